This is an optimization exercise on Yosys and OpenROAD, whose aim is small area, a short achievable clock period and few clock cycles per item, not a production implementation.
RTL that was checked went through simulation tests only; none was proved equivalent to the original.
Runs are listed by start time; runs that overlapped did not see each other's results, and the first one shown may already differ from the original design.
The series may have gaps, and a smaller design here may also do less where the tests do not look.
No functional check of the RTL was part of runs 2 to 4, 7, 9, 12, 14 and 20 to 22.
Power and IR drop assume default switching activity.

--- config.mk ---
export PLATFORM = sky130hd
export DESIGN_NAME = window_stack_hit_test
export DESIGN_NICKNAME = window_stack_hit_test
export VERILOG_FILES = /design/flow/design.v
export SDC_FILE = /design/flow/constraint.sdc
export NUM_CORES = 4
export LEC_CHECK = 0
export CAP_MARGIN = 30
export CELL_PAD_IN_SITES_DETAIL_PLACEMENT = 2
export CELL_PAD_IN_SITES_GLOBAL_PLACEMENT = 2
export CORE_MARGIN = 2
export CORE_UTILIZATION = 35
export SLEW_MARGIN = 20
--- constraint.sdc ---
create_clock -name core_clock -period 8.0 [get_ports {clk_i}]
set_input_delay 1.6000 -clock core_clock [delete_from_list [all_inputs] [get_ports {clk_i}]]
set_output_delay 1.6000 -clock core_clock [all_outputs]
set_load 0.01 [all_outputs]
--- run.sh ---
#!/bin/bash
# synth_recipe.tcl (not shown) runs the flow's synth.tcl, then flattens the netlist and writes it again
# the make line also repeats each setting of config.mk as NAME=value (left out here)
make -C /OpenROAD-flow-scripts/flow DESIGN_CONFIG=/design/flow/config.mk WORK_HOME=/design/flow/orfs CLKGATE_MAP_FILE= SYNTH_SCRIPT=/design/flow/synth_recipe.tcl finish
--- design.v ---
package wsh_pkg;
  localparam int MAX_WINDOWS = 16;
  localparam int COORD_BITS  = 12;
  localparam int SLOT_W   = 5;
  localparam int ID_OUT_W = 5;
  localparam int CNT_W    = 5;
  localparam int APB_AW   = 3;
  localparam int APB_DW   = 32;
  localparam int POS_W = $clog2(MAX_WINDOWS + 1);
  localparam logic CMD_LOAD  = 1'b0;
  localparam logic CMD_CLICK = 1'b1;
  localparam logic REG_WINDOW_COUNT = 1'b0;
  typedef logic [COORD_BITS-1:0] coord_t;
  typedef logic [POS_W-1:0]      pos_t;
  typedef struct packed {
    coord_t left;
    coord_t bottom;
    coord_t right;
    coord_t top;
  } rect_t;
  typedef struct packed {
    logic load_we;
    logic point_we;
    logic search_en;
    logic shift_en;
  } wsh_cmd_t;
  localparam logic [2:0] ST_IDLE   = 3'b001;
  localparam logic [2:0] ST_SEARCH = 3'b010;
  localparam logic [2:0] ST_SHIFT  = 3'b100;
endpackage
module wsh_ctrl (
  input  logic                           clk_i,
  input  logic                           rst_ni,
  input  logic                           in_valid_i,
  input  logic                           command_i,
  input  logic                           out_ready_i,
  input  logic                           res_we_i,
  input  logic                           res_hit_i,
  input  logic [wsh_pkg::ID_OUT_W-1:0]   res_id_i,
  output logic                           in_ready_o,
  output logic                           accept_o,
  output logic                           out_valid_o,
  output logic                           hit_o,
  output logic [wsh_pkg::ID_OUT_W-1:0]   window_id_o
);
  localparam int RW = wsh_pkg::ID_OUT_W + 1;
  logic [1:0]    cred_q, cred_d;
  logic          rdy_q;
  logic          take;
  logic [2:0]    v_q, v_d;
  logic [RW-1:0] e0_q, e1_q, e2_q;
  logic [RW-1:0] e0_d, e1_d, e2_d;
  logic [2:0]    sv;
  logic [RW-1:0] s0, s1, s2;
  logic [RW-1:0] w;
  assign in_ready_o = rdy_q;
  assign accept_o   = in_valid_i && rdy_q;
  assign take       = v_q[0] && out_ready_i;
  always_comb begin
    cred_d = cred_q;
    if (accept_o && (command_i == wsh_pkg::CMD_CLICK) && !take) cred_d = cred_q + 2'd1;
    if (!(accept_o && (command_i == wsh_pkg::CMD_CLICK)) && take) cred_d = cred_q - 2'd1;
  end
  assign w = {res_hit_i, res_id_i};
  always_comb begin
    if (take) begin
      sv = {1'b0, v_q[2:1]};
      s0 = e1_q;
      s1 = e2_q;
    end else begin
      sv = v_q;
      s0 = e0_q;
      s1 = e1_q;
    end
    s2   = e2_q;
    v_d  = sv;
    e0_d = s0;
    e1_d = s1;
    e2_d = s2;
    if (res_we_i) begin
      if (!sv[0]) begin
        v_d[0] = 1'b1;
        e0_d   = w;
      end else if (!sv[1]) begin
        v_d[1] = 1'b1;
        e1_d   = w;
      end else begin
        v_d[2] = 1'b1;
        e2_d   = w;
      end
    end
  end
  always_ff @(posedge clk_i or negedge rst_ni) begin
    if (!rst_ni) begin
      cred_q <= '0;
      rdy_q  <= 1'b1;
      v_q    <= '0;
    end else begin
      cred_q <= cred_d;
      rdy_q  <= (cred_d != 2'd3);
      v_q    <= v_d;
    end
  end
  always_ff @(posedge clk_i) begin
    e0_q <= e0_d;
    e1_q <= e1_d;
    e2_q <= e2_d;
  end
  assign out_valid_o = v_q[0];
  assign hit_o       = e0_q[RW-1];
  assign window_id_o = e0_q[RW-2:0];
endmodule
module wsh_dp (
  input  logic                           clk_i,
  input  logic                           rst_ni,
  input  logic                           accept_i,
  input  logic                           command_i,
  input  logic [wsh_pkg::CNT_W-1:0]      window_count_i,
  input  logic [wsh_pkg::SLOT_W-1:0]     slot_i,
  input  logic [wsh_pkg::COORD_BITS-1:0] left_i,
  input  logic [wsh_pkg::COORD_BITS-1:0] bottom_i,
  input  logic [wsh_pkg::COORD_BITS-1:0] right_i,
  input  logic [wsh_pkg::COORD_BITS-1:0] top_i,
  input  logic [wsh_pkg::COORD_BITS-1:0] point_x_i,
  input  logic [wsh_pkg::COORD_BITS-1:0] point_y_i,
  output logic                           res_we_o,
  output logic                           hit_o,
  output logic [wsh_pkg::ID_OUT_W-1:0]   window_id_o
);
  localparam int NW = wsh_pkg::MAX_WINDOWS;
  localparam int CB = wsh_pkg::COORD_BITS;
  localparam int RW = 4 * CB;
  logic          ld_q;       
  logic          ck_q;       
  logic [3:0]    idx_q;      
  logic [RW-1:0] dat_q;      
  logic [RW-1:0] dat_d;
  logic          slot_ok;
  assign slot_ok = (slot_i >= 1) && (slot_i <= NW);
  assign dat_d   = (command_i == wsh_pkg::CMD_CLICK)
                 ? {left_i, bottom_i, point_x_i, point_y_i}
                 : {left_i, bottom_i, right_i, top_i};
  always_ff @(posedge clk_i or negedge rst_ni) begin
    if (!rst_ni) begin
      ld_q <= 1'b0;
      ck_q <= 1'b0;
    end else begin
      ld_q <= accept_i && (command_i == wsh_pkg::CMD_LOAD) && slot_ok;
      ck_q <= accept_i && (command_i == wsh_pkg::CMD_CLICK);
    end
  end
  always_ff @(posedge clk_i) begin
    idx_q <= 4'(slot_i - 5'd1);
    dat_q <= dat_d;
  end
  logic [NW-1:0][RW-1:0] rect_q;
  logic [NW-1:0][3:0]    idm_q;
  logic [NW-1:0][3:0]    perm_q;
  logic [NW-1:0][3:0]    perm_d;
  logic [CB-1:0]         px, py;
  logic [NW-1:0]         match_e;
  logic [NW-1:0]         act;
  logic [NW-1:0]         last;
  logic [NW-1:0]         mp;
  logic [NW-1:0]         above;
  logic [NW-1:0]         hsel;
  logic                  found;
  logic [3:0]            win_e;
  logic [3:0]            ld_e;
  logic [3:0]            win_idm;
  assign px = dat_q[2*CB-1:CB];
  assign py = dat_q[CB-1:0];
  always_comb begin
    for (int p = 0; p < NW; p++) begin
      act[p]  = (window_count_i > p);
      last[p] = (window_count_i > NW) ? (p == NW - 1) : (window_count_i == p + 1);
    end
  end
  for (genvar e = 0; e < NW; e++) begin : g_cmp
    logic [CB-1:0] r_left, r_bottom, r_right, r_top;
    assign r_left     = rect_q[e][4*CB-1:3*CB];
    assign r_bottom   = rect_q[e][3*CB-1:2*CB];
    assign r_right    = rect_q[e][2*CB-1:CB];
    assign r_top      = rect_q[e][CB-1:0];
    assign match_e[e] = (px >= r_left) && (px <= r_right)
                     && (py >= r_bottom) && (py <= r_top);
  end
  always_comb begin
    for (int p = 0; p < NW; p++) begin
      mp[p] = match_e[perm_q[p]] && act[p];
    end
    above[NW-1] = 1'b0;
    for (int p = NW - 2; p >= 0; p--) begin
      above[p] = above[p+1] || mp[p+1];
    end
    found = above[0] || mp[0];
    for (int p = 0; p < NW; p++) begin
      hsel[p] = mp[p] && !above[p];
    end
    win_e = '0;
    for (int p = 0; p < NW; p++) begin
      win_e = win_e | (hsel[p] ? perm_q[p] : 4'd0);
    end
  end
  always_comb begin
    for (int p = 0; p < NW; p++) begin
      perm_d[p] = perm_q[p];
      if (ck_q && found) begin
        if (last[p]) begin
          perm_d[p] = win_e;
        end else if (!above[p] && act[p]) begin
          perm_d[p] = perm_q[(p + 1) % NW];
        end
      end
    end
  end
  always_ff @(posedge clk_i or negedge rst_ni) begin
    if (!rst_ni) begin
      for (int p = 0; p < NW; p++) perm_q[p] <= 4'(p);
    end else begin
      perm_q <= perm_d;
    end
  end
  assign ld_e = perm_q[idx_q];
  for (genvar e = 0; e < NW; e++) begin : g_entry
    always_ff @(posedge clk_i) begin
      if (ld_q && (ld_e == e)) begin
        rect_q[e] <= dat_q;
      end
    end
    always_ff @(posedge clk_i or negedge rst_ni) begin
      if (!rst_ni) begin
        idm_q[e] <= 4'(e);
      end else if (ld_q && (ld_e == e)) begin
        idm_q[e] <= idx_q;
      end
    end
  end
  assign win_idm     = idm_q[win_e];
  assign res_we_o    = ck_q;
  assign hit_o       = found;
  assign window_id_o = found ? {1'b0, win_idm} + 5'd1 : 5'd0;
endmodule
module window_stack_hit_test (
  input  logic                                clk_i,
  input  logic                                rst_ni,
  input  logic                                in_valid_i,
  output logic                                in_ready_o,
  input  logic                                command_i,
  input  logic [wsh_pkg::SLOT_W-1:0]          slot_i,
  input  logic [wsh_pkg::COORD_BITS-1:0]      left_i,
  input  logic [wsh_pkg::COORD_BITS-1:0]      bottom_i,
  input  logic [wsh_pkg::COORD_BITS-1:0]      right_i,
  input  logic [wsh_pkg::COORD_BITS-1:0]      top_i,
  input  logic [wsh_pkg::COORD_BITS-1:0]      point_x_i,
  input  logic [wsh_pkg::COORD_BITS-1:0]      point_y_i,
  output logic                                out_valid_o,
  input  logic                                out_ready_i,
  output logic                                hit_o,
  output logic [wsh_pkg::ID_OUT_W-1:0]        window_id_o,
  input  logic                                psel,
  input  logic                                penable,
  input  logic                                pwrite,
  input  logic [wsh_pkg::APB_AW-1:0]          paddr,
  input  logic [wsh_pkg::APB_DW-1:0]          pwdata,
  output logic [wsh_pkg::APB_DW-1:0]          prdata,
  output logic                                pready
);
  localparam int CB = wsh_pkg::COORD_BITS;
  logic [wsh_pkg::CNT_W-1:0] window_count_q;
  logic                      reg_sel;
  logic                      accept;
  logic                      res_we;
  logic                      res_hit;
  logic [wsh_pkg::ID_OUT_W-1:0] res_id;
  assign pready  = 1'b1;
  assign reg_sel = (paddr[wsh_pkg::APB_AW-1] == wsh_pkg::REG_WINDOW_COUNT);
  always_ff @(posedge clk_i or negedge rst_ni) begin
    if (!rst_ni) begin
      window_count_q <= 1;
    end else if (psel && penable && pwrite && reg_sel) begin
      window_count_q <= pwdata[wsh_pkg::CNT_W-1:0];
    end
  end
  assign prdata = reg_sel ? {{(wsh_pkg::APB_DW-wsh_pkg::CNT_W){1'b0}}, window_count_q} : '0;
  wsh_ctrl u_ctrl (
    .clk_i       (clk_i),
    .rst_ni      (rst_ni),
    .in_valid_i  (in_valid_i),
    .command_i   (command_i),
    .out_ready_i (out_ready_i),
    .res_we_i    (res_we),
    .res_hit_i   (res_hit),
    .res_id_i    (res_id),
    .in_ready_o  (in_ready_o),
    .accept_o    (accept),
    .out_valid_o (out_valid_o),
    .hit_o       (hit_o),
    .window_id_o (window_id_o)
  );
  wsh_dp u_dp (
    .clk_i          (clk_i),
    .rst_ni         (rst_ni),
    .accept_i       (accept),
    .command_i      (command_i),
    .window_count_i (window_count_q),
    .slot_i         (slot_i),
    .left_i         (left_i),
    .bottom_i       (bottom_i),
    .right_i        (right_i),
    .top_i          (top_i),
    .point_x_i      (point_x_i),
    .point_y_i      (point_y_i),
    .res_we_o       (res_we),
    .hit_o          (res_hit),
    .window_id_o    (res_id)
  );
endmodule
==> impl_metrics.env, run 1 <==
export IMPL_drtIter0Drc=2174
export IMPL_wl_met3_um=5869
export IMPL_end_kind="flop"
export IMPL_finalClockSkew_ns=0.03635
export IMPL_critPathMaxStageDelay_ns=0.79
export IMPL_grt_first_pass_wirelength_um=289100
export IMPL_syn_avg_cell_area_um2=11.34
export IMPL_synth_top_area_share=0.4149
export IMPL_cts_resized_gates=0
export IMPL_hp_class="reg2reg"
export IMPL_hold_viol=0
export IMPL_vias_per_cell=5.471
export IMPL_wirelength_um=193300
export IMPL_status="timing/DRC/antenna clean"
export IMPL_drt_met1_wl_um=88920
export IMPL_ys_top_cells_by_area="edfxtp_1 (41%), ha_1 (17%), inv_1 (5.2%)"
export IMPL_period_share=0.9068
export IMPL_vias=40920
export IMPL_fin_crit_ns=7.254
export IMPL_async_flop_share=0.1440
export IMPL_crit_family="simple AND/OR/NAND/NOR gates"
export IMPL_ys_seq_area_frac=0.5022
export IMPL_initial_utilization=0.3529
export IMPL_maxCapViolCount=0
export IMPL_internal_power_uw=10990
export IMPL_cp_cell_sequence="buf_4, ha_1, a21oi_1, o21ai_0, a211oi_1, a21o_1, and4_1, a221oi_1, o32ai_2, nor4_4, buf_4, nand3_4, a31oi_1, nor4_4, buf_12, mux2i_1, mux2i_1, a222oi_1, nand3_1, and3b_1, xnor2_1, and2_1"
export IMPL_wl_met2_um=93320
export IMPL_syn_area_um2=56020
export IMPL_track_usage=0.2372
export IMPL_dp_hpwl_um=134300
export IMPL_irDropWorstVdd_mv=0.2253
export IMPL_first_pass_iters=5
export IMPL_ys_seq_elements=979
export IMPL_htreeDepth=3
export IMPL_finalPower_uw=17030
export IMPL_fp_row_count=146
export IMPL_crit_buf_inv=3
export IMPL_clockRootBuffer="clkbuf_16"
export IMPL_post_cts_buffers=0
export IMPL_die_x_um=404.1
export IMPL_cts_sinks=979
export IMPL_synth_edff_count=774
export IMPL_path_max_fanout=18
export IMPL_clock_path_buffers=3
export IMPL_area_growth_syn_to_layout_pct=16.61
export IMPL_path_clk_slew_ns=0.05
export IMPL_route_detailed_drc=0
export IMPL_netSwitchingFraction=0.3546
export IMPL_finalMaxSlewViolations=0
export IMPL_setup_viol=0
export IMPL_r2r_start="u_dp.dat_q[21]$_DFF_P_"
export IMPL_cellPowerDensity_nw_per_um2=260.6
export IMPL_required_ns=8.51
export IMPL_yosysTopAreaCell="edfxtp_1"
export IMPL_timing_setup_tns_ns=0
export IMPL_ios=161
export IMPL_pwr_share_comb=0.292
export IMPL_syn_inst=4940
export IMPL_start_kind="flop"
export IMPL_grt_max_degree=87
export IMPL_yosys_top_cells_count="inv_1 (778), edfxtp_1 (774), ha_1 (771)"
export IMPL_seqPwrFrac=0.384
export IMPL_ys_flop_type="edfxtp_1"
export IMPL_cp_slowest_cell="and4_1"
export IMPL_rsz0062_at_grt="no"
export IMPL_yosysWarnings=3
export IMPL_clk_latency_ns=0.77
export IMPL_p_clk_frac=0.323
export IMPL_post_drt_wl_per_cell_um=25.84
export IMPL_p_leak_uw=0.02788
export IMPL_dieArea_um2=163300
export IMPL_fmax_mhz=137.9
export IMPL_yosysUniqueCellTypes=118
export IMPL_p_switching_uw=6038
export IMPL_highest_layer="met5"
export IMPL_grt_antenna_before_repair=8
export IMPL_holdBufCountCts=0
export IMPL_arrival_ns=7.77
export IMPL_worstSetupPathType="reg2reg"
export IMPL_overflow=0
export IMPL_hp_start="u_dp.idm_q[18]$_DFFE_PN1P_"
export IMPL_nets=6189
export IMPL_fp_dieH_um=404.1
export IMPL_cts_made_buffers=120
export IMPL_cts_tree="built"
export IMPL_portBuffers=103
export IMPL_core_area_um2=158700
export IMPL_routabilityCongestion=0.8994
export IMPL_ant_nets=0
export IMPL_grt_pass1_vias=44270
export IMPL_synth_most_common_cell="inv_1"
export IMPL_startpoint="u_dp.dat_q[21]$_DFF_P_"
export IMPL_worst_slew_pin_slew_ns=1.020
export IMPL_relSlewSlack=0.3199
export IMPL_drive_gt1_frac=0.1345
path summary, 6_finish.rpt:
check / to / slack (ns) / cells past startpoint
min in group asynchronous: u_dp.idm_q[8]$_DFFE_PN0P_ / 0.92 / 1
min reg2reg: u_dp.idm_q[18]$_DFFE_PN1P_ / 0.46 / 2
max in group asynchronous: u_dp.perm_q[42]$_DFFE_PN0P_ / 5.73 / 2
max reg2reg: u_ctrl.e2_q[3]$_DFFE_PP_ / 0.75 / 22
max: u_ctrl.e2_q[3]$_DFFE_PP_ / 0.75 / 22
min: u_dp.idm_q[18]$_DFFE_PN1P_ / 0.46 / 2
registers in the layout (all words and copies together) (netlist names), 4 cells and up:
register / count
u_ctrl.e0_q: 6
u_dp.rect_q: 768
u_dp.dat_q: 48
u_dp.idm_q: 64
u_ctrl.e2_q: 6
u_dp.idx_q: 4
window_count_q: 5
u_ctrl.e1_q: 6
u_dp.perm_q: 64
metal layers:
layer,up-vias,global-route usage
met5,-,0
met4,4,0.06121
met3,258,0.03003
met2,551,0.4071
met1,21260,0.3153
li1,18850,-
through the flow:
stage	cells	area [um^2]	setup WS, ns	utilization	hold WS, ns
floorplan	4966	56120	1.366	-	0.4360
global placement	7235	61080	0.6858	0.3848	0.4507
detailed placement	7242	61210	0.5426	0.3856	0.4543
CTS	7472	65190	0.4904	0.4107	0.4645
global route	7478	65320	0.3269	0.4115	0.4972
finish	7479	65330	0.7460	0.4115	0.4586
kinds of logic (layout without fill, tap and decap cells):
logic type	count (synthesis)	in the layout	share of synthesized area
AOI/OAI and AO/OA	1026	1026	0.1226
buffers and inverters	917	1357	0.06448
adders and majority gates	771	771	0.1722
DFF	979	979	0.5022
xor gates and xnor gates	7	7	0.001094
other	2	29	0.0001341
muxes	174	174	0.03882
and+or+nand+nor	1064	1064	0.09843
worst min-delay path, delay by kind of cell (launching register included):
| kind | cells | cell delay, ns |
|---|---|---|
| simple gates | 2 | 0.10 |
| flops | 1 | 0.36 |
power by group through the flow:
stage	Sequential [uW]	Combinational [uW]	Clock, uW
2_1_floorplan	6240	3030	0
3_3_place_gp	6640	4820	0
3_5_place_dp	6630	4950	0
4_1_cts	6540	4980	5660
5_1_grt	6580	5430	5830
6_report	6550	4980	5500
placed cells by master, fill, tap and decap left out, types with 20 or more instances in the layout:
cell type | netlist | layout
nor2_1 | 194 | 182
o21ai_1 | 33 | 33
mux4_2 | 22 | 22
clkbuf_16 | 0 | 125
buf_4 | 30 | 222
or3_1 | 20 | 20
nand4_1 | 159 | 159
dfstp_2 | 66 | 66
inv_1 | 778 | 772
clkdlybuf4s50_1 | 0 | 101
a211oi_1 | 75 | 75
nor2b_1 | 52 | 52
a21o_1 | 94 | 94
a21oi_1 | 255 | 255
nand3_1 | 84 | 84
a211o_1 | 22 | 22
nand2_1 | 306 | 306
dfxtp_1 | 64 | 41
clkbuf_8 | 0 | 28
dfxtp_2 | 0 | 23
nor3_1 | 73 | 72
ha_1 | 771 | 771
edfxtp_1 | 774 | 774
o211ai_1 | 68 | 68
dfrtp_1 | 75 | 75
o21ai_0 | 206 | 206
mux2_2 | 104 | 104
and3_1 | 20 | 20
conb_1 | 2 | 28
clkbuf_1 | 84 | 41
mux2i_1 | 40 | 40
a31oi_1 | 26 | 26
nand2b_1 | 40 | 40
cell type report:
type	count	area [um^2]
fillers	16340	93420
flip-flops and latches	979	28160
multi-input cells	3070	24490
clock buffers	194	3667
repair buffers	348	3169
inverters	779	2924
well taps	2072	2592
clock inverters	36	311.5
diodes	1	2.502
Testbench counts, summed over its fixed seeds: cycles 9,616, items 9,600.
==> run 2, diff against run 1 <==
--- a/design.v
+++ b/design.v
@@ -130,16 +130,49 @@
   localparam int NW = wsh_pkg::MAX_WINDOWS;
   localparam int CB = wsh_pkg::COORD_BITS;
   localparam int RW = 4 * CB;
+  function automatic logic ge(input logic [11:0] a, input logic [11:0] b);
+    logic [11:0] g1, q1;
+    logic [5:0]  g2, q2;
+    logic [2:0]  g3, q3;
+    logic        g4;
+    g1    = a & ~b;
+    q1    = a | ~b;
+    g1[0] = a[0] | ~b[0];
+    for (int i = 0; i < 6; i++) begin
+      g2[i] = g1[2*i+1] | (q1[2*i+1] & g1[2*i]);
+      q2[i] = q1[2*i+1] & q1[2*i];
+    end
+    for (int i = 0; i < 3; i++) begin
+      g3[i] = g2[2*i+1] | (q2[2*i+1] & g2[2*i]);
+      q3[i] = q2[2*i+1] & q2[2*i];
+    end
+    g4 = g3[1] | (q3[1] & g3[0]);
+    ge = g3[2] | (q3[2] & g4);
+  endfunction
+  function automatic logic in_rect(input logic [RW-1:0] r, input logic [CB-1:0] x,
+                                  input logic [CB-1:0] y);
+    in_rect = ge(x, r[4*CB-1:3*CB]) && ge(r[2*CB-1:CB], x)
+          && ge(y, r[3*CB-1:2*CB]) && ge(r[CB-1:0], y);
+  endfunction
+  logic [NW-1:0][RW-1:0] rect_q;
+  logic [NW-1:0][3:0]    idm_q;
+  logic [NW-1:0][3:0]    perm_q;
+  logic [NW-1:0][3:0]    perm_d;
   logic          ld_q;       
   logic          ck_q;       
   logic [3:0]    idx_q;      
   logic [RW-1:0] dat_q;      
-  logic [RW-1:0] dat_d;
+  logic [NW-1:0] m_q;        
+  logic          ml_q;       
+  logic          fw_q;       
+  logic [3:0]    fe_q;
   logic          slot_ok;
+  logic [NW-1:0] m_d;
+  logic [3:0]    ld_e;
   assign slot_ok = (slot_i >= 1) && (slot_i <= NW);
-  assign dat_d   = (command_i == wsh_pkg::CMD_CLICK)
-                 ? {left_i, bottom_i, point_x_i, point_y_i}
-                 : {left_i, bottom_i, right_i, top_i};
+  for (genvar e = 0; e < NW; e++) begin : g_cmp
+    assign m_d[e] = in_rect(rect_q[e], point_x_i, point_y_i);
+  end
   always_ff @(posedge clk_i or negedge rst_ni) begin
     if (!rst_ni) begin
       ld_q <= 1'b0;
@@ -150,41 +183,33 @@
     end
   end
   always_ff @(posedge clk_i) begin
-    idx_q <= 4'(slot_i - 5'd1);
-    dat_q <= dat_d;
+    idx_q <= slot_i[3:0];
+    dat_q <= {left_i, bottom_i, right_i, top_i};
+    m_q   <= m_d;
+    ml_q  <= in_rect(dat_q, point_x_i, point_y_i);
+    fw_q  <= ld_q;
+    fe_q  <= ld_e;
+  end
+  logic [NW-1:0] match_e;
+  logic [NW-1:0] act;
+  logic [NW-1:0] last;
+  logic [NW-1:0] mp;
+  logic [NW-1:0] above;
+  logic [NW-1:0] hsel;
+  logic          found;
+  logic [3:0]    win_e;
+  logic [3:0]    win_id;
+  always_comb begin
+    for (int e = 0; e < NW; e++) begin
+      match_e[e] = (fw_q && (fe_q == e)) ? ml_q : m_q[e];
+    end
   end
-  logic [NW-1:0][RW-1:0] rect_q;
-  logic [NW-1:0][3:0]    idm_q;
-  logic [NW-1:0][3:0]    perm_q;
-  logic [NW-1:0][3:0]    perm_d;
-  logic [CB-1:0]         px, py;
-  logic [NW-1:0]         match_e;
-  logic [NW-1:0]         act;
-  logic [NW-1:0]         last;
-  logic [NW-1:0]         mp;
-  logic [NW-1:0]         above;
-  logic [NW-1:0]         hsel;
-  logic                  found;
-  logic [3:0]            win_e;
-  logic [3:0]            ld_e;
-  logic [3:0]            win_idm;
-  assign px = dat_q[2*CB-1:CB];
-  assign py = dat_q[CB-1:0];
   always_comb begin
     for (int p = 0; p < NW; p++) begin
       act[p]  = (window_count_i > p);
       last[p] = (window_count_i > NW) ? (p == NW - 1) : (window_count_i == p + 1);
     end
   end
-  for (genvar e = 0; e < NW; e++) begin : g_cmp
-    logic [CB-1:0] r_left, r_bottom, r_right, r_top;
-    assign r_left     = rect_q[e][4*CB-1:3*CB];
-    assign r_bottom   = rect_q[e][3*CB-1:2*CB];
-    assign r_right    = rect_q[e][2*CB-1:CB];
-    assign r_top      = rect_q[e][CB-1:0];
-    assign match_e[e] = (px >= r_left) && (px <= r_right)
-                     && (py >= r_bottom) && (py <= r_top);
-  end
   always_comb begin
     for (int p = 0; p < NW; p++) begin
       mp[p] = match_e[perm_q[p]] && act[p];
@@ -221,7 +246,7 @@
       perm_q <= perm_d;
     end
   end
-  assign ld_e = perm_q[idx_q];
+  assign ld_e = perm_q[idx_q - 4'd1];
   for (genvar e = 0; e < NW; e++) begin : g_entry
     always_ff @(posedge clk_i) begin
       if (ld_q && (ld_e == e)) begin
@@ -230,16 +255,16 @@
     end
     always_ff @(posedge clk_i or negedge rst_ni) begin
       if (!rst_ni) begin
-        idm_q[e] <= 4'(e);
+        idm_q[e] <= 4'(e + 1);
       end else if (ld_q && (ld_e == e)) begin
         idm_q[e] <= idx_q;
       end
     end
   end
-  assign win_idm     = idm_q[win_e];
+  assign win_id      = idm_q[win_e];
   assign res_we_o    = ck_q;
   assign hit_o       = found;
-  assign window_id_o = found ? {1'b0, win_idm} + 5'd1 : 5'd0;
+  assign window_id_o = found ? {(win_id == 4'd0), win_id} : 5'd0;
 endmodule
 module window_stack_hit_test (
   input  logic                                clk_i,
--- a/config.mk
+++ b/config.mk
@@ -5,9 +5,11 @@
 export SDC_FILE = /design/flow/constraint.sdc
 export NUM_CORES = 4
 export LEC_CHECK = 0
+export ABC_CLOCK_PERIOD_IN_PS = 3000
 export CAP_MARGIN = 30
 export CELL_PAD_IN_SITES_DETAIL_PLACEMENT = 2
 export CELL_PAD_IN_SITES_GLOBAL_PLACEMENT = 2
 export CORE_MARGIN = 2
 export CORE_UTILIZATION = 35
+export SETUP_SLACK_MARGIN = 4.5
 export SLEW_MARGIN = 20
==> impl_metrics.env, run 2 <==
export IMPL_vias_per_cell=5.623
export IMPL_multi_input_area_um2=20540
export IMPL_end_kind="flop"
export IMPL_async_flop_share=0.1409
export IMPL_hp_class="reg2reg"
export IMPL_cts_made_buffers=113
export IMPL_fin_crit_ns=5.036
export IMPL_timing_setup_tns_ns=0
export IMPL_ios=161
export IMPL_yosysWarnings=3
export IMPL_path_max_fanout=8
export IMPL_largest_reg_flops=768
export IMPL_clk_latency_ns=0.75
export IMPL_path_clk_slew_ns=0.06
export IMPL_synthXorXnorAreaFrac=0.002947
export IMPL_die_x_um=372.6
export IMPL_rsz0062_at_grt="yes"
export IMPL_portBuffers=103
export IMPL_drtIter0Drc=2420
export IMPL_final_seq_area_um2=28620
export IMPL_cellPowerDensity_nw_per_um2=308.9
export IMPL_htreeDepth=3
export IMPL_grt_antenna_before_repair=2
export IMPL_period_share=0.6295
export IMPL_core_area_um2=135100
export IMPL_worst_slew_pin_slew_ns=0.9693
export IMPL_vias=32510
export IMPL_required_ns=8.58
export IMPL_relSlewSlack=0.3538
export IMPL_final_fill_count=13050
export IMPL_irDropWorstVdd_mv=0.2290
export IMPL_finalMaxSlewViolations=0
export IMPL_fp_row_count=135
export IMPL_first_pass_iters=5
export IMPL_track_usage=0.2499
export IMPL_synth_top_area_share=0.4889
export IMPL_route_detailed_drc=0
export IMPL_holdWs_ns=0.4711
export IMPL_clock_path_buffers=3
export IMPL_routabilityCongestion=0.9360
export IMPL_syn_inst=3549
export IMPL_initial_utilization=0.3518
export IMPL_ant_nets=0
export IMPL_ys_seq_elements=1001
export IMPL_muxShareOfSynthArea=0.04353
export IMPL_grt_max_degree=86
export IMPL_top_regs="u_dp.rect_q x768, u_dp.idm_q x64, u_dp.perm_q x64"
export IMPL_drive_gt1_frac=0.4403
export IMPL_hold_viol=0
export IMPL_post_drt_wl_per_cell_um=30.64
export IMPL_synth_compound_area_frac=0.08463
export IMPL_grt_first_pass_wirelength_um=252900
export IMPL_holdBufCountCts=0
export IMPL_arrival_ns=5.62
export IMPL_finalClockSkew_ns=0.05127
export IMPL_cts_tree="built"
export IMPL_nets=4021
export IMPL_syn_area_um2=47540
export IMPL_p_leak_uw=0.02017
export IMPL_grt_pass1_vias=34820
export IMPL_dp_hpwl_um=111800
export IMPL_start_kind="primary input"
export IMPL_status="timing/DRC/antenna clean"
export IMPL_ys_top_cells_by_area="edfxtp_1 (49%), maj3_2 (7.9%), maj3_1 (6.8%)"
export IMPL_clockRootBuffer="clkbuf_16"
export IMPL_dieArea_um2=138800
export IMPL_ys_flop_type="edfxtp_1"
export IMPL_maxCapViolCount=0
export IMPL_syn_avg_cell_area_um2=13.40
export IMPL_yosysTopAreaCell="edfxtp_1"
export IMPL_ys_seq_area_frac=0.6010
export IMPL_synth_comb_area_leader="adder cells"
export IMPL_yosysUniqueCellTypes=115
export IMPL_fp_dieH_um=372.6
export IMPL_wirelength_um=177100
export IMPL_yosys_top_cells_count="edfxtp_1 (774), maj3_2 (335), maj3_1 (325)"
export IMPL_cts_sinks=1001
export IMPL_synthSimpleGateAreaFrac=0.08808
export IMPL_worstSetupPathType="in2reg"
export IMPL_regMostFlops="u_dp.rect_q"
export IMPL_synth_edff_count=774
export IMPL_fmax_mhz=198.6
export IMPL_synth_adder_area_share=0.1480
export IMPL_final_cell_mix="edfxtp_1 (774), maj3_2 (647), nand2_1 (218)"
export IMPL_r2r_slack_ns=2.98
export IMPL_setup_viol=0
export IMPL_overflow=0
export IMPL_synth_most_common_cell="edfxtp_1"
export IMPL_final_common_cell="edfxtp_1"
export IMPL_area_growth_syn_to_layout_pct=26.43
-- run 2: changes by cell type in the layout (fill, tap and decap cells not counted), sizes merged, moves of 51 or more --
cell and change:
ha -770, inv -728, maj3 +660, a21oi -139, nand4 -134, o21ai -88
a21o -85, buf +64, clkinv +53, a211oi -51
-- run 2: power by group --
group / switching (uW) / internal, uW
clock: 2210 / 2830
sequential: 657 / 6000
combinational: 3910 / 2960
-- run 2: what timing repair did --
action                                  in CTS  in global routing
gates resized for setup                    427                192
cloned                                      31                  2
hold endpoints to repair                     0                  0
setup buffers                              136                 71
endpoints found under the setup margin     933                228
pin swaps                                  181                141
-- run 2: metal layers --
metal  track usage  wire length, um  vias up
met2        0.4184            85860      827
met5             0                0        -
met3       0.02822             6561      287
met4       0.07352             5686        0
li1              -                -    14210
met1        0.3409            79030    17190
-- run 2: critical path, stage by stage --
cell      delay (ns)
buf_12          0.10
buf_12          0.13
buf_4           0.12
nand2b_1        0.05
maj3_2          0.35
maj3_2          0.33
maj3_2          0.34
maj3_2          0.30
maj3_2          0.35
maj3_2          0.34
maj3_2          0.30
maj3_2          0.30
maj3_2          0.29
maj3_2          0.34
o211ai_1        0.28
a22oi_2         0.10
-- run 2: cell type report --
| cell class | count | share of cell area |
|---|---|---|
| clock inverter | 58 | 0.007993 |
| multi-input combinational | 2283 | 0.3418 |
| clock buffer | 157 | 0.05195 |
| tap | 1781 | 0.03707 |
| timing repair buffer | 411 | 0.07712 |
| inverter | 84 | 0.007077 |
| sequential | 1001 | 0.4762 |
| antenna | 1 | 0.00004163 |
| timing repair inverter | 6 | 0.0007910 |
-- run 2: logic make-up (layout without fill, tap and decap cells) --
logic type,after synthesis,count (layout)
DFF,1001,1001
buffers and inverters,300,716
and+or+nand+nor,820,829
other,2,29
muxes,163,163
adders and majority gates,661,661
AOI/OAI and AO/OA,586,586
xor gates and xnor gates,16,16
-- run 2: stage by stage --
step / setup WS (ns) / utilization / power (uW) / cells / instance area [um^2]
floorplan: 2.879 / - / 9519 / 3575 / 49130
global placement: 1.357 / 0.3809 / 11040 / 5319 / 51470
detailed placement: 1.369 / 0.3817 / 11190 / 5325 / 51580
CTS: 3.034 / 0.4337 / 17640 / 5707 / 58600
global route: 2.887 / 0.4448 / 19220 / 5781 / 60110
finish: 2.964 / 0.4448 / 18570 / 5782 / 60110
-- run 2: final timing paths --
kind                                            start                           to  depth (start not counted)
setup / recovery                         point_y_i[0]          u_dp.m_q[1]$_DFF_P_                         16
hold / removal             u_dp.idm_q[50]$_DFFE_PN1P_   u_dp.idm_q[50]$_DFFE_PN1P_                          2
setup reg to reg                 u_dp.fe_q[1]$_DFF_P_     u_ctrl.e2_q[4]$_DFFE_PP_                         20
hold reg to reg            u_dp.idm_q[50]$_DFFE_PN1P_   u_dp.idm_q[50]$_DFFE_PN1P_                          2
max in group asynchronous                      rst_ni   u_dp.perm_q[8]$_DFFE_PN0P_                          2
min in group asynchronous                      rst_ni  u_dp.perm_q[37]$_DFFE_PN0P_                          1
==> run 3, diff against run 2 <==
--- a/design.v
+++ b/design.v
@@ -110,26 +110,13 @@
   assign hit_o       = e0_q[RW-1];
   assign window_id_o = e0_q[RW-2:0];
 endmodule
-module wsh_dp (
-  input  logic                           clk_i,
-  input  logic                           rst_ni,
-  input  logic                           accept_i,
-  input  logic                           command_i,
-  input  logic [wsh_pkg::CNT_W-1:0]      window_count_i,
-  input  logic [wsh_pkg::SLOT_W-1:0]     slot_i,
-  input  logic [wsh_pkg::COORD_BITS-1:0] left_i,
-  input  logic [wsh_pkg::COORD_BITS-1:0] bottom_i,
-  input  logic [wsh_pkg::COORD_BITS-1:0] right_i,
-  input  logic [wsh_pkg::COORD_BITS-1:0] top_i,
-  input  logic [wsh_pkg::COORD_BITS-1:0] point_x_i,
-  input  logic [wsh_pkg::COORD_BITS-1:0] point_y_i,
-  output logic                           res_we_o,
-  output logic                           hit_o,
-  output logic [wsh_pkg::ID_OUT_W-1:0]   window_id_o
+module wsh_cmp (
+  input  logic [4*wsh_pkg::COORD_BITS-1:0] rect_i,
+  input  logic [wsh_pkg::COORD_BITS-1:0]   x_i,
+  input  logic [wsh_pkg::COORD_BITS-1:0]   y_i,
+  output logic                             in_o
 );
-  localparam int NW = wsh_pkg::MAX_WINDOWS;
   localparam int CB = wsh_pkg::COORD_BITS;
-  localparam int RW = 4 * CB;
   function automatic logic ge(input logic [11:0] a, input logic [11:0] b);
     logic [11:0] g1, q1;
     logic [5:0]  g2, q2;
@@ -149,30 +136,58 @@
     g4 = g3[1] | (q3[1] & g3[0]);
     ge = g3[2] | (q3[2] & g4);
   endfunction
-  function automatic logic in_rect(input logic [RW-1:0] r, input logic [CB-1:0] x,
-                                  input logic [CB-1:0] y);
-    in_rect = ge(x, r[4*CB-1:3*CB]) && ge(r[2*CB-1:CB], x)
-          && ge(y, r[3*CB-1:2*CB]) && ge(r[CB-1:0], y);
-  endfunction
+  assign in_o = ge(x_i, rect_i[4*CB-1:3*CB]) && ge(rect_i[2*CB-1:CB], x_i)
+             && ge(y_i, rect_i[3*CB-1:2*CB]) && ge(rect_i[CB-1:0], y_i);
+endmodule
+module wsh_dp (
+  input  logic                           clk_i,
+  input  logic                           rst_ni,
+  input  logic                           accept_i,
+  input  logic                           command_i,
+  input  logic [wsh_pkg::CNT_W-1:0]      window_count_i,
+  input  logic [wsh_pkg::SLOT_W-1:0]     slot_i,
+  input  logic [wsh_pkg::COORD_BITS-1:0] left_i,
+  input  logic [wsh_pkg::COORD_BITS-1:0] bottom_i,
+  input  logic [wsh_pkg::COORD_BITS-1:0] right_i,
+  input  logic [wsh_pkg::COORD_BITS-1:0] top_i,
+  input  logic [wsh_pkg::COORD_BITS-1:0] point_x_i,
+  input  logic [wsh_pkg::COORD_BITS-1:0] point_y_i,
+  output logic                           res_we_o,
+  output logic                           hit_o,
+  output logic [wsh_pkg::ID_OUT_W-1:0]   window_id_o
+);
+  localparam int NW = wsh_pkg::MAX_WINDOWS;
+  localparam int CB = wsh_pkg::COORD_BITS;
+  localparam int RW = 4 * CB;
   logic [NW-1:0][RW-1:0] rect_q;
-  logic [NW-1:0][3:0]    idm_q;
   logic [NW-1:0][3:0]    perm_q;
   logic [NW-1:0][3:0]    perm_d;
+  logic [NW-1:0][3:0]    idp_q;
+  logic [NW-1:0][3:0]    idp_d;
   logic          ld_q;       
   logic          ck_q;       
-  logic [3:0]    idx_q;      
+  logic [3:0]    pos_q;      
   logic [RW-1:0] dat_q;      
   logic [NW-1:0] m_q;        
-  logic          ml_q;       
-  logic          fw_q;       
-  logic [3:0]    fe_q;
   logic          slot_ok;
   logic [NW-1:0] m_d;
+  logic          ml;
   logic [3:0]    ld_e;
   assign slot_ok = (slot_i >= 1) && (slot_i <= NW);
   for (genvar e = 0; e < NW; e++) begin : g_cmp
-    assign m_d[e] = in_rect(rect_q[e], point_x_i, point_y_i);
-  end
+    wsh_cmp u_cmp (
+      .rect_i (rect_q[e]),
+      .x_i    (point_x_i),
+      .y_i    (point_y_i),
+      .in_o   (m_d[e])
+    );
+  end
+  wsh_cmp u_cmp_ld (
+    .rect_i (dat_q),
+    .x_i    (point_x_i),
+    .y_i    (point_y_i),
+    .in_o   (ml)
+  );
   always_ff @(posedge clk_i or negedge rst_ni) begin
     if (!rst_ni) begin
       ld_q <= 1'b0;
@@ -183,36 +198,30 @@
     end
   end
   always_ff @(posedge clk_i) begin
-    idx_q <= slot_i[3:0];
+    pos_q <= 4'(slot_i - 5'd1);
     dat_q <= {left_i, bottom_i, right_i, top_i};
-    m_q   <= m_d;
-    ml_q  <= in_rect(dat_q, point_x_i, point_y_i);
-    fw_q  <= ld_q;
-    fe_q  <= ld_e;
+    for (int e = 0; e < NW; e++) begin
+      m_q[e] <= (ld_q && (ld_e == e)) ? ml : m_d[e];
+    end
   end
-  logic [NW-1:0] match_e;
   logic [NW-1:0] act;
   logic [NW-1:0] last;
   logic [NW-1:0] mp;
   logic [NW-1:0] above;
   logic [NW-1:0] hsel;
   logic          found;
-  logic [3:0]    win_e;
-  logic [3:0]    win_id;
-  always_comb begin
-    for (int e = 0; e < NW; e++) begin
-      match_e[e] = (fw_q && (fe_q == e)) ? ml_q : m_q[e];
-    end
-  end
+  logic [8:0]    win;
+  logic [NW-1:0] is16;
   always_comb begin
     for (int p = 0; p < NW; p++) begin
       act[p]  = (window_count_i > p);
       last[p] = (window_count_i > NW) ? (p == NW - 1) : (window_count_i == p + 1);
+      is16[p] = (idp_q[p] == 4'd0);
     end
   end
   always_comb begin
     for (int p = 0; p < NW; p++) begin
-      mp[p] = match_e[perm_q[p]] && act[p];
+      mp[p] = m_q[perm_q[p]] && act[p];
     end
     above[NW-1] = 1'b0;
     for (int p = NW - 2; p >= 0; p--) begin
@@ -222,49 +231,51 @@
     for (int p = 0; p < NW; p++) begin
       hsel[p] = mp[p] && !above[p];
     end
-    win_e = '0;
+    win = '0;
     for (int p = 0; p < NW; p++) begin
-      win_e = win_e | (hsel[p] ? perm_q[p] : 4'd0);
+      win = win | (hsel[p] ? {is16[p], idp_q[p], perm_q[p]} : 9'd0);
     end
   end
   always_comb begin
     for (int p = 0; p < NW; p++) begin
       perm_d[p] = perm_q[p];
+      idp_d[p]  = idp_q[p];
       if (ck_q && found) begin
         if (last[p]) begin
-          perm_d[p] = win_e;
+          perm_d[p] = win[3:0];
+          idp_d[p]  = win[7:4];
         end else if (!above[p] && act[p]) begin
           perm_d[p] = perm_q[(p + 1) % NW];
+          idp_d[p]  = idp_q[(p + 1) % NW];
         end
       end
+      if (ld_q && (pos_q == p)) begin
+        idp_d[p] = pos_q + 4'd1;
+      end
     end
   end
   always_ff @(posedge clk_i or negedge rst_ni) begin
     if (!rst_ni) begin
-      for (int p = 0; p < NW; p++) perm_q[p] <= 4'(p);
+      for (int p = 0; p < NW; p++) begin
+        perm_q[p] <= 4'(p);
+        idp_q[p]  <= 4'(p + 1);
+      end
     end else begin
       perm_q <= perm_d;
+      idp_q  <= idp_d;
     end
   end
-  assign ld_e = perm_q[idx_q - 4'd1];
+  assign ld_e = perm_q[pos_q];
   for (genvar e = 0; e < NW; e++) begin : g_entry
     always_ff @(posedge clk_i) begin
       if (ld_q && (ld_e == e)) begin
         rect_q[e] <= dat_q;
       end
     end
-    always_ff @(posedge clk_i or negedge rst_ni) begin
-      if (!rst_ni) begin
-        idm_q[e] <= 4'(e + 1);
-      end else if (ld_q && (ld_e == e)) begin
-        idm_q[e] <= idx_q;
-      end
-    end
   end
-  assign win_id      = idm_q[win_e];
   assign res_we_o    = ck_q;
   assign hit_o       = found;
-  assign window_id_o = found ? {(win_id == 4'd0), win_id} : 5'd0;
+  assign window_id_o = {win[8], win[7:4]};
 endmodule
 module window_stack_hit_test (
   input  logic                                clk_i,
--- a/config.mk
+++ b/config.mk
@@ -5,11 +5,10 @@
 export SDC_FILE = /design/flow/constraint.sdc
 export NUM_CORES = 4
 export LEC_CHECK = 0
-export ABC_CLOCK_PERIOD_IN_PS = 3000
 export CAP_MARGIN = 30
 export CELL_PAD_IN_SITES_DETAIL_PLACEMENT = 2
 export CELL_PAD_IN_SITES_GLOBAL_PLACEMENT = 2
 export CORE_MARGIN = 2
 export CORE_UTILIZATION = 35
-export SETUP_SLACK_MARGIN = 4.5
+export SETUP_SLACK_MARGIN = 4.4
 export SLEW_MARGIN = 20
==> impl_metrics.env, run 3 <==
export IMPL_drtIter0Drc=2657
export IMPL_worstSetupPathType="reg2reg"
export IMPL_cp_cell_sequence="or3_4, nor2_4, buf_6, or4_4, a31oi_4, buf_6, buf_6, buf_6, buf_6, nor4_4, buf_6, nand3_4, o211ai_1, a2111oi_4, buf_4, buf_6, buf_8, a31oi_1, mux2_2"
export IMPL_clk_latency_ns=0.79
export IMPL_wirelength_um=211800
export IMPL_hp_class="reg2reg"
export IMPL_dieArea_um2=143100
export IMPL_vias=38380
export IMPL_start_kind="flop"
export IMPL_yosys_top_cells_count="edfxtp_1 (774), maj3_1 (331), nor2_1 (253)"
export IMPL_maxCapViolCount=0
export IMPL_cp_slowest_cell="dfstp_4"
export IMPL_irDropWorstVdd_mv=0.1946
export IMPL_htreeDepth=3
export IMPL_ys_top_cells_by_area="edfxtp_1 (47%), maj3_1 (6.8%), dfrtp_1 (3.8%)"
export IMPL_required_ns=8.61
export IMPL_cts_made_buffers=117
export IMPL_fp_dieH_um=378.3
export IMPL_final_cells=6483
export IMPL_largest_reg_flops=768
export IMPL_holdWs_ns=0.4634
export IMPL_synth_top_area_share=0.4741
export IMPL_holdPathStages=1
export IMPL_cts_sinks=995
export IMPL_path_max_fanout=5
export IMPL_overflow=0
export IMPL_route_detailed_drc=0
export IMPL_final_util=0.4583
export IMPL_final_cell_mix="edfxtp_1 (774), buf_4 (283), nor2_1 (214)"
export IMPL_relSlewSlack=0.3091
export IMPL_clock_path_buffers=3
export IMPL_yosysUniqueCellTypes=96
export IMPL_startpoint="window_count_q[0]$_DFFE_PN1P_"
export IMPL_dp_hpwl_um=127700
export IMPL_ys_seq_area_frac=0.5804
export IMPL_cts_tree="built"
export IMPL_grt_antenna_before_repair=1
export IMPL_grt_max_degree=62
export IMPL_first_pass_iters=5
export IMPL_path_clk_slew_ns=0.06
export IMPL_fp_row_count=137
export IMPL_clockRootBuffer="clkbuf_16"
export IMPL_drive_gt1_frac=0.3197
export IMPL_ios=161
export IMPL_nets=4628
export IMPL_place_inst=5932
export IMPL_syn_avg_cell_area_um2=12.07
export IMPL_syn_area_um2=49020
export IMPL_final_fill_count=13570
export IMPL_top_regs="u_dp.rect_q x768, u_dp.idp_q x64, u_dp.perm_q x64"
export IMPL_track_usage=0.2844
export IMPL_ys_flop_type="edfxtp_1"
export IMPL_initial_utilization=0.3522
export IMPL_die_x_um=378.3
export IMPL_final_common_cell="edfxtp_1"
export IMPL_vias_per_cell=5.919
export IMPL_fin_crit_ns=4.126
export IMPL_fmax_mhz=242.3
export IMPL_worst_r2r_endpoint="u_dp.perm_q[15]$_DFFE_PN0P_"
export IMPL_ant_nets=0
export IMPL_hold_viol=0
export IMPL_core_area_um2=139200
export IMPL_finalPower_uw=18040
export IMPL_routabilityCongestion=0.8607
export IMPL_hp_start="u_ctrl.cred_q[1]$_DFF_PN0_"
export IMPL_period_share=0.5158
export IMPL_holdBufCountCts=0
export IMPL_end_kind="flop"
export IMPL_synth_most_common_cell="edfxtp_1"
export IMPL_finalMaxSlewViolations=0
export IMPL_r2r_slack_ns=3.87
export IMPL_syn_inst=4063
export IMPL_path_common_cell="buf_6"
export IMPL_arrival_ns=4.74
export IMPL_antennaDiodeCount=0
export IMPL_post_drt_wl_per_cell_um=32.67
export IMPL_worst_slew_pin_slew_ns=1.032
export IMPL_synth_edff_count=774
export IMPL_grt_pass1_vias=39690
export IMPL_critPathMaxStageDelay_ns=0.66
export IMPL_hold_path_end="u_ctrl.cred_q[1]$_DFF_PN0_"
export IMPL_r2r_start="window_count_q[0]$_DFFE_PN1P_"
export IMPL_grt_first_pass_wirelength_um=294500
export IMPL_cellPowerDensity_nw_per_um2=282.9
export IMPL_regMostFlops="u_dp.rect_q"
export IMPL_portBuffers=103
export IMPL_rsz0062_at_grt="yes"
export IMPL_yosysWarnings=4
export IMPL_r2r_cells=19
export IMPL_status="timing/DRC/antenna clean"
export IMPL_setup_viol=0
export IMPL_finalClockSkew_ns=0.07378
export IMPL_area_growth_syn_to_layout_pct=30.11
export IMPL_timing_setup_tns_ns=0
export IMPL_yosysTopAreaCell="edfxtp_1"
export IMPL_ys_seq_elements=995
export IMPL_p_leak_uw=0.02183
export IMPL_async_flop_share=0.1417
-- run 3: cell types whose count changed after synthesis, moves of 71 or more --
| cell | before | now |
|---|---|---|
| maj3_2 | 335 | 0 |
| inv_1 | 57 | 167 |
| nor2_1 | 143 | 253 |
| clkbuf_1 | 94 | 200 |
| nand2b_1 | 56 | 143 |
| nor2b_1 | 57 | 128 |
-- run 3: routing by layer --
| layer | vias up | routed length (um) | track usage |
|---|---|---|---|
| li1 | 16520 | - | - |
| met1 | 20370 | 86550 | 0.3523 |
| met2 | 1051 | 104900 | 0.4948 |
| met3 | 440 | 8287 | 0.03429 |
| met4 | 0 | 12110 | 0.1292 |
| met5 | - | 0 | 0 |
-- run 3: timing repair --
action / 4_1_cts / 5_1_grt
setup buffers: 187 / 101
cloned: 28 / 9
endpoints found under the setup margin: 926 / 231
pin swaps: 206 / 174
resized for setup: 706 / 294
endpoints found under the hold margin: 0 / 0
-- run 3: worst max path at each step --
stage	endpoint	slack, ns	cells past startpoint
after floorplan	u_dp.m_q[13]$_DFF_P_	3.92	11
after global placement	u_dp.m_q[1]$_DFF_P_	1.98	11
after detailed placement	u_dp.m_q[1]$_DFF_P_	1.97	11
after CTS	u_dp.m_q[7]$_DFF_P_	3.99	12
after global routing	u_dp.perm_q[11]$_DFFE_PN0P_	3.85	19
final	u_dp.perm_q[15]$_DFFE_PN0P_	3.87	19
-- run 3: area by class of cell --
type                    instances  area [um^2]  area share
flip-flops and latches        995        28500      0.4468
multi-input cells            2632        21920      0.3437
repair buffers                579         6197     0.09715
clock buffers                 180         3448     0.05406
well taps                    1876         2347     0.03680
inverters                     174        755.7     0.01185
clock inverters                44        591.8    0.009278
repair inverters                3        26.28   0.0004119
-- run 3: worst max-delay path: cells and delay by family (launching register included) --
| kind | cells | cell delay [ns] |
|---|---|---|
| flops | 1 | 0.66 |
| buf+inv | 9 | 1.15 |
| compound gates | 4 | 1.05 |
| mux | 1 | 0.27 |
| simple gates | 5 | 0.86 |
-- run 3: power breakdown --
part	leakage, uW	switching [uW]	internal, uW	total, uW
clock	0.00196	2320	3270	5590
combinational	0.0106	3230	2600	5830
sequential	0.00930	589	6040	6620
-- run 3: cell families (layout without fill, tap and decap cells) --
kind of cell | after synthesis | in the layout | synth area share
simple gates | 1084 | 1095 | 0.1153
xor+xnor | 5 | 5 | 0.0008932
compound gates | 981 | 981 | 0.1391
buf+inv | 473 | 980 | 0.03935
other cells | 2 | 28 | 0.0001532
mux | 186 | 186 | 0.05559
fa+ha+maj | 337 | 337 | 0.06911
flops | 995 | 995 | 0.5804
-- run 3: metrics by stage --
stage / setup slack (ns) / instance area (um^2)
3_3_place_gp: 1.982 / 52780
3_5_place_dp: 1.965 / 52950
2_1_floorplan: 3.919 / 49660
6_report: 3.874 / 63790
5_1_grt: 3.850 / 63790
4_1_cts: 3.994 / 61480
==> run 4, diff against run 3 <==
--- a/config.mk
+++ b/config.mk
@@ -12,3 +12,4 @@
 export CORE_UTILIZATION = 35
 export SETUP_SLACK_MARGIN = 4.4
 export SLEW_MARGIN = 20
+export SYNTH_HIERARCHICAL = 1
==> impl_metrics.env, run 4 <==
export IMPL_status="timing/DRC/antenna clean"
export IMPL_cp_cell_sequence="mux4_2, o2bb2ai_4, o221a_4, nor3_4, nand4_4, buf_6, buf_6, nor3_4, buf_4, buf_4, a221o_1, buf_4, or3b_4, nor3_2, o31ai_1"
export IMPL_area_growth_syn_to_layout_pct=24.52
export IMPL_cp_slowest_cell="dfstp_2"
export IMPL_synth_most_common_cell="edfxtp_1"
export IMPL_dpl_cell_area_um2=57680
export IMPL_relSlewSlack=0.3082
export IMPL_wirelength_um=226900
export IMPL_synth_top_area_share=0.4329
export IMPL_dp_hpwl_um=148900
export IMPL_maxCapViolCount=0
export IMPL_final_cells=7349
export IMPL_cts_tree="built"
export IMPL_fp_row_count=143
export IMPL_irDropWorstVdd_mv=0.1855
export IMPL_post_drt_wl_per_cell_um=30.88
export IMPL_cellPowerDensity_nw_per_um2=261.1
export IMPL_grt_max_degree=77
export IMPL_worstSetupPathType="reg2reg"
export IMPL_end_kind="flop"
export IMPL_clk_latency_ns=0.78
export IMPL_ios=161
export IMPL_path_max_fanout=7
export IMPL_grt_pass1_vias=45890
export IMPL_hp_class="reg2reg"
export IMPL_setup_viol=0
export IMPL_place_inst=6844
export IMPL_required_ns=8.57
export IMPL_period_share=0.5185
export IMPL_final_cell_mix="edfxtp_1 (774), inv_1 (546), buf_4 (242)"
export IMPL_die_x_um=395.7
export IMPL_grt_antenna_before_repair=13
export IMPL_rsz0062_at_grt="yes"
export IMPL_nets=5333
export IMPL_finalClockSkew_ns=0.06977
export IMPL_drive_gt1_frac=0.2553
export IMPL_track_usage=0.2775
export IMPL_hp_start="u_dp.dat_q[42]$_DFF_P_"
export IMPL_hold_viol=0
export IMPL_fp_dieH_um=395.7
export IMPL_p_leak_uw=0.02404
export IMPL_ys_seq_elements=995
export IMPL_overflow=0
export IMPL_route_detailed_drc=0
export IMPL_core_area_um2=152100
export IMPL_worst_r2r_endpoint="u_dp.perm_q[50]$_DFFE_PN1P_"
export IMPL_cts_sinks=995
export IMPL_initial_utilization=0.3530
export IMPL_dieArea_um2=156500
export IMPL_first_pass_iters=7
export IMPL_synth_edff_count=774
export IMPL_grt_first_pass_wirelength_um=320000
export IMPL_clockRootBuffer="clkbuf_16"
export IMPL_final_util=0.4395
export IMPL_async_flop_share=0.1417
export IMPL_clock_path_buffers=3
export IMPL_final_fill_count=15340
export IMPL_holdPathStages=0
export IMPL_r2r_slack_ns=3.85
export IMPL_vias_per_cell=5.905
export IMPL_start_kind="flop"
export IMPL_yosysWarnings=10
export IMPL_timing_setup_tns_ns=0
export IMPL_portBuffers=103
export IMPL_path_common_cell="buf_4"
export IMPL_htreeDepth=3
export IMPL_routabilityCongestion=0.8636
export IMPL_ys_flop_type="edfxtp_1"
export IMPL_yosys_top_cells_count="edfxtp_1 (774), inv_1 (547), nor2b_1 (229)"
export IMPL_path_clk_slew_ns=0.07
export IMPL_fin_crit_ns=4.148
export IMPL_r2r_start="u_dp.perm_q[60]$_DFFE_PN1P_"
export IMPL_holdBufCountCts=0
export IMPL_fmax_mhz=241.1
export IMPL_regMostFlops="u_dp.rect_q"
export IMPL_drtIter0Drc=3248
export IMPL_cts_made_buffers=117
export IMPL_worst_slack_ns=3.852
export IMPL_yosysTopAreaCell="edfxtp_1"
export IMPL_syn_area_um2=53690
export IMPL_ys_top_cells_by_area="edfxtp_1 (43%), inv_1 (3.8%), dfrtp_1 (3.5%)"
export IMPL_worst_slew_pin_slew_ns=1.036
export IMPL_ant_nets=0
export IMPL_largest_reg_flops=768
export IMPL_critPathMaxStageDelay_ns=0.66
export IMPL_dp_slack_ns=2.629
export IMPL_syn_avg_cell_area_um2=11.38
export IMPL_finalMaxSlewViolations=0
export IMPL_top_regs="u_dp.rect_q x768, u_dp.idp_q x64, u_dp.perm_q x64"
export IMPL_design_area_um2=66850
export IMPL_ys_seq_area_frac=0.5300
export IMPL_r2r_cells=15
export IMPL_syn_inst=4717
export IMPL_yosysUniqueCellTypes=103
export IMPL_hold_path_end="u_dp.rect_q[522]$_DFFE_PP_"
export IMPL_vias=43400
export IMPL_arrival_ns=4.72
export IMPL_final_common_cell="edfxtp_1"
-- run 4: cell count changes after synthesis, moves of 54 or more --
cell,previous run,this run
nor2b_1,128,229
nor2_1,253,198
inv_1,167,547
maj3_1,331,170
a31oi_1,88,34
a211oi_1,58,114
clkbuf_1,200,79
maj3_2,0,85
-- run 4: worst max-delay path by stage --
stage,to,from
global placement,u_dp.perm_q[15]$_DFFE_PN0P_,window_count_q[1]$_DFFE_PN0P_
finish,u_dp.perm_q[50]$_DFFE_PN1P_,u_dp.perm_q[60]$_DFFE_PN1P_
detailed placement,u_dp.idp_q[26]$_DFFE_PN1P_,u_dp.perm_q[60]$_DFFE_PN1P_
floorplan,u_dp.m_q[10]$_DFF_P_,u_dp.pos_q[1]$_DFF_P_
global route,u_dp.perm_q[50]$_DFFE_PN1P_,u_dp.perm_q[60]$_DFFE_PN1P_
CTS,u_dp.idp_q[2]$_DFFE_PN0P_,u_dp.perm_q[15]$_DFFE_PN0P_
-- run 4: cell type report --
cell class | count | area [um^2] | area share
clock buffers | 156 | 3299 | 0.04936
multi-input cells | 3043 | 24630 | 0.3684
flip-flops and latches | 995 | 28530 | 0.4267
well taps | 2030 | 2540 | 0.03800
inverters | 548 | 2061 | 0.03083
diodes | 7 | 17.52 | 0.0002620
repair buffers | 502 | 5036 | 0.07534
clock inverters | 68 | 739.5 | 0.01106
-- run 4: per-module statistics from Yosys, one instance, submodules excluded --
module,cell area [um^2],cells inside,flops+latches,times used
wsh_cmp,909.6,135,0,17
wsh_ctrl,1110,78,24,1
window_stack_hit_test,467.9,46,5,1
wsh_dp,36650,2298,966,1
-- run 4: critical path, delay by kind of cell (launching register included) --
family,cells,cell delay [ns]
buffers and inverters,5,0.76
DFF,1,0.66
muxes,1,0.56
AOI/OAI and AO/OA,4,1.13
and+or+nand+nor,5,0.88
-- run 4: repair_timing --
action                     4_1_cts  5_1_grt
pin swaps                      128      130
cloned                          11        3
setup buffers                  191       68
setup endpoints to repair      350      173
gates resized for setup        491      244
-- run 4: cell families after synthesis --
kind of cell | count (synthesis) | synth area share
buffers and inverters | 712 | 0.05321
adders and majority gates | 261 | 0.05092
xor gates and xnor gates | 5 | 0.0008158
muxes | 226 | 0.05649
other | 2 | 0.0001399
DFF | 995 | 0.5300
and+or+nand+nor | 1311 | 0.1411
AOI/OAI and AO/OA | 1205 | 0.1673
-- run 4: through the flow --
step,hold slack (ns),power [uW]
finish,0.4350,17450
global route,0.4438,18000
CTS,0.4355,16790
detailed placement,0.4201,9669
global placement,0.4154,9583
floorplan,0.4554,8294
-- run 4: metal layers --
| metal | part of all wire | wire, um | GRT usage | up-vias |
|---|---|---|---|---|
| met4 | 0.032 | 7352 | 0.07808 | 2 |
| met1 | 0.44 | 99400 | 0.3682 | 23130 |
| met2 | 0.49 | 110700 | 0.4743 | 1067 |
| met3 | 0.042 | 9468 | 0.03551 | 323 |
| li1 | - | - | - | 18880 |
| met5 | 0.000066 | 15 | 0 | - |
-- run 4: power breakdown --
| group | total, uW | internal, uW | switching (uW) |
|---|---|---|---|
| registers | 6610 | 5990 | 617 |
| logic | 5230 | 2300 | 2940 |
| clock network | 5610 | 3240 | 2380 |
==> run 5, diff against run 4 <==
--- a/design.v
+++ b/design.v
@@ -44,13 +44,13 @@
   output logic [wsh_pkg::ID_OUT_W-1:0]   window_id_o
 );
   localparam int RW = wsh_pkg::ID_OUT_W + 1;
-  logic [1:0]    cred_q, cred_d;
+  logic [2:0]    cred_q, cred_d;
   logic          rdy_q;
   logic          take;
-  logic [2:0]    v_q, v_d;
-  logic [RW-1:0] e0_q, e1_q, e2_q;
-  logic [RW-1:0] e0_d, e1_d, e2_d;
-  logic [2:0]    sv;
+  logic [3:0]    v_q, v_d;
+  logic [RW-1:0] e0_q, e1_q, e2_q, e3_q;
+  logic [RW-1:0] e0_d, e1_d, e2_d, e3_d;
+  logic [3:0]    sv;
   logic [RW-1:0] s0, s1, s2;
   logic [RW-1:0] w;
   assign in_ready_o = rdy_q;
@@ -58,25 +58,27 @@
   assign take       = v_q[0] && out_ready_i;
   always_comb begin
     cred_d = cred_q;
-    if (accept_o && (command_i == wsh_pkg::CMD_CLICK) && !take) cred_d = cred_q + 2'd1;
-    if (!(accept_o && (command_i == wsh_pkg::CMD_CLICK)) && take) cred_d = cred_q - 2'd1;
+    if (accept_o && (command_i == wsh_pkg::CMD_CLICK) && !take) cred_d = cred_q + 3'd1;
+    if (!(accept_o && (command_i == wsh_pkg::CMD_CLICK)) && take) cred_d = cred_q - 3'd1;
   end
   assign w = {res_hit_i, res_id_i};
   always_comb begin
     if (take) begin
-      sv = {1'b0, v_q[2:1]};
+      sv = {1'b0, v_q[3:1]};
       s0 = e1_q;
       s1 = e2_q;
+      s2 = e3_q;
     end else begin
       sv = v_q;
       s0 = e0_q;
       s1 = e1_q;
+      s2 = e2_q;
     end
-    s2   = e2_q;
     v_d  = sv;
     e0_d = s0;
     e1_d = s1;
     e2_d = s2;
+    e3_d = e3_q;
     if (res_we_i) begin
       if (!sv[0]) begin
         v_d[0] = 1'b1;
@@ -84,9 +86,12 @@
       end else if (!sv[1]) begin
         v_d[1] = 1'b1;
         e1_d   = w;
-      end else begin
+      end else if (!sv[2]) begin
         v_d[2] = 1'b1;
         e2_d   = w;
+      end else begin
+        v_d[3] = 1'b1;
+        e3_d   = w;
       end
     end
   end
@@ -97,7 +102,7 @@
       v_q    <= '0;
     end else begin
       cred_q <= cred_d;
-      rdy_q  <= (cred_d != 2'd3);
+      rdy_q  <= (cred_d < 3'd4);
       v_q    <= v_d;
     end
   end
@@ -105,6 +110,7 @@
     e0_q <= e0_d;
     e1_q <= e1_d;
     e2_q <= e2_d;
+    e3_q <= e3_d;
   end
   assign out_valid_o = v_q[0];
   assign hit_o       = e0_q[RW-1];
@@ -144,7 +150,7 @@
   input  logic                           rst_ni,
   input  logic                           accept_i,
   input  logic                           command_i,
-  input  logic [wsh_pkg::CNT_W-1:0]      window_count_i,
+  input  logic [wsh_pkg::MAX_WINDOWS-1:0] act_i,
   input  logic [wsh_pkg::SLOT_W-1:0]     slot_i,
   input  logic [wsh_pkg::COORD_BITS-1:0] left_i,
   input  logic [wsh_pkg::COORD_BITS-1:0] bottom_i,
@@ -164,93 +170,121 @@
   logic [NW-1:0][3:0]    perm_d;
   logic [NW-1:0][3:0]    idp_q;
   logic [NW-1:0][3:0]    idp_d;
-  logic          ld_q;       
-  logic          ck_q;       
-  logic [3:0]    pos_q;      
-  logic [RW-1:0] dat_q;      
-  logic [NW-1:0] m_q;        
+  logic          ld_a_q;     
+  logic          ck_a_q;     
+  logic [3:0]    pos_a_q;    
+  logic [RW-1:0] dat_a_q;    
   logic          slot_ok;
-  logic [NW-1:0] m_d;
-  logic          ml;
+  logic          ld_b_q;
+  logic          ck_b_q;
+  logic [3:0]    pos_b_q;
+  logic [RW-1:0] dat_b_q;
+  logic [NW-1:0] m_b_q;      
+  logic [CB-1:0] px, py;
+  logic [NW-1:0] m_a;
+  logic          m_fw;
   logic [3:0]    ld_e;
   assign slot_ok = (slot_i >= 1) && (slot_i <= NW);
+  always_ff @(posedge clk_i or negedge rst_ni) begin
+    if (!rst_ni) begin
+      ld_a_q <= 1'b0;
+      ck_a_q <= 1'b0;
+      ld_b_q <= 1'b0;
+      ck_b_q <= 1'b0;
+    end else begin
+      ld_a_q <= accept_i && (command_i == wsh_pkg::CMD_LOAD) && slot_ok;
+      ck_a_q <= accept_i && (command_i == wsh_pkg::CMD_CLICK);
+      ld_b_q <= ld_a_q;
+      ck_b_q <= ck_a_q;
+    end
+  end
+  always_ff @(posedge clk_i) begin
+    pos_a_q <= 4'(slot_i - 5'd1);
+    dat_a_q <= (command_i == wsh_pkg::CMD_CLICK) ? {left_i, bottom_i, point_x_i, point_y_i}
+                                                 : {left_i, bottom_i, right_i, top_i};
+    pos_b_q <= pos_a_q;
+    dat_b_q <= dat_a_q;
+  end
+  assign px = dat_a_q[2*CB-1:CB];
+  assign py = dat_a_q[CB-1:0];
   for (genvar e = 0; e < NW; e++) begin : g_cmp
     wsh_cmp u_cmp (
       .rect_i (rect_q[e]),
-      .x_i    (point_x_i),
-      .y_i    (point_y_i),
-      .in_o   (m_d[e])
+      .x_i    (px),
+      .y_i    (py),
+      .in_o   (m_a[e])
     );
   end
   wsh_cmp u_cmp_ld (
-    .rect_i (dat_q),
-    .x_i    (point_x_i),
-    .y_i    (point_y_i),
-    .in_o   (ml)
+    .rect_i (dat_b_q),
+    .x_i    (px),
+    .y_i    (py),
+    .in_o   (m_fw)
   );
-  always_ff @(posedge clk_i or negedge rst_ni) begin
-    if (!rst_ni) begin
-      ld_q <= 1'b0;
-      ck_q <= 1'b0;
-    end else begin
-      ld_q <= accept_i && (command_i == wsh_pkg::CMD_LOAD) && slot_ok;
-      ck_q <= accept_i && (command_i == wsh_pkg::CMD_CLICK);
-    end
-  end
   always_ff @(posedge clk_i) begin
-    pos_q <= 4'(slot_i - 5'd1);
-    dat_q <= {left_i, bottom_i, right_i, top_i};
     for (int e = 0; e < NW; e++) begin
-      m_q[e] <= (ld_q && (ld_e == e)) ? ml : m_d[e];
+      m_b_q[e] <= (ld_b_q && (ld_e == e)) ? m_fw : m_a[e];
     end
   end
-  logic [NW-1:0] act;
   logic [NW-1:0] last;
   logic [NW-1:0] mp;
   logic [NW-1:0] above;
-  logic [NW-1:0] hsel;
+  logic [NW-1:0] upto;
+  logic [NW-1:0] shift;
   logic          found;
+  logic [NW-1:0][8:0] wd;
   logic [8:0]    win;
-  logic [NW-1:0] is16;
   always_comb begin
     for (int p = 0; p < NW; p++) begin
-      act[p]  = (window_count_i > p);
-      last[p] = (window_count_i > NW) ? (p == NW - 1) : (window_count_i == p + 1);
-      is16[p] = (idp_q[p] == 4'd0);
+      mp[p]   = m_b_q[perm_q[p]] && act_i[p];
+      last[p] = act_i[p] && ((p == NW - 1) || !act_i[(p + 1) % NW]);
+      wd[p]   = {(idp_q[p] == 4'd0), idp_q[p], perm_q[p]};
     end
   end
-  always_comb begin
-    for (int p = 0; p < NW; p++) begin
-      mp[p] = m_q[perm_q[p]] && act[p];
+  function automatic logic [9:0] pick(input logic [NW-1:0] m, input logic [NW-1:0][8:0] d);
+    logic [7:0][9:0] l1;
+    logic [3:0][9:0] l2;
+    logic [1:0][9:0] l3;
+    for (int i = 0; i < 8; i++) begin
+      l1[i] = {m[2*i+1] || m[2*i], m[2*i+1] ? d[2*i+1] : d[2*i]};
+    end
+    for (int i = 0; i < 4; i++) begin
+      l2[i] = {l1[2*i+1][9] || l1[2*i][9], l1[2*i+1][9] ? l1[2*i+1][8:0] : l1[2*i][8:0]};
+    end
+    for (int i = 0; i < 2; i++) begin
+      l3[i] = {l2[2*i+1][9] || l2[2*i][9], l2[2*i+1][9] ? l2[2*i+1][8:0] : l2[2*i][8:0]};
     end
+    pick = {l3[1][9] || l3[0][9], l3[1][9] ? l3[1][8:0] : l3[0][8:0]};
+  endfunction
+  always_comb begin
+    {found, win} = pick(mp, wd);
     above[NW-1] = 1'b0;
     for (int p = NW - 2; p >= 0; p--) begin
       above[p] = above[p+1] || mp[p+1];
     end
-    found = above[0] || mp[0];
-    for (int p = 0; p < NW; p++) begin
-      hsel[p] = mp[p] && !above[p];
+    upto[0] = mp[0];
+    for (int p = 1; p < NW; p++) begin
+      upto[p] = upto[p-1] || mp[p];
     end
-    win = '0;
     for (int p = 0; p < NW; p++) begin
-      win = win | (hsel[p] ? {is16[p], idp_q[p], perm_q[p]} : 9'd0);
+      shift[p] = upto[p] && !above[p] && act_i[p] && !last[p];
     end
   end
   always_comb begin
     for (int p = 0; p < NW; p++) begin
       perm_d[p] = perm_q[p];
       idp_d[p]  = idp_q[p];
-      if (ck_q && found) begin
-        if (last[p]) begin
+      if (ck_b_q) begin
+        if (last[p] && found) begin
           perm_d[p] = win[3:0];
           idp_d[p]  = win[7:4];
-        end else if (!above[p] && act[p]) begin
+        end else if (shift[p]) begin
           perm_d[p] = perm_q[(p + 1) % NW];
           idp_d[p]  = idp_q[(p + 1) % NW];
         end
       end
-      if (ld_q && (pos_q == p)) begin
-        idp_d[p] = pos_q + 4'd1;
+      if (ld_b_q && (pos_b_q == p)) begin
+        idp_d[p] = pos_b_q + 4'd1;
       end
     end
   end
@@ -265,17 +299,17 @@
       idp_q  <= idp_d;
     end
   end
-  assign ld_e = perm_q[pos_q];
+  assign ld_e = perm_q[pos_b_q];
   for (genvar e = 0; e < NW; e++) begin : g_entry
     always_ff @(posedge clk_i) begin
-      if (ld_q && (ld_e == e)) begin
-        rect_q[e] <= dat_q;
+      if (ld_b_q && (ld_e == e)) begin
+        rect_q[e] <= dat_b_q;
       end
     end
   end
-  assign res_we_o    = ck_q;
+  assign res_we_o    = ck_b_q;
   assign hit_o       = found;
-  assign window_id_o = {win[8], win[7:4]};
+  assign window_id_o = found ? {win[8], win[7:4]} : 5'd0;
 endmodule
 module window_stack_hit_test (
   input  logic                                clk_i,
@@ -319,6 +353,16 @@
     end
   end
   assign prdata = reg_sel ? {{(wsh_pkg::APB_DW-wsh_pkg::CNT_W){1'b0}}, window_count_q} : '0;
+  logic [wsh_pkg::MAX_WINDOWS-1:0] act_q;
+  always_ff @(posedge clk_i or negedge rst_ni) begin
+    if (!rst_ni) begin
+      act_q <= 1;
+    end else if (psel && penable && pwrite && reg_sel) begin
+      for (int p = 0; p < wsh_pkg::MAX_WINDOWS; p++) begin
+        act_q[p] <= (pwdata[wsh_pkg::CNT_W-1:0] > p);
+      end
+    end
+  end
   wsh_ctrl u_ctrl (
     .clk_i       (clk_i),
     .rst_ni      (rst_ni),
@@ -339,7 +383,7 @@
     .rst_ni         (rst_ni),
     .accept_i       (accept),
     .command_i      (command_i),
-    .window_count_i (window_count_q),
+    .act_i          (act_q),
     .slot_i         (slot_i),
     .left_i         (left_i),
     .bottom_i       (bottom_i),
==> config.mk (replaced) <==
export PLATFORM = sky130hd
export DESIGN_NAME = window_stack_hit_test
export DESIGN_NICKNAME = window_stack_hit_test
export VERILOG_FILES = /design/flow/design.v
export SDC_FILE = /design/flow/constraint.sdc
export NUM_CORES = 4
export LEC_CHECK = 0
export CAP_MARGIN = 30
export CELL_PAD_IN_SITES_DETAIL_PLACEMENT = 1
export CELL_PAD_IN_SITES_GLOBAL_PLACEMENT = 1
export CORE_MARGIN = 2
export CORE_UTILIZATION = 55
export SETUP_SLACK_MARGIN = 4.4
export SLEW_MARGIN = 20
==> impl_metrics.env, run 5 <==
export IMPL_cp_cell_sequence="mux4_2, o22a_1, and3_4, or2_4, buf_12, buf_4, buf_4, a211oi_4, o221ai_4, mux2i_2, buf_12, nand2_1, o21ai_0"
export IMPL_finalMaxSlewViolations=15
export IMPL_hold_viol=0
export IMPL_netSwitchingFraction=0.3808
export IMPL_maxCapViolCount=1
export IMPL_synth_comb_area_leader="compound AO/OA/AOI/OAI gates"
export IMPL_grt_max_degree=84
export IMPL_ant_nets=0
export IMPL_arrival_ns=5.05
export IMPL_route_detailed_drc=0
export IMPL_vias_per_cell=7.087
export IMPL_ys_flop_type="edfxtp_1"
export IMPL_dpl_cell_area_um2=54990
export IMPL_internal_power_uw=13240
export IMPL_ys_top_cells_by_area="edfxtp_1 (44%), maj3_1 (6.1%), dfxtp_1 (5.3%)"
export IMPL_ys_seq_elements=1073
export IMPL_wl_met3_um=19460
export IMPL_initial_utilization=0.5545
export IMPL_finalClockSkew_ns=0.04393
export IMPL_start_kind="flop"
export IMPL_final_common_cell="edfxtp_1"
export IMPL_cts_sinks=1073
export IMPL_ios=161
export IMPL_die_x_um=313.3
export IMPL_yosysTopAreaCell="edfxtp_1"
export IMPL_r2r_slack_ns=3.55
export IMPL_routabilityCongestion=0.9523
export IMPL_synth_compound_area_frac=0.1400
export IMPL_period_share=0.5557
export IMPL_synthSimpleGateAreaFrac=0.1209
export IMPL_grt_first_pass_wirelength_um=278400
export IMPL_path_max_fanout=16
export IMPL_fin_crit_ns=4.446
export IMPL_ys_seq_area_frac=0.5726
export IMPL_drtIter0Drc=5749
export IMPL_grt_pass1_vias=43330
export IMPL_cellPowerDensity_nw_per_um2=326.9
export IMPL_critPathMaxStageDelay_ns=0.68
export IMPL_clock_path_buffers=3
export IMPL_crit_family="compound AO/OA/AOI/OAI gates"
export IMPL_vias=43980
export IMPL_crit_buf_inv=4
export IMPL_p_switching_uw=8144
export IMPL_status="finished with violations"
export IMPL_portBuffers=103
export IMPL_seqPwrFrac=0.344
export IMPL_first_pass_iters=6
export IMPL_worst_r2r_endpoint="u_ctrl.e0_q[0]$_DFF_P_"
export IMPL_dieArea_um2=98130
export IMPL_p_clk_frac=0.267
export IMPL_overflow=0
export IMPL_highest_layer="met5"
export IMPL_pwr_share_comb=0.389
export IMPL_wirelength_um=212900
export IMPL_wl_met2_um=100600
export IMPL_post_drt_wl_per_cell_um=34.30
export IMPL_async_flop_share=0.1500
export IMPL_track_usage=0.3801
export IMPL_rsz0062_at_grt="yes"
export IMPL_fmax_mhz=224.9
export IMPL_synth_top_area_share=0.4419
export IMPL_worst_slew_pin_slew_ns=1.527
export IMPL_dp_hpwl_um=113400
export IMPL_worstSetupPathType="reg2reg"
export IMPL_syn_avg_cell_area_um2=11.80
export IMPL_cts_made_buffers=111
export IMPL_core_area_um2=94870
export IMPL_clockRootBuffer="clkbuf_16"
export IMPL_holdBufCountCts=0
export IMPL_p_leak_uw=0.02273
export IMPL_synth_adder_area_share=0.06327
export IMPL_irDropWorstVdd_mv=0.2658
export IMPL_design_area_um2=65430
export IMPL_failed_checks="capacitance limit"
export IMPL_startpoint="u_dp.perm_q[44]$_DFFE_PN1P_"
export IMPL_syn_area_um2=52600
export IMPL_crit_path_end="u_ctrl.e0_q[0]$_DFF_P_"
export IMPL_final_cell_mix="edfxtp_1 (774), nand2_1 (301), buf_4 (287)"
export IMPL_regMostFlops="u_dp.rect_q"
export IMPL_muxShareOfSynthArea=0.06258
export IMPL_synth_edff_count=774
export IMPL_timing_setup_tns_ns=0
export IMPL_final_fill_count=9019
export IMPL_r2r_start="u_dp.perm_q[44]$_DFFE_PN1P_"
export IMPL_hp_class="reg2reg"
export IMPL_yosysUniqueCellTypes=106
export IMPL_largest_reg_flops=768
export IMPL_path_clk_slew_ns=0.07
export IMPL_nets=4970
export IMPL_synth_most_common_cell="edfxtp_1"
export IMPL_htreeDepth=3
export IMPL_required_ns=8.60
export IMPL_top_regs="u_dp.rect_q x768, u_dp.idp_q x64, u_dp.perm_q x64"
export IMPL_fp_row_count=113
export IMPL_syn_inst=4459
export IMPL_holdPathStages=0
export IMPL_drt_met1_wl_um=74380
export IMPL_area_growth_syn_to_layout_pct=24.39
export IMPL_drive_gt1_frac=0.2756
export IMPL_cts_tree="built"
export IMPL_yosysWarnings=4
export IMPL_synthXorXnorAreaFrac=0.0004995
export IMPL_setup_viol=0
export IMPL_r2r_cells=13
export IMPL_cp_slowest_cell="dfstp_4"
export IMPL_end_kind="flop"
export IMPL_fp_dieH_um=313.3
export IMPL_clk_latency_ns=0.74
export IMPL_yosys_top_cells_count="edfxtp_1 (774), nand2_1 (332), maj3_1 (320)"
export IMPL_relSlewSlack=-0.01778
export IMPL_path_depth=13
export IMPL_grt_antenna_before_repair=9
## run 5: timing repair
item	CTS	global route
pin swaps	64	169
gates cloned	19	11
hold endpoints to repair	0	0
resized for setup	366	480
setup buffers	155	145
setup endpoints to repair	857	419
## run 5: per-stage QoR
| step | power (uW) | hold WS, ns | util | setup slack, ns | instances |
|---|---|---|---|---|---|
| after global routing | 21750 | 0.3323 | 0.6896 | 3.644 | 6204 |
| final | 21390 | 0.3256 | 0.6897 | 3.554 | 6206 |
| after floorplan | 9942 | 0.3095 | - | 4.354 | 4485 |
| after CTS | 18550 | 0.3268 | 0.6536 | 4.291 | 6043 |
| after global placement | 11380 | 0.3107 | 0.5783 | 2.477 | 5647 |
| after detailed placement | 11530 | 0.3144 | 0.5797 | 2.381 | 5657 |
## run 5: worst min-delay path by stage
stage / startpoint / end / slack [ns]
floorplan: u_dp.pos_a_q[0]$_DFF_P_ / u_dp.pos_b_q[0]$_DFF_P_ / 0.31
global placement: u_dp.dat_a_q[28]$_DFF_P_ / u_dp.dat_b_q[28]$_DFF_P_ / 0.31
detailed placement: u_dp.dat_a_q[42]$_DFF_P_ / u_dp.dat_b_q[42]$_DFF_P_ / 0.31
CTS: u_dp.pos_a_q[1]$_DFF_P_ / u_dp.pos_b_q[1]$_DFF_P_ / 0.33
global route: u_dp.dat_a_q[44]$_DFF_P_ / u_dp.dat_b_q[44]$_DFF_P_ / 0.33
finish: u_dp.dat_a_q[42]$_DFF_P_ / u_dp.dat_b_q[42]$_DFF_P_ / 0.33
## run 5: layout make-up
cell class              count  area (um^2)  area share
inverters                 186        765.7     0.01170
clock inverters            59        847.1     0.01295
multi-input cells        2922        23230      0.3550
diodes                      2        5.005  0.00007649
repair buffers            544         5637     0.08615
flip-flops and latches   1073        30200      0.4616
well taps                1265         1583     0.02419
clock buffers             153         3148     0.04811
repair inverters            2        12.51   0.0001912
## run 5: power groups by stage
stage | Combinational (uW) | Sequential [uW] | Clock [uW]
5_1_grt | 8460 | 7360 | 5920
6_report | 8320 | 7350 | 5720
3_5_place_dp | 4200 | 7320 | 0
3_3_place_gp | 4070 | 7310 | 0
4_1_cts | 5660 | 7200 | 5690
2_1_floorplan | 3050 | 6900 | 0
## run 5: cells by family (layout without fill, tap and decap cells)
group / after synthesis / count (layout)
AO/OA/AOI/OAI: 1053 / 1056
XOR/XNOR: 3 / 3
adder cells (fa/ha/maj): 330 / 330
buffers and inverters: 501 / 944
flip-flops: 1073 / 1073
multiplexers: 227 / 227
other: 2 / 30
AND/OR/NAND/NOR: 1270 / 1278
## run 5: routing by layer
metal | global-route usage | vias up
met1 | 0.4652 | 22270
met5 | 0 | -
met4 | 0.2455 | 10
met3 | 0.05081 | 1035
met2 | 0.6365 | 2967
li1 | - | 17700
Testbench counts for the RTL of run 5, summed over its fixed seeds: cycles 9,624, items 9,600.
==> run 6, diff against run 5 <==
--- a/config.mk
+++ b/config.mk
@@ -6,9 +6,9 @@
 export NUM_CORES = 4
 export LEC_CHECK = 0
 export CAP_MARGIN = 30
-export CELL_PAD_IN_SITES_DETAIL_PLACEMENT = 1
-export CELL_PAD_IN_SITES_GLOBAL_PLACEMENT = 1
+export CELL_PAD_IN_SITES_DETAIL_PLACEMENT = 2
+export CELL_PAD_IN_SITES_GLOBAL_PLACEMENT = 2
 export CORE_MARGIN = 2
-export CORE_UTILIZATION = 55
+export CORE_UTILIZATION = 35
 export SETUP_SLACK_MARGIN = 4.4
 export SLEW_MARGIN = 20
==> impl_metrics.env, run 6 <==
export IMPL_finalMaxSlewViolations=0
export IMPL_worst_slew_pin_slew_ns=1.101
export IMPL_largest_reg_flops=768
export IMPL_crit_buf_inv=6
export IMPL_hold_viol=0
export IMPL_track_usage=0.2725
export IMPL_vias_per_cell=5.864
export IMPL_seqPwrFrac=0.335
export IMPL_relSlewSlack=0.2580
export IMPL_end_kind="flop"
export IMPL_worst_slack_ns=4.186
export IMPL_overflow=0
export IMPL_vias=40800
export IMPL_yosysTopAreaCell="edfxtp_1"
export IMPL_internal_power_uw=13700
export IMPL_area_growth_syn_to_layout_pct=27.12
export IMPL_p_clk_frac=0.280
export IMPL_cts_sinks=1073
export IMPL_drive_gt1_frac=0.2717
export IMPL_fin_crit_ns=3.814
export IMPL_cp_cell_sequence="mux4_2, mux2_4, a22o_4, nor3_4, buf_4, nand3_4, buf_4, buf_6, buf_4, nor4_4, buf_4, a22o_4, buf_4, nand3_1, o221ai_2"
export IMPL_design_area_um2=66870
export IMPL_ant_nets=0
export IMPL_maxCapViolCount=0
export IMPL_nets=4960
export IMPL_timing_setup_tns_ns=0
export IMPL_top_regs="u_dp.rect_q x768, u_dp.idp_q x64, u_dp.perm_q x64"
export IMPL_grt_pass1_vias=43540
export IMPL_finalClockSkew_ns=0.04426
export IMPL_ys_seq_area_frac=0.5726
export IMPL_cts_tree="built"
export IMPL_clock_path_buffers=3
export IMPL_clk_latency_ns=0.78
export IMPL_status="timing/DRC/antenna clean"
export IMPL_fp_dieH_um=391.7
export IMPL_netSwitchingFraction=0.3714
export IMPL_p_switching_uw=8092
export IMPL_ys_seq_elements=1073
export IMPL_syn_inst=4459
export IMPL_dpl_cell_area_um2=56110
export IMPL_fp_row_count=142
export IMPL_rsz0062_at_grt="yes"
export IMPL_cellPowerDensity_nw_per_um2=325.9
export IMPL_final_util=0.4470
export IMPL_start_kind="flop"
export IMPL_drt_met1_wl_um=90480
export IMPL_syn_avg_cell_area_um2=11.80
export IMPL_synth_most_common_cell="edfxtp_1"
export IMPL_highest_layer="met5"
export IMPL_clockRootBuffer="clkbuf_16"
export IMPL_ys_flop_type="edfxtp_1"
export IMPL_wirelength_um=215600
export IMPL_ios=161
export IMPL_die_x_um=391.7
export IMPL_regMostFlops="u_dp.rect_q"
export IMPL_yosysUniqueCellTypes=106
export IMPL_drtIter0Drc=3048
export IMPL_wl_met2_um=107800
export IMPL_portBuffers=103
export IMPL_post_drt_wl_per_cell_um=30.98
export IMPL_period_share=0.4767
export IMPL_first_pass_iters=5
export IMPL_dieArea_um2=153400
export IMPL_grt_max_degree=125
export IMPL_hp_class="reg2reg"
export IMPL_critPathMaxStageDelay_ns=0.62
export IMPL_synth_edff_count=774
export IMPL_grt_antenna_before_repair=5
export IMPL_setup_viol=0
export IMPL_pwr_share_comb=0.385
export IMPL_crit_family="buffers and inverters"
export IMPL_required_ns=8.65
export IMPL_p_leak_uw=0.02292
export IMPL_arrival_ns=4.46
export IMPL_wl_met3_um=7512
export IMPL_path_max_fanout=6
export IMPL_grt_first_pass_wirelength_um=305900
export IMPL_fmax_mhz=262.2
export IMPL_routabilityCongestion=0.8362
export IMPL_final_cell_mix="edfxtp_1 (774), nand2_1 (288), maj3_1 (274)"
export IMPL_core_area_um2=149600
export IMPL_synth_top_area_share=0.4419
export IMPL_dp_hpwl_um=129500
export IMPL_route_detailed_drc=0
export IMPL_htreeDepth=4
export IMPL_syn_area_um2=52600
export IMPL_path_common_cell="buf_4"
export IMPL_initial_utilization=0.3516
export IMPL_dp_slack_ns=2.463
export IMPL_irDropWorstVdd_mv=0.2919
export IMPL_ys_top_cells_by_area="edfxtp_1 (44%), maj3_1 (6.1%), dfxtp_1 (5.3%)"
export IMPL_path_clk_slew_ns=0.06
export IMPL_yosysWarnings=4
export IMPL_yosys_top_cells_count="edfxtp_1 (774), nand2_1 (332), maj3_1 (320)"
export IMPL_worstSetupPathType="reg2reg"
export IMPL_async_flop_share=0.1500
export IMPL_final_common_cell="edfxtp_1"
export IMPL_cts_made_buffers=133
export IMPL_cp_slowest_cell="dfstp_2"
run 6: cell counts after synthesis:
Identical to the previous run, type by type.
run 6: final timing paths:
| kind | slack (ns) | start | cells after the start | endpoint |
|---|---|---|---|---|
| hold reg to reg | 0.32 | u_dp.dat_a_q[32]$_DFF_P_ | 0 | u_dp.dat_b_q[32]$_DFF_P_ |
| max in group asynchronous | 6.11 | rst_ni | 2 | act_q[1]$_DFFE_PN0P_ |
| setup reg to reg | 4.19 | u_dp.perm_q[60]$_DFFE_PN1P_ | 15 | u_dp.perm_q[32]$_DFFE_PN0P_ |
| hold / removal | 0.32 | u_dp.dat_a_q[32]$_DFF_P_ | 0 | u_dp.dat_b_q[32]$_DFF_P_ |
| min in group asynchronous | 0.77 | rst_ni | 1 | u_dp.idp_q[10]$_DFFE_PN0P_ |
| setup / recovery | 4.19 | u_dp.perm_q[60]$_DFFE_PN1P_ | 15 | u_dp.perm_q[32]$_DFFE_PN0P_ |
run 6: cells by family after synthesis:
group,Yosys count,synth area share
AO/OA/AOI/OAI,1053,0.1400
XOR/XNOR,3,0.0004996
adder cells (fa/ha/maj),330,0.06327
buffers and inverters,501,0.04008
flip-flops,1073,0.5726
multiplexers,227,0.06258
other,2,0.0001428
AND/OR/NAND/NOR,1270,0.1209
run 6: power groups by stage:
stage	combinational, uW	clock [uW]	sequential, uW
after global placement	4520	0	7360
after floorplan	3050	0	6900
after global routing	8710	6450	7350
final	8390	6110	7290
after detailed placement	4620	0	7370
after CTS	7450	6240	7260
run 6: final cells by class:
cell class / count / area (um^2)
timing repair inverter: 2 / 16.27
fill: 14750 / 82730
multi-input combinational: 2919 / 23250
timing repair buffer: 515 / 5677
sequential: 1073 / 30190
inverter: 186 / 767.0
clock inverter: 43 / 543.0
tap: 2016 / 2522
clock buffer: 201 / 3897
antenna: 3 / 7.507
run 6: what timing repair did:
| item | in CTS | in global routing |
|---|---|---|
| resized for setup | 622 | 227 |
| pin swaps | 138 | 95 |
| setup endpoints to repair | 887 | 432 |
| setup buffers | 187 | 52 |
| cloned | 26 | 11 |
| hold buffers | 0 | 0 |
run 6: worst register-to-register path, cell delays in order (launching register included):
cell      delay [ns]
dfstp_2         0.62
mux4_2          0.52
mux2_4          0.30
a22o_4          0.27
nor3_4          0.28
buf_4           0.17
nand3_4         0.18
buf_4           0.22
buf_6           0.11
buf_4           0.14
nor4_4          0.21
buf_4           0.19
a22o_4          0.14
buf_4           0.15
nand3_1         0.12
o221ai_2        0.09
run 6: per-layer routing:
layer	up-vias	GRT usage
met2	947	0.4730
met1	21780	0.3461
met3	364	0.03138
met5	-	0
li1	17710	-
met4	2	0.1072
run 6: through the flow:
| stage | cells | power (uW) | hold WS [ns] |
|---|---|---|---|
| after floorplan | 4485 | 9942 | 0.3095 |
| after global placement | 6424 | 11880 | 0.3105 |
| after detailed placement | 6431 | 11990 | 0.3136 |
| after CTS | 6888 | 20950 | 0.3266 |
| after global routing | 6955 | 22510 | 0.3351 |
| final | 6958 | 21790 | 0.3246 |
==> run 7, diff against run 6 <==
--- a/design.v
+++ b/design.v
@@ -47,11 +47,11 @@
   logic [2:0]    cred_q, cred_d;
   logic          rdy_q;
   logic          take;
-  logic [3:0]    v_q, v_d;
-  logic [RW-1:0] e0_q, e1_q, e2_q, e3_q;
-  logic [RW-1:0] e0_d, e1_d, e2_d, e3_d;
-  logic [3:0]    sv;
-  logic [RW-1:0] s0, s1, s2;
+  logic [4:0]    v_q, v_d;
+  logic [RW-1:0] e0_q, e1_q, e2_q, e3_q, e4_q;
+  logic [RW-1:0] e0_d, e1_d, e2_d, e3_d, e4_d;
+  logic [4:0]    sv;
+  logic [RW-1:0] s0, s1, s2, s3;
   logic [RW-1:0] w;
   assign in_ready_o = rdy_q;
   assign accept_o   = in_valid_i && rdy_q;
@@ -64,21 +64,24 @@
   assign w = {res_hit_i, res_id_i};
   always_comb begin
     if (take) begin
-      sv = {1'b0, v_q[3:1]};
+      sv = {1'b0, v_q[4:1]};
       s0 = e1_q;
       s1 = e2_q;
       s2 = e3_q;
+      s3 = e4_q;
     end else begin
       sv = v_q;
       s0 = e0_q;
       s1 = e1_q;
       s2 = e2_q;
+      s3 = e3_q;
     end
     v_d  = sv;
     e0_d = s0;
     e1_d = s1;
     e2_d = s2;
-    e3_d = e3_q;
+    e3_d = s3;
+    e4_d = e4_q;
     if (res_we_i) begin
       if (!sv[0]) begin
         v_d[0] = 1'b1;
@@ -89,9 +92,12 @@
       end else if (!sv[2]) begin
         v_d[2] = 1'b1;
         e2_d   = w;
-      end else begin
+      end else if (!sv[3]) begin
         v_d[3] = 1'b1;
         e3_d   = w;
+      end else begin
+        v_d[4] = 1'b1;
+        e4_d   = w;
       end
     end
   end
@@ -102,7 +108,7 @@
       v_q    <= '0;
     end else begin
       cred_q <= cred_d;
-      rdy_q  <= (cred_d < 3'd4);
+      rdy_q  <= (cred_d < 3'd5);
       v_q    <= v_d;
     end
   end
@@ -111,6 +117,7 @@
     e1_q <= e1_d;
     e2_q <= e2_d;
     e3_q <= e3_d;
+    e4_q <= e4_d;
   end
   assign out_valid_o = v_q[0];
   assign hit_o       = e0_q[RW-1];
@@ -167,9 +174,11 @@
   localparam int RW = 4 * CB;
   logic [NW-1:0][RW-1:0] rect_q;
   logic [NW-1:0][3:0]    perm_q;
-  logic [NW-1:0][3:0]    perm_d;
   logic [NW-1:0][3:0]    idp_q;
-  logic [NW-1:0][3:0]    idp_d;
+  logic [NW-1:0]         sh_q;       
+  logic [NW-1:0]         hs_q;       
+  logic                  fd_q;       
+  logic                  rv_q;       
   logic          ld_a_q;     
   logic          ck_a_q;     
   logic [3:0]    pos_a_q;    
@@ -180,6 +189,8 @@
   logic [3:0]    pos_b_q;
   logic [RW-1:0] dat_b_q;
   logic [NW-1:0] m_b_q;      
+  logic [NW-1:0] fws_q;      
+  logic          mfw_q;      
   logic [CB-1:0] px, py;
   logic [NW-1:0] m_a;
   logic          m_fw;
@@ -222,42 +233,65 @@
     .in_o   (m_fw)
   );
   always_ff @(posedge clk_i) begin
+    m_b_q <= m_a;
+    mfw_q <= m_fw;
     for (int e = 0; e < NW; e++) begin
-      m_b_q[e] <= (ld_b_q && (ld_e == e)) ? m_fw : m_a[e];
+      fws_q[e] <= ld_b_q && (ld_e == e);
     end
   end
-  logic [NW-1:0] last;
-  logic [NW-1:0] mp;
-  logic [NW-1:0] above;
-  logic [NW-1:0] upto;
-  logic [NW-1:0] shift;
-  logic          found;
-  logic [NW-1:0][8:0] wd;
-  logic [8:0]    win;
+  logic [NW-1:0]      last;
+  logic [NW-1:0]      topw;
+  logic [3:0]         pw;
+  logic [3:0]         iw;
+  logic [NW-1:0][3:0] perm_c;
+  logic [NW-1:0][3:0] idp_c;
   always_comb begin
+    pw = '0;
+    iw = '0;
     for (int p = 0; p < NW; p++) begin
-      mp[p]   = m_b_q[perm_q[p]] && act_i[p];
       last[p] = act_i[p] && ((p == NW - 1) || !act_i[(p + 1) % NW]);
-      wd[p]   = {(idp_q[p] == 4'd0), idp_q[p], perm_q[p]};
+      topw[p] = last[p] && fd_q;
+      pw      = pw | (hs_q[p] ? perm_q[p] : 4'd0);
+      iw      = iw | (hs_q[p] ? idp_q[p] : 4'd0);
+    end
+    for (int p = 0; p < NW; p++) begin
+      if (topw[p]) begin
+        perm_c[p] = pw;
+        idp_c[p]  = iw;
+      end else if (sh_q[p]) begin
+        perm_c[p] = perm_q[(p + 1) % NW];
+        idp_c[p]  = idp_q[(p + 1) % NW];
+      end else begin
+        perm_c[p] = perm_q[p];
+        idp_c[p]  = idp_q[p];
+      end
     end
   end
-  function automatic logic [9:0] pick(input logic [NW-1:0] m, input logic [NW-1:0][8:0] d);
-    logic [7:0][9:0] l1;
-    logic [3:0][9:0] l2;
-    logic [1:0][9:0] l3;
-    for (int i = 0; i < 8; i++) begin
-      l1[i] = {m[2*i+1] || m[2*i], m[2*i+1] ? d[2*i+1] : d[2*i]};
+  logic [NW-1:0] m_e;
+  logic [NW-1:0] ml;
+  logic          tophit;
+  logic [NW-1:0] mp;
+  logic [NW-1:0] above;
+  logic [NW-1:0] upto;
+  logic          found;
+  always_comb begin
+    for (int e = 0; e < NW; e++) begin
+      m_e[e] = fws_q[e] ? mfw_q : m_b_q[e];
     end
-    for (int i = 0; i < 4; i++) begin
-      l2[i] = {l1[2*i+1][9] || l1[2*i][9], l1[2*i+1][9] ? l1[2*i+1][8:0] : l1[2*i][8:0]};
+    tophit = 1'b0;
+    for (int p = 0; p < NW; p++) begin
+      ml[p]  = m_e[perm_q[p]];
+      tophit = tophit | (hs_q[p] && ml[p]);
     end
-    for (int i = 0; i < 2; i++) begin
-      l3[i] = {l2[2*i+1][9] || l2[2*i][9], l2[2*i+1][9] ? l2[2*i+1][8:0] : l2[2*i][8:0]};
+    for (int p = 0; p < NW; p++) begin
+      if (topw[p]) begin
+        mp[p] = tophit;
+      end else if (sh_q[p]) begin
+        mp[p] = ml[(p + 1) % NW] && act_i[p];
+      end else begin
+        mp[p] = ml[p] && act_i[p];
+      end
     end
-    pick = {l3[1][9] || l3[0][9], l3[1][9] ? l3[1][8:0] : l3[0][8:0]};
-  endfunction
-  always_comb begin
-    {found, win} = pick(mp, wd);
     above[NW-1] = 1'b0;
     for (int p = NW - 2; p >= 0; p--) begin
       above[p] = above[p+1] || mp[p+1];
@@ -266,26 +300,21 @@
     for (int p = 1; p < NW; p++) begin
       upto[p] = upto[p-1] || mp[p];
     end
-    for (int p = 0; p < NW; p++) begin
-      shift[p] = upto[p] && !above[p] && act_i[p] && !last[p];
-    end
+    found = upto[NW-1];
   end
-  always_comb begin
-    for (int p = 0; p < NW; p++) begin
-      perm_d[p] = perm_q[p];
-      idp_d[p]  = idp_q[p];
-      if (ck_b_q) begin
-        if (last[p] && found) begin
-          perm_d[p] = win[3:0];
-          idp_d[p]  = win[7:4];
-        end else if (shift[p]) begin
-          perm_d[p] = perm_q[(p + 1) % NW];
-          idp_d[p]  = idp_q[(p + 1) % NW];
-        end
-      end
-      if (ld_b_q && (pos_b_q == p)) begin
-        idp_d[p] = pos_b_q + 4'd1;
+  always_ff @(posedge clk_i or negedge rst_ni) begin
+    if (!rst_ni) begin
+      sh_q <= '0;
+      hs_q <= '0;
+      fd_q <= 1'b0;
+      rv_q <= 1'b0;
+    end else begin
+      for (int p = 0; p < NW; p++) begin
+        sh_q[p] <= ck_b_q && upto[p] && !above[p] && act_i[p] && !last[p];
+        hs_q[p] <= ck_b_q && mp[p] && !above[p];
       end
+      fd_q <= ck_b_q && found;
+      rv_q <= ck_b_q;
     end
   end
   always_ff @(posedge clk_i or negedge rst_ni) begin
@@ -295,11 +324,13 @@
         idp_q[p]  <= 4'(p + 1);
       end
     end else begin
-      perm_q <= perm_d;
-      idp_q  <= idp_d;
+      perm_q <= perm_c;
+      for (int p = 0; p < NW; p++) begin
+        idp_q[p] <= (ld_b_q && (pos_b_q == p)) ? pos_b_q + 4'd1 : idp_c[p];
+      end
     end
   end
-  assign ld_e = perm_q[pos_b_q];
+  assign ld_e = perm_c[pos_b_q];
   for (genvar e = 0; e < NW; e++) begin : g_entry
     always_ff @(posedge clk_i) begin
       if (ld_b_q && (ld_e == e)) begin
@@ -307,9 +338,16 @@
       end
     end
   end
-  assign res_we_o    = ck_b_q;
-  assign hit_o       = found;
-  assign window_id_o = found ? {win[8], win[7:4]} : 5'd0;
+  logic [3:0] rid;
+  always_comb begin
+    rid = '0;
+    for (int p = 0; p < NW; p++) begin
+      rid = rid | (hs_q[p] ? idp_q[p] : 4'd0);
+    end
+  end
+  assign res_we_o    = rv_q;
+  assign hit_o       = fd_q;
+  assign window_id_o = fd_q ? {(rid == 4'd0), rid} : 5'd0;
 endmodule
 module window_stack_hit_test (
   input  logic                                clk_i,
--- a/config.mk
+++ b/config.mk
@@ -10,5 +10,6 @@
 export CELL_PAD_IN_SITES_GLOBAL_PLACEMENT = 2
 export CORE_MARGIN = 2
 export CORE_UTILIZATION = 35
-export SETUP_SLACK_MARGIN = 4.4
+export CTS_BUF_LIST = sky130_fd_sc_hd__clkbuf_8
+export SETUP_SLACK_MARGIN = 4.3
 export SLEW_MARGIN = 20
==> impl_metrics.env, run 7 <==
export IMPL_critPathMaxStageDelay_ns=0.61
export IMPL_grt_max_degree=108
export IMPL_async_flop_share=0.1733
export IMPL_drtIter0Drc=2989
export IMPL_holdPathStages=0
export IMPL_syn_inst=4093
export IMPL_ant_nets=0
export IMPL_status="timing/DRC/antenna clean"
export IMPL_path_depth=16
export IMPL_dp_hpwl_um=126700
export IMPL_setup_viol=0
export IMPL_p_clk_frac=0.346
export IMPL_dp_slack_ns=2.384
export IMPL_regMostFlops="u_dp.rect_q"
export IMPL_die_x_um=391.5
export IMPL_worst_slack_ns=3.758
export IMPL_dpl_cell_area_um2=56260
export IMPL_vias_per_cell=5.740
export IMPL_cts_made_buffers=205
export IMPL_cp_slowest_cell="mux4_2"
export IMPL_maxCapViolCount=0
export IMPL_multi_input_area_um2=21230
export IMPL_end_kind="flop"
export IMPL_path_max_fanout=7
export IMPL_track_usage=0.2731
export IMPL_final_common_cell="edfxtp_1"
export IMPL_crit_family="buffers and inverters"
export IMPL_yosysUniqueCellTypes=107
export IMPL_worst_slew_pin_slew_ns=1.090
export IMPL_ys_seq_area_frac=0.5985
export IMPL_vias=39550
export IMPL_hold_viol=0
export IMPL_hp_class="reg2reg"
export IMPL_seqPwrFrac=0.462
export IMPL_post_drt_wl_per_cell_um=32.34
export IMPL_grt_antenna_before_repair=12
export IMPL_timing_setup_tns_ns=0
export IMPL_r2r_cells=16
export IMPL_wirelength_um=222800
export IMPL_final_cell_mix="edfxtp_1 (774), maj3_1 (298), nand2_1 (275)"
export IMPL_place_inst=6106
export IMPL_yosysTopAreaCell="edfxtp_1"
export IMPL_start_kind="flop"
export IMPL_period_share=0.5303
export IMPL_netSwitchingFraction=0.3179
export IMPL_cts_tree="built"
export IMPL_final_cells=6889
export IMPL_overflow=0
export IMPL_worstSetupPathType="reg2reg"
export IMPL_p_leak_uw=0.02370
export IMPL_clk_latency_ns=0.96
export IMPL_holdBufCountCts=0
export IMPL_dieArea_um2=153300
export IMPL_route_detailed_drc=0
export IMPL_finalMaxSlewViolations=0
export IMPL_arrival_ns=4.92
export IMPL_initial_utilization=0.3517
export IMPL_clock_path_buffers=3
export IMPL_internal_power_uw=11060
export IMPL_synth_top_area_share=0.4423
export IMPL_first_pass_iters=5
export IMPL_area_growth_syn_to_layout_pct=29.06
export IMPL_drive_gt1_frac=0.2913
export IMPL_synth_most_common_cell="edfxtp_1"
export IMPL_syn_avg_cell_area_um2=12.84
export IMPL_portBuffers=103
export IMPL_ys_flop_type="edfxtp_1"
export IMPL_pwr_share_comb=0.192
export IMPL_grt_pass1_vias=41510
export IMPL_nets=4810
export IMPL_finalClockSkew_ns=0.06835
export IMPL_cellPowerDensity_nw_per_um2=239.0
export IMPL_yosys_top_cells_count="edfxtp_1 (774), maj3_1 (420), nand2_1 (286)"
export IMPL_synth_edff_count=774
export IMPL_fp_row_count=142
export IMPL_path_common_cell="buf_12"
export IMPL_rsz0062_at_grt="yes"
export IMPL_design_area_um2=67830
export IMPL_ys_top_cells_by_area="edfxtp_1 (44%), maj3_1 (8.0%), dfrtp_1 (6.1%)"
export IMPL_required_ns=8.68
export IMPL_fin_crit_ns=4.242
export IMPL_ys_seq_elements=1131
export IMPL_core_area_um2=149400
export IMPL_final_fill_count=14650
export IMPL_final_seq_area_um2=31530
export IMPL_path_clk_slew_ns=0.06
export IMPL_irDropWorstVdd_mv=0.1484
export IMPL_top_regs="u_dp.rect_q x768, u_dp.idp_q x64, u_dp.perm_q x64"
export IMPL_ios=161
export IMPL_htreeDepth=4
export IMPL_fmax_mhz=235.7
export IMPL_syn_area_um2=52550
export IMPL_clockRootBuffer="clkbuf_8"
export IMPL_cts_sinks=1131
export IMPL_cp_cell_sequence="a22o_1, a221oi_2, nand4_1, buf_4, clkbuf_16, nor2_1, a21oi_1, mux4_2, mux4_2, buf_4, nand3b_1, buf_6, nor2_4, buf_12, buf_12, buf_12"
export IMPL_crit_buf_inv=7
export IMPL_grt_first_pass_wirelength_um=301800
export IMPL_relSlewSlack=0.2731
export IMPL_largest_reg_flops=768
export IMPL_yosysWarnings=4
export IMPL_p_switching_uw=5153
export IMPL_routabilityCongestion=0.8918
export IMPL_fp_dieH_um=391.5
-- run 7: cell count changes after synthesis, moves of 33 or more --
cell      change
nand3_1      -41
dfrtp_1      +35
buf_2        -34
inv_1        -57
mux2i_1     +109
a22o_1       +41
nand2_1      -46
nand2b_1     -33
nor2_1       -81
nor3_1       -43
maj3_1      +100
nor2b_1      -44
-- run 7: final timing paths --
path,start,to,slack (ns)
worst max-delay path,u_dp.hs_q[1]$_DFF_PN0_,u_dp.rect_q[466]$_DFFE_PP_,3.76
worst min register to register,u_dp.dat_a_q[43]$_DFF_P_,u_dp.dat_b_q[43]$_DFF_P_,0.31
worst min-delay path,u_dp.dat_a_q[43]$_DFF_P_,u_dp.dat_b_q[43]$_DFF_P_,0.31
min in group asynchronous,rst_ni,u_dp.idp_q[1]$_DFFE_PN0P_,0.74
max in group asynchronous,rst_ni,u_dp.hs_q[7]$_DFF_PN0_,6.07
worst max register to register,u_dp.hs_q[1]$_DFF_PN0_,u_dp.rect_q[466]$_DFFE_PP_,3.76
-- run 7: kinds of logic after synthesis --
kind of cell             count (synthesis)  synth area share
AO/OA/AOI/OAI                          861            0.1131
XOR/XNOR                                 5         0.0008334
multiplexers                           303           0.07804
adder cells (fa/ha/maj)                439           0.08426
other                                    2         0.0001429
buffers and inverters                  408           0.03445
AND/OR/NAND/NOR                        944           0.09068
flip-flops                            1131            0.5985
-- run 7: what timing repair did --
action / in CTS / in global routing
setup buffers: 200 / 96
gates cloned: 43 / 45
resized for setup: 455 / 315
pin swaps: 80 / 137
endpoints found under the setup margin: 839 / 833
-- run 7: final cells by class --
type	instances	area share
well taps	2016	0.03719
clock inverters	141	0.01120
multi-input cells	2590	0.3130
repair buffers	623	0.1149
flip-flops and latches	1131	0.4649
inverters	131	0.007951
diodes	8	0.0002952
clock buffers	249	0.05053
-- run 7: routing by layer --
| metal | track usage | vias to the layer above | routed length [um] |
|---|---|---|---|
| met1 | 0.3407 | 20890 | 90000 |
| met5 | 0 | - | 13 |
| li1 | - | 16880 | - |
| met3 | 0.04047 | 468 | 10410 |
| met2 | 0.4611 | 1308 | 109600 |
| met4 | 0.1367 | 2 | 12740 |
-- run 7: per-stage QoR --
stage,total power (uW),util,hold WS [ns]
6_report,16210,0.4539,0.3130
5_1_grt,16840,0.4539,0.3299
4_1_cts,16040,0.4336,0.3102
3_5_place_dp,10030,0.3765,0.3132
3_3_place_gp,9948,0.3758,0.3097
2_1_floorplan,8883,-,0.3096
-- run 7: power by group through the flow --
stage	Clock (uW)	Combinational, uW	Sequential (uW)
after detailed placement	0	2450	7580
after CTS	5710	2860	7470
after global placement	0	2380	7570
final	5610	3110	7490
after floorplan	0	1680	7210
after global routing	5980	3330	7530
==> run 8, diff against run 7 <==
==> design.v: back to that of run 5 <==
--- a/config.mk
+++ b/config.mk
@@ -10,6 +10,6 @@
 export CELL_PAD_IN_SITES_GLOBAL_PLACEMENT = 2
 export CORE_MARGIN = 2
 export CORE_UTILIZATION = 35
-export CTS_BUF_LIST = sky130_fd_sc_hd__clkbuf_8
-export SETUP_SLACK_MARGIN = 4.3
+export CTS_BUF_LIST = sky130_fd_sc_hd__clkbuf_4
+export SETUP_SLACK_MARGIN = 4.1
 export SLEW_MARGIN = 20
==> impl_metrics.env, run 8 <==
export IMPL_syn_avg_cell_area_um2=11.80
export IMPL_first_pass_iters=5
export IMPL_initial_utilization=0.3516
export IMPL_track_usage=0.2542
export IMPL_grt_first_pass_wirelength_um=288000
export IMPL_relSlewSlack=0.3202
export IMPL_yosysTopAreaCell="edfxtp_1"
export IMPL_fp_dieH_um=391.7
export IMPL_holdBufCountCts=0
export IMPL_drtIter0Drc=2170
export IMPL_path_clk_slew_ns=0.08
export IMPL_syn_inst=4459
export IMPL_portBuffers=103
export IMPL_p_clk_frac=0.296
export IMPL_drive_gt1_frac=0.2447
export IMPL_syn_area_um2=52600
export IMPL_period_share=0.4870
export IMPL_holdWs_ns=0.3171
export IMPL_worstSetupPathType="reg2reg"
export IMPL_final_cell_mix="edfxtp_1 (774), clkbuf_4 (511), nand2_1 (328)"
export IMPL_synth_edff_count=774
export IMPL_cts_tree="built"
export IMPL_finalMaxSlewViolations=0
export IMPL_ys_seq_elements=1073
export IMPL_crit_buf_inv=2
export IMPL_seqPwrFrac=0.395
export IMPL_dieArea_um2=153400
export IMPL_die_x_um=391.7
export IMPL_yosysUniqueCellTypes=106
export IMPL_design_area_um2=62640
export IMPL_path_max_fanout=16
export IMPL_rsz0062_at_grt="yes"
export IMPL_cp_cell_sequence="mux4_2, mux2_2, a22o_4, nor3_4, and3_4, buf_4, nand2_1, o221ai_4, mux2i_2, buf_6, nor4_1, a21oi_1"
export IMPL_netSwitchingFraction=0.3623
export IMPL_hold_viol=0
export IMPL_p_leak_uw=0.02181
export IMPL_route_detailed_drc=0
export IMPL_vias=40280
export IMPL_ys_seq_area_frac=0.5726
export IMPL_grt_pass1_vias=43020
export IMPL_regMostFlops="u_dp.rect_q"
export IMPL_async_flop_share=0.1500
export IMPL_pwr_share_comb=0.309
export IMPL_hp_class="reg2reg"
export IMPL_critPathMaxStageDelay_ns=0.63
export IMPL_internal_power_uw=11670
export IMPL_fp_row_count=142
export IMPL_nets=5032
export IMPL_overflow=0
export IMPL_dp_hpwl_um=128200
export IMPL_grt_max_degree=61
export IMPL_ios=161
export IMPL_status="timing/DRC/antenna clean"
export IMPL_routabilityCongestion=0.8324
export IMPL_grt_antenna_before_repair=4
export IMPL_final_cells=7164
export IMPL_cp_slowest_cell="dfstp_2"
export IMPL_clock_path_buffers=4
export IMPL_top_regs="u_dp.rect_q x768, u_dp.idp_q x64, u_dp.perm_q x64"
export IMPL_irDropWorstVdd_mv=0.2578
export IMPL_core_area_um2=149600
export IMPL_start_kind="flop"
export IMPL_synth_most_common_cell="edfxtp_1"
export IMPL_yosys_top_cells_count="edfxtp_1 (774), nand2_1 (332), maj3_1 (320)"
export IMPL_clockRootBuffer="clkbuf_4"
export IMPL_worst_slew_pin_slew_ns=0.9939
export IMPL_synth_top_area_share=0.4419
export IMPL_final_fill_count=15360
export IMPL_final_common_cell="edfxtp_1"
export IMPL_cts_sinks=1073
export IMPL_arrival_ns=4.93
export IMPL_timing_setup_tns_ns=0
export IMPL_finalClockSkew_ns=0.1277
export IMPL_setup_viol=0
export IMPL_ant_nets=0
export IMPL_largest_reg_flops=768
export IMPL_area_growth_syn_to_layout_pct=19.08
export IMPL_maxCapViolCount=0
export IMPL_vias_per_cell=5.623
export IMPL_htreeDepth=5
export IMPL_place_inst=6427
export IMPL_final_util=0.4187
export IMPL_required_ns=9.03
export IMPL_p_switching_uw=6630
export IMPL_wirelength_um=197900
export IMPL_dpl_cell_area_um2=56020
export IMPL_cellPowerDensity_nw_per_um2=292.1
export IMPL_crit_family="simple AND/OR/NAND/NOR gates"
export IMPL_end_kind="flop"
export IMPL_clk_latency_ns=1.25
export IMPL_yosysWarnings=4
export IMPL_post_drt_wl_per_cell_um=27.62
export IMPL_ys_top_cells_by_area="edfxtp_1 (44%), maj3_1 (6.1%), dfxtp_1 (5.3%)"
export IMPL_cts_made_buffers=330
export IMPL_fmax_mhz=256.7
export IMPL_fin_crit_ns=3.896
export IMPL_ys_flop_type="edfxtp_1"
run 8: power groups by stage:
stage               Sequential (uW)  Combinational [uW]  Clock (uW)
global placement               7350                4370           0
floorplan                      6890                3020           0
CTS                            7240                5300        5640
global route                   7300                6010        5910
finish                         7240                5650        5410
detailed placement             7350                4480           0
run 8: cell type report:
cell class / count / area (um^2) / share of cell area
well taps: 2016 / 2522 / 0.04027
diodes: 7 / 17.52 / 0.0002796
multi-input cells: 2917 / 21370 / 0.3412
repair buffers: 394 / 3701 / 0.05909
clock inverters: 61 / 259.0 / 0.004135
inverters: 186 / 752.0 / 0.01200
clock buffers: 510 / 3829 / 0.06112
flip-flops and latches: 1073 / 30190 / 0.4819
run 8: worst paths after layout:
kind | startpoint | to | slack (ns) | cells past startpoint
max in group asynchronous | rst_ni | u_ctrl.v_q[0]$_DFF_PN0_ | 6.28 | 2
min in group asynchronous | rst_ni | u_dp.idp_q[2]$_DFFE_PN0P_ | 0.34 | 1
hold reg to reg | u_dp.dat_a_q[43]$_DFF_P_ | u_dp.dat_b_q[43]$_DFF_P_ | 0.32 | 0
hold / removal | u_dp.dat_a_q[43]$_DFF_P_ | u_dp.dat_b_q[43]$_DFF_P_ | 0.32 | 0
setup / recovery | u_dp.perm_q[60]$_DFFE_PN1P_ | u_dp.idp_q[1]$_DFFE_PN0P_ | 4.10 | 12
setup reg to reg | u_dp.perm_q[60]$_DFFE_PN1P_ | u_dp.idp_q[1]$_DFFE_PN0P_ | 4.10 | 12
run 8: cell families (layout without fill, tap and decap cells):
| logic type | count (synthesis) | count (layout) | synth area share |
|---|---|---|---|
| fa+ha+maj | 330 | 330 | 0.06327 |
| mux | 227 | 227 | 0.06258 |
| simple gates | 1270 | 1275 | 0.1209 |
| xor+xnor | 3 | 3 | 0.0004996 |
| other cells | 2 | 35 | 0.0001428 |
| buf+inv | 501 | 1151 | 0.04008 |
| flops | 1073 | 1073 | 0.5726 |
| compound gates | 1053 | 1054 | 0.1400 |
run 8: metal layers:
metal	global-route usage	routed length (um)	vias up
li1	-	-	18000
met1	0.3163	84830	21090
met2	0.4401	99210	836
met3	0.03704	6781	352
met4	0.1070	7069	0
met5	0	0	-
run 8: what timing repair did:
item                       4_1_cts  5_1_grt
pin swaps                       34       35
cloned                           5        6
setup buffers                   73       69
gates resized for setup        177       92
setup endpoints to repair      556      224
run 8: stage by stage:
step	worst slack (ns)	power, uW
4_1_cts	4.036	18170
3_5_place_dp	2.158	11840
6_report	4.104	18300
3_3_place_gp	2.332	11730
2_1_floorplan	4.142	9911
5_1_grt	3.987	19220
Testbench counts for the RTL of run 8, summed over its fixed seeds: cycles 9,624, items 9,600.
==> run 9, diff against run 8 <==
--- a/design.v
+++ b/design.v
@@ -47,11 +47,11 @@
   logic [2:0]    cred_q, cred_d;
   logic          rdy_q;
   logic          take;
-  logic [3:0]    v_q, v_d;
-  logic [RW-1:0] e0_q, e1_q, e2_q, e3_q;
-  logic [RW-1:0] e0_d, e1_d, e2_d, e3_d;
-  logic [3:0]    sv;
-  logic [RW-1:0] s0, s1, s2;
+  logic [4:0]    v_q, v_d;
+  logic [RW-1:0] e0_q, e1_q, e2_q, e3_q, e4_q;
+  logic [RW-1:0] e0_d, e1_d, e2_d, e3_d, e4_d;
+  logic [4:0]    sv;
+  logic [RW-1:0] s0, s1, s2, s3;
   logic [RW-1:0] w;
   assign in_ready_o = rdy_q;
   assign accept_o   = in_valid_i && rdy_q;
@@ -64,21 +64,24 @@
   assign w = {res_hit_i, res_id_i};
   always_comb begin
     if (take) begin
-      sv = {1'b0, v_q[3:1]};
+      sv = {1'b0, v_q[4:1]};
       s0 = e1_q;
       s1 = e2_q;
       s2 = e3_q;
+      s3 = e4_q;
     end else begin
       sv = v_q;
       s0 = e0_q;
       s1 = e1_q;
       s2 = e2_q;
+      s3 = e3_q;
     end
     v_d  = sv;
     e0_d = s0;
     e1_d = s1;
     e2_d = s2;
-    e3_d = e3_q;
+    e3_d = s3;
+    e4_d = e4_q;
     if (res_we_i) begin
       if (!sv[0]) begin
         v_d[0] = 1'b1;
@@ -89,9 +92,12 @@
       end else if (!sv[2]) begin
         v_d[2] = 1'b1;
         e2_d   = w;
-      end else begin
+      end else if (!sv[3]) begin
         v_d[3] = 1'b1;
         e3_d   = w;
+      end else begin
+        v_d[4] = 1'b1;
+        e4_d   = w;
       end
     end
   end
@@ -102,7 +108,7 @@
       v_q    <= '0;
     end else begin
       cred_q <= cred_d;
-      rdy_q  <= (cred_d < 3'd4);
+      rdy_q  <= (cred_d < 3'd5);
       v_q    <= v_d;
     end
   end
@@ -111,6 +117,7 @@
     e1_q <= e1_d;
     e2_q <= e2_d;
     e3_q <= e3_d;
+    e4_q <= e4_d;
   end
   assign out_valid_o = v_q[0];
   assign hit_o       = e0_q[RW-1];
@@ -167,9 +174,11 @@
   localparam int RW = 4 * CB;
   logic [NW-1:0][RW-1:0] rect_q;
   logic [NW-1:0][3:0]    perm_q;
-  logic [NW-1:0][3:0]    perm_d;
   logic [NW-1:0][3:0]    idp_q;
-  logic [NW-1:0][3:0]    idp_d;
+  logic [NW-1:0]         sh_q;       
+  logic [NW-1:0]         hs_q;       
+  logic                  fd_q;       
+  logic                  rv_q;       
   logic          ld_a_q;     
   logic          ck_a_q;     
   logic [3:0]    pos_a_q;    
@@ -180,6 +189,11 @@
   logic [3:0]    pos_b_q;
   logic [RW-1:0] dat_b_q;
   logic [NW-1:0] m_b_q;      
+  logic          fwv_q;      
+  logic [3:0]    fwp_q;      
+  logic          mfw_q;      
+  logic [3:0]    la_q;       
+  logic [3:0]    lb_q;       
   logic [CB-1:0] px, py;
   logic [NW-1:0] m_a;
   logic          m_fw;
@@ -221,43 +235,69 @@
     .y_i    (py),
     .in_o   (m_fw)
   );
+  always_ff @(posedge clk_i or negedge rst_ni) begin
+    if (!rst_ni) begin
+      fwv_q <= 1'b0;
+    end else begin
+      fwv_q <= ld_b_q;
+    end
+  end
   always_ff @(posedge clk_i) begin
-    for (int e = 0; e < NW; e++) begin
-      m_b_q[e] <= (ld_b_q && (ld_e == e)) ? m_fw : m_a[e];
+    m_b_q <= m_a;
+    mfw_q <= m_fw;
+    fwp_q <= pos_b_q;
+    la_q  <= perm_c[pos_a_q];
+    lb_q  <= perm_c[(pos_a_q + 4'd1) % NW];
+  end
+  logic [NW-1:0]      last;
+  logic [NW-1:0]      topw;
+  logic [3:0]         pw;
+  logic [3:0]         iw;
+  logic [NW-1:0][3:0] perm_c;
+  logic [NW-1:0][3:0] idp_c;
+  always_comb begin
+    pw = '0;
+    iw = '0;
+    for (int p = 0; p < NW; p++) begin
+      last[p] = act_i[p] && ((p == NW - 1) || !act_i[(p + 1) % NW]);
+      topw[p] = last[p] && fd_q;
+      pw      = pw | (hs_q[p] ? perm_q[p] : 4'd0);
+      iw      = iw | (hs_q[p] ? idp_q[p] : 4'd0);
+    end
+    for (int p = 0; p < NW; p++) begin
+      if (topw[p]) begin
+        perm_c[p] = pw;
+        idp_c[p]  = iw;
+      end else if (sh_q[p]) begin
+        perm_c[p] = perm_q[(p + 1) % NW];
+        idp_c[p]  = idp_q[(p + 1) % NW];
+      end else begin
+        perm_c[p] = perm_q[p];
+        idp_c[p]  = idp_q[p];
+      end
     end
   end
-  logic [NW-1:0] last;
+  logic [NW-1:0] ml;
+  logic          tophit;
   logic [NW-1:0] mp;
   logic [NW-1:0] above;
   logic [NW-1:0] upto;
-  logic [NW-1:0] shift;
   logic          found;
-  logic [NW-1:0][8:0] wd;
-  logic [8:0]    win;
   always_comb begin
+    tophit = 1'b0;
     for (int p = 0; p < NW; p++) begin
-      mp[p]   = m_b_q[perm_q[p]] && act_i[p];
-      last[p] = act_i[p] && ((p == NW - 1) || !act_i[(p + 1) % NW]);
-      wd[p]   = {(idp_q[p] == 4'd0), idp_q[p], perm_q[p]};
-    end
-  end
-  function automatic logic [9:0] pick(input logic [NW-1:0] m, input logic [NW-1:0][8:0] d);
-    logic [7:0][9:0] l1;
-    logic [3:0][9:0] l2;
-    logic [1:0][9:0] l3;
-    for (int i = 0; i < 8; i++) begin
-      l1[i] = {m[2*i+1] || m[2*i], m[2*i+1] ? d[2*i+1] : d[2*i]};
-    end
-    for (int i = 0; i < 4; i++) begin
-      l2[i] = {l1[2*i+1][9] || l1[2*i][9], l1[2*i+1][9] ? l1[2*i+1][8:0] : l1[2*i][8:0]};
+      ml[p]  = m_b_q[perm_q[p]];
+      tophit = tophit | (hs_q[p] && ml[p]);
     end
-    for (int i = 0; i < 2; i++) begin
-      l3[i] = {l2[2*i+1][9] || l2[2*i][9], l2[2*i+1][9] ? l2[2*i+1][8:0] : l2[2*i][8:0]};
+    for (int p = 0; p < NW; p++) begin
+      if (fwv_q && (fwp_q == p)) begin
+        mp[p] = mfw_q && act_i[p];
+      end else if (sh_q[p]) begin
+        mp[p] = ml[(p + 1) % NW] && act_i[p];
+      end else begin
+        mp[p] = ml[p] && act_i[p] && !topw[p];
+      end
     end
-    pick = {l3[1][9] || l3[0][9], l3[1][9] ? l3[1][8:0] : l3[0][8:0]};
-  endfunction
-  always_comb begin
-    {found, win} = pick(mp, wd);
     above[NW-1] = 1'b0;
     for (int p = NW - 2; p >= 0; p--) begin
       above[p] = above[p+1] || mp[p+1];
@@ -266,26 +306,21 @@
     for (int p = 1; p < NW; p++) begin
       upto[p] = upto[p-1] || mp[p];
     end
-    for (int p = 0; p < NW; p++) begin
-      shift[p] = upto[p] && !above[p] && act_i[p] && !last[p];
-    end
+    found = upto[NW-1];
   end
-  always_comb begin
-    for (int p = 0; p < NW; p++) begin
-      perm_d[p] = perm_q[p];
-      idp_d[p]  = idp_q[p];
-      if (ck_b_q) begin
-        if (last[p] && found) begin
-          perm_d[p] = win[3:0];
-          idp_d[p]  = win[7:4];
-        end else if (shift[p]) begin
-          perm_d[p] = perm_q[(p + 1) % NW];
-          idp_d[p]  = idp_q[(p + 1) % NW];
-        end
-      end
-      if (ld_b_q && (pos_b_q == p)) begin
-        idp_d[p] = pos_b_q + 4'd1;
+  always_ff @(posedge clk_i or negedge rst_ni) begin
+    if (!rst_ni) begin
+      sh_q <= '0;
+      hs_q <= '0;
+      fd_q <= 1'b0;
+      rv_q <= 1'b0;
+    end else begin
+      for (int p = 0; p < NW; p++) begin
+        sh_q[p] <= ck_b_q && !tophit && upto[p] && !above[p] && act_i[p] && !last[p];
+        hs_q[p] <= ck_b_q && (tophit ? topw[p] : (mp[p] && !above[p]));
       end
+      fd_q <= ck_b_q && (tophit || found);
+      rv_q <= ck_b_q;
     end
   end
   always_ff @(posedge clk_i or negedge rst_ni) begin
@@ -295,11 +330,24 @@
         idp_q[p]  <= 4'(p + 1);
       end
     end else begin
-      perm_q <= perm_d;
-      idp_q  <= idp_d;
+      perm_q <= perm_c;
+      for (int p = 0; p < NW; p++) begin
+        idp_q[p] <= (ld_b_q && (pos_b_q == p)) ? pos_b_q + 4'd1 : idp_c[p];
+      end
+    end
+  end
+  always_comb begin
+    ld_e = la_q;
+    for (int p = 0; p < NW; p++) begin
+      if (pos_b_q == p) begin
+        if (topw[p]) begin
+          ld_e = pw;
+        end else if (sh_q[p]) begin
+          ld_e = lb_q;
+        end
+      end
     end
   end
-  assign ld_e = perm_q[pos_b_q];
   for (genvar e = 0; e < NW; e++) begin : g_entry
     always_ff @(posedge clk_i) begin
       if (ld_b_q && (ld_e == e)) begin
@@ -307,9 +355,16 @@
       end
     end
   end
-  assign res_we_o    = ck_b_q;
-  assign hit_o       = found;
-  assign window_id_o = found ? {win[8], win[7:4]} : 5'd0;
+  logic [3:0] rid;
+  always_comb begin
+    rid = '0;
+    for (int p = 0; p < NW; p++) begin
+      rid = rid | (hs_q[p] ? idp_q[p] : 4'd0);
+    end
+  end
+  assign res_we_o    = rv_q;
+  assign hit_o       = fd_q;
+  assign window_id_o = fd_q ? {(rid == 4'd0), rid} : 5'd0;
 endmodule
 module window_stack_hit_test (
   input  logic                                clk_i,
--- a/config.mk
+++ b/config.mk
@@ -10,6 +10,6 @@
 export CELL_PAD_IN_SITES_GLOBAL_PLACEMENT = 2
 export CORE_MARGIN = 2
 export CORE_UTILIZATION = 35
-export CTS_BUF_LIST = sky130_fd_sc_hd__clkbuf_4
-export SETUP_SLACK_MARGIN = 4.1
+export CTS_BUF_LIST = sky130_fd_sc_hd__clkbuf_8
+export SETUP_SLACK_MARGIN = 4.3
 export SLEW_MARGIN = 20
==> impl_metrics.env, run 9 <==
export IMPL_status="timing/DRC/antenna clean"
export IMPL_synth_compound_area_frac=0.1480
export IMPL_p_leak_uw=0.02593
export IMPL_dieArea_um2=164200
export IMPL_finalClockSkew_ns=0.05870
export IMPL_regMostFlops="u_dp.rect_q"
export IMPL_r2r_start="u_dp.perm_q[63]$_DFF_PN1_"
export IMPL_clk_latency_ns=0.97
export IMPL_hold_viol=0
export IMPL_relSlewSlack=0.2971
export IMPL_vias=46290
export IMPL_grt_antenna_before_repair=17
export IMPL_ant_nets=0
export IMPL_vias_per_cell=6.048
export IMPL_hp_start="u_dp.dat_a_q[35]$_DFF_P_"
export IMPL_finalMaxSlewViolations=0
export IMPL_grt_first_pass_wirelength_um=368500
export IMPL_irDropWorstVdd_mv=0.1757
export IMPL_startpoint="u_dp.perm_q[63]$_DFF_PN1_"
export IMPL_route_detailed_drc=0
export IMPL_first_pass_iters=5
export IMPL_end_kind="flop"
export IMPL_synth_adder_area_share=0.05404
export IMPL_clockRootBuffer="clkbuf_8"
export IMPL_yosysUniqueCellTypes=104
export IMPL_dpl_cell_area_um2=60200
export IMPL_synthSimpleGateAreaFrac=0.1131
export IMPL_grt_max_degree=146
export IMPL_routabilityCongestion=0.8970
export IMPL_cts_made_buffers=202
export IMPL_yosysWarnings=4
export IMPL_die_x_um=405.3
export IMPL_grt_pass1_vias=48890
export IMPL_htreeDepth=4
export IMPL_worst_r2r_endpoint="u_dp.rect_q[577]$_DFFE_PP_"
export IMPL_synth_edff_count=774
export IMPL_drtIter0Drc=3673
export IMPL_maxCapViolCount=0
export IMPL_worst_slew_pin_slew_ns=1.054
export IMPL_async_flop_share=0.1746
export IMPL_fp_dieH_um=405.3
export IMPL_design_area_um2=72550
export IMPL_holdBufCountCts=0
export IMPL_ys_top_cells_by_area="edfxtp_1 (41%), dfrtp_1 (5.8%), dfxtp_1 (5.6%)"
export IMPL_dp_slack_ns=2.228
export IMPL_wirelength_um=264400
export IMPL_path_clk_slew_ns=0.06
export IMPL_drive_gt1_frac=0.2438
export IMPL_period_share=0.5505
export IMPL_worst_slack_ns=3.596
export IMPL_worstSetupPathType="reg2reg"
export IMPL_overflow=0
export IMPL_top_regs="u_dp.rect_q x768, u_dp.idp_q x64, u_dp.perm_q x64"
export IMPL_syn_area_um2=56360
export IMPL_syn_avg_cell_area_um2=11.79
export IMPL_ys_seq_elements=1128
export IMPL_post_drt_wl_per_cell_um=34.55
export IMPL_final_common_cell="edfxtp_1"
export IMPL_ys_seq_area_frac=0.5572
export IMPL_portBuffers=103
export IMPL_synth_top_area_share=0.4124
export IMPL_r2r_cells=16
export IMPL_cts_tree="built"
export IMPL_synthXorXnorAreaFrac=0.001399
export IMPL_cellPowerDensity_nw_per_um2=229.4
export IMPL_nets=5448
export IMPL_required_ns=8.66
export IMPL_fp_row_count=147
export IMPL_largest_reg_flops=768
export IMPL_initial_utilization=0.3518
export IMPL_fin_crit_ns=4.404
export IMPL_ys_flop_type="edfxtp_1"
export IMPL_arrival_ns=5.06
export IMPL_r2r_slack_ns=3.60
export IMPL_synth_most_common_cell="edfxtp_1"
export IMPL_syn_inst=4779
export IMPL_track_usage=0.3141
export IMPL_crit_path_end="u_dp.rect_q[577]$_DFFE_PP_"
export IMPL_muxShareOfSynthArea=0.08630
export IMPL_dp_hpwl_um=145600
export IMPL_finalPower_uw=16650
export IMPL_yosysTopAreaCell="edfxtp_1"
export IMPL_clock_path_buffers=3
export IMPL_fmax_mhz=227.1
export IMPL_setup_viol=0
export IMPL_synth_comb_area_leader="compound AO/OA/AOI/OAI gates"
export IMPL_timing_setup_tns_ns=0
export IMPL_core_area_um2=160200
export IMPL_yosys_top_cells_count="edfxtp_1 (774), nand2_1 (389), maj3_1 (284)"
export IMPL_rsz0062_at_grt="yes"
export IMPL_area_growth_syn_to_layout_pct=28.73
export IMPL_start_kind="flop"
export IMPL_final_cell_mix="edfxtp_1 (774), nand2_1 (376), maj3_1 (277)"
export IMPL_ios=161
export IMPL_cts_sinks=1128
export IMPL_hp_class="reg2reg"
export IMPL_path_max_fanout=8
[run 9: cell count changes after synthesis, sizes merged, moves of 29 or more]
cell    delta
mux2i     +94
clkbuf    +79
a221oi    +46
mux4      +43
o211ai    +45
nor3      -41
dfrtp     +36
mux2      -44
o21ai     +29
nand2     +53
[run 9: layout make-up]
class                           count  area (um^2)
Timing Repair Buffer              670         9204
Clock inverter                    126        666.9
Sequential cell                  1128        31480
Inverter                          183        723.2
Timing Repair inverter              1        7.507
Clock buffer                      248         3413
Multi-Input combinational cell   3133        24340
Fill cell                       15740        87650
Antenna cell                        5        12.51
Tap cell                         2160         2703
[run 9: routing by layer]
metal | wire, um | global-route usage | vias to the layer above | share of wire
li1 | - | - | 19480 | -
met1 | 102900 | 0.3763 | 24520 | 0.39
met2 | 129700 | 0.5331 | 1686 | 0.49
met3 | 13760 | 0.05093 | 603 | 0.052
met4 | 18090 | 0.1831 | 2 | 0.068
met5 | 7 | 0 | - | 0.000026
[run 9: cell families after synthesis]
family | after synthesis
simple gates | 1265
compound gates | 1204
flops | 1128
buf+inv | 550
mux | 320
fa+ha+maj | 301
xor+xnor | 9
other cells | 2
[run 9: how the worst min path moves through the flow]
| stage | end | slack, ns | depth (start not counted) |
|---|---|---|---|
| floorplan | u_dp.dat_b_q[24]$_DFF_P_ | 0.31 | 0 |
| CTS | u_dp.dat_b_q[34]$_DFF_P_ | 0.33 | 0 |
| finish | u_dp.dat_b_q[35]$_DFF_P_ | 0.32 | 0 |
| detailed placement | u_dp.dat_b_q[30]$_DFF_P_ | 0.31 | 0 |
| global placement | u_dp.dat_b_q[30]$_DFF_P_ | 0.31 | 0 |
| global route | u_dp.dat_b_q[40]$_DFF_P_ | 0.33 | 0 |
[run 9: worst max-delay path, cell delays in order (launching register included)]
cell and delay [ns]:
dfstp_2 0.63, a22oi_1 0.13, nand4_1 0.17, or3_4 0.24, buf_6 0.18, buf_4 0.13
nor2_1 0.05, o32a_1 0.35, a221oi_2 0.34, a21oi_4 0.16, buf_4 0.17, o31a_4 0.45
nor4_4 0.49, buf_6 0.24, buf_6 0.13, buf_6 0.11, buf_16 0.15
[run 9: timing repair]
item | CTS | global route
pin swaps | 52 | 22
endpoints found under the setup margin | 830 | 803
cloned | 105 | 16
resized for setup | 541 | 92
setup buffers | 257 | 50
[run 9: through the flow]
stage               utilization  std cells  hold slack, ns
floorplan                     -       4806          0.3096
global placement         0.3751       6835          0.3096
detailed placement       0.3758       6844          0.3132
CTS                      0.4442       7580          0.3259
global route             0.4528       7652          0.3269
finish                   0.4529       7654          0.3243
[run 9: report_power, final]
group          internal [uW]  switching (uW)
registers               6850             769
logic                   1500            1990
clock network           2850            2690
==> run 10, diff against run 9 <==
==> design.v: back to that of run 5 <==
--- a/config.mk
+++ b/config.mk
@@ -11,5 +11,5 @@
 export CORE_MARGIN = 2
 export CORE_UTILIZATION = 35
 export CTS_BUF_LIST = sky130_fd_sc_hd__clkbuf_8
-export SETUP_SLACK_MARGIN = 4.3
+export SETUP_SLACK_MARGIN = 4.1
 export SLEW_MARGIN = 20
==> impl_metrics.env, run 10 <==
export IMPL_status="timing/DRC/antenna clean"
export IMPL_fin_crit_ns=3.901
export IMPL_ys_seq_area_frac=0.5726
export IMPL_place_inst=6427
export IMPL_area_growth_syn_to_layout_pct=18.40
export IMPL_timing_setup_tns_ns=0
export IMPL_synthXorXnorAreaFrac=0.0004995
export IMPL_wirelength_um=194600
export IMPL_cts_tree="built"
export IMPL_fp_row_count=142
export IMPL_relSlewSlack=0.3538
export IMPL_path_max_fanout=27
export IMPL_hold_viol=0
export IMPL_fp_dieH_um=391.7
export IMPL_finalMaxSlewViolations=0
export IMPL_cts_sinks=1073
export IMPL_worstSetupPathType="reg2reg"
export IMPL_holdWs_ns=0.3248
export IMPL_path_clk_slew_ns=0.06
export IMPL_post_drt_wl_per_cell_um=27.99
export IMPL_syn_inst=4459
export IMPL_first_pass_iters=7
export IMPL_ys_top_cells_by_area="edfxtp_1 (44%), maj3_1 (6.1%), dfxtp_1 (5.3%)"
export IMPL_clock_path_buffers=3
export IMPL_regMostFlops="u_dp.rect_q"
export IMPL_worst_slack_ns=4.099
export IMPL_yosysUniqueCellTypes=106
export IMPL_route_detailed_drc=0
export IMPL_synth_most_common_cell="edfxtp_1"
export IMPL_start_kind="flop"
export IMPL_yosysTopAreaCell="edfxtp_1"
export IMPL_irDropWorstVdd_mv=0.2882
export IMPL_hp_class="reg2reg"
export IMPL_final_common_cell="edfxtp_1"
export IMPL_syn_avg_cell_area_um2=11.80
export IMPL_synth_compound_area_frac=0.1400
export IMPL_muxShareOfSynthArea=0.06258
export IMPL_portBuffers=103
export IMPL_synthSimpleGateAreaFrac=0.1209
export IMPL_setup_viol=0
export IMPL_die_x_um=391.7
export IMPL_dieArea_um2=153400
export IMPL_top_regs="u_dp.rect_q x768, u_dp.idp_q x64, u_dp.perm_q x64"
export IMPL_rsz0062_at_grt="yes"
export IMPL_initial_utilization=0.3516
export IMPL_finalClockSkew_ns=0.06460
export IMPL_drive_gt1_frac=0.1985
export IMPL_synth_comb_area_leader="compound AO/OA/AOI/OAI gates"
export IMPL_ys_flop_type="edfxtp_1"
export IMPL_grt_first_pass_wirelength_um=284700
export IMPL_final_fill_count=15220
export IMPL_grt_antenna_before_repair=6
export IMPL_largest_reg_flops=768
export IMPL_drt_met1_wl_um=84190
export IMPL_cts_made_buffers=194
export IMPL_wl_met3_um=6325
export IMPL_synth_adder_area_share=0.06327
export IMPL_dp_slack_ns=2.158
export IMPL_dp_hpwl_um=128200
export IMPL_yosys_top_cells_count="edfxtp_1 (774), nand2_1 (332), maj3_1 (320)"
export IMPL_drtIter0Drc=2229
export IMPL_synth_edff_count=774
export IMPL_arrival_ns=4.68
export IMPL_routabilityCongestion=0.8324
export IMPL_grt_pass1_vias=41890
export IMPL_maxCapViolCount=0
export IMPL_final_cell_mix="edfxtp_1 (774), nand2_1 (328), maj3_1 (316)"
export IMPL_yosysWarnings=4
export IMPL_htreeDepth=4
export IMPL_overflow=0
export IMPL_ys_seq_elements=1073
export IMPL_highest_layer="met4"
export IMPL_async_flop_share=0.1500
export IMPL_ant_nets=0
export IMPL_worst_slew_pin_slew_ns=0.9658
export IMPL_grt_max_degree=61
export IMPL_required_ns=8.78
export IMPL_fmax_mhz=256.4
export IMPL_track_usage=0.2517
export IMPL_clk_latency_ns=0.93
export IMPL_nets=4885
export IMPL_p_leak_uw=0.02154
export IMPL_syn_area_um2=52600
export IMPL_final_cells=6950
export IMPL_cellPowerDensity_nw_per_um2=288.8
export IMPL_ios=161
export IMPL_end_kind="flop"
export IMPL_vias=39270
export IMPL_synth_top_area_share=0.4419
export IMPL_core_area_um2=149600
export IMPL_vias_per_cell=5.650
export IMPL_wl_met2_um=96770
export IMPL_clockRootBuffer="clkbuf_8"
export IMPL_period_share=0.4876
==> run 10: layout make-up <==
cell class,instances,area [um^2],area share
sequential,1073,30190,0.4847
multi-input combinational,2912,21320,0.3424
timing repair buffer,388,3565,0.05724
clock buffer,228,3138,0.05039
tap,2016,2522,0.04050
clock inverter,140,790.8,0.01270
inverter,186,737.0,0.01183
antenna,7,17.52,0.0002813
==> run 10: cells by family (layout without fill, tap and decap cells) <==
logic type,count (synthesis),count (layout)
AOI/OAI and AO/OA,1053,1053
xor gates and xnor gates,3,3
adders and majority gates,330,330
buffers and inverters,501,942
DFF,1073,1073
muxes,227,227
other,2,35
and+or+nand+nor,1270,1271
==> run 10: final timing paths <==
kind	from	endpoint	slack, ns	cells after the start
setup / recovery	u_dp.dat_a_q[9]$_DFF_P_	u_dp.m_b_q[0]$_DFF_P_	4.10	13
max in group asynchronous	rst_ni	u_dp.perm_q[42]$_DFFE_PN0P_	6.05	2
min in group asynchronous	rst_ni	u_dp.idp_q[4]$_DFFE_PN0P_	0.63	1
hold reg to reg	u_dp.pos_a_q[1]$_DFF_P_	u_dp.pos_b_q[1]$_DFF_P_	0.32	0
setup reg to reg	u_dp.dat_a_q[9]$_DFF_P_	u_dp.m_b_q[0]$_DFF_P_	4.10	13
hold / removal	u_dp.pos_a_q[1]$_DFF_P_	u_dp.pos_b_q[1]$_DFF_P_	0.32	0
==> run 10: metal layers <==
layer | GRT usage | up-vias
li1 | - | 17560
met1 | 0.3185 | 20650
met2 | 0.4374 | 729
met3 | 0.03265 | 330
met4 | 0.09531 | 0
met5 | 0 | -
==> run 10: what timing repair did <==
item	4_1_cts	5_1_grt
gates cloned	3	0
resized for setup	167	85
setup endpoints to repair	561	217
hold endpoints to repair	0	0
pin swaps	30	25
hold buffers	0	0
setup buffers	74	65
==> run 10: per-stage QoR <==
stage / util / total power, uW / instance area (um^2)
3_5_place_dp: 0.3745 / 11840 / 56020
3_3_place_gp: 0.3739 / 11730 / 55940
4_1_cts: 0.4096 / 17860 / 61280
2_1_floorplan: - / 9911 / 52780
6_report: 0.4163 / 17980 / 62280
5_1_grt: 0.4162 / 18830 / 62260
==> run 10: worst max-delay path: stages (launching register included) <==
cell      delay [ns]
dfxtp_1         0.29
buf_4           0.24
clkinv_1        0.14
buf_6           0.27
buf_12          0.24
nor2_1          0.07
maj3_1          0.36
o22ai_1         0.14
nand4_1         0.33
nor3_4          0.35
o21ai_0         0.27
a311oi_2        0.38
nor3b_4         0.42
o21bai_1        0.20
==> run 10: where the power goes <==
group / switching (uW) / internal, uW / total (uW)
Sequential: 699 / 6540 / 7240
Clock: 2510 / 2730 / 5240
Combinational: 3370 / 2140 / 5510
Testbench counts for the RTL of run 10, summed over its fixed seeds: cycles 9,624, items 9,600.
==> run 11, diff against run 10 <==
--- a/config.mk
+++ b/config.mk
@@ -11,5 +11,6 @@
 export CORE_MARGIN = 2
 export CORE_UTILIZATION = 35
 export CTS_BUF_LIST = sky130_fd_sc_hd__clkbuf_8
+export PLACE_DENSITY = 0.75
 export SETUP_SLACK_MARGIN = 4.1
 export SLEW_MARGIN = 20
==> impl_metrics.env, run 11 <==
export IMPL_muxShareOfSynthArea=0.06258
export IMPL_die_x_um=391.7
export IMPL_rsz0062_at_grt="yes"
export IMPL_required_ns=8.57
export IMPL_worstSetupPathType="reg2reg"
export IMPL_first_pass_iters=8
export IMPL_hp_start="u_dp.dat_a_q[33]$_DFF_P_"
export IMPL_fp_dieH_um=391.7
export IMPL_arrival_ns=4.62
export IMPL_setup_viol=0
export IMPL_final_cells=6962
export IMPL_syn_area_um2=52600
export IMPL_syn_avg_cell_area_um2=11.80
export IMPL_final_seq_area_um2=30180
export IMPL_regMostFlops="u_dp.rect_q"
export IMPL_synth_comb_area_leader="compound AO/OA/AOI/OAI gates"
export IMPL_cts_tree="built"
export IMPL_wirelength_um=214200
export IMPL_hp_class="reg2reg"
export IMPL_synth_most_common_cell="edfxtp_1"
export IMPL_end_kind="flop"
export IMPL_yosysTopAreaCell="edfxtp_1"
export IMPL_grt_antenna_before_repair=4
export IMPL_ant_nets=0
export IMPL_cts_made_buffers=188
export IMPL_p_leak_uw=0.02174
export IMPL_fp_row_count=142
export IMPL_route_detailed_drc=0
export IMPL_start_kind="flop"
export IMPL_ys_seq_area_frac=0.5726
export IMPL_ys_top_cells_by_area="edfxtp_1 (44%), maj3_1 (6.1%), dfxtp_1 (5.3%)"
export IMPL_synthSimpleGateAreaFrac=0.1209
export IMPL_area_growth_syn_to_layout_pct=19.43
export IMPL_dpl_cell_area_um2=55930
export IMPL_r2r_start="u_dp.pos_b_q[0]$_DFF_P_"
export IMPL_initial_utilization=0.3516
export IMPL_clockRootBuffer="clkbuf_8"
export IMPL_finalClockSkew_ns=0.06099
export IMPL_holdBufCountCts=0
export IMPL_synth_adder_area_share=0.06327
export IMPL_clk_latency_ns=0.94
export IMPL_period_share=0.5054
export IMPL_synthXorXnorAreaFrac=0.0004995
export IMPL_irDropWorstVdd_mv=0.2970
export IMPL_dp_slack_ns=2.403
export IMPL_overflow=0
export IMPL_path_max_fanout=26
export IMPL_track_usage=0.2676
export IMPL_finalMaxSlewViolations=0
export IMPL_cp_slowest_cell="mux4_2"
export IMPL_path_common_cell="mux4_2"
export IMPL_startpoint="u_dp.pos_b_q[0]$_DFF_P_"
export IMPL_final_common_cell="edfxtp_1"
export IMPL_ys_seq_elements=1073
export IMPL_clock_path_buffers=3
export IMPL_critPathMaxStageDelay_ns=0.59
export IMPL_cp_cell_sequence="buf_12, buf_4, mux4_2, mux4_2, nor2b_1, nand2_1, or2_2, clkinvlp_4, buf_6"
export IMPL_yosys_top_cells_count="edfxtp_1 (774), nand2_1 (332), maj3_1 (320)"
export IMPL_core_area_um2=149600
export IMPL_yosysWarnings=4
export IMPL_dp_hpwl_um=129700
export IMPL_path_clk_slew_ns=0.06
export IMPL_post_drt_wl_per_cell_um=30.76
export IMPL_timing_setup_tns_ns=0
export IMPL_grt_max_degree=89
export IMPL_drtIter0Drc=3492
export IMPL_vias=41590
export IMPL_vias_per_cell=5.973
export IMPL_maxCapViolCount=0
export IMPL_synth_top_area_share=0.4419
export IMPL_largest_reg_flops=768
export IMPL_relSlewSlack=0.2001
export IMPL_grt_first_pass_wirelength_um=303600
export IMPL_place_inst=6413
export IMPL_multi_input_area_um2=21520
export IMPL_cellPowerDensity_nw_per_um2=305.0
export IMPL_worst_slack_ns=3.957
export IMPL_final_fill_count=15280
export IMPL_htreeDepth=4
export IMPL_ios=161
export IMPL_ys_flop_type="edfxtp_1"
export IMPL_status="timing/DRC/antenna clean"
export IMPL_fmax_mhz=247.3
export IMPL_worst_slew_pin_slew_ns=1.185
export IMPL_cts_sinks=1073
export IMPL_hold_viol=0
export IMPL_final_cell_mix="edfxtp_1 (774), nand2_1 (325), maj3_1 (317)"
export IMPL_design_area_um2=62820
export IMPL_routabilityCongestion=0.8908
export IMPL_dieArea_um2=153400
export IMPL_top_regs="u_dp.rect_q x768, u_dp.idp_q x64, u_dp.perm_q x64"
export IMPL_synth_edff_count=774
export IMPL_async_flop_share=0.1500
export IMPL_fin_crit_ns=4.043
export IMPL_drive_gt1_frac=0.2067
export IMPL_portBuffers=103
export IMPL_grt_pass1_vias=44150
export IMPL_yosysUniqueCellTypes=106
export IMPL_nets=4910
export IMPL_syn_inst=4459
export IMPL_synth_compound_area_frac=0.1400
run 11: cell counts after synthesis:
Identical to the previous run, type by type.
run 11: kinds of logic after synthesis:
family,after synthesis
adders and majority gates,330
and+or+nand+nor,1270
buffers and inverters,501
other,2
muxes,227
DFF,1073
AOI/OAI and AO/OA,1053
xor gates and xnor gates,3
run 11: layout make-up:
type,count,share of cell area
multi-input combinational,2920,0.3426
antenna,2,0.00007967
tap,2016,0.04015
timing repair buffer,407,0.05989
timing repair inverter,4,0.0004780
inverter,186,0.01179
clock buffer,231,0.05061
clock inverter,123,0.01404
sequential,1073,0.4804
run 11: metrics by stage:
step	power, uW	utilization	hold WS, ns
after global routing	19770	0.4199	0.3315
final	19160	0.4199	0.3179
after CTS	18370	0.4126	0.3168
after floorplan	9911	-	0.3096
after detailed placement	12010	0.3739	0.3132
after global placement	11740	0.3731	0.3111
run 11: path summary, 6_finish.rpt:
kind	endpoint	slack, ns	cells past startpoint
min	u_dp.dat_b_q[33]$_DFF_P_	0.32	0
min reg2reg	u_dp.dat_b_q[33]$_DFF_P_	0.32	0
min in group asynchronous	act_q[5]$_DFFE_PN0P_	0.81	1
max reg2reg	u_dp.rect_q[437]$_DFFE_PP_	3.96	9
max	u_dp.rect_q[437]$_DFFE_PP_	3.96	9
max in group asynchronous	u_ctrl.rdy_q$_DFF_PN1_	5.70	3
run 11: critical path, delay by kind of cell, from the launching register on:
kind	cells	cell delay (ns)
buffers and inverters	4	0.79
muxes	2	1.14
and+or+nand+nor	3	1.30
DFF	1	0.44
run 11: power breakdown:
group          internal, uW  switching (uW)  total [uW]  leakage, uW
sequential             6540             775        7310       0.0100
clock                  2910            2550        5450      0.00235
combinational          2470            3930        6400      0.00936
run 11: repair_timing:
action                     4_1_cts  5_1_grt
pin swaps                       36       28
setup buffers                  110       53
setup endpoints to repair      807      209
gates resized for setup        178      104
gates cloned                    11        7
run 11: routing by layer:
layer | vias to the layer above | share of wire | global-route usage
li1 | 17580 | - | -
met1 | 21820 | 0.40 | 0.3312
met2 | 1668 | 0.48 | 0.4428
met3 | 517 | 0.058 | 0.04393
met4 | 4 | 0.062 | 0.1535
met5 | - | 0.00013 | 0
==> run 12, diff against run 11 <==
--- a/design.v
+++ b/design.v
@@ -166,6 +166,7 @@
   localparam int CB = wsh_pkg::COORD_BITS;
   localparam int RW = 4 * CB;
   logic [NW-1:0][RW-1:0] rect_q;
+  logic [NW-1:0][3:0]    perm_x_q;   
   logic [NW-1:0][3:0]    perm_q;
   logic [NW-1:0][3:0]    perm_d;
   logic [NW-1:0][3:0]    idp_q;
@@ -291,12 +292,19 @@
   always_ff @(posedge clk_i or negedge rst_ni) begin
     if (!rst_ni) begin
       for (int p = 0; p < NW; p++) begin
-        perm_q[p] <= 4'(p);
-        idp_q[p]  <= 4'(p + 1);
+        perm_x_q[p] <= '0;
+        idp_q[p]    <= 4'(p + 1);
       end
     end else begin
-      perm_q <= perm_d;
-      idp_q  <= idp_d;
+      for (int p = 0; p < NW; p++) begin
+        perm_x_q[p] <= perm_d[p] ^ 4'(p);
+      end
+      idp_q <= idp_d;
+    end
+  end
+  always_comb begin
+    for (int p = 0; p < NW; p++) begin
+      perm_q[p] = perm_x_q[p] ^ 4'(p);
     end
   end
   assign ld_e = perm_q[pos_b_q];
--- a/config.mk
+++ b/config.mk
@@ -11,6 +11,5 @@
 export CORE_MARGIN = 2
 export CORE_UTILIZATION = 35
 export CTS_BUF_LIST = sky130_fd_sc_hd__clkbuf_8
-export PLACE_DENSITY = 0.75
 export SETUP_SLACK_MARGIN = 4.1
 export SLEW_MARGIN = 20
==> impl_metrics.env, run 12 <==
export IMPL_die_x_um=387.6
export IMPL_hold_viol=0
export IMPL_hold_path_end="u_dp.dat_b_q[35]$_DFF_P_"
export IMPL_track_usage=0.2526
export IMPL_path_max_fanout=8
export IMPL_syn_avg_cell_area_um2=12.27
export IMPL_yosysUniqueCellTypes=99
export IMPL_syn_area_um2=51510
export IMPL_fin_crit_ns=3.909
export IMPL_drive_gt1_frac=0.2104
export IMPL_dpl_cell_area_um2=55120
export IMPL_grt_first_pass_wirelength_um=281000
export IMPL_dp_hpwl_um=125300
export IMPL_ys_flop_type="edfxtp_1"
export IMPL_holdBufCountCts=0
export IMPL_design_area_um2=61740
export IMPL_path_clk_slew_ns=0.07
export IMPL_seqPwrFrac=0.447
export IMPL_relSlewSlack=0.3107
export IMPL_final_cells=6638
export IMPL_nets=4677
export IMPL_end_kind="flop"
export IMPL_clock_path_buffers=3
export IMPL_core_area_um2=145900
export IMPL_final_fill_count=14730
export IMPL_finalMaxSlewViolations=0
export IMPL_dieArea_um2=150200
export IMPL_cp_slowest_cell="mux4_2"
export IMPL_hp_class="reg2reg"
export IMPL_irDropWorstVdd_mv=0.1415
export IMPL_place_inst=6102
export IMPL_top_regs="u_dp.rect_q x768, u_dp.idp_q x64"
export IMPL_cellPowerDensity_nw_per_um2=260.9
export IMPL_routabilityCongestion=0.8309
export IMPL_worstSetupPathType="reg2reg"
export IMPL_pwr_share_comb=0.229
export IMPL_p_clk_frac=0.325
export IMPL_rsz0062_at_grt="yes"
export IMPL_overflow=0
export IMPL_r2r_slack_ns=4.09
export IMPL_initial_utilization=0.3530
export IMPL_r2r_cells=15
export IMPL_maxCapViolCount=0
export IMPL_synth_edff_count=774
export IMPL_ant_nets=0
export IMPL_first_pass_iters=8
export IMPL_yosys_top_cells_count="edfxtp_1 (774), maj3_1 (372), nand2_1 (303)"
export IMPL_timing_setup_tns_ns=0
export IMPL_fp_row_count=140
export IMPL_finalClockSkew_ns=0.06328
export IMPL_fp_dieH_um=387.6
export IMPL_internal_power_uw=10760
export IMPL_yosysTopAreaCell="edfxtp_1"
export IMPL_final_util=0.4231
export IMPL_holdPathStages=0
export IMPL_htreeDepth=4
export IMPL_vias_per_cell=5.751
export IMPL_netSwitchingFraction=0.3322
export IMPL_worst_slew_pin_slew_ns=1.033
export IMPL_status="timing/DRC/antenna clean"
export IMPL_yosysWarnings=4
export IMPL_arrival_ns=4.65
export IMPL_clk_latency_ns=0.93
export IMPL_critPathMaxStageDelay_ns=0.57
export IMPL_drtIter0Drc=2302
export IMPL_synth_most_common_cell="edfxtp_1"
export IMPL_cts_tree="built"
export IMPL_multi_input_area_um2=20680
export IMPL_largest_reg_flops=768
export IMPL_required_ns=8.74
export IMPL_ys_top_cells_by_area="edfxtp_1 (45%), maj3_1 (7.2%), dfrtp_1 (6.1%)"
export IMPL_regMostFlops="u_dp.rect_q"
export IMPL_clockRootBuffer="clkbuf_8"
export IMPL_final_common_cell="edfxtp_1"
export IMPL_r2r_start="u_dp.perm_x_q[48]$_DFFE_PN0P_"
export IMPL_final_seq_area_um2=30140
export IMPL_p_leak_uw=0.02163
export IMPL_post_drt_wl_per_cell_um=29.38
export IMPL_grt_antenna_before_repair=3
export IMPL_vias=38170
export IMPL_syn_inst=4197
export IMPL_hp_start="u_dp.dat_a_q[35]$_DFF_P_"
export IMPL_p_switching_uw=5351
export IMPL_cts_sinks=1073
export IMPL_setup_viol=0
export IMPL_startpoint="u_dp.perm_x_q[48]$_DFFE_PN0P_"
export IMPL_ys_seq_area_frac=0.5840
export IMPL_period_share=0.4886
export IMPL_final_cell_mix="edfxtp_1 (774), maj3_1 (364), nand2_1 (291)"
export IMPL_portBuffers=103
export IMPL_start_kind="flop"
export IMPL_async_flop_share=0.1500
export IMPL_ios=161
export IMPL_wirelength_um=195000
export IMPL_ys_seq_elements=1073
export IMPL_area_growth_syn_to_layout_pct=19.87
export IMPL_worst_r2r_endpoint="u_dp.idp_q[20]$_DFFE_PN0P_"
export IMPL_cp_cell_sequence="mux4_2, mux4_2, a222oi_1, buf_4, nand4_4, buf_12, nor2_4, buf_12, buf_6, nor3b_2, buf_4, a21boi_4, nor2_1, a211oi_1, a21oi_1"
export IMPL_grt_max_degree=123
export IMPL_cts_made_buffers=197
export IMPL_synth_top_area_share=0.4512
export IMPL_grt_pass1_vias=40110
export IMPL_fmax_mhz=255.8
export IMPL_route_detailed_drc=0
[run 12: cell types whose count changed after synthesis, moves of 25 or more]
cell and change:
dfrtp_1 +32, dfstp_2 -32, maj3_1 +52, mux4_2 +27, nand2_1 -29, nand2b_1 -27
nand3_1 -25, o21ai_0 -89
[run 12: cell families (layout without fill, tap and decap cells)]
logic type / Yosys count / after routing / share of synthesized area
AOI/OAI and AO/OA: 919 / 923 / 0.1246
xor gates and xnor gates: 3 / 3 / 0.0005102
adders and majority gates: 382 / 382 / 0.07472
buffers and inverters: 461 / 952 / 0.03656
DFF: 1073 / 1073 / 0.5840
muxes: 233 / 233 / 0.07081
other: 2 / 29 / 0.0001458
and+or+nand+nor: 1124 / 1126 / 0.1087
[run 12: repair_timing]
action / 4_1_cts / 5_1_grt
gates resized for setup: 197 / 128
endpoints found under the setup margin: 499 / 188
pin swaps: 32 / 52
setup buffers: 63 / 86
gates cloned: 7 / 5
[run 12: metrics by stage]
stage | power, uW | setup slack [ns] | hold WS, ns
6_report | 16110 | 4.091 | 0.3251
5_1_grt | 16800 | 3.995 | 0.3304
4_1_cts | 15940 | 4.031 | 0.3280
3_5_place_dp | 10310 | 2.781 | 0.3138
3_3_place_gp | 10220 | 2.893 | 0.3110
2_1_floorplan | 8906 | 3.746 | 0.3096
[run 12: final cells by class]
class | instances | share of cell area
antenna | 1 | 0.00004053
clock buffer | 229 | 0.05105
clock inverter | 143 | 0.01228
inverter | 173 | 0.01129
multi-input combinational | 2695 | 0.3349
sequential | 1073 | 0.4882
tap | 1917 | 0.03885
timing repair buffer | 407 | 0.06339
[run 12: how the worst max path moves through the flow]
stage	to	slack (ns)
finish	u_dp.idp_q[20]$_DFFE_PN0P_	4.09
global route	u_dp.idp_q[20]$_DFFE_PN0P_	4.00
CTS	u_dp.m_b_q[6]$_DFF_P_	4.03
detailed placement	u_dp.idp_q[58]$_DFFE_PN1P_	2.78
global placement	u_dp.idp_q[17]$_DFFE_PN0P_	2.89
floorplan	u_dp.m_b_q[6]$_DFF_P_	3.75
[run 12: worst max-delay path, delay by kind of cell (launching register included)]
| kind | cells | cell delay (ns) |
|---|---|---|
| compound gates | 4 | 0.96 |
| flops | 1 | 0.51 |
| mux | 2 | 1.09 |
| buf+inv | 5 | 0.80 |
| simple gates | 4 | 0.38 |
[run 12: power groups by stage]
| stage | combinational (uW) | sequential [uW] | clock, uW |
|---|---|---|---|
| floorplan | 2020 | 6880 | 0 |
| global placement | 2920 | 7290 | 0 |
| detailed placement | 3020 | 7290 | 0 |
| CTS | 3360 | 7190 | 5390 |
| global route | 3930 | 7260 | 5620 |
| finish | 3680 | 7200 | 5230 |
[run 12: layer usage]
layer | wire [um] | global-route usage | share of wire | vias to the layer above
met1 | 84790 | 0.3257 | 0.43 | 20280
met2 | 96510 | 0.4384 | 0.49 | 841
met3 | 6516 | 0.03021 | 0.033 | 322
met5 | 0 | 0 | 0 | -
met4 | 7197 | 0.08672 | 0.037 | 0
li1 | - | - | - | 16730
==> run 13, diff against run 12 <==
--- a/design.v
+++ b/design.v
@@ -237,7 +237,11 @@
   logic [8:0]    win;
   always_comb begin
     for (int p = 0; p < NW; p++) begin
-      mp[p]   = m_b_q[perm_q[p]] && act_i[p];
+      mp[p]   = 1'b0;
+      for (int e = 0; e < NW; e++) begin
+        mp[p] = mp[p] | (m_b_q[e] && (perm_q[p] == e));
+      end
+      mp[p]   = mp[p] && act_i[p];
       last[p] = act_i[p] && ((p == NW - 1) || !act_i[(p + 1) % NW]);
       wd[p]   = {(idp_q[p] == 4'd0), idp_q[p], perm_q[p]};
     end
--- a/config.mk
+++ b/config.mk
@@ -11,5 +11,5 @@
 export CORE_MARGIN = 2
 export CORE_UTILIZATION = 35
 export CTS_BUF_LIST = sky130_fd_sc_hd__clkbuf_8
-export SETUP_SLACK_MARGIN = 4.1
+export SETUP_SLACK_MARGIN = 4.25
 export SLEW_MARGIN = 20
==> impl_metrics.env, run 13 <==
export IMPL_drtIter0Drc=2414
export IMPL_first_pass_iters=8
export IMPL_fin_crit_ns=3.713
export IMPL_critPathMaxStageDelay_ns=0.23
export IMPL_hold_viol=0
export IMPL_grt_pass1_vias=43090
export IMPL_cp_slowest_cell="clkdlybuf4s15_2"
export IMPL_multi_input_area_um2=21240
export IMPL_finalMaxSlewViolations=0
export IMPL_fmax_mhz=269.3
export IMPL_end_kind="output port"
export IMPL_finalClockSkew_ns=0.07303
export IMPL_required_ns=6.40
export IMPL_relSlewSlack=0.3742
export IMPL_p_clk_frac=0.280
export IMPL_initial_utilization=0.3534
export IMPL_cts_made_buffers=196
export IMPL_ant_nets=0
export IMPL_drive_gt1_frac=0.1963
export IMPL_track_usage=0.2634
export IMPL_ios=161
export IMPL_p_leak_uw=0.02198
export IMPL_ys_top_cells_by_area="edfxtp_1 (44%), maj3_1 (6.5%), dfrtp_1 (6.0%)"
export IMPL_dp_hpwl_um=131900
export IMPL_status="timing/DRC/antenna clean"
export IMPL_final_cell_mix="edfxtp_1 (774), nand2_1 (303), maj3_1 (302)"
export IMPL_vias=40220
export IMPL_grt_max_degree=73
export IMPL_p_switching_uw=7096
export IMPL_arrival_ns=2.11
export IMPL_portBuffers=103
export IMPL_pwr_share_comb=0.325
export IMPL_grt_antenna_before_repair=14
export IMPL_synth_most_common_cell="edfxtp_1"
export IMPL_ys_seq_elements=1073
export IMPL_overflow=0
export IMPL_synth_top_area_share=0.4443
export IMPL_async_flop_share=0.1500
export IMPL_path_clk_slew_ns=0.05
export IMPL_final_cells=6909
export IMPL_timing_setup_tns_ns=0
export IMPL_fp_row_count=141
export IMPL_core_area_um2=148000
export IMPL_clock_path_buffers=3
export IMPL_cp_cell_sequence="buf_2, nor2b_1, clkdlybuf4s15_2"
export IMPL_dieArea_um2=152600
export IMPL_regMostFlops="u_dp.rect_q"
export IMPL_vias_per_cell=5.821
export IMPL_yosysTopAreaCell="edfxtp_1"
export IMPL_final_common_cell="edfxtp_1"
export IMPL_path_max_fanout=7
export IMPL_irDropWorstVdd_mv=0.1597
export IMPL_cellPowerDensity_nw_per_um2=299.4
export IMPL_place_inst=6397
export IMPL_yosys_top_cells_count="edfxtp_1 (774), maj3_1 (339), nand2_1 (310)"
export IMPL_ys_seq_area_frac=0.5750
export IMPL_route_detailed_drc=0
export IMPL_ys_flop_type="edfxtp_1"
export IMPL_synth_edff_count=774
export IMPL_start_kind="primary input"
export IMPL_cts_tree="built"
export IMPL_crit_buf_inv=2
export IMPL_syn_inst=4473
export IMPL_internal_power_uw=11590
export IMPL_final_fill_count=15090
export IMPL_hp_class="reg2reg"
export IMPL_syn_area_um2=52310
export IMPL_final_seq_area_um2=30150
export IMPL_largest_reg_flops=768
export IMPL_setup_viol=0
export IMPL_holdBufCountCts=0
export IMPL_routabilityCongestion=0.8407
export IMPL_cts_sinks=1073
export IMPL_maxCapViolCount=0
export IMPL_seqPwrFrac=0.395
export IMPL_period_share=0.4642
export IMPL_yosysWarnings=4
export IMPL_worstSetupPathType="in2out"
export IMPL_worst_slew_pin_slew_ns=0.9352
export IMPL_clockRootBuffer="clkbuf_8"
export IMPL_area_growth_syn_to_layout_pct=19.29
export IMPL_nets=4931
export IMPL_rsz0062_at_grt="yes"
export IMPL_clk_latency_ns=0.92
export IMPL_wirelength_um=203700
export IMPL_crit_family="buffers and inverters"
export IMPL_grt_first_pass_wirelength_um=296400
export IMPL_fp_dieH_um=390.6
export IMPL_netSwitchingFraction=0.3798
export IMPL_top_regs="u_dp.rect_q x768, u_dp.idp_q x64"
export IMPL_yosysUniqueCellTypes=108
export IMPL_post_drt_wl_per_cell_um=29.48
export IMPL_die_x_um=390.6
export IMPL_syn_avg_cell_area_um2=11.70
export IMPL_htreeDepth=4
==> run 13: cells by family (layout without fill, tap and decap cells) <==
group | count (synthesis) | after routing | share of synthesized area
xor+xnor | 3 | 3 | 0.0005024
simple gates | 1226 | 1229 | 0.1206
compound gates | 1116 | 1116 | 0.1512
fa+ha+maj | 351 | 351 | 0.06769
buf+inv | 513 | 984 | 0.04025
flops | 1073 | 1073 | 0.5750
other cells | 2 | 34 | 0.0001436
mux | 189 | 189 | 0.04465
==> run 13: cell type report <==
type,instances,area share
Antenna cell,6,0.0002406
Clock buffer,235,0.05183
Clock inverter,135,0.01131
Inverter,218,0.01419
Multi-Input combinational cell,2916,0.3404
Sequential cell,1073,0.4832
Tap cell,1930,0.03870
Timing Repair Buffer,393,0.05983
Timing Repair inverter,3,0.0003208
==> run 13: power groups by stage <==
| stage | combinational [uW] | sequential (uW) | clock (uW) |
|---|---|---|---|
| 2_1_floorplan | 3190 | 6960 | 0 |
| 3_3_place_gp | 4880 | 7470 | 0 |
| 3_5_place_dp | 5000 | 7470 | 0 |
| 4_1_cts | 5830 | 7370 | 5380 |
| 5_1_grt | 6450 | 7460 | 5620 |
| 6_report | 6060 | 7390 | 5230 |
==> run 13: worst reg2reg max path, delay by kind of cell (launching register included) <==
family                 cells  cell delay (ns)
buffers and inverters      5             0.78
muxes                      1             0.25
DFF                        1             0.37
and+or+nand+nor            2             0.32
AOI/OAI and AO/OA          7             1.80
==> run 13: metrics by stage <==
step / util / hold slack, ns / cell area (um^2) / total power, uW / setup WS (ns)
after global routing: 0.4216 / 0.3327 / 62400 / 19530 / 4.101
after CTS: 0.4162 / 0.3124 / 61610 / 18580 / 4.074
after floorplan: - / 0.3096 / 52510 / 10150 / 3.931
after detailed placement: 0.3778 / 0.3132 / 55920 / 12470 / 3.076
final: 0.4216 / 0.3248 / 62410 / 18680 / 4.287
after global placement: 0.3773 / 0.3098 / 55850 / 12350 / 3.120
==> run 13: path summary, 6_finish.rpt <==
kind	to	from	cells after the start	slack, ns
max reg2reg	u_dp.idp_q[33]$_DFFE_PN0P_	u_dp.m_b_q[8]$_DFF_P_	15	4.29
max in group asynchronous	asynchronous set/reset pin	rst_ni	2	6.02
min reg2reg	u_dp.pos_b_q[1]$_DFF_P_	u_dp.pos_a_q[1]$_DFF_P_	0	0.32
max	prdata[1]	paddr[2]	3	4.29
min	u_dp.pos_b_q[1]$_DFF_P_	u_dp.pos_a_q[1]$_DFF_P_	0	0.32
min in group asynchronous	u_dp.idp_q[6]$_DFFE_PN0P_	rst_ni	1	0.76
==> run 13: per-layer routing <==
metal	part of all wire	GRT usage
met5	0	0
met4	0.036	0.09435
met2	0.50	0.4606
met3	0.033	0.03077
met1	0.43	0.3348
==> run 13: repair_timing <==
| item | in CTS | in global routing |
|---|---|---|
| endpoints found under the hold margin | 0 | 0 |
| resized for setup | 255 | 133 |
| pin swaps | 46 | 58 |
| endpoints found under the setup margin | 931 | 249 |
| setup buffers | 84 | 35 |
| gates cloned | 15 | 1 |
Testbench counts for the RTL of run 13, summed over its fixed seeds: cycles 9,624, items 9,600.
==> run 14, diff against run 13 <==
--- a/design.v
+++ b/design.v
@@ -237,11 +237,7 @@
   logic [8:0]    win;
   always_comb begin
     for (int p = 0; p < NW; p++) begin
-      mp[p]   = 1'b0;
-      for (int e = 0; e < NW; e++) begin
-        mp[p] = mp[p] | (m_b_q[e] && (perm_q[p] == e));
-      end
-      mp[p]   = mp[p] && act_i[p];
+      mp[p]   = m_b_q[perm_q[p]] && act_i[p];
       last[p] = act_i[p] && ((p == NW - 1) || !act_i[(p + 1) % NW]);
       wd[p]   = {(idp_q[p] == 4'd0), idp_q[p], perm_q[p]};
     end
--- a/config.mk
+++ b/config.mk
@@ -11,5 +11,7 @@
 export CORE_MARGIN = 2
 export CORE_UTILIZATION = 35
 export CTS_BUF_LIST = sky130_fd_sc_hd__clkbuf_8
-export SETUP_SLACK_MARGIN = 4.25
+export CTS_CLUSTER_DIAMETER = 60
+export CTS_CLUSTER_SIZE = 20
+export SETUP_SLACK_MARGIN = 4.1
 export SLEW_MARGIN = 20
==> impl_metrics.env, run 14 <==
export IMPL_status="timing/DRC/antenna clean"
export IMPL_portBuffers=103
export IMPL_arrival_ns=4.67
export IMPL_pwr_share_comb=0.249
export IMPL_relSlewSlack=0.2992
export IMPL_cp_slowest_cell="mux4_2"
export IMPL_grt_max_degree=123
export IMPL_fmax_mhz=256.3
export IMPL_drtIter0Drc=2316
export IMPL_holdBufCountCts=0
export IMPL_grt_antenna_before_repair=4
export IMPL_worstSetupPathType="reg2reg"
export IMPL_syn_avg_cell_area_um2=12.27
export IMPL_ios=161
export IMPL_dp_hpwl_um=125300
export IMPL_rsz0062_at_grt="yes"
export IMPL_hp_start="u_dp.dat_a_q[38]$_DFF_P_"
export IMPL_synth_adder_area_share=0.07472
export IMPL_syn_inst=4197
export IMPL_ys_seq_area_frac=0.5840
export IMPL_largest_reg_flops=768
export IMPL_clk_latency_ns=0.91
export IMPL_multi_input_area_um2=20640
export IMPL_area_growth_syn_to_layout_pct=18.12
export IMPL_ys_seq_elements=1073
export IMPL_start_kind="flop"
export IMPL_required_ns=8.76
export IMPL_synth_most_common_cell="edfxtp_1"
export IMPL_core_area_um2=145900
export IMPL_route_detailed_drc=0
export IMPL_finalClockSkew_ns=0.06905
export IMPL_yosysTopAreaCell="edfxtp_1"
export IMPL_grt_pass1_vias=39140
export IMPL_internal_power_uw=10060
export IMPL_htreeDepth=3
export IMPL_synth_top_area_share=0.4512
export IMPL_maxCapViolCount=0
export IMPL_syn_area_um2=51510
export IMPL_vias_per_cell=5.766
export IMPL_dieArea_um2=150200
export IMPL_wirelength_um=194200
export IMPL_ys_top_cells_by_area="edfxtp_1 (45%), maj3_1 (7.2%), dfrtp_1 (6.1%)"
export IMPL_track_usage=0.2483
export IMPL_final_seq_area_um2=30150
export IMPL_p_leak_uw=0.02081
export IMPL_worst_r2r_endpoint="u_dp.idp_q[12]$_DFFE_PN0P_"
export IMPL_r2r_slack_ns=4.10
export IMPL_cts_sinks=1073
export IMPL_path_clk_slew_ns=0.10
export IMPL_path_max_fanout=16
export IMPL_final_fill_count=14730
export IMPL_cts_made_buffers=118
export IMPL_synthSimpleGateAreaFrac=0.1087
export IMPL_final_cell_mix="edfxtp_1 (774), maj3_1 (366), nand2_1 (290)"
export IMPL_async_flop_share=0.1500
export IMPL_hold_viol=0
export IMPL_path_common_cell="buf_12"
export IMPL_clockRootBuffer="clkbuf_8"
export IMPL_period_share=0.4878
export IMPL_finalPower_uw=15440
export IMPL_p_switching_uw=5381
export IMPL_fp_dieH_um=387.6
export IMPL_synth_edff_count=774
export IMPL_synth_compound_area_frac=0.1246
export IMPL_overflow=0
export IMPL_ant_nets=0
export IMPL_hp_class="reg2reg"
export IMPL_muxShareOfSynthArea=0.07081
export IMPL_initial_utilization=0.3530
export IMPL_top_regs="u_dp.rect_q x768, u_dp.idp_q x64"
export IMPL_r2r_start="u_dp.m_b_q[15]$_DFF_P_"
export IMPL_timing_setup_tns_ns=0
export IMPL_yosys_top_cells_count="edfxtp_1 (774), maj3_1 (372), nand2_1 (303)"
export IMPL_fp_row_count=140
export IMPL_cp_cell_sequence="buf_4, mux4_2, mux4_2, a222oi_1, buf_4, buf_6, nand4_4, buf_12, nor2_4, buf_12, clkinv_16, buf_12, and3_4, nor2_4, o21ai_1, mux2_2"
export IMPL_holdPathStages=0
export IMPL_hold_path_end="u_dp.dat_b_q[38]$_DFF_P_"
export IMPL_worst_slew_pin_slew_ns=1.050
export IMPL_r2r_cells=16
export IMPL_irDropWorstVdd_mv=0.1701
export IMPL_first_pass_iters=7
export IMPL_regMostFlops="u_dp.rect_q"
export IMPL_die_x_um=387.6
export IMPL_drive_gt1_frac=0.2114
export IMPL_synthXorXnorAreaFrac=0.0005101
export IMPL_routabilityCongestion=0.8309
export IMPL_critPathMaxStageDelay_ns=0.52
export IMPL_vias=37640
export IMPL_post_drt_wl_per_cell_um=29.75
export IMPL_final_common_cell="edfxtp_1"
export IMPL_fin_crit_ns=3.902
export IMPL_cts_tree="built"
export IMPL_p_clk_frac=0.286
export IMPL_ys_flop_type="edfxtp_1"
export IMPL_setup_viol=0
export IMPL_grt_first_pass_wirelength_um=276300
export IMPL_nets=4632
export IMPL_clock_path_buffers=3
export IMPL_end_kind="flop"
export IMPL_netSwitchingFraction=0.3485
export IMPL_yosysUniqueCellTypes=99
export IMPL_finalMaxSlewViolations=0
export IMPL_seqPwrFrac=0.465
export IMPL_yosysWarnings=4
export IMPL_synth_comb_area_leader="compound AO/OA/AOI/OAI gates"
export IMPL_cellPowerDensity_nw_per_um2=253.8
-- run 14: timing repair --
item | 4_1_cts | 5_1_grt
setup buffers | 63 | 116
pin swaps | 30 | 59
gates resized for setup | 181 | 142
gates cloned | 5 | 11
setup endpoints to repair | 442 | 218
-- run 14: worst max-delay path by stage --
stage / start / end / slack [ns]
after floorplan: u_dp.pos_b_q[0]$_DFF_P_ / u_dp.m_b_q[6]$_DFF_P_ / 3.75
after global placement: u_dp.perm_x_q[56]$_DFFE_PN0P_ / u_dp.idp_q[17]$_DFFE_PN0P_ / 2.89
after detailed placement: u_dp.perm_x_q[56]$_DFFE_PN0P_ / u_dp.idp_q[58]$_DFFE_PN1P_ / 2.78
after CTS: u_dp.pos_b_q[0]$_DFF_P_ / u_dp.rect_q[710]$_DFFE_PP_ / 3.80
after global routing: u_dp.perm_x_q[56]$_DFFE_PN0P_ / u_dp.idp_q[18]$_DFFE_PN1P_ / 3.95
final: u_dp.m_b_q[15]$_DFF_P_ / u_dp.idp_q[12]$_DFFE_PN0P_ / 4.10
-- run 14: cell type report --
cell class | instances | area share
Antenna cell | 4 | 0.0001645
Tap cell | 1917 | 0.03942
Clock buffer | 122 | 0.02760
Timing Repair Buffer | 437 | 0.06698
Sequential cell | 1073 | 0.4955
Multi-Input combinational cell | 2698 | 0.3392
Inverter | 173 | 0.01172
Timing Repair inverter | 1 | 0.0001851
Clock inverter | 103 | 0.01925
-- run 14: critical path: cells and delay by family, from the launching register on --
| family | cells | cell delay [ns] |
|---|---|---|
| AND/OR/NAND/NOR | 4 | 0.62 |
| flip-flops | 1 | 0.32 |
| multiplexers | 3 | 1.26 |
| buffers and inverters | 7 | 1.09 |
| AO/OA/AOI/OAI | 2 | 0.45 |
-- run 14: kinds of logic (layout without fill, tap and decap cells) --
group / count (synthesis) / after routing
muxes: 233 / 233
and+or+nand+nor: 1124 / 1127
buffers and inverters: 461 / 836
other: 2 / 32
AOI/OAI and AO/OA: 919 / 925
DFF: 1073 / 1073
adders and majority gates: 382 / 382
xor gates and xnor gates: 3 / 3
-- run 14: power by group through the flow --
stage	logic, uW	clock network, uW	registers, uW
4_1_cts	3330	4560	7180
3_5_place_dp	3020	0	7290
6_report	3840	4420	7170
3_3_place_gp	2920	0	7290
2_1_floorplan	2020	0	6880
5_1_grt	4080	4730	7250
-- run 14: metrics by stage --
| stage | setup WS, ns | hold slack (ns) | utilization | instance area [um^2] | cells |
|---|---|---|---|---|---|
| floorplan | 3.746 | 0.3096 | - | 51680 | 4223 |
| global placement | 2.893 | 0.3110 | 0.3764 | 54930 | 6089 |
| detailed placement | 2.781 | 0.3138 | 0.3777 | 55120 | 6102 |
| CTS | 3.801 | 0.3247 | 0.4056 | 59190 | 6395 |
| global route | 3.947 | 0.3326 | 0.4170 | 60840 | 6528 |
| finish | 4.098 | 0.3201 | 0.4170 | 60840 | 6528 |
-- run 14: layer usage --
layer	part of all wire	vias to the layer above	track usage	wire, um
li1	-	16590	-	-
met1	0.43	20030	0.3237	84020
met2	0.50	755	0.4374	97550
met3	0.032	261	0.02355	6271
met4	0.033	0	0.07230	6386
met5	0	-	0	0
==> run 15, diff against run 14 <==
--- a/design.v
+++ b/design.v
@@ -237,7 +237,11 @@
   logic [8:0]    win;
   always_comb begin
     for (int p = 0; p < NW; p++) begin
-      mp[p]   = m_b_q[perm_q[p]] && act_i[p];
+      mp[p]   = 1'b0;
+      for (int e = 0; e < NW; e++) begin
+        mp[p] = mp[p] | (m_b_q[e] && (perm_q[p] == e));
+      end
+      mp[p]   = mp[p] && act_i[p];
       last[p] = act_i[p] && ((p == NW - 1) || !act_i[(p + 1) % NW]);
       wd[p]   = {(idp_q[p] == 4'd0), idp_q[p], perm_q[p]};
     end
--- a/config.mk
+++ b/config.mk
@@ -11,7 +11,5 @@
 export CORE_MARGIN = 2
 export CORE_UTILIZATION = 35
 export CTS_BUF_LIST = sky130_fd_sc_hd__clkbuf_8
-export CTS_CLUSTER_DIAMETER = 60
-export CTS_CLUSTER_SIZE = 20
-export SETUP_SLACK_MARGIN = 4.1
+export SETUP_SLACK_MARGIN = 4.4
 export SLEW_MARGIN = 20
==> impl_metrics.env, run 15 <==
export IMPL_status="timing/DRC/antenna clean"
export IMPL_cellPowerDensity_nw_per_um2=312.5
export IMPL_final_util=0.4372
export IMPL_ys_seq_elements=1073
export IMPL_yosysWarnings=4
export IMPL_clockRootBuffer="clkbuf_8"
export IMPL_yosysTopAreaCell="edfxtp_1"
export IMPL_largest_reg_flops=768
export IMPL_dieArea_um2=152600
export IMPL_hold_viol=0
export IMPL_start_kind="flop"
export IMPL_nets=5027
export IMPL_grt_max_degree=63
export IMPL_timing_setup_tns_ns=0
export IMPL_netSwitchingFraction=0.3849
export IMPL_period_share=0.4750
export IMPL_routabilityCongestion=0.8494
export IMPL_finalMaxSlewViolations=0
export IMPL_p_switching_uw=7782
export IMPL_grt_pass1_vias=43910
export IMPL_relSlewSlack=0.2875
export IMPL_pwr_share_comb=0.371
export IMPL_cts_tree="built"
export IMPL_cts_made_buffers=194
export IMPL_yosysUniqueCellTypes=108
export IMPL_arrival_ns=4.58
export IMPL_critPathMaxStageDelay_ns=0.55
export IMPL_path_max_fanout=5
export IMPL_synth_top_area_share=0.4443
export IMPL_maxCapViolCount=0
export IMPL_p_leak_uw=0.02280
export IMPL_p_clk_frac=0.263
export IMPL_final_common_cell="edfxtp_1"
export IMPL_cp_cell_sequence="mux2_4, a221o_1, a311oi_2, a21boi_2, buf_12, or4_4, buf_6, o41ai_4, buf_4, buf_12, o22ai_4, mux2_4, o211ai_1, o21ai_1"
export IMPL_core_area_um2=148000
export IMPL_vias_per_cell=5.873
export IMPL_grt_antenna_before_repair=8
export IMPL_drtIter0Drc=2220
export IMPL_post_drt_wl_per_cell_um=30.39
export IMPL_fin_crit_ns=3.800
export IMPL_wirelength_um=212800
export IMPL_rsz0062_at_grt="yes"
export IMPL_ys_seq_area_frac=0.5750
export IMPL_initial_utilization=0.3534
export IMPL_top_regs="u_dp.rect_q x768, u_dp.idp_q x64"
export IMPL_track_usage=0.2709
export IMPL_setup_viol=0
export IMPL_worstSetupPathType="reg2reg"
export IMPL_ant_nets=0
export IMPL_holdBufCountCts=0
export IMPL_grt_first_pass_wirelength_um=303300
export IMPL_yosys_top_cells_count="edfxtp_1 (774), maj3_1 (339), nand2_1 (310)"
export IMPL_route_detailed_drc=0
export IMPL_irDropWorstVdd_mv=0.2192
export IMPL_first_pass_iters=7
export IMPL_vias=41140
export IMPL_synth_edff_count=774
export IMPL_async_flop_share=0.1500
export IMPL_syn_avg_cell_area_um2=11.70
export IMPL_cts_sinks=1073
export IMPL_syn_inst=4473
export IMPL_multi_input_area_um2=22410
export IMPL_clock_path_buffers=3
export IMPL_cp_slowest_cell="or4_4"
export IMPL_final_cell_mix="edfxtp_1 (774), nand2_1 (279), buf_4 (274)"
export IMPL_ios=161
export IMPL_clk_latency_ns=0.95
export IMPL_ys_flop_type="edfxtp_1"
export IMPL_fmax_mhz=263.2
export IMPL_crit_family="compound AO/OA/AOI/OAI gates"
export IMPL_area_growth_syn_to_layout_pct=23.69
export IMPL_final_seq_area_um2=30150
export IMPL_worst_slack_ns=4.200
export IMPL_worst_slew_pin_slew_ns=1.065
export IMPL_overflow=0
export IMPL_ys_top_cells_by_area="edfxtp_1 (44%), maj3_1 (6.5%), dfrtp_1 (6.0%)"
export IMPL_htreeDepth=4
export IMPL_dp_slack_ns=2.980
export IMPL_regMostFlops="u_dp.rect_q"
export IMPL_synth_most_common_cell="edfxtp_1"
export IMPL_portBuffers=103
export IMPL_syn_area_um2=52310
export IMPL_fp_row_count=141
export IMPL_hp_class="reg2reg"
export IMPL_required_ns=8.78
export IMPL_end_kind="flop"
export IMPL_die_x_um=390.6
export IMPL_finalClockSkew_ns=0.06975
export IMPL_fp_dieH_um=390.6
export IMPL_final_fill_count=14940
export IMPL_seqPwrFrac=0.366
export IMPL_r2r_slack_ns=4.20
export IMPL_path_clk_slew_ns=0.06
export IMPL_drive_gt1_frac=0.2504
export IMPL_dp_hpwl_um=134100
export IMPL_internal_power_uw=12440
export IMPL_crit_buf_inv=4
run 15: layout make-up:
class / instances / area share
antenna: 11 / 0.0004254
clock inverter: 120 / 0.01015
timing repair inverter: 4 / 0.0005027
sequential: 1073 / 0.4660
timing repair buffer: 487 / 0.07385
clock buffer: 242 / 0.05147
multi-input combinational: 2919 / 0.3463
tap: 1930 / 0.03732
inverter: 218 / 0.01396
run 15: path summary, 6_finish.rpt:
| path | startpoint | end | cells past startpoint |
|---|---|---|---|
| worst max-delay path | flop | u_dp.idp_q[4]$_DFFE_PN0P_ | 14 |
| worst min-delay path | u_dp.pos_a_q[0]$_DFF_P_ | u_dp.pos_b_q[0]$_DFF_P_ | 0 |
| worst min register to register | u_dp.pos_a_q[0]$_DFF_P_ | u_dp.pos_b_q[0]$_DFF_P_ | 0 |
| max in group asynchronous | rst_ni | asynchronous set/reset pin | 2 |
| min in group asynchronous | rst_ni | u_dp.perm_x_q[5]$_DFFE_PN0P_ | 1 |
| worst max register to register | flop | u_dp.idp_q[4]$_DFFE_PN0P_ | 14 |
run 15: power by group through the flow:
stage                     clock [uW]  combinational, uW  sequential, uW
after floorplan                    0               3190            6960
after global placement             0               4870            7480
after detailed placement           0               5010            7480
after CTS                       5450               5910            7360
after global routing            5690               7890            7460
final                           5320               7510            7400
run 15: per-layer routing:
layer	GRT usage	wire length, um	part of all wire	vias up
met5	0	0	0	-
met4	0.1045	9304	0.044	0
met3	0.03260	7394	0.035	379
met2	0.4752	107100	0.50	956
met1	0.3394	89060	0.42	21810
li1	-	-	-	18000
run 15: repair_timing:
item                                    CTS  global route
pin swaps                                71           145
gates cloned                             14             8
setup buffers                           113            94
gates resized for setup                 367           377
endpoints found under the setup margin  939           250
run 15: logic make-up after synthesis:
family,synth area share
flops,0.5750
fa+ha+maj,0.06769
compound gates,0.1512
xor+xnor,0.0005024
simple gates,0.1206
other cells,0.0001436
buf+inv,0.04025
mux,0.04465
run 15: worst reg2reg max path, cell delays in order, from the launching register on:
cell	delay [ns]
dfrtp_2	0.47
mux2_4	0.32
a221o_1	0.31
a311oi_2	0.34
a21boi_2	0.13
buf_12	0.15
or4_4	0.55
buf_6	0.16
o41ai_4	0.29
buf_4	0.23
buf_12	0.13
o22ai_4	0.10
mux2_4	0.32
o211ai_1	0.09
o21ai_1	0.09
run 15: stage by stage:
step,hold WS [ns],cells,total power (uW),cell area (um^2)
3_3_place_gp,0.3097,6395,12350,55900
6_report,0.3167,7004,20220,64710
2_1_floorplan,0.3096,4499,10150,52520
5_1_grt,0.3227,7004,21040,64710
4_1_cts,0.3172,6891,18730,62320
3_5_place_dp,0.3143,6402,12490,56010
Testbench counts for the RTL of run 15, summed over its fixed seeds: cycles 9,624, items 9,600.
==> run 16, diff against run 15 <==
--- a/config.mk
+++ b/config.mk
@@ -11,5 +11,7 @@
 export CORE_MARGIN = 2
 export CORE_UTILIZATION = 35
 export CTS_BUF_LIST = sky130_fd_sc_hd__clkbuf_8
-export SETUP_SLACK_MARGIN = 4.4
+export CTS_CLUSTER_DIAMETER = 50
+export CTS_CLUSTER_SIZE = 16
+export SETUP_SLACK_MARGIN = 4.25
 export SLEW_MARGIN = 20
==> impl_metrics.env, run 16 <==
export IMPL_status="timing/DRC/antenna clean"
export IMPL_final_cells=6821
export IMPL_cp_slowest_cell="a2111oi_1"
export IMPL_start_kind="flop"
export IMPL_wirelength_um=201700
export IMPL_cts_sinks=1073
export IMPL_initial_utilization=0.3534
export IMPL_yosys_top_cells_count="edfxtp_1 (774), maj3_1 (339), nand2_1 (310)"
export IMPL_route_detailed_drc=0
export IMPL_drive_gt1_frac=0.1964
export IMPL_yosysUniqueCellTypes=108
export IMPL_end_kind="flop"
export IMPL_fp_dieH_um=390.6
export IMPL_drtIter0Drc=2364
export IMPL_path_clk_slew_ns=0.08
export IMPL_ys_seq_elements=1073
export IMPL_fmax_mhz=268.0
export IMPL_rsz0062_at_grt="yes"
export IMPL_place_inst=6397
export IMPL_setup_viol=0
export IMPL_regMostFlops="u_dp.rect_q"
export IMPL_syn_avg_cell_area_um2=11.70
export IMPL_irDropWorstVdd_mv=0.1721
export IMPL_fp_row_count=141
export IMPL_post_drt_wl_per_cell_um=29.58
export IMPL_hold_viol=0
export IMPL_yosysTopAreaCell="edfxtp_1"
export IMPL_die_x_um=390.6
export IMPL_cts_made_buffers=147
export IMPL_ys_flop_type="edfxtp_1"
export IMPL_top_regs="u_dp.rect_q x768, u_dp.idp_q x64"
export IMPL_holdPathStages=0
export IMPL_ys_top_cells_by_area="edfxtp_1 (44%), maj3_1 (6.5%), dfrtp_1 (6.0%)"
export IMPL_ios=161
export IMPL_p_leak_uw=0.02136
export IMPL_vias_per_cell=5.850
export IMPL_synth_top_area_share=0.4443
export IMPL_final_cell_mix="edfxtp_1 (774), maj3_1 (306), nand2_1 (301)"
export IMPL_fin_crit_ns=3.732
export IMPL_ant_nets=0
export IMPL_path_common_cell="maj3_1"
export IMPL_finalClockSkew_ns=0.06958
export IMPL_portBuffers=103
export IMPL_synth_most_common_cell="edfxtp_1"
export IMPL_synth_edff_count=774
export IMPL_track_usage=0.2592
export IMPL_htreeDepth=4
export IMPL_cellPowerDensity_nw_per_um2=293.9
export IMPL_dp_hpwl_um=131900
export IMPL_routabilityCongestion=0.8407
export IMPL_largest_reg_flops=768
export IMPL_dieArea_um2=152600
export IMPL_r2r_cells=12
export IMPL_overflow=0
export IMPL_critPathMaxStageDelay_ns=0.42
export IMPL_hp_class="reg2reg"
export IMPL_finalMaxSlewViolations=0
export IMPL_nets=4887
export IMPL_core_area_um2=148000
export IMPL_cp_cell_sequence="buf_12, buf_4, and2b_1, maj3_1, maj3_1, maj3_2, maj3_1, maj3_2, nor4b_1, a2111oi_1, buf_2, mux2_4"
export IMPL_area_growth_syn_to_layout_pct=18.08
export IMPL_worst_slew_pin_slew_ns=0.9200
export IMPL_grt_max_degree=73
export IMPL_maxCapViolCount=0
export IMPL_ys_seq_area_frac=0.5750
export IMPL_yosysWarnings=4
export IMPL_clk_latency_ns=0.93
export IMPL_required_ns=8.79
export IMPL_timing_setup_tns_ns=0
export IMPL_first_pass_iters=5
export IMPL_async_flop_share=0.1500
export IMPL_design_area_um2=61770
export IMPL_path_max_fanout=6
export IMPL_dpl_cell_area_um2=55920
export IMPL_final_common_cell="edfxtp_1"
export IMPL_syn_inst=4473
export IMPL_arrival_ns=4.52
export IMPL_vias=39900
export IMPL_clock_path_buffers=3
export IMPL_relSlewSlack=0.3858
export IMPL_clockRootBuffer="clkbuf_8"
export IMPL_period_share=0.4665
export IMPL_worstSetupPathType="reg2reg"
export IMPL_grt_first_pass_wirelength_um=291700
export IMPL_cts_tree="built"
export IMPL_syn_area_um2=52310
export IMPL_grt_pass1_vias=42360
export IMPL_grt_antenna_before_repair=16
==> run 16: cell counts after synthesis <==
Identical to the previous run, type by type.
==> run 16: final timing paths <==
path	from	to	slack, ns
max in group asynchronous	rst_ni	asynchronous set/reset pin	5.94
worst max-delay path	u_dp.dat_a_q[0]$_DFF_P_	u_dp.m_b_q[7]$_DFF_P_	4.27
worst min register to register	u_dp.dat_a_q[24]$_DFF_P_	u_dp.dat_b_q[24]$_DFF_P_	0.31
worst min-delay path	u_dp.dat_a_q[24]$_DFF_P_	u_dp.dat_b_q[24]$_DFF_P_	0.31
min in group asynchronous	rst_ni	u_dp.idp_q[1]$_DFFE_PN0P_	0.75
worst max register to register	u_dp.dat_a_q[0]$_DFF_P_	u_dp.m_b_q[7]$_DFF_P_	4.27
==> run 16: layer usage <==
layer / global-route usage / routed length [um] / vias to the layer above
met1: 0.3300 / 86660 / 21190
met2: 0.4578 / 102200 / 776
li1: - / - / 17660
met3: 0.02827 / 6336 / 284
met4: 0.08494 / 6550 / 0
met5: 0 / 0 / -
==> run 16: cells by family (layout without fill, tap and decap cells) <==
logic type	count (synthesis)	in the layout	synth area share
multiplexers	189	189	0.04465
other	2	37	0.0001436
flip-flops	1073	1073	0.5750
buffers and inverters	513	893	0.04025
XOR/XNOR	3	3	0.0005024
adder cells (fa/ha/maj)	351	351	0.06769
AO/OA/AOI/OAI	1116	1116	0.1512
AND/OR/NAND/NOR	1226	1229	0.1206
==> run 16: cell type report <==
| class | count | area (um^2) |
|---|---|---|
| inverters | 218 | 897.1 |
| diodes | 9 | 22.52 |
| repair inverters | 3 | 22.52 |
| clock buffers | 157 | 2161 |
| flip-flops and latches | 1073 | 30160 |
| clock inverters | 117 | 1240 |
| fillers | 15020 | 86250 |
| multi-input cells | 2916 | 21130 |
| repair buffers | 398 | 3721 |
| well taps | 1930 | 2415 |
==> run 16: critical path, delay by kind of cell (launching register included) <==
family,cells,cell delay [ns]
muxes,1,0.20
DFF,1,0.41
buffers and inverters,3,0.48
and+or+nand+nor,2,0.34
AOI/OAI and AO/OA,1,0.42
adders and majority gates,5,1.75
==> run 16: repair_timing <==
item	in CTS	in global routing
endpoints found under the hold margin	0	0
endpoints found under the setup margin	931	245
setup buffers	64	62
pin swaps	44	46
gates resized for setup	233	129
hold buffers	0	0
cloned	10	4
==> run 16: report_power, final <==
part / switching (uW) / total (uW) / leakage (uW) / internal [uW]
clock network: 2510 / 4950 / 0.00176 / 2440
registers: 818 / 7370 / 0.0100 / 6550
logic: 3650 / 5830 / 0.00958 / 2190
total: 6980 / 18200 / 0.0214 / 11200
==> run 16: stage by stage <==
stage	hold slack, ns	util	power (uW)	worst slack (ns)
final	0.3135	0.4173	18150	4.268
after global routing	0.3325	0.4173	18960	4.143
after CTS	0.3207	0.4101	17950	4.232
after detailed placement	0.3132	0.3778	12470	3.076
after global placement	0.3098	0.3773	12350	3.120
after floorplan	0.3096	-	10150	3.931
==> run 17, diff against run 16 <==
--- a/config.mk
+++ b/config.mk
@@ -9,7 +9,7 @@
 export CELL_PAD_IN_SITES_DETAIL_PLACEMENT = 2
 export CELL_PAD_IN_SITES_GLOBAL_PLACEMENT = 2
 export CORE_MARGIN = 2
-export CORE_UTILIZATION = 35
+export CORE_UTILIZATION = 42
 export CTS_BUF_LIST = sky130_fd_sc_hd__clkbuf_8
 export CTS_CLUSTER_DIAMETER = 50
 export CTS_CLUSTER_SIZE = 16
==> impl_metrics.env, run 17 <==
export IMPL_r2r_slack_ns=4.16
export IMPL_timing_setup_tns_ns=0
export IMPL_nets=4886
export IMPL_dp_hpwl_um=131100
export IMPL_grt_antenna_before_repair=8
export IMPL_clockRootBuffer="clkbuf_8"
export IMPL_drive_gt1_frac=0.1982
export IMPL_dieArea_um2=127400
export IMPL_routabilityCongestion=0.8824
export IMPL_path_max_fanout=7
export IMPL_worst_r2r_endpoint="u_dp.idp_q[28]$_DFFE_PN0P_"
export IMPL_wirelength_um=203500
export IMPL_ys_seq_area_frac=0.5750
export IMPL_grt_first_pass_wirelength_um=292100
export IMPL_initial_utilization=0.4231
export IMPL_multi_input_area_um2=21270
export IMPL_drtIter0Drc=3259
export IMPL_synth_most_common_cell="edfxtp_1"
export IMPL_worstSetupPathType="reg2reg"
export IMPL_syn_area_um2=52310
export IMPL_area_growth_syn_to_layout_pct=17.25
export IMPL_cts_tree="built"
export IMPL_required_ns=8.77
export IMPL_final_cell_mix="edfxtp_1 (774), maj3_1 (315), nand2_1 (295)"
export IMPL_yosys_top_cells_count="edfxtp_1 (774), maj3_1 (339), nand2_1 (310)"
export IMPL_first_pass_iters=7
export IMPL_synthXorXnorAreaFrac=0.0005023
export IMPL_ys_flop_type="edfxtp_1"
export IMPL_track_usage=0.3107
export IMPL_muxShareOfSynthArea=0.04465
export IMPL_grt_busiest_layer="met2"
export IMPL_ys_seq_elements=1073
export IMPL_maxCapViolCount=0
export IMPL_start_kind="flop"
export IMPL_route_detailed_drc=0
export IMPL_finalClockSkew_ns=0.06037
export IMPL_synthSimpleGateAreaFrac=0.1206
export IMPL_finalMaxSlewViolations=0
export IMPL_worst_slew_pin_slew_ns=1.033
export IMPL_rsz0062_at_grt="yes"
export IMPL_cts_made_buffers=141
export IMPL_vias_per_cell=6.266
export IMPL_yosysUniqueCellTypes=108
export IMPL_relSlewSlack=0.3039
export IMPL_yosysWarnings=4
export IMPL_largest_reg_flops=768
export IMPL_holdWs_ns=0.3268
export IMPL_htreeDepth=4
export IMPL_die_x_um=356.9
export IMPL_grt_pass1_vias=43200
export IMPL_regMostFlops="u_dp.rect_q"
export IMPL_cts_sinks=1073
export IMPL_syn_inst=4473
export IMPL_top_regs="u_dp.rect_q x768, u_dp.idp_q x64"
export IMPL_status="timing/DRC/antenna clean"
export IMPL_yosysTopAreaCell="edfxtp_1"
export IMPL_post_drt_wl_per_cell_um=31.22
export IMPL_core_area_um2=123600
export IMPL_synth_comb_area_leader="compound AO/OA/AOI/OAI gates"
export IMPL_holdPathStages=0
export IMPL_synth_edff_count=774
export IMPL_portBuffers=103
export IMPL_clk_latency_ns=0.92
export IMPL_synth_adder_area_share=0.06769
export IMPL_final_common_cell="edfxtp_1"
export IMPL_ant_nets=0
export IMPL_fp_dieH_um=356.9
export IMPL_hold_path_end="u_dp.dat_b_q[42]$_DFF_P_"
export IMPL_final_seq_area_um2=30160
export IMPL_p_leak_uw=0.02123
export IMPL_ios=161
export IMPL_final_fill_count=12200
export IMPL_overflow=0
export IMPL_hp_class="reg2reg"
export IMPL_syn_avg_cell_area_um2=11.70
export IMPL_clock_path_buffers=3
export IMPL_grt_use_met3=0.03714
export IMPL_fmax_mhz=260.2
export IMPL_vias=40840
export IMPL_grt_max_degree=93
export IMPL_r2r_cells=12
export IMPL_grt_use_met1=0.3865
export IMPL_hp_start="u_dp.dat_a_q[42]$_DFF_P_"
export IMPL_async_flop_share=0.1500
export IMPL_synth_compound_area_frac=0.1512
export IMPL_synth_top_area_share=0.4443
export IMPL_period_share=0.4804
export IMPL_cellPowerDensity_nw_per_um2=296.1
export IMPL_holdBufCountCts=0
export IMPL_met2_usage=0.5472
export IMPL_fp_row_count=129
export IMPL_setup_viol=0
export IMPL_hold_viol=0
export IMPL_ys_top_cells_by_area="edfxtp_1 (44%), maj3_1 (6.5%), dfrtp_1 (6.0%)"
export IMPL_path_clk_slew_ns=0.09
export IMPL_end_kind="flop"
export IMPL_arrival_ns=4.61
export IMPL_fin_crit_ns=3.843
export IMPL_irDropWorstVdd_mv=0.3383
## run 17: critical path: stages (launching register included)
cell	delay (ns)
dfrtp_2	0.46
mux2_4	0.31
a221o_1	0.31
a311oi_2	0.37
a21boi_2	0.18
or4_4	0.61
nor4_4	0.35
buf_6	0.24
clkinv_16	0.11
and3_4	0.22
or3_1	0.31
o221ai_1	0.09
mux2i_1	0.13
## run 17: power by group
| group | switching, uW | internal [uW] |
|---|---|---|
| combinational | 3800 | 2250 |
| clock | 2510 | 2220 |
| sequential | 846 | 6550 |
## run 17: layout make-up
class | count | area share
flip-flops and latches | 1073 | 0.4917
clock inverters | 114 | 0.01848
multi-input cells | 2918 | 0.3468
repair buffers | 400 | 0.06056
well taps | 1637 | 0.03339
clock buffers | 148 | 0.03321
repair inverters | 4 | 0.0006120
diodes | 5 | 0.0002040
inverters | 218 | 0.01503
## run 17: timing repair
item | 4_1_cts | 5_1_grt
gates cloned | 9 | 6
pin swaps | 31 | 59
endpoints found under the setup margin | 882 | 333
resized for setup | 193 | 180
setup buffers | 57 | 74
## run 17: per-stage QoR
stage	total power, uW	std cells	util	instance area [um^2]	setup WS [ns]
3_5_place_dp	12410	6100	0.4492	55540	2.890
2_1_floorplan	10150	4499	-	52510	3.931
6_report	18160	6517	0.4961	61340	4.157
4_1_cts	17570	6428	0.4841	59850	4.092
5_1_grt	18830	6517	0.4961	61340	4.017
3_3_place_gp	12260	6092	0.4485	55450	2.977
## run 17: cell families (layout without fill, tap and decap cells)
logic type,after synthesis,in the layout
compound gates,1116,1116
xor+xnor,3,3
fa+ha+maj,351,351
buf+inv,513,884
flops,1073,1073
mux,189,189
other cells,2,33
simple gates,1226,1231
## run 17: worst max-delay path by stage
stage | start | end | slack (ns) | cells after the start
floorplan | u_dp.pos_b_q[0]$_DFF_P_ | u_dp.m_b_q[9]$_DFF_P_ | 3.93 | 10
global placement | flop | u_dp.perm_x_q[48]$_DFFE_PN0P_ | 2.98 | 10
detailed placement | flop | u_dp.idp_q[29]$_DFFE_PN0P_ | 2.89 | 12
CTS | u_dp.pos_b_q[0]$_DFF_P_ | u_dp.rect_q[237]$_DFFE_PP_ | 4.09 | 6
global route | flop | u_dp.idp_q[28]$_DFFE_PN0P_ | 4.02 | 14
finish | flop | u_dp.idp_q[28]$_DFFE_PN0P_ | 4.16 | 12
## run 17: per-layer routing
layer	vias to the layer above	routed length [um]
met1	21670	83250
met5	-	0
met2	1108	103300
met3	376	8299
li1	17690	-
met4	0	8595
==> run 18, diff against run 17 <==
--- a/config.mk
+++ b/config.mk
@@ -9,9 +9,9 @@
 export CELL_PAD_IN_SITES_DETAIL_PLACEMENT = 2
 export CELL_PAD_IN_SITES_GLOBAL_PLACEMENT = 2
 export CORE_MARGIN = 2
-export CORE_UTILIZATION = 42
+export CORE_UTILIZATION = 35
 export CTS_BUF_LIST = sky130_fd_sc_hd__clkbuf_8
 export CTS_CLUSTER_DIAMETER = 50
 export CTS_CLUSTER_SIZE = 16
-export SETUP_SLACK_MARGIN = 4.25
+export SETUP_SLACK_MARGIN = 4.32
 export SLEW_MARGIN = 20
==> impl_metrics.env, run 18 <==
export IMPL_dp_hpwl_um=132300
export IMPL_r2r_cells=12
export IMPL_arrival_ns=4.47
export IMPL_dieArea_um2=152600
export IMPL_hold_viol=0
export IMPL_finalClockSkew_ns=0.09248
export IMPL_area_growth_syn_to_layout_pct=20.17
export IMPL_final_common_cell="edfxtp_1"
export IMPL_path_clk_slew_ns=0.07
export IMPL_first_pass_iters=5
export IMPL_synth_edff_count=774
export IMPL_yosys_top_cells_count="edfxtp_1 (774), maj3_1 (339), nand2_1 (310)"
export IMPL_clockRootBuffer="clkbuf_8"
export IMPL_start_kind="flop"
export IMPL_route_detailed_drc=0
export IMPL_synth_most_common_cell="edfxtp_1"
export IMPL_core_area_um2=148000
export IMPL_timing_setup_tns_ns=0
export IMPL_vias_per_cell=5.874
export IMPL_worst_slew_pin_slew_ns=1.124
export IMPL_fmax_mhz=270.9
export IMPL_grt_pass1_vias=42770
export IMPL_netSwitchingFraction=0.3905
export IMPL_finalPower_uw=19230
export IMPL_final_cell_mix="edfxtp_1 (774), nand2_1 (290), maj3_1 (278)"
export IMPL_setup_viol=0
export IMPL_maxCapViolCount=0
export IMPL_fp_row_count=141
export IMPL_cts_tree="built"
export IMPL_p_clk_frac=0.256
export IMPL_ys_seq_elements=1073
export IMPL_ant_nets=0
export IMPL_largest_reg_flops=768
export IMPL_holdPathStages=0
export IMPL_drive_gt1_frac=0.2228
export IMPL_top_regs="u_dp.rect_q x768, u_dp.idp_q x64"
export IMPL_ios=161
export IMPL_pwr_share_comb=0.360
export IMPL_dpl_cell_area_um2=55890
export IMPL_wirelength_um=207300
export IMPL_cts_sinks=1073
export IMPL_yosysWarnings=4
export IMPL_syn_inst=4473
export IMPL_grt_max_degree=73
export IMPL_ys_top_cells_by_area="edfxtp_1 (44%), maj3_1 (6.5%), dfrtp_1 (6.0%)"
export IMPL_rsz0062_at_grt="yes"
export IMPL_overflow=0
export IMPL_synth_top_area_share=0.4443
export IMPL_syn_area_um2=52310
export IMPL_period_share=0.4615
export IMPL_syn_avg_cell_area_um2=11.70
export IMPL_yosysTopAreaCell="edfxtp_1"
export IMPL_hp_class="reg2reg"
export IMPL_required_ns=8.78
export IMPL_status="timing/DRC/antenna clean"
export IMPL_grt_first_pass_wirelength_um=297700
export IMPL_die_x_um=390.6
export IMPL_ys_flop_type="edfxtp_1"
export IMPL_post_drt_wl_per_cell_um=30.26
export IMPL_htreeDepth=4
export IMPL_ys_seq_area_frac=0.5750
export IMPL_async_flop_share=0.1500
export IMPL_fp_dieH_um=390.6
export IMPL_cts_made_buffers=145
export IMPL_clk_latency_ns=0.92
export IMPL_drtIter0Drc=2603
export IMPL_portBuffers=103
export IMPL_regMostFlops="u_dp.rect_q"
export IMPL_worstSetupPathType="reg2reg"
export IMPL_internal_power_uw=11720
export IMPL_track_usage=0.2655
export IMPL_design_area_um2=62870
export IMPL_yosysUniqueCellTypes=108
export IMPL_path_max_fanout=16
export IMPL_fin_crit_ns=3.692
export IMPL_grt_antenna_before_repair=8
export IMPL_finalMaxSlewViolations=0
export IMPL_end_kind="flop"
export IMPL_cellPowerDensity_nw_per_um2=305.9
export IMPL_p_leak_uw=0.02175
export IMPL_seqPwrFrac=0.385
export IMPL_initial_utilization=0.3534
export IMPL_vias=40240
export IMPL_nets=4916
export IMPL_clock_path_buffers=3
export IMPL_p_switching_uw=7509
export IMPL_holdBufCountCts=0
export IMPL_routabilityCongestion=0.8386
export IMPL_irDropWorstVdd_mv=0.2597
export IMPL_relSlewSlack=0.2481
[run 18: changes by cell type in the layout (fill, tap and decap cells not counted), sizes merged]
cell and delta:
clkinvlp -9, clkinv +12, clkbuf +13, clkdlybuf4s15 -1
inv -9, diode +4, bufinv +5, buf +24
clkdlybuf4s18 +1
[run 18: timing repair]
item | in CTS | in global routing
setup endpoints to repair | 928 | 176
gates cloned | 15 | 7
hold endpoints to repair | 0 | 0
setup buffers | 84 | 69
pin swaps | 66 | 111
resized for setup | 303 | 270
[run 18: routing by layer]
metal,track usage,wire length (um),up-vias
li1,-,-,17750
met1,0.3372,86890,21310
met2,0.4619,104500,871
met3,0.02853,7215,307
met4,0.1047,8610,0
met5,0,0,-
[run 18: power by group through the flow]
stage	combinational, uW	sequential [uW]	clock, uW
finish	6920	7390	4910
global route	7300	7460	5260
CTS	5780	7370	5040
detailed placement	5000	7480	0
global placement	4890	7480	0
floorplan	3190	6960	0
[run 18: cell families after synthesis]
kind of cell,Yosys count,share of synthesized area
multiplexers,189,0.04465
adder cells (fa/ha/maj),351,0.06769
AO/OA/AOI/OAI,1116,0.1512
flip-flops,1073,0.5750
XOR/XNOR,3,0.0005024
buffers and inverters,513,0.04025
AND/OR/NAND/NOR,1226,0.1206
other,2,0.0001436
[run 18: path summary, 6_finish.rpt]
check | startpoint | end | slack [ns]
min | u_dp.dat_a_q[27]$_DFF_P_ | u_dp.dat_b_q[27]$_DFF_P_ | 0.30
max | u_dp.m_b_q[0]$_DFF_P_ | u_dp.idp_q[5]$_DFFE_PN1P_ | 4.31
min reg2reg | u_dp.dat_a_q[27]$_DFF_P_ | u_dp.dat_b_q[27]$_DFF_P_ | 0.30
max in group asynchronous | rst_ni | asynchronous set/reset pin | 5.85
max reg2reg | u_dp.m_b_q[0]$_DFF_P_ | u_dp.idp_q[5]$_DFFE_PN1P_ | 4.31
min in group asynchronous | rst_ni | u_dp.perm_x_q[7]$_DFFE_PN0P_ | 0.76
[run 18: area by class of cell]
type                            count  area [um^2]
Multi-Input combinational cell   2918        21910
Antenna cell                        9        22.52
Inverter                          218        907.1
Sequential cell                  1073        30150
Fill cell                       14980        85150
Timing Repair inverter              5        42.54
Timing Repair Buffer              425         4053
Clock inverter                    112         1155
Tap cell                         1930         2415
Clock buffer                      160         2202
[run 18: stage by stage]
stage / util / std cells / setup slack, ns / hold WS, ns
global route: 0.4247 / 6849 / 4.189 / 0.3119
detailed placement: 0.3776 / 6392 / 3.007 / 0.3132
floorplan: - / 4499 / 3.931 / 0.3096
CTS: 0.4125 / 6763 / 4.200 / 0.3016
global placement: 0.3773 / 6388 / 3.050 / 0.3108
finish: 0.4247 / 6850 / 4.308 / 0.2977
[run 18: worst max-delay path, stage by stage, from the launching register on]
cell and delay (ns):
dfxtp_1 0.31, buf_4 0.22, mux2_1 0.32, a221oi_1 0.32
nor3_1 0.16, o21a_4 0.29, or4_4 0.59, or4_4 0.64
o22ai_4 0.20, buf_6 0.15, mux2i_1 0.18, o211ai_1 0.10
o21ai_1 0.11
==> run 19, diff against run 18 <==
--- a/config.mk
+++ b/config.mk
@@ -5,7 +5,7 @@
 export SDC_FILE = /design/flow/constraint.sdc
 export NUM_CORES = 4
 export LEC_CHECK = 0
-export CAP_MARGIN = 30
+export CAP_MARGIN = 20
 export CELL_PAD_IN_SITES_DETAIL_PLACEMENT = 2
 export CELL_PAD_IN_SITES_GLOBAL_PLACEMENT = 2
 export CORE_MARGIN = 2
@@ -13,5 +13,5 @@
 export CTS_BUF_LIST = sky130_fd_sc_hd__clkbuf_8
 export CTS_CLUSTER_DIAMETER = 50
 export CTS_CLUSTER_SIZE = 16
-export SETUP_SLACK_MARGIN = 4.32
+export SETUP_SLACK_MARGIN = 4.25
 export SLEW_MARGIN = 20
==> impl_metrics.env, run 19 <==
export IMPL_route_detailed_drc=0
export IMPL_required_ns=8.74
export IMPL_finalClockSkew_ns=0.07728
export IMPL_design_area_um2=61930
export IMPL_regMostFlops="u_dp.rect_q"
export IMPL_yosysTopAreaCell="edfxtp_1"
export IMPL_holdPathStages=0
export IMPL_muxShareOfSynthArea=0.04465
export IMPL_top_regs="u_dp.rect_q x768, u_dp.idp_q x64"
export IMPL_vias=39870
export IMPL_synth_adder_area_share=0.06769
export IMPL_synthSimpleGateAreaFrac=0.1206
export IMPL_syn_avg_cell_area_um2=11.70
export IMPL_synth_top_area_share=0.4443
export IMPL_relSlewSlack=0.2364
export IMPL_period_share=0.4699
export IMPL_clockRootBuffer="clkbuf_8"
export IMPL_initial_utilization=0.3534
export IMPL_htreeDepth=4
export IMPL_routabilityCongestion=0.8407
export IMPL_synth_most_common_cell="edfxtp_1"
export IMPL_drive_gt1_frac=0.2002
export IMPL_core_area_um2=148000
export IMPL_path_clk_slew_ns=0.08
export IMPL_fp_row_count=141
export IMPL_ys_top_cells_by_area="edfxtp_1 (44%), maj3_1 (6.5%), dfrtp_1 (6.0%)"
export IMPL_wirelength_um=203200
export IMPL_ys_flop_type="edfxtp_1"
export IMPL_cts_tree="built"
export IMPL_setup_viol=0
export IMPL_rsz0062_at_grt="yes"
export IMPL_worstSetupPathType="reg2reg"
export IMPL_overflow=0
export IMPL_dpl_cell_area_um2=55860
export IMPL_yosysUniqueCellTypes=108
export IMPL_start_kind="flop"
export IMPL_place_inst=6391
export IMPL_die_x_um=390.6
export IMPL_irDropWorstVdd_mv=0.1872
export IMPL_grt_first_pass_wirelength_um=295000
export IMPL_cellPowerDensity_nw_per_um2=297.9
export IMPL_finalPower_uw=18450
export IMPL_area_growth_syn_to_layout_pct=18.39
export IMPL_drtIter0Drc=2425
export IMPL_synth_comb_area_leader="compound AO/OA/AOI/OAI gates"
export IMPL_dieArea_um2=152600
export IMPL_hp_start="u_dp.pos_a_q[0]$_DFF_P_"
export IMPL_dp_hpwl_um=132300
export IMPL_fmax_mhz=266.0
export IMPL_clock_path_buffers=3
export IMPL_grt_antenna_before_repair=14
export IMPL_nets=4876
export IMPL_final_cells=6812
export IMPL_multi_input_area_um2=21340
export IMPL_final_cell_mix="edfxtp_1 (774), maj3_1 (308), nand2_1 (294)"
export IMPL_synth_compound_area_frac=0.1512
export IMPL_track_usage=0.2623
export IMPL_status="timing/DRC/antenna clean"
export IMPL_synthXorXnorAreaFrac=0.0005023
export IMPL_ys_seq_area_frac=0.5750
export IMPL_timing_setup_tns_ns=0
export IMPL_largest_reg_flops=768
export IMPL_clk_latency_ns=0.92
export IMPL_final_fill_count=14990
export IMPL_hold_viol=0
export IMPL_cts_sinks=1073
export IMPL_grt_pass1_vias=42870
export IMPL_first_pass_iters=5
export IMPL_ios=161
export IMPL_syn_area_um2=52310
export IMPL_ys_seq_elements=1073
export IMPL_arrival_ns=4.50
export IMPL_vias_per_cell=5.852
export IMPL_syn_inst=4473
export IMPL_r2r_cells=11
export IMPL_grt_max_degree=73
export IMPL_p_leak_uw=0.02135
export IMPL_final_common_cell="edfxtp_1"
export IMPL_path_max_fanout=5
export IMPL_yosysWarnings=4
export IMPL_cts_made_buffers=150
export IMPL_async_flop_share=0.1500
export IMPL_yosys_top_cells_count="edfxtp_1 (774), maj3_1 (339), nand2_1 (310)"
export IMPL_ant_nets=0
export IMPL_hp_class="reg2reg"
export IMPL_fin_crit_ns=3.759
export IMPL_fp_dieH_um=390.6
export IMPL_finalMaxSlewViolations=0
export IMPL_worst_slew_pin_slew_ns=1.144
export IMPL_post_drt_wl_per_cell_um=29.83
export IMPL_maxCapViolCount=0
export IMPL_portBuffers=103
export IMPL_end_kind="flop"
export IMPL_final_seq_area_um2=30160
export IMPL_synth_edff_count=774
run 19: worst paths after layout:
| check | end | slack (ns) |
|---|---|---|
| setup reg to reg | u_dp.idp_q[4]$_DFFE_PN0P_ | 4.24 |
| max in group asynchronous | asynchronous set/reset pin | 5.98 |
| hold reg to reg | u_dp.pos_b_q[0]$_DFF_P_ | 0.33 |
| hold / removal | u_dp.pos_b_q[0]$_DFF_P_ | 0.33 |
| min in group asynchronous | u_dp.idp_q[1]$_DFFE_PN0P_ | 0.77 |
| setup / recovery | u_dp.idp_q[4]$_DFFE_PN0P_ | 4.24 |
run 19: logic make-up after synthesis:
family | count (synthesis)
mux | 189
other cells | 2
fa+ha+maj | 351
buf+inv | 513
compound gates | 1116
flops | 1073
simple gates | 1226
xor+xnor | 3
run 19: area by class of cell:
| type | count | area share |
|---|---|---|
| Timing Repair inverter | 3 | 0.0003636 |
| Timing Repair Buffer | 384 | 0.05834 |
| Tap cell | 1930 | 0.03899 |
| Clock buffer | 162 | 0.03600 |
| Clock inverter | 120 | 0.02018 |
| Multi-Input combinational cell | 2916 | 0.3445 |
| Sequential cell | 1073 | 0.4869 |
| Inverter | 218 | 0.01448 |
| Antenna cell | 6 | 0.0002424 |
run 19: power breakdown:
group	internal (uW)	switching [uW]	total, uW
Clock	2490	2530	5020
Sequential	6550	837	7390
Combinational	2270	3770	6050
Total	11300	7140	18500
run 19: metal layers:
metal / GRT usage / share of wire / vias to the layer above
met5: 0 / 0 / -
met4: 0.08607 / 0.034 / 0
met3: 0.02925 / 0.031 / 302
met2: 0.4661 / 0.51 / 784
met1: 0.3311 / 0.43 / 21130
li1: - / - / 17650
run 19: repair_timing:
item                                    CTS  global route
hold buffers                              0             0
gates resized for setup                 244           158
setup buffers                            85            31
pin swaps                                47            43
cloned                                   13             4
endpoints found under the setup margin  931           170
run 19: metrics by stage:
stage / util / hold slack, ns / worst slack, ns
after floorplan: - / 0.3096 / 3.931
after global placement: 0.3773 / 0.3098 / 3.120
after detailed placement: 0.3774 / 0.3144 / 3.080
after CTS: 0.4123 / 0.3304 / 4.072
after global routing: 0.4184 / 0.3380 / 4.084
final: 0.4184 / 0.3278 / 4.241
run 19: critical path: stages (launching register included):
cell	delay, ns
dfrtp_2	0.45
mux2_4	0.31
a221o_1	0.34
a311oi_2	0.32
a21boi_2	0.13
buf_12	0.15
or4_4	0.57
or4_4	0.60
o22ai_4	0.21
mux2_2	0.36
o211ai_1	0.07
o21ai_0	0.10
==> run 20, diff against run 19 <==
--- a/design.v
+++ b/design.v
@@ -47,11 +47,11 @@
   logic [2:0]    cred_q, cred_d;
   logic          rdy_q;
   logic          take;
-  logic [3:0]    v_q, v_d;
-  logic [RW-1:0] e0_q, e1_q, e2_q, e3_q;
-  logic [RW-1:0] e0_d, e1_d, e2_d, e3_d;
-  logic [3:0]    sv;
-  logic [RW-1:0] s0, s1, s2;
+  logic [4:0]    v_q, v_d;
+  logic [RW-1:0] e0_q, e1_q, e2_q, e3_q, e4_q;
+  logic [RW-1:0] e0_d, e1_d, e2_d, e3_d, e4_d;
+  logic [4:0]    sv;
+  logic [RW-1:0] s0, s1, s2, s3;
   logic [RW-1:0] w;
   assign in_ready_o = rdy_q;
   assign accept_o   = in_valid_i && rdy_q;
@@ -64,21 +64,24 @@
   assign w = {res_hit_i, res_id_i};
   always_comb begin
     if (take) begin
-      sv = {1'b0, v_q[3:1]};
+      sv = {1'b0, v_q[4:1]};
       s0 = e1_q;
       s1 = e2_q;
       s2 = e3_q;
+      s3 = e4_q;
     end else begin
       sv = v_q;
       s0 = e0_q;
       s1 = e1_q;
       s2 = e2_q;
+      s3 = e3_q;
     end
     v_d  = sv;
     e0_d = s0;
     e1_d = s1;
     e2_d = s2;
-    e3_d = e3_q;
+    e3_d = s3;
+    e4_d = e4_q;
     if (res_we_i) begin
       if (!sv[0]) begin
         v_d[0] = 1'b1;
@@ -89,9 +92,12 @@
       end else if (!sv[2]) begin
         v_d[2] = 1'b1;
         e2_d   = w;
-      end else begin
+      end else if (!sv[3]) begin
         v_d[3] = 1'b1;
         e3_d   = w;
+      end else begin
+        v_d[4] = 1'b1;
+        e4_d   = w;
       end
     end
   end
@@ -102,7 +108,7 @@
       v_q    <= '0;
     end else begin
       cred_q <= cred_d;
-      rdy_q  <= (cred_d < 3'd4);
+      rdy_q  <= (cred_d < 3'd5);
       v_q    <= v_d;
     end
   end
@@ -111,6 +117,7 @@
     e1_q <= e1_d;
     e2_q <= e2_d;
     e3_q <= e3_d;
+    e4_q <= e4_d;
   end
   assign out_valid_o = v_q[0];
   assign hit_o       = e0_q[RW-1];
@@ -169,8 +176,10 @@
   logic [NW-1:0][3:0]    perm_x_q;   
   logic [NW-1:0][3:0]    perm_q;
   logic [NW-1:0][3:0]    perm_d;
-  logic [NW-1:0][3:0]    idp_q;
-  logic [NW-1:0][3:0]    idp_d;
+  logic [NW-1:0][3:0]    idm_q;
+  logic                  rv_q;       
+  logic                  rf_q;       
+  logic [3:0]            re_q;       
   logic          ld_a_q;     
   logic          ck_a_q;     
   logic [3:0]    pos_a_q;    
@@ -233,8 +242,7 @@
   logic [NW-1:0] upto;
   logic [NW-1:0] shift;
   logic          found;
-  logic [NW-1:0][8:0] wd;
-  logic [8:0]    win;
+  logic [3:0]    win;
   always_comb begin
     for (int p = 0; p < NW; p++) begin
       mp[p]   = 1'b0;
@@ -243,26 +251,25 @@
       end
       mp[p]   = mp[p] && act_i[p];
       last[p] = act_i[p] && ((p == NW - 1) || !act_i[(p + 1) % NW]);
-      wd[p]   = {(idp_q[p] == 4'd0), idp_q[p], perm_q[p]};
     end
   end
-  function automatic logic [9:0] pick(input logic [NW-1:0] m, input logic [NW-1:0][8:0] d);
-    logic [7:0][9:0] l1;
-    logic [3:0][9:0] l2;
-    logic [1:0][9:0] l3;
+  function automatic logic [4:0] pick(input logic [NW-1:0] m, input logic [NW-1:0][3:0] d);
+    logic [7:0][4:0] l1;
+    logic [3:0][4:0] l2;
+    logic [1:0][4:0] l3;
     for (int i = 0; i < 8; i++) begin
       l1[i] = {m[2*i+1] || m[2*i], m[2*i+1] ? d[2*i+1] : d[2*i]};
     end
     for (int i = 0; i < 4; i++) begin
-      l2[i] = {l1[2*i+1][9] || l1[2*i][9], l1[2*i+1][9] ? l1[2*i+1][8:0] : l1[2*i][8:0]};
+      l2[i] = {l1[2*i+1][4] || l1[2*i][4], l1[2*i+1][4] ? l1[2*i+1][3:0] : l1[2*i][3:0]};
     end
     for (int i = 0; i < 2; i++) begin
-      l3[i] = {l2[2*i+1][9] || l2[2*i][9], l2[2*i+1][9] ? l2[2*i+1][8:0] : l2[2*i][8:0]};
+      l3[i] = {l2[2*i+1][4] || l2[2*i][4], l2[2*i+1][4] ? l2[2*i+1][3:0] : l2[2*i][3:0]};
     end
-    pick = {l3[1][9] || l3[0][9], l3[1][9] ? l3[1][8:0] : l3[0][8:0]};
+    pick = {l3[1][4] || l3[0][4], l3[1][4] ? l3[1][3:0] : l3[0][3:0]};
   endfunction
   always_comb begin
-    {found, win} = pick(mp, wd);
+    {found, win} = pick(mp, perm_q);
     above[NW-1] = 1'b0;
     for (int p = NW - 2; p >= 0; p--) begin
       above[p] = above[p+1] || mp[p+1];
@@ -278,34 +285,33 @@
   always_comb begin
     for (int p = 0; p < NW; p++) begin
       perm_d[p] = perm_q[p];
-      idp_d[p]  = idp_q[p];
       if (ck_b_q) begin
         if (last[p] && found) begin
-          perm_d[p] = win[3:0];
-          idp_d[p]  = win[7:4];
+          perm_d[p] = win;
         end else if (shift[p]) begin
           perm_d[p] = perm_q[(p + 1) % NW];
-          idp_d[p]  = idp_q[(p + 1) % NW];
         end
       end
-      if (ld_b_q && (pos_b_q == p)) begin
-        idp_d[p] = pos_b_q + 4'd1;
-      end
     end
   end
   always_ff @(posedge clk_i or negedge rst_ni) begin
     if (!rst_ni) begin
       for (int p = 0; p < NW; p++) begin
         perm_x_q[p] <= '0;
-        idp_q[p]    <= 4'(p + 1);
       end
+      rv_q <= 1'b0;
+      rf_q <= 1'b0;
     end else begin
       for (int p = 0; p < NW; p++) begin
         perm_x_q[p] <= perm_d[p] ^ 4'(p);
       end
-      idp_q <= idp_d;
+      rv_q <= ck_b_q;
+      rf_q <= ck_b_q && found;
     end
   end
+  always_ff @(posedge clk_i) begin
+    re_q <= win;
+  end
   always_comb begin
     for (int p = 0; p < NW; p++) begin
       perm_q[p] = perm_x_q[p] ^ 4'(p);
@@ -318,10 +324,19 @@
         rect_q[e] <= dat_b_q;
       end
     end
+    always_ff @(posedge clk_i or negedge rst_ni) begin
+      if (!rst_ni) begin
+        idm_q[e] <= 4'(e + 1);
+      end else if (ld_b_q && (ld_e == e)) begin
+        idm_q[e] <= pos_b_q + 4'd1;
+      end
+    end
   end
-  assign res_we_o    = ck_b_q;
-  assign hit_o       = found;
-  assign window_id_o = found ? {win[8], win[7:4]} : 5'd0;
+  logic [3:0] rid;
+  assign rid         = idm_q[re_q];
+  assign res_we_o    = rv_q;
+  assign hit_o       = rf_q;
+  assign window_id_o = rf_q ? {(rid == 4'd0), rid} : 5'd0;
 endmodule
 module window_stack_hit_test (
   input  logic                                clk_i,
--- a/config.mk
+++ b/config.mk
@@ -5,7 +5,7 @@
 export SDC_FILE = /design/flow/constraint.sdc
 export NUM_CORES = 4
 export LEC_CHECK = 0
-export CAP_MARGIN = 20
+export CAP_MARGIN = 30
 export CELL_PAD_IN_SITES_DETAIL_PLACEMENT = 2
 export CELL_PAD_IN_SITES_GLOBAL_PLACEMENT = 2
 export CORE_MARGIN = 2
==> impl_metrics.env, run 20 <==
export IMPL_worstSetupPathType="reg2reg"
export IMPL_initial_utilization=0.3533
export IMPL_final_cells=6234
export IMPL_clock_path_buffers=3
export IMPL_path_common_cell="maj3_2"
export IMPL_ios=161
export IMPL_top_regs="u_dp.rect_q x768, u_dp.idm_q x64"
export IMPL_ys_top_cells_by_area="edfxtp_1 (46%), maj3_1 (7.9%), dfrtp_1 (6.4%)"
export IMPL_hp_start="u_dp.dat_a_q[46]$_DFF_P_"
export IMPL_pwr_share_comb=0.253
export IMPL_grt_first_pass_wirelength_um=259800
export IMPL_internal_power_uw=10600
export IMPL_worst_slack_ns=3.957
export IMPL_drtIter0Drc=2238
export IMPL_arrival_ns=4.85
export IMPL_r2r_cells=13
export IMPL_finalClockSkew_ns=0.05532
export IMPL_nets=4344
export IMPL_syn_area_um2=50090
export IMPL_holdBufCountCts=0
export IMPL_r2r_slack_ns=3.96
export IMPL_synth_edff_count=774
export IMPL_fp_row_count=138
export IMPL_fin_crit_ns=4.043
export IMPL_synth_top_area_share=0.4640
export IMPL_required_ns=8.80
export IMPL_syn_avg_cell_area_um2=12.53
export IMPL_post_drt_wl_per_cell_um=28.60
export IMPL_fmax_mhz=247.3
export IMPL_syn_inst=3996
export IMPL_fp_dieH_um=382.3
export IMPL_path_clk_slew_ns=0.09
export IMPL_final_common_cell="edfxtp_1"
export IMPL_dp_hpwl_um=112700
export IMPL_ant_nets=0
export IMPL_p_clk_frac=0.294
export IMPL_track_usage=0.2407
export IMPL_r2r_start="u_dp.dat_a_q[12]$_DFF_P_"
export IMPL_setup_viol=0
export IMPL_clk_latency_ns=0.90
export IMPL_hold_path_end="u_dp.dat_b_q[46]$_DFF_P_"
export IMPL_synth_most_common_cell="edfxtp_1"
export IMPL_async_flop_share=0.1510
export IMPL_vias_per_cell=5.612
export IMPL_relSlewSlack=0.2816
export IMPL_yosys_top_cells_count="edfxtp_1 (774), maj3_1 (396), nand2_1 (312)"
export IMPL_holdWs_ns=0.3262
export IMPL_path_max_fanout=8
export IMPL_final_cell_mix="edfxtp_1 (774), maj3_1 (354), nand2_1 (297)"
export IMPL_cellPowerDensity_nw_per_um2=277.0
export IMPL_status="timing/DRC/antenna clean"
export IMPL_core_area_um2=141800
export IMPL_netSwitchingFraction=0.3467
export IMPL_routabilityCongestion=0.8493
export IMPL_portBuffers=103
export IMPL_place_inst=5886
export IMPL_yosysUniqueCellTypes=90
export IMPL_p_switching_uw=5627
export IMPL_vias=34990
export IMPL_yosysTopAreaCell="edfxtp_1"
export IMPL_hp_class="reg2reg"
export IMPL_yosysWarnings=4
export IMPL_htreeDepth=4
export IMPL_die_x_um=382.3
export IMPL_start_kind="flop"
export IMPL_hold_viol=0
export IMPL_largest_reg_flops=768
export IMPL_end_kind="flop"
export IMPL_cp_cell_sequence="buf_12, nor2b_4, maj3_2, maj3_2, maj3_2, maj3_2, maj3_2, maj3_2, maj3_2, o211a_4, buf_12, or4_4, o2bb2ai_4"
export IMPL_wirelength_um=178300
export IMPL_area_growth_syn_to_layout_pct=16.98
export IMPL_cts_sinks=1086
export IMPL_critPathMaxStageDelay_ns=0.61
export IMPL_finalMaxSlewViolations=0
export IMPL_ys_seq_elements=1086
export IMPL_timing_setup_tns_ns=0
export IMPL_first_pass_iters=5
export IMPL_dieArea_um2=146200
export IMPL_clockRootBuffer="clkbuf_8"
export IMPL_grt_antenna_before_repair=4
export IMPL_drive_gt1_frac=0.2062
export IMPL_irDropWorstVdd_mv=0.3091
export IMPL_worst_r2r_endpoint="u_dp.m_b_q[13]$_DFF_P_"
export IMPL_regMostFlops="u_dp.rect_q"
export IMPL_p_leak_uw=0.02021
export IMPL_grt_pass1_vias=37090
export IMPL_worst_slew_pin_slew_ns=1.078
export IMPL_maxCapViolCount=0
export IMPL_grt_max_degree=75
export IMPL_period_share=0.5054
export IMPL_holdPathStages=0
export IMPL_cp_slowest_cell="or4_4"
export IMPL_cts_made_buffers=144
export IMPL_ys_flop_type="edfxtp_1"
export IMPL_finalPower_uw=16230
export IMPL_overflow=0
export IMPL_rsz0062_at_grt="yes"
export IMPL_seqPwrFrac=0.453
export IMPL_ys_seq_area_frac=0.6060
export IMPL_route_detailed_drc=0
export IMPL_dp_slack_ns=2.657
export IMPL_final_fill_count=14270
export IMPL_cts_tree="built"
## run 20: cell count changes after synthesis, moves of 34 or more
cell,delta
nor2_1,-86
a21oi_1,-48
nand2b_1,-34
maj3_1,+57
buf_2,-39
nor3_1,-38
## run 20: worst max-delay path by stage
stage,from,cells after the start,slack [ns],endpoint
after global placement,u_dp.m_b_q[14]$_DFF_P_,12,2.76,u_dp.perm_x_q[32]$_DFFE_PN0P_
final,u_dp.dat_a_q[12]$_DFF_P_,13,3.96,u_dp.m_b_q[13]$_DFF_P_
after detailed placement,u_dp.m_b_q[14]$_DFF_P_,12,2.66,u_dp.perm_x_q[32]$_DFFE_PN0P_
after global routing,u_dp.m_b_q[1]$_DFF_P_,15,3.87,u_dp.perm_x_q[8]$_DFFE_PN0P_
after floorplan,u_dp.dat_b_q[36]$_DFF_P_,13,4.26,u_dp.m_b_q[2]$_DFF_P_
after CTS,u_dp.dat_a_q[12]$_DFF_P_,12,3.94,u_dp.m_b_q[9]$_DFF_P_
## run 20: logic make-up after synthesis
logic type | after synthesis | share of synthesized area
simple gates | 932 | 0.09165
xor+xnor | 7 | 0.001224
mux | 228 | 0.06087
buf+inv | 456 | 0.03649
fa+ha+maj | 408 | 0.08196
compound gates | 877 | 0.1217
other cells | 2 | 0.0001499
flops | 1086 | 0.6060
## run 20: layer usage
metal | wire (um) | track usage | vias up
met2 | 85810 | 0.3995 | 751
met1 | 79440 | 0.3237 | 18390
met5 | 0 | 0 | -
li1 | - | - | 15590
met3 | 6783 | 0.03050 | 259
met4 | 6242 | 0.08479 | 0
## run 20: power groups by stage
stage	sequential [uW]	combinational [uW]	clock, uW
2_1_floorplan	6970	2420	0
3_3_place_gp	7440	3530	0
3_5_place_dp	7460	3600	0
4_1_cts	7340	3880	4930
5_1_grt	7430	4400	5130
6_report	7350	4110	4780
## run 20: repair_timing
action,4_1_cts,5_1_grt
gates resized for setup,207,115
setup buffers,32,35
endpoints found under the setup margin,840,491
gates cloned,8,1
pin swaps,37,36
## run 20: area by class of cell
class | count | area [um^2] | area share
flip-flops and latches | 1086 | 30410 | 0.5191
multi-input cells | 2481 | 18810 | 0.3211
repair buffers | 314 | 2944 | 0.05025
well taps | 1890 | 2365 | 0.04036
clock buffers | 156 | 2147 | 0.03664
clock inverters | 112 | 1094 | 0.01866
inverters | 190 | 793.3 | 0.01354
repair inverters | 2 | 15.01 | 0.0002563
diodes | 3 | 7.507 | 0.0001281
## run 20: per-stage QoR
stage | util | cell area [um^2]
2_1_floorplan | - | 50230
3_3_place_gp | 0.3776 | 53530
3_5_place_dp | 0.3777 | 53540
4_1_cts | 0.4079 | 57830
5_1_grt | 0.4133 | 58590
6_report | 0.4133 | 58590
## run 20: critical path: cells and delay by family (launching register included)
family                     cells  cell delay [ns]
adders and majority gates      7             2.17
and+or+nand+nor                2             0.65
AOI/OAI and AO/OA              2             0.51
DFF                            1             0.37
buffers and inverters          2             0.26
==> run 21, diff against run 20 <==
--- a/config.mk
+++ b/config.mk
@@ -13,5 +13,5 @@
 export CTS_BUF_LIST = sky130_fd_sc_hd__clkbuf_8
 export CTS_CLUSTER_DIAMETER = 50
 export CTS_CLUSTER_SIZE = 16
-export SETUP_SLACK_MARGIN = 4.25
+export SETUP_SLACK_MARGIN = 4.18
 export SLEW_MARGIN = 20
==> impl_metrics.env, run 21 <==
export IMPL_drive_gt1_frac=0.1986
export IMPL_final_cell_mix="edfxtp_1 (774), maj3_1 (375), nand2_1 (300)"
export IMPL_ys_top_cells_by_area="edfxtp_1 (46%), maj3_1 (7.9%), dfrtp_1 (6.4%)"
export IMPL_r2r_cells=11
export IMPL_dp_hpwl_um=113900
export IMPL_vias=34870
export IMPL_grt_max_degree=62
export IMPL_status="timing/DRC/antenna clean"
export IMPL_yosys_top_cells_count="edfxtp_1 (774), maj3_1 (396), nand2_1 (312)"
export IMPL_synth_edff_count=774
export IMPL_finalClockSkew_ns=0.05477
export IMPL_start_kind="flop"
export IMPL_vias_per_cell=5.583
export IMPL_path_clk_slew_ns=0.10
export IMPL_regMostFlops="u_dp.rect_q"
export IMPL_holdBufCountCts=0
export IMPL_cp_slowest_cell="maj3_1"
export IMPL_r2r_start="u_dp.dat_a_q[12]$_DFF_P_"
export IMPL_clock_path_buffers=3
export IMPL_required_ns=8.81
export IMPL_cts_made_buffers=145
export IMPL_final_common_cell="edfxtp_1"
export IMPL_hold_viol=0
export IMPL_synth_top_area_share=0.4640
export IMPL_path_max_fanout=5
export IMPL_finalPower_uw=16260
export IMPL_yosysTopAreaCell="edfxtp_1"
export IMPL_drtIter0Drc=2257
export IMPL_relSlewSlack=0.2636
export IMPL_top_regs="u_dp.rect_q x768, u_dp.idm_q x64"
export IMPL_finalMaxSlewViolations=0
export IMPL_worst_slew_pin_slew_ns=1.090
export IMPL_grt_first_pass_wirelength_um=258300
export IMPL_synth_most_common_cell="edfxtp_1"
export IMPL_track_usage=0.2395
export IMPL_ys_flop_type="edfxtp_1"
export IMPL_syn_avg_cell_area_um2=12.53
export IMPL_hp_class="reg2reg"
export IMPL_hold_path_end="u_dp.dat_b_q[27]$_DFF_P_"
export IMPL_grt_pass1_vias=36800
export IMPL_die_x_um=382.3
export IMPL_cellPowerDensity_nw_per_um2=277.5
export IMPL_cp_cell_sequence="clkbuf_16, nor2b_1, maj3_1, maj3_1, maj3_1, maj3_1, maj3_1, maj3_1, maj3_2, a311o_1, o32ai_2"
export IMPL_largest_reg_flops=768
export IMPL_period_share=0.5005
export IMPL_clockRootBuffer="clkbuf_8"
export IMPL_ys_seq_elements=1086
export IMPL_syn_area_um2=50090
export IMPL_cts_sinks=1086
export IMPL_wirelength_um=178100
export IMPL_setup_viol=0
export IMPL_critPathMaxStageDelay_ns=0.47
export IMPL_nets=4351
export IMPL_holdPathStages=0
export IMPL_worstSetupPathType="reg2reg"
export IMPL_rsz0062_at_grt="yes"
export IMPL_ios=161
export IMPL_fp_dieH_um=382.3
export IMPL_yosysWarnings=4
export IMPL_final_util=0.4133
export IMPL_yosysUniqueCellTypes=90
export IMPL_p_leak_uw=0.02023
export IMPL_arrival_ns=4.81
export IMPL_routabilityCongestion=0.8652
export IMPL_fp_row_count=138
export IMPL_overflow=0
export IMPL_grt_antenna_before_repair=4
export IMPL_first_pass_iters=5
export IMPL_route_detailed_drc=0
export IMPL_area_growth_syn_to_layout_pct=16.97
export IMPL_htreeDepth=4
export IMPL_cts_tree="built"
export IMPL_fmax_mhz=249.8
export IMPL_timing_setup_tns_ns=0
export IMPL_path_common_cell="maj3_1"
export IMPL_irDropWorstVdd_mv=0.1965
export IMPL_ant_nets=0
export IMPL_ys_seq_area_frac=0.6060
export IMPL_fin_crit_ns=4.004
export IMPL_r2r_slack_ns=4.00
export IMPL_syn_inst=3996
export IMPL_worst_r2r_endpoint="u_dp.m_b_q[8]$_DFF_P_"
export IMPL_post_drt_wl_per_cell_um=28.52
export IMPL_initial_utilization=0.3533
export IMPL_core_area_um2=141800
export IMPL_clk_latency_ns=0.90
export IMPL_dieArea_um2=146200
export IMPL_maxCapViolCount=0
export IMPL_portBuffers=103
export IMPL_hp_start="u_dp.dat_a_q[27]$_DFF_P_"
export IMPL_end_kind="flop"
export IMPL_async_flop_share=0.1510
[run 21: changes by cell type in the layout (fill, tap and decap cells not counted), sizes merged, moves of 3 or more]
cell / delta
clkinv: -11
inv: +20
buf: +9
bufbuf: -3
[run 21: kinds of logic after synthesis]
kind of cell               Yosys count  share of synthesized area
xor gates and xnor gates             7                   0.001224
AOI/OAI and AO/OA                  877                     0.1217
buffers and inverters              456                    0.03649
muxes                              228                    0.06087
other                                2                  0.0001499
DFF                               1086                     0.6060
and+or+nand+nor                    932                    0.09165
adders and majority gates          408                    0.08196
[run 21: repair_timing]
item	CTS	global route
gates cloned	3	2
setup endpoints to repair	639	545
resized for setup	143	166
pin swaps	21	37
setup buffers	23	46
[run 21: worst max-delay path by stage]
stage | end | from | slack [ns]
final | u_dp.m_b_q[8]$_DFF_P_ | u_dp.dat_a_q[12]$_DFF_P_ | 4.00
after global routing | u_dp.m_b_q[5]$_DFF_P_ | u_dp.dat_a_q[12]$_DFF_P_ | 3.89
after CTS | u_dp.m_b_q[13]$_DFF_P_ | u_dp.dat_b_q[36]$_DFF_P_ | 3.93
after detailed placement | u_dp.m_b_q[7]$_DFF_P_ | u_dp.dat_a_q[0]$_DFF_P_ | 2.76
after global placement | u_dp.m_b_q[7]$_DFF_P_ | u_dp.dat_a_q[0]$_DFF_P_ | 2.77
after floorplan | u_dp.m_b_q[2]$_DFF_P_ | u_dp.dat_b_q[36]$_DFF_P_ | 4.18
[run 21: area by class of cell]
class | count | area, um^2
Fill cell | 14290 | 83170
Sequential cell | 1086 | 30400
Multi-Input combinational cell | 2480 | 18660
Timing Repair Buffer | 322 | 3082
Tap cell | 1890 | 2365
Clock buffer | 154 | 2120
Clock inverter | 118 | 1165
Inverter | 190 | 773.2
Antenna cell | 5 | 12.51
Timing Repair inverter | 1 | 7.507
[run 21: critical path, delay by kind of cell (launching register included)]
| kind | cells | cell delay [ns] |
|---|---|---|
| flip-flops | 1 | 0.40 |
| AO/OA/AOI/OAI | 2 | 0.57 |
| AND/OR/NAND/NOR | 1 | 0.04 |
| buffers and inverters | 1 | 0.16 |
| adder cells (fa/ha/maj) | 7 | 2.75 |
[run 21: power breakdown]
| group | switching, uW | leakage (uW) | internal (uW) | total (uW) |
|---|---|---|---|---|
| registers | 754 | 0.0102 | 6590 | 7340 |
| logic | 2450 | 0.00834 | 1630 | 4080 |
| clock network | 2480 | 0.00171 | 2360 | 4830 |
| total | 5680 | 0.0202 | 10600 | 16300 |
[run 21: metal layers]
layer	vias to the layer above	wire [um]	global-route usage
met1	18330	79760	0.3166
met5	-	0	0
met2	692	86660	0.4055
met3	259	6083	0.03037
met4	0	5628	0.08085
li1	15600	-	-
[run 21: through the flow]
step / instance area [um^2] / cells / hold WS (ns) / setup WS (ns)
finish: 58590 / 6246 / 0.3049 / 3.996
detailed placement: 53590 / 5894 / 0.3135 / 2.764
global placement: 53590 / 5894 / 0.3099 / 2.772
CTS: 57610 / 6192 / 0.3114 / 3.926
global route: 58580 / 6245 / 0.3166 / 3.890
floorplan: 50210 / 4022 / 0.3096 / 4.181
==> run 22, diff against run 21 <==
--- a/config.mk
+++ b/config.mk
@@ -11,7 +11,5 @@
 export CORE_MARGIN = 2
 export CORE_UTILIZATION = 35
 export CTS_BUF_LIST = sky130_fd_sc_hd__clkbuf_8
-export CTS_CLUSTER_DIAMETER = 50
-export CTS_CLUSTER_SIZE = 16
-export SETUP_SLACK_MARGIN = 4.18
+export SETUP_SLACK_MARGIN = 4.25
 export SLEW_MARGIN = 20
==> impl_metrics.env, run 22 <==
export IMPL_synth_top_area_share=0.4640
export IMPL_cts_made_buffers=196
export IMPL_crit_buf_inv=2
export IMPL_clk_latency_ns=0.94
export IMPL_fin_crit_ns=4.022
export IMPL_ys_seq_area_frac=0.6060
export IMPL_fp_row_count=138
export IMPL_top_regs="u_dp.rect_q x768, u_dp.idm_q x64"
export IMPL_pwr_share_comb=0.245
export IMPL_htreeDepth=4
export IMPL_required_ns=8.85
export IMPL_r2r_slack_ns=3.98
export IMPL_crit_family="adder cells"
export IMPL_ys_flop_type="edfxtp_1"
export IMPL_clockRootBuffer="clkbuf_8"
export IMPL_netSwitchingFraction=0.3426
export IMPL_area_growth_syn_to_layout_pct=18.54
export IMPL_route_detailed_drc=0
export IMPL_synth_edff_count=774
export IMPL_clock_path_buffers=3
export IMPL_p_leak_uw=0.02091
export IMPL_vias_per_cell=5.588
export IMPL_cts_sinks=1086
export IMPL_regMostFlops="u_dp.rect_q"
export IMPL_path_clk_slew_ns=0.06
export IMPL_wirelength_um=179400
export IMPL_relSlewSlack=0.2786
export IMPL_r2r_start="u_dp.dat_a_q[12]$_DFF_P_"
export IMPL_cp_cell_sequence="buf_12, nor2b_4, maj3_2, maj3_2, maj3_2, maj3_2, maj3_2, maj3_2, maj3_2, o211a_4, buf_6, or4_4, o2bb2ai_4"
export IMPL_cellPowerDensity_nw_per_um2=282.5
export IMPL_syn_inst=3996
export IMPL_dp_hpwl_um=112700
export IMPL_path_max_fanout=8
export IMPL_drive_gt1_frac=0.2085
export IMPL_worst_slew_pin_slew_ns=1.082
export IMPL_grt_max_degree=75
export IMPL_finalPower_uw=16780
export IMPL_path_common_cell="maj3_2"
export IMPL_worst_r2r_endpoint="u_dp.m_b_q[13]$_DFF_P_"
export IMPL_fmax_mhz=248.7
export IMPL_grt_first_pass_wirelength_um=261500
export IMPL_nets=4401
export IMPL_routabilityCongestion=0.8493
export IMPL_grt_pass1_vias=37360
export IMPL_finalClockSkew_ns=0.06889
export IMPL_maxCapViolCount=0
export IMPL_portBuffers=103
export IMPL_yosysUniqueCellTypes=90
export IMPL_path_depth=13
export IMPL_grt_antenna_before_repair=5
export IMPL_yosysWarnings=4
export IMPL_cts_tree="built"
export IMPL_track_usage=0.2422
export IMPL_die_x_um=382.3
export IMPL_seqPwrFrac=0.438
export IMPL_holdBufCountCts=0
export IMPL_ys_seq_elements=1086
export IMPL_setup_viol=0
export IMPL_syn_avg_cell_area_um2=12.53
export IMPL_dieArea_um2=146200
export IMPL_hold_viol=0
export IMPL_yosys_top_cells_count="edfxtp_1 (774), maj3_1 (396), nand2_1 (312)"
export IMPL_final_common_cell="edfxtp_1"
export IMPL_end_kind="flop"
export IMPL_crit_path_end="u_dp.m_b_q[13]$_DFF_P_"
export IMPL_yosysTopAreaCell="edfxtp_1"
export IMPL_overflow=0
export IMPL_ios=161
export IMPL_ys_top_cells_by_area="edfxtp_1 (46%), maj3_1 (7.9%), dfrtp_1 (6.4%)"
export IMPL_post_drt_wl_per_cell_um=28.30
export IMPL_synth_most_common_cell="edfxtp_1"
export IMPL_startpoint="u_dp.dat_a_q[12]$_DFF_P_"
export IMPL_vias=35430
export IMPL_arrival_ns=4.87
export IMPL_initial_utilization=0.3533
export IMPL_p_clk_frac=0.317
export IMPL_first_pass_iters=8
export IMPL_worstSetupPathType="reg2reg"
export IMPL_rsz0062_at_grt="yes"
export IMPL_timing_setup_tns_ns=0
export IMPL_drtIter0Drc=2261
export IMPL_p_switching_uw=5747
export IMPL_critPathMaxStageDelay_ns=0.60
export IMPL_irDropWorstVdd_mv=0.3432
export IMPL_core_area_um2=141800
export IMPL_period_share=0.5027
export IMPL_status="timing/DRC/antenna clean"
export IMPL_async_flop_share=0.1510
export IMPL_r2r_cells=13
export IMPL_final_cell_mix="edfxtp_1 (774), maj3_1 (354), nand2_1 (294)"
export IMPL_internal_power_uw=11030
export IMPL_largest_reg_flops=768
export IMPL_finalMaxSlewViolations=0
export IMPL_hp_class="reg2reg"
export IMPL_fp_dieH_um=382.3
export IMPL_cp_slowest_cell="or4_4"
export IMPL_ant_nets=0
export IMPL_start_kind="flop"
export IMPL_syn_area_um2=50090
[run 22: cell counts after synthesis]
No cell type changed its count.
[run 22: final cells by class]
cell class	instances	area [um^2]
diodes	3	7.507
clock buffers	229	3152
clock inverters	140	825.8
fillers	14270	82380
inverters	190	793.3
multi-input cells	2481	18770
flip-flops and latches	1086	30430
well taps	1890	2365
repair buffers	319	3028
repair inverters	2	15.01
[run 22: cell families (layout without fill, tap and decap cells)]
| logic type | Yosys count | after routing | synth area share |
|---|---|---|---|
| flops | 1086 | 1086 | 0.6060 |
| simple gates | 932 | 933 | 0.09165 |
| compound gates | 877 | 877 | 0.1217 |
| buf+inv | 456 | 880 | 0.03649 |
| fa+ha+maj | 408 | 408 | 0.08196 |
| mux | 228 | 228 | 0.06087 |
| xor+xnor | 7 | 7 | 0.001224 |
| other cells | 2 | 31 | 0.0001499 |
[run 22: worst min-delay path by stage]
stage | to | slack (ns) | from | depth (start not counted)
floorplan | u_dp.dat_b_q[36]$_DFF_P_ | 0.31 | u_dp.dat_a_q[36]$_DFF_P_ | 0
global placement | u_dp.dat_b_q[31]$_DFF_P_ | 0.31 | u_dp.dat_a_q[31]$_DFF_P_ | 0
detailed placement | u_dp.dat_b_q[36]$_DFF_P_ | 0.31 | u_dp.dat_a_q[36]$_DFF_P_ | 0
CTS | u_dp.dat_b_q[36]$_DFF_P_ | 0.33 | u_dp.dat_a_q[36]$_DFF_P_ | 0
global route | u_dp.dat_b_q[24]$_DFF_P_ | 0.33 | u_dp.dat_a_q[24]$_DFF_P_ | 0
finish | u_dp.dat_b_q[43]$_DFF_P_ | 0.32 | u_dp.dat_a_q[43]$_DFF_P_ | 0
[run 22: metal layers]
metal,track usage,vias to the layer above,part of all wire
li1,-,15750,-
met1,0.3248,18660,0.45
met2,0.4017,751,0.48
met3,0.03448,263,0.040
met4,0.08224,0,0.032
met5,0,-,0
[run 22: repair_timing]
| action | 4_1_cts | 5_1_grt |
|---|---|---|
| gates cloned | 8 | 1 |
| gates resized for setup | 213 | 140 |
| setup buffers | 30 | 42 |
| pin swaps | 43 | 27 |
| setup endpoints to repair | 853 | 444 |
[run 22: stage by stage]
stage	util	std cells	cell area (um^2)	hold WS [ns]	setup WS [ns]
floorplan	-	4022	50230	0.3089	4.262
global placement	0.3776	5885	53530	0.3096	2.762
detailed placement	0.3777	5886	53540	0.3133	2.657
CTS	0.4130	6293	58550	0.3260	3.951
global route	0.4188	6339	59370	0.3303	3.873
finish	0.4189	6340	59380	0.3241	3.978
[run 22: power by group through the flow]
stage | registers [uW] | logic, uW | clock network [uW]
after floorplan | 6970 | 2420 | 0
after global placement | 7440 | 3530 | 0
after CTS | 7350 | 3850 | 5490
after global routing | 7430 | 4400 | 5730
after detailed placement | 7460 | 3600 | 0
final | 7350 | 4110 | 5310
==> run 23, diff against run 22 <==
--- a/design.v
+++ b/design.v
@@ -127,7 +127,8 @@
   input  logic [4*wsh_pkg::COORD_BITS-1:0] rect_i,
   input  logic [wsh_pkg::COORD_BITS-1:0]   x_i,
   input  logic [wsh_pkg::COORD_BITS-1:0]   y_i,
-  output logic                             in_o
+  output logic                             in_x_o,
+  output logic                             in_y_o
 );
   localparam int CB = wsh_pkg::COORD_BITS;
   function automatic logic ge(input logic [11:0] a, input logic [11:0] b);
@@ -149,8 +150,8 @@
     g4 = g3[1] | (q3[1] & g3[0]);
     ge = g3[2] | (q3[2] & g4);
   endfunction
-  assign in_o = ge(x_i, rect_i[4*CB-1:3*CB]) && ge(rect_i[2*CB-1:CB], x_i)
-             && ge(y_i, rect_i[3*CB-1:2*CB]) && ge(rect_i[CB-1:0], y_i);
+  assign in_x_o = ge(x_i, rect_i[4*CB-1:3*CB]) && ge(rect_i[2*CB-1:CB], x_i);
+  assign in_y_o = ge(y_i, rect_i[3*CB-1:2*CB]) && ge(rect_i[CB-1:0], y_i);
 endmodule
 module wsh_dp (
   input  logic                           clk_i,
@@ -189,10 +190,11 @@
   logic          ck_b_q;
   logic [3:0]    pos_b_q;
   logic [RW-1:0] dat_b_q;
-  logic [NW-1:0] m_b_q;      
+  logic [NW-1:0] mx_b_q;     
+  logic [NW-1:0] my_b_q;
   logic [CB-1:0] px, py;
-  logic [NW-1:0] m_a;
-  logic          m_fw;
+  logic [NW-1:0] mx_a, my_a;
+  logic          mx_fw, my_fw;
   logic [3:0]    ld_e;
   assign slot_ok = (slot_i >= 1) && (slot_i <= NW);
   always_ff @(posedge clk_i or negedge rst_ni) begin
@@ -222,18 +224,21 @@
       .rect_i (rect_q[e]),
       .x_i    (px),
       .y_i    (py),
-      .in_o   (m_a[e])
+      .in_x_o (mx_a[e]),
+      .in_y_o (my_a[e])
     );
   end
   wsh_cmp u_cmp_ld (
     .rect_i (dat_b_q),
     .x_i    (px),
     .y_i    (py),
-    .in_o   (m_fw)
+    .in_x_o (mx_fw),
+    .in_y_o (my_fw)
   );
   always_ff @(posedge clk_i) begin
     for (int e = 0; e < NW; e++) begin
-      m_b_q[e] <= (ld_b_q && (ld_e == e)) ? m_fw : m_a[e];
+      mx_b_q[e] <= (ld_b_q && (ld_e == e)) ? mx_fw : mx_a[e];
+      my_b_q[e] <= (ld_b_q && (ld_e == e)) ? my_fw : my_a[e];
     end
   end
   logic [NW-1:0] last;
@@ -247,7 +252,7 @@
     for (int p = 0; p < NW; p++) begin
       mp[p]   = 1'b0;
       for (int e = 0; e < NW; e++) begin
-        mp[p] = mp[p] | (m_b_q[e] && (perm_q[p] == e));
+        mp[p] = mp[p] | (mx_b_q[e] && my_b_q[e] && (perm_q[p] == e));
       end
       mp[p]   = mp[p] && act_i[p];
       last[p] = act_i[p] && ((p == NW - 1) || !act_i[(p + 1) % NW]);
--- a/config.mk
+++ b/config.mk
@@ -11,5 +11,7 @@
 export CORE_MARGIN = 2
 export CORE_UTILIZATION = 35
 export CTS_BUF_LIST = sky130_fd_sc_hd__clkbuf_8
+export CTS_CLUSTER_DIAMETER = 50
+export CTS_CLUSTER_SIZE = 16
 export SETUP_SLACK_MARGIN = 4.25
 export SLEW_MARGIN = 20
==> impl_metrics.env, run 23 <==
export IMPL_status="timing/DRC/antenna clean"
export IMPL_worst_r2r_endpoint="u_dp.my_b_q[12]$_DFF_P_"
export IMPL_worstSetupPathType="reg2reg"
export IMPL_ys_top_cells_by_area="edfxtp_1 (45%), dfxtp_1 (6.4%), dfrtp_1 (6.3%)"
export IMPL_syn_area_um2=51410
export IMPL_nets=4483
export IMPL_ys_seq_elements=1102
export IMPL_area_growth_syn_to_layout_pct=18.39
export IMPL_r2r_start="u_dp.dat_a_q[0]$_DFF_P_"
export IMPL_final_cell_mix="edfxtp_1 (774), inv_1 (253), nor2_1 (189)"
export IMPL_startpoint="u_dp.dat_a_q[0]$_DFF_P_"
export IMPL_clock_path_buffers=3
export IMPL_timing_setup_tns_ns=0
export IMPL_start_kind="flop"
export IMPL_fin_crit_ns=3.789
export IMPL_route_detailed_drc=0
export IMPL_post_drt_wl_per_cell_um=27.43
export IMPL_highest_layer="met4"
export IMPL_final_common_cell="edfxtp_1"
export IMPL_final_seq_area_um2=30780
export IMPL_cts_made_buffers=140
export IMPL_top_regs="u_dp.rect_q x768, u_dp.idm_q x64"
export IMPL_synth_edff_count=774
export IMPL_syn_avg_cell_area_um2=12.36
export IMPL_relSlewSlack=0.3367
export IMPL_cellPowerDensity_nw_per_um2=273.2
export IMPL_place_inst=6043
export IMPL_finalPower_uw=16630
export IMPL_vias_per_cell=5.623
export IMPL_fp_dieH_um=387.3
export IMPL_grt_pass1_vias=38270
export IMPL_required_ns=8.77
export IMPL_wl_met2_um=83460
export IMPL_grt_max_degree=138
export IMPL_fp_row_count=140
export IMPL_finalMaxSlewViolations=0
export IMPL_r2r_cells=14
export IMPL_setup_viol=0
export IMPL_path_max_fanout=4
export IMPL_ios=161
export IMPL_portBuffers=103
export IMPL_clockRootBuffer="clkbuf_8"
export IMPL_routabilityCongestion=0.8448
export IMPL_worst_slew_pin_slew_ns=0.9938
export IMPL_crit_path_end="u_dp.my_b_q[12]$_DFF_P_"
export IMPL_overflow=0
export IMPL_drive_gt1_frac=0.2457
export IMPL_path_clk_slew_ns=0.09
export IMPL_syn_inst=4158
export IMPL_final_cells=6395
export IMPL_grt_antenna_before_repair=3
export IMPL_fmax_mhz=263.9
export IMPL_first_pass_iters=5
export IMPL_worst_slack_ns=4.211
export IMPL_synth_top_area_share=0.4521
export IMPL_vias=35960
export IMPL_wl_met3_um=5457
export IMPL_rsz0062_at_grt="yes"
export IMPL_clk_latency_ns=0.89
export IMPL_ant_nets=0
export IMPL_dp_slack_ns=3.012
export IMPL_p_leak_uw=0.02118
export IMPL_cts_tree="built"
export IMPL_core_area_um2=145700
export IMPL_arrival_ns=4.56
export IMPL_r2r_slack_ns=4.21
export IMPL_period_share=0.4737
export IMPL_track_usage=0.2298
export IMPL_yosys_top_cells_count="edfxtp_1 (774), maj3_1 (252), inv_1 (247)"
export IMPL_dieArea_um2=150000
export IMPL_htreeDepth=4
export IMPL_synth_most_common_cell="edfxtp_1"
export IMPL_ys_seq_area_frac=0.5966
export IMPL_drt_met1_wl_um=81970
export IMPL_grt_first_pass_wirelength_um=260100
export IMPL_multi_input_area_um2=20300
export IMPL_end_kind="flop"
export IMPL_hold_viol=0
export IMPL_wirelength_um=175400
export IMPL_largest_reg_flops=768
export IMPL_finalClockSkew_ns=0.06807
export IMPL_final_fill_count=14560
export IMPL_ys_flop_type="edfxtp_1"
export IMPL_drtIter0Drc=2324
export IMPL_hp_class="reg2reg"
export IMPL_irDropWorstVdd_mv=0.1614
export IMPL_yosysUniqueCellTypes=102
export IMPL_yosysTopAreaCell="edfxtp_1"
export IMPL_cts_sinks=1102
export IMPL_initial_utilization=0.3528
export IMPL_die_x_um=387.3
export IMPL_maxCapViolCount=0
export IMPL_regMostFlops="u_dp.rect_q"
export IMPL_async_flop_share=0.1488
export IMPL_dp_hpwl_um=113300
export IMPL_yosysWarnings=4
run 23: cell types whose count changed after synthesis, sizes merged, moves of 30 or more:
cell / previous run / this run
nand2: 312 / 200
nor2: 146 / 203
inv: 181 / 253
nor2b: 108 / 138
maj3: 403 / 342
nand3: 80 / 110
nand2b: 103 / 136
a2111oi: 11 / 47
run 23: layout make-up:
| type | instances | area share |
|---|---|---|
| multi-input cells | 2561 | 0.3336 |
| clock buffers | 152 | 0.03437 |
| repair buffers | 292 | 0.05187 |
| inverters | 261 | 0.01782 |
| clock inverters | 105 | 0.01692 |
| diodes | 5 | 0.0002056 |
| well taps | 1917 | 0.03941 |
| flip-flops and latches | 1102 | 0.5058 |
run 23: logic make-up (layout without fill, tap and decap cells):
group / Yosys count / count (layout) / synth area share
AOI/OAI and AO/OA: 940 / 940 / 0.1296
xor gates and xnor gates: 7 / 7 / 0.001193
adders and majority gates: 347 / 347 / 0.06999
DFF: 1102 / 1102 / 0.5966
buffers and inverters: 523 / 810 / 0.04159
other: 2 / 33 / 0.0001461
and+or+nand+nor: 1020 / 1022 / 0.1030
muxes: 217 / 217 / 0.05785
run 23: through the flow:
stage | hold slack (ns) | area (um^2) | util
finish | 0.3166 | 60860 | 0.4176
floorplan | 0.3096 | 51600 | -
detailed placement | 0.3138 | 54820 | 0.3761
global placement | 0.3104 | 54590 | 0.3746
CTS | 0.3152 | 59680 | 0.4095
global route | 0.3225 | 60860 | 0.4176
run 23: what timing repair did:
item | CTS | global route
setup buffers | 53 | 27
endpoints found under the setup margin | 886 | 129
resized for setup | 340 | 245
pin swaps | 98 | 148
cloned | 7 | 2
hold buffers | 0 | 0
run 23: worst max-delay path: stages, from the launching register on:
cell,delay (ns)
dfxtp_4,0.38
buf_12,0.12
buf_6,0.10
buf_12,0.10
nor2b_4,0.03
maj3_2,0.29
maj3_2,0.30
maj3_2,0.29
maj3_2,0.31
maj3_2,0.30
maj3_2,0.30
maj3_2,0.30
maj3_2,0.35
a211o_1,0.30
o31ai_2,0.20
run 23: worst min path at each step:
| stage | from | endpoint | depth (start not counted) |
|---|---|---|---|
| floorplan | u_dp.dat_a_q[24]$_DFF_P_ | u_dp.dat_b_q[24]$_DFF_P_ | 0 |
| global placement | u_dp.dat_a_q[29]$_DFF_P_ | u_dp.dat_b_q[29]$_DFF_P_ | 0 |
| detailed placement | u_dp.dat_a_q[30]$_DFF_P_ | u_dp.dat_b_q[30]$_DFF_P_ | 0 |
| CTS | u_dp.dat_a_q[46]$_DFF_P_ | u_dp.dat_b_q[46]$_DFF_P_ | 0 |
| global route | u_dp.dat_a_q[27]$_DFF_P_ | u_dp.dat_b_q[27]$_DFF_P_ | 0 |
| finish | u_dp.dat_a_q[27]$_DFF_P_ | u_dp.dat_b_q[27]$_DFF_P_ | 0 |
run 23: routing by layer:
layer | GRT usage | up-vias
met2 | 0.3782 | 642
met1 | 0.3173 | 18970
met3 | 0.02794 | 244
li1 | - | 16100
met5 | 0 | -
met4 | 0.06889 | 0
run 23: power breakdown:
| part | leakage (uW) | switching [uW] | internal (uW) | total [uW] |
|---|---|---|---|---|
| registers | 0.0103 | 906 | 6700 | 7610 |
| logic | 0.00921 | 2440 | 1910 | 4350 |
| clock network | 0.00164 | 2400 | 2270 | 4670 |
Testbench counts for the RTL of run 23, summed over its fixed seeds: cycles 9,632, items 9,600.
==> run 24, diff against run 23 <==
--- a/config.mk
+++ b/config.mk
@@ -13,5 +13,5 @@
 export CTS_BUF_LIST = sky130_fd_sc_hd__clkbuf_8
 export CTS_CLUSTER_DIAMETER = 50
 export CTS_CLUSTER_SIZE = 16
-export SETUP_SLACK_MARGIN = 4.25
+export SETUP_SLACK_MARGIN = 4.32
 export SLEW_MARGIN = 20
==> impl_metrics.env, run 24 <==
export IMPL_status="timing/DRC/antenna clean"
export IMPL_maxCapViolCount=0
export IMPL_rsz0062_at_grt="yes"
export IMPL_period_share=0.4813
export IMPL_cts_tree="built"
export IMPL_final_common_cell="edfxtp_1"
export IMPL_finalMaxSlewViolations=0
export IMPL_dieArea_um2=150000
export IMPL_r2r_start="u_dp.dat_a_q[12]$_DFF_P_"
export IMPL_synth_compound_area_frac=0.1296
export IMPL_first_pass_iters=5
export IMPL_fmax_mhz=259.7
export IMPL_startpoint="u_dp.dat_a_q[12]$_DFF_P_"
export IMPL_synth_most_common_cell="edfxtp_1"
export IMPL_hp_start="u_dp.dat_a_q[27]$_DFF_P_"
export IMPL_grt_max_degree=136
export IMPL_final_seq_area_um2=30780
export IMPL_synth_comb_area_leader="compound AO/OA/AOI/OAI gates"
export IMPL_vias=36310
export IMPL_die_x_um=387.3
export IMPL_hp_class="reg2reg"
export IMPL_ios=161
export IMPL_setup_viol=0
export IMPL_final_fill_count=14420
export IMPL_ant_nets=0
export IMPL_route_detailed_drc=0
export IMPL_synthXorXnorAreaFrac=0.001193
export IMPL_drive_gt1_frac=0.2756
export IMPL_holdPathStages=0
export IMPL_fp_row_count=140
export IMPL_cellPowerDensity_nw_per_um2=276.5
export IMPL_dp_hpwl_um=113500
export IMPL_nets=4533
export IMPL_muxShareOfSynthArea=0.05785
export IMPL_irDropWorstVdd_mv=0.1912
export IMPL_start_kind="flop"
export IMPL_syn_area_um2=51410
export IMPL_overflow=0
export IMPL_clockRootBuffer="clkbuf_8"
export IMPL_hold_viol=0
export IMPL_grt_pass1_vias=38570
export IMPL_worstSetupPathType="reg2reg"
export IMPL_largest_reg_flops=768
export IMPL_syn_avg_cell_area_um2=12.36
export IMPL_ys_seq_area_frac=0.5966
export IMPL_yosysWarnings=4
export IMPL_syn_inst=4158
export IMPL_clk_latency_ns=0.89
export IMPL_regMostFlops="u_dp.rect_q"
export IMPL_ys_flop_type="edfxtp_1"
export IMPL_grt_antenna_before_repair=5
export IMPL_holdBufCountCts=0
export IMPL_fin_crit_ns=3.850
export IMPL_wirelength_um=179900
export IMPL_drtIter0Drc=2242
export IMPL_required_ns=8.73
export IMPL_finalClockSkew_ns=0.06156
export IMPL_yosysUniqueCellTypes=102
export IMPL_cts_sinks=1102
export IMPL_routabilityCongestion=0.8453
export IMPL_vias_per_cell=5.631
export IMPL_final_cell_mix="edfxtp_1 (774), inv_1 (253), maj3_2 (204)"
export IMPL_worst_slew_pin_slew_ns=0.9862
export IMPL_yosys_top_cells_count="edfxtp_1 (774), maj3_1 (252), inv_1 (247)"
export IMPL_multi_input_area_um2=20890
export IMPL_r2r_cells=14
export IMPL_relSlewSlack=0.3416
export IMPL_ys_seq_elements=1102
export IMPL_arrival_ns=4.58
export IMPL_async_flop_share=0.1488
export IMPL_fp_dieH_um=387.3
export IMPL_htreeDepth=4
export IMPL_holdWs_ns=0.3167
export IMPL_post_drt_wl_per_cell_um=27.89
export IMPL_synth_edff_count=774
export IMPL_p_leak_uw=0.02176
export IMPL_ys_top_cells_by_area="edfxtp_1 (45%), dfxtp_1 (6.4%), dfrtp_1 (6.3%)"
export IMPL_yosysTopAreaCell="edfxtp_1"
export IMPL_top_regs="u_dp.rect_q x768, u_dp.idm_q x64"
export IMPL_area_growth_syn_to_layout_pct=20.94
export IMPL_core_area_um2=145700
export IMPL_path_max_fanout=5
export IMPL_track_usage=0.2346
export IMPL_cts_made_buffers=141
export IMPL_timing_setup_tns_ns=0
export IMPL_initial_utilization=0.3528
export IMPL_grt_first_pass_wirelength_um=265300
export IMPL_synth_top_area_share=0.4521
export IMPL_synth_adder_area_share=0.06999
export IMPL_clock_path_buffers=3
export IMPL_portBuffers=103
export IMPL_synthSimpleGateAreaFrac=0.1030
export IMPL_path_clk_slew_ns=0.09
export IMPL_end_kind="flop"
[run 24: cell counts after synthesis]
Identical to the previous run, type by type.
[run 24: cell type report]
| type | instances | share of cell area |
|---|---|---|
| antenna | 3 | 0.0001207 |
| clock buffer | 158 | 0.03498 |
| clock inverter | 105 | 0.01866 |
| inverter | 261 | 0.01767 |
| multi-input combinational | 2560 | 0.3361 |
| sequential | 1102 | 0.4951 |
| tap | 1917 | 0.03858 |
| timing repair buffer | 340 | 0.05862 |
| timing repair inverter | 2 | 0.0002616 |
[run 24: cell families (layout without fill, tap and decap cells)]
| family | after synthesis | count (layout) |
|---|---|---|
| multiplexers | 217 | 217 |
| AO/OA/AOI/OAI | 940 | 940 |
| AND/OR/NAND/NOR | 1020 | 1021 |
| adder cells (fa/ha/maj) | 347 | 347 |
| other | 2 | 31 |
| buffers and inverters | 523 | 866 |
| XOR/XNOR | 7 | 7 |
| flip-flops | 1102 | 1102 |
[run 24: layer usage]
metal  global-route usage  up-vias  part of all wire
met4              0.06420        2             0.024
met2               0.3846      631              0.48
met3              0.02995      231             0.031
li1                     -    16240                 -
met5                    0        -          0.000067
met1               0.3267    19210              0.47
[run 24: what timing repair did]
item                                    CTS  global route
resized for setup                       463           287
setup buffers                            89            38
gates cloned                              9             4
endpoints found under the setup margin  768           117
pin swaps                               125           197
[run 24: stage by stage]
stage	setup slack [ns]	area, um^2	power, uW	cells	util
after floorplan	3.999	51610	9672	4184	-
after global placement	2.902	54600	11210	6033	0.3746
after detailed placement	2.898	54760	11300	6042	0.3757
after CTS	4.057	60500	17020	6403	0.4151
after global routing	4.070	62170	17980	6447	0.4266
final	4.150	62170	17190	6448	0.4266
[run 24: worst paths after layout]
path                                                 to  slack, ns
max                             u_dp.mx_b_q[13]$_DFF_P_       4.15
min                            u_dp.dat_b_q[27]$_DFF_P_       0.32
max reg2reg                     u_dp.mx_b_q[13]$_DFF_P_       4.15
min reg2reg                    u_dp.dat_b_q[27]$_DFF_P_       0.32
max in group asynchronous    asynchronous set/reset pin       6.19
min in group asynchronous  u_dp.perm_x_q[8]$_DFFE_PN0P_       0.63
[run 24: critical path: stages, from the launching register on]
cell	delay (ns)
dfxtp_4	0.35
buf_6	0.09
buf_12	0.11
buf_12	0.12
nor2b_4	0.04
maj3_2	0.29
maj3_2	0.31
maj3_2	0.34
maj3_2	0.31
maj3_2	0.30
maj3_2	0.30
maj3_2	0.30
maj3_2	0.37
nor3b_4	0.18
o32ai_4	0.27
[run 24: power by group]
group,internal (uW),switching (uW),total (uW),leakage [uW]
combinational,2100,2550,4650,0.00972
clock,2490,2440,4930,0.00171
sequential,6700,914,7620,0.0103
total,11300,5900,17200,0.0218
==> run 25, diff against run 24 <==
--- a/config.mk
+++ b/config.mk
@@ -13,5 +13,5 @@
 export CTS_BUF_LIST = sky130_fd_sc_hd__clkbuf_8
 export CTS_CLUSTER_DIAMETER = 50
 export CTS_CLUSTER_SIZE = 16
-export SETUP_SLACK_MARGIN = 4.32
+export SETUP_SLACK_MARGIN = 4.18
 export SLEW_MARGIN = 20
==> impl_metrics.env, run 25 <==
export IMPL_grt_antenna_before_repair=5
export IMPL_final_common_cell="edfxtp_1"
export IMPL_ant_nets=0
export IMPL_yosysWarnings=4
export IMPL_synth_compound_area_frac=0.1296
export IMPL_setup_viol=0
export IMPL_area_growth_syn_to_layout_pct=16.99
export IMPL_ys_seq_area_frac=0.5966
export IMPL_worst_slew_pin_slew_ns=0.9655
export IMPL_dieArea_um2=150000
export IMPL_worst_slack_ns=4.166
export IMPL_nets=4463
export IMPL_cts_sinks=1102
export IMPL_clock_path_buffers=3
export IMPL_die_x_um=387.3
export IMPL_rsz0062_at_grt="yes"
export IMPL_clockRootBuffer="clkbuf_8"
export IMPL_yosysUniqueCellTypes=102
export IMPL_grt_max_degree=124
export IMPL_ys_flop_type="edfxtp_1"
export IMPL_ys_top_cells_by_area="edfxtp_1 (45%), dfxtp_1 (6.4%), dfrtp_1 (6.3%)"
export IMPL_routabilityCongestion=0.8418
export IMPL_startpoint="u_dp.mx_b_q[1]$_DFF_P_"
export IMPL_p_leak_uw=0.02090
export IMPL_final_cells=6376
export IMPL_timing_setup_tns_ns=0
export IMPL_cts_tree="built"
export IMPL_period_share=0.4793
export IMPL_drive_gt1_frac=0.2206
export IMPL_cellPowerDensity_nw_per_um2=276.4
export IMPL_syn_inst=4158
export IMPL_top_regs="u_dp.rect_q x768, u_dp.idm_q x64"
export IMPL_synthSimpleGateAreaFrac=0.1030
export IMPL_vias=35960
export IMPL_regMostFlops="u_dp.rect_q"
export IMPL_synth_comb_area_leader="compound AO/OA/AOI/OAI gates"
export IMPL_htreeDepth=4
export IMPL_final_cell_mix="edfxtp_1 (774), inv_1 (256), maj3_1 (221)"
export IMPL_largest_reg_flops=768
export IMPL_dpl_cell_area_um2=54750
export IMPL_ys_seq_elements=1102
export IMPL_arrival_ns=4.61
export IMPL_r2r_cells=13
export IMPL_end_kind="flop"
export IMPL_start_kind="flop"
export IMPL_fmax_mhz=260.8
export IMPL_portBuffers=103
export IMPL_syn_area_um2=51410
export IMPL_final_fill_count=14690
export IMPL_vias_per_cell=5.639
export IMPL_grt_pass1_vias=38360
export IMPL_fin_crit_ns=3.834
export IMPL_dp_slack_ns=2.971
export IMPL_muxShareOfSynthArea=0.05785
export IMPL_syn_avg_cell_area_um2=12.36
export IMPL_dp_hpwl_um=113300
export IMPL_wirelength_um=176600
export IMPL_status="timing/DRC/antenna clean"
export IMPL_grt_first_pass_wirelength_um=259400
export IMPL_ios=161
export IMPL_synth_edff_count=774
export IMPL_overflow=0
export IMPL_maxCapViolCount=0
export IMPL_async_flop_share=0.1488
export IMPL_design_area_um2=60140
export IMPL_path_max_fanout=7
export IMPL_fp_row_count=140
export IMPL_drtIter0Drc=2183
export IMPL_track_usage=0.2298
export IMPL_hp_class="reg2reg"
export IMPL_place_inst=6042
export IMPL_finalPower_uw=16630
export IMPL_worstSetupPathType="reg2reg"
export IMPL_initial_utilization=0.3528
export IMPL_clk_latency_ns=0.91
export IMPL_fp_dieH_um=387.3
export IMPL_path_clk_slew_ns=0.09
export IMPL_irDropWorstVdd_mv=0.2028
export IMPL_yosysTopAreaCell="edfxtp_1"
export IMPL_yosys_top_cells_count="edfxtp_1 (774), maj3_1 (252), inv_1 (247)"
export IMPL_finalMaxSlewViolations=0
export IMPL_route_detailed_drc=0
export IMPL_synth_most_common_cell="edfxtp_1"
export IMPL_first_pass_iters=5
export IMPL_finalClockSkew_ns=0.07729
export IMPL_required_ns=8.77
export IMPL_r2r_start="u_dp.mx_b_q[1]$_DFF_P_"
export IMPL_relSlewSlack=0.3555
export IMPL_r2r_slack_ns=4.17
export IMPL_cts_made_buffers=143
export IMPL_core_area_um2=145700
export IMPL_post_drt_wl_per_cell_um=27.70
export IMPL_synth_adder_area_share=0.06999
export IMPL_hold_viol=0
export IMPL_synthXorXnorAreaFrac=0.001193
export IMPL_synth_top_area_share=0.4521
run 25: cell types whose count changed in the layout (fill, tap and decap cells not counted), moves of 13 or more:
cell	delta
a2111oi_4	-13
buf_12	-17
buf_4	-39
buf_6	-17
maj3_1	+83
maj3_2	-83
o221ai_1	+13
o221ai_2	-13
run 25: per-stage QoR:
stage / hold WS [ns] / util
floorplan: 0.3096 / -
global placement: 0.3097 / 0.3745
detailed placement: 0.3139 / 0.3756
CTS: 0.3197 / 0.4057
global route: 0.3080 / 0.4127
finish: 0.3205 / 0.4127
run 25: layout make-up:
class / instances / area, um^2 / area share
clock buffers: 152 / 2092 / 0.03478
repair inverters: 1 / 8.758 / 0.0001456
multi-input cells: 2563 / 19880 / 0.3305
inverters: 261 / 1059 / 0.01760
clock inverters: 111 / 1136 / 0.01889
flip-flops and latches: 1102 / 30770 / 0.5116
diodes: 3 / 7.507 / 0.0001248
well taps: 1917 / 2399 / 0.03988
repair buffers: 266 / 2796 / 0.04650
run 25: worst max-delay path: stages (launching register included):
cell      delay, ns
dfxtp_2        0.40
and2_2         0.28
mux4_2         0.46
mux4_2         0.53
a31oi_4        0.20
or2b_4         0.19
buf_4          0.12
nor2_1         0.04
a2111o_1       0.41
a41oi_4        0.28
o31ai_4        0.14
buf_2          0.23
buf_4          0.17
a221o_1        0.30
run 25: cells by family after synthesis:
kind of cell	Yosys count
xor+xnor	7
other cells	2
flops	1102
buf+inv	523
compound gates	940
fa+ha+maj	347
simple gates	1020
mux	217
run 25: where the power goes:
group	total, uW	leakage (uW)	internal (uW)	switching (uW)
Sequential	7600	0.0103	6700	897
Clock	4780	0.00166	2370	2410
Combinational	4250	0.00891	1800	2450
Total	16600	0.0209	10900	5750
run 25: worst min-delay path by stage:
stage	startpoint	end	slack [ns]	cells after the start
6_report	u_dp.dat_a_q[47]$_DFF_P_	u_dp.dat_b_q[47]$_DFF_P_	0.32	0
5_1_grt	u_dp.dat_a_q[47]$_DFF_P_	u_dp.dat_b_q[47]$_DFF_P_	0.31	0
4_1_cts	u_dp.dat_a_q[47]$_DFF_P_	u_dp.dat_b_q[47]$_DFF_P_	0.32	0
3_5_place_dp	u_dp.dat_a_q[41]$_DFF_P_	u_dp.dat_b_q[41]$_DFF_P_	0.31	0
3_3_place_gp	u_dp.dat_a_q[30]$_DFF_P_	u_dp.dat_b_q[30]$_DFF_P_	0.31	0
2_1_floorplan	u_dp.dat_a_q[24]$_DFF_P_	u_dp.dat_b_q[24]$_DFF_P_	0.31	0
run 25: repair_timing:
item / 4_1_cts / 5_1_grt
hold buffers: 0 / 0
cloned: 8 / 6
hold endpoints to repair: 0 / 0
setup buffers: 31 / 22
setup endpoints to repair: 916 / 116
gates resized for setup: 237 / 204
pin swaps: 32 / 78
run 25: per-layer routing:
metal,vias to the layer above,part of all wire,GRT usage
li1,16090,-,-
met5,-,0.000045,0
met4,2,0.028,0.06946
met1,18900,0.46,0.3173
met2,687,0.47,0.3768
met3,276,0.034,0.02905
==> run 26, diff against run 25 <==
--- a/config.mk
+++ b/config.mk
@@ -9,7 +9,7 @@
 export CELL_PAD_IN_SITES_DETAIL_PLACEMENT = 2
 export CELL_PAD_IN_SITES_GLOBAL_PLACEMENT = 2
 export CORE_MARGIN = 2
-export CORE_UTILIZATION = 35
+export CORE_UTILIZATION = 30
 export CTS_BUF_LIST = sky130_fd_sc_hd__clkbuf_8
 export CTS_CLUSTER_DIAMETER = 50
 export CTS_CLUSTER_SIZE = 16
==> impl_metrics.env, run 26 <==
export IMPL_status="timing/DRC/antenna clean"
export IMPL_p_leak_uw=0.02083
export IMPL_crit_family="compound AO/OA/AOI/OAI gates"
export IMPL_syn_avg_cell_area_um2=12.36
export IMPL_final_cell_mix="edfxtp_1 (774), inv_1 (251), maj3_1 (222)"
export IMPL_regMostFlops="u_dp.rect_q"
export IMPL_worstSetupPathType="reg2reg"
export IMPL_grt_max_degree=87
export IMPL_syn_area_um2=51410
export IMPL_cts_made_buffers=140
export IMPL_fin_crit_ns=3.851
export IMPL_routabilityCongestion=0.8525
export IMPL_fp_row_count=151
export IMPL_irDropWorstVdd_mv=0.1773
export IMPL_crit_buf_inv=2
export IMPL_fp_dieH_um=418.0
export IMPL_overflow=0
export IMPL_dp_hpwl_um=112500
export IMPL_grt_first_pass_wirelength_um=259700
export IMPL_yosys_top_cells_count="edfxtp_1 (774), maj3_1 (252), inv_1 (247)"
export IMPL_synth_top_area_share=0.4521
export IMPL_portBuffers=103
export IMPL_vias_per_cell=5.387
export IMPL_nets=4469
export IMPL_yosysTopAreaCell="edfxtp_1"
export IMPL_holdWs_ns=0.3270
export IMPL_clockRootBuffer="clkbuf_8"
export IMPL_drive_gt1_frac=0.2197
export IMPL_yosysUniqueCellTypes=102
export IMPL_finalMaxSlewViolations=0
export IMPL_timing_setup_tns_ns=0
export IMPL_wirelength_um=175800
export IMPL_period_share=0.4814
export IMPL_die_x_um=418.0
export IMPL_cp_cell_sequence="nand2_4, mux4_2, mux4_2, a21bo_2, and2_1, a222oi_1, a221o_1, a21o_1, buf_12, clkinvlp_4, a221o_1"
export IMPL_worst_slew_pin_slew_ns=1.014
export IMPL_async_flop_share=0.1488
export IMPL_end_kind="flop"
export IMPL_largest_reg_flops=768
export IMPL_ys_flop_type="edfxtp_1"
export IMPL_initial_utilization=0.3027
export IMPL_hold_viol=0
export IMPL_start_kind="flop"
export IMPL_grt_antenna_before_repair=3
export IMPL_synth_edff_count=774
export IMPL_hp_class="reg2reg"
export IMPL_route_detailed_drc=0
export IMPL_required_ns=8.76
export IMPL_ant_nets=0
export IMPL_cellPowerDensity_nw_per_um2=273.7
export IMPL_clock_path_buffers=3
export IMPL_maxCapViolCount=0
export IMPL_clk_latency_ns=0.91
export IMPL_htreeDepth=4
export IMPL_rsz0062_at_grt="yes"
export IMPL_fmax_mhz=259.7
export IMPL_final_common_cell="edfxtp_1"
export IMPL_top_regs="u_dp.rect_q x768, u_dp.idm_q x64"
export IMPL_path_max_fanout=15
export IMPL_post_drt_wl_per_cell_um=26.32
export IMPL_grt_pass1_vias=37860
export IMPL_ys_seq_elements=1102
export IMPL_arrival_ns=4.61
export IMPL_cts_sinks=1102
export IMPL_drtIter0Drc=2305
export IMPL_first_pass_iters=5
export IMPL_path_clk_slew_ns=0.09
export IMPL_area_growth_syn_to_layout_pct=17.48
export IMPL_ys_seq_area_frac=0.5966
export IMPL_critPathMaxStageDelay_ns=0.54
export IMPL_ios=161
export IMPL_track_usage=0.1986
export IMPL_ys_top_cells_by_area="edfxtp_1 (45%), dfxtp_1 (6.4%), dfrtp_1 (6.3%)"
export IMPL_dieArea_um2=174700
export IMPL_relSlewSlack=0.3231
export IMPL_setup_viol=0
export IMPL_cts_tree="built"
export IMPL_syn_inst=4158
export IMPL_yosysWarnings=4
export IMPL_cp_slowest_cell="mux4_2"
export IMPL_core_area_um2=169800
export IMPL_finalClockSkew_ns=0.06312
export IMPL_vias=35970
export IMPL_synth_most_common_cell="edfxtp_1"
-- run 26: cell counts after synthesis --
No cell type changed its count.
-- run 26: per-layer routing --
metal  up-vias  global-route usage  share of wire
met4         0             0.05960          0.026
met2       659              0.3238           0.47
met1     18990              0.2755           0.47
li1      16080                   -              -
met3       238             0.02463          0.034
met5         -                   0              0
-- run 26: cell families after synthesis --
kind of cell	count (synthesis)	share of synthesized area
AOI/OAI and AO/OA	940	0.1296
xor gates and xnor gates	7	0.001193
adders and majority gates	347	0.06999
buffers and inverters	523	0.04159
DFF	1102	0.5966
muxes	217	0.05785
other	2	0.0001461
and+or+nand+nor	1020	0.1030
-- run 26: layout make-up --
class / count / area [um^2]
multi-input combinational: 2565 / 19890
sequential: 1102 / 30780
timing repair buffer: 274 / 2828
clock buffer: 148 / 2037
antenna: 3 / 7.507
fill: 17480 / 109500
clock inverter: 106 / 1013
inverter: 261 / 1069
tap: 2218 / 2775
-- run 26: metrics by stage --
step / instance area (um^2) / setup slack [ns] / std cells / total power (uW) / utilization
after floorplan: 51590 / 3.933 / 4184 / 9671 / -
after global placement: 55000 / 2.819 / 6339 / 11250 / 0.3238
after detailed placement: 55220 / 2.778 / 6349 / 11350 / 0.3251
after CTS: 59440 / 4.030 / 6640 / 16470 / 0.3500
after global routing: 60390 / 4.069 / 6675 / 17290 / 0.3556
final: 60400 / 4.149 / 6677 / 16530 / 0.3556
-- run 26: power by group --
part	total, uW	internal (uW)	switching [uW]	leakage (uW)
logic	4310	1760	2550	0.00893
clock network	4640	2200	2440	0.00156
registers	7590	6700	891	0.0103
total	16500	10700	5880	0.0208
-- run 26: repair_timing --
| action | 4_1_cts | 5_1_grt |
|---|---|---|
| hold buffers | 0 | 0 |
| gates resized for setup | 249 | 197 |
| endpoints found under the setup margin | 880 | 104 |
| setup buffers | 28 | 32 |
| pin swaps | 33 | 61 |
| cloned | 9 | 1 |
-- run 26: worst paths after layout --
| kind | start | endpoint | slack (ns) | cells after the start |
|---|---|---|---|---|
| max | u_dp.mx_b_q[15]$_DFF_P_ | flop | 4.15 | 11 |
| min | u_dp.dat_a_q[35]$_DFF_P_ | u_dp.dat_b_q[35]$_DFF_P_ | 0.33 | 0 |
| max reg2reg | u_dp.mx_b_q[15]$_DFF_P_ | flop | 4.15 | 11 |
| min reg2reg | u_dp.dat_a_q[35]$_DFF_P_ | u_dp.dat_b_q[35]$_DFF_P_ | 0.33 | 0 |
| max in group asynchronous | rst_ni | u_dp.idm_q[33]$_DFFE_PN0P_ | 5.91 | 2 |
| min in group asynchronous | rst_ni | u_dp.perm_x_q[53]$_DFFE_PN0P_ | 0.77 | 1 |

==> port drivers added, routing unchanged <==
The flow's constraints put no driver on any port. The routed layouts listed below were extracted and timed again, unchanged, in two steps. Step 1, drivers: a clkbuf_16 drives clk_i and a buf_2 each remaining input, both assumed. Step 2, shift: input delay + t, output delay - t, t = (earliest + latest rising clock arrival at the registers) / 2. This alone moves slack from input paths to output paths. Slacks: ideal ports / drivers / drivers and shift; pairs: ideal ports / drivers.
run | shift t [ns] | slack for setup (ns) | worst setup path at the end | worst register clock-pin slew, ns | cell pins on the clock port's net
run 1 | 0.825 | 0.746 / 0.746 / 0.746 | register to register | 0.06 / 0.06 | 1
run 2 | 0.798 | 2.964 / 2.864 / 2.065 | input to register | 0.06 / 0.06 | 1
run 3 | 0.827 | 3.874 / 3.874 / 3.130 | input to register | 0.06 / 0.06 | 1
run 4 | 0.823 | 3.852 / 3.852 / 3.567 | input to register | 0.07 / 0.07 | 1
run 5 | 0.793 | 3.554 / 3.554 / 3.554 | register to register | 0.08 / 0.08 | 1
run 6 | 0.836 | 4.186 / 4.186 / 4.180 | input to register | 0.08 / 0.08 | 1
run 7 | 1.000 | 3.758 / 3.758 / 3.758 | register to register | 0.08 / 0.08 | 1
run 8 | 1.264 | 4.104 / 4.104 / 4.104 | register to register | 0.08 / 0.08 | 1
run 9 | 1.022 | 3.596 / 3.596 / 3.596 | register to register | 0.07 / 0.07 | 1
run 10 | 0.971 | 4.099 / 4.099 / 4.099 | register to register | 0.07 / 0.07 | 1
run 11 | 0.985 | 3.957 / 3.957 / 3.957 | register to register | 0.07 / 0.07 | 1
run 12 | 0.972 | 4.091 / 4.091 / 4.091 | register to register | 0.07 / 0.07 | 1
run 13 | 0.964 | 4.287 / 4.266 / 3.907 | input to register | 0.07 / 0.07 | 1
run 14 | 0.949 | 4.098 / 4.098 / 4.098 | register to register | 0.12 / 0.12 | 1
run 15 | 0.990 | 4.200 / 4.200 / 3.891 | input to register | 0.07 / 0.07 | 1
run 16 | 0.967 | 4.268 / 4.260 / 4.000 | input to register | 0.10 / 0.10 | 1
run 17 | 0.973 | 4.157 / 4.157 / 3.894 | input to register | 0.10 / 0.10 | 1
run 18 | 0.947 | 4.308 / 4.308 / 3.885 | input to register | 0.10 / 0.10 | 1
run 19 | 0.960 | 4.241 / 4.241 / 3.917 | input to register | 0.10 / 0.10 | 1
run 20 | 0.944 | 3.957 / 3.957 / 3.957 | register to register | 0.11 / 0.11 | 1
run 21 | 0.939 | 3.996 / 3.996 / 3.996 | register to register | 0.10 / 0.10 | 1
run 22 | 0.982 | 3.978 / 3.978 / 3.978 | register to register | 0.07 / 0.07 | 1
run 23 | 0.929 | 4.211 / 4.211 / 4.211 | register to register | 0.10 / 0.10 | 1
run 24 | 0.937 | 4.150 / 4.150 / 4.150 | register to register | 0.10 / 0.10 | 1
run 25 | 0.947 | 4.166 / 4.166 / 4.166 | register to register | 0.10 / 0.10 | 1
run 26 | 0.968 | 4.149 / 4.149 / 4.149 | register to register | 0.10 / 0.10 | 1
The setup slack of run 2, which loses most, moves by -0.100 ns with the drivers and by -0.899 ns with both steps.
